Background: an optimization exercise with open tools, aiming at small area, a short achievable clock period and few clock cycles. Do not read the settings as production practice. Where RTL was checked, it was by simulation tests only, not by an equivalence proof against the original. The runs stand in the order in which they began. Some may have run side by side, so a run need not build on the results above it, and the first need not be the original design. Not every run is shown, and edits may drop behaviour that the tests do not exercise. The RTL of runs 5 to 10, 15 and 25 was laid out without a check of its function. No activity file was given, so power comes from the tool's default toggle rates.

**flow/design.v**
```verilog
package cnn_axi_pkg;
  typedef enum logic [2:0] {
    IDLE,
    CHECK,
    RD_ADDR,
    RD_DATA,
    WR_ADDR,
    WR_DATA,
    WR_RESP,
    DONE
  } state_e;
  localparam logic [1:0] RESP_OKAY     = 2'b00;
  localparam logic [1:0] BURST_INCR    = 2'b01;
  localparam logic [3:0] CACHE_DEFAULT = 4'b0011;
  localparam logic [2:0] SIZE_16B      = 3'b100;
  localparam int unsigned BOUNDARY_4K  = 4096;
  function automatic logic crosses_4k(
    input logic [11:0] lo,
    input logic [12:0] bytes
  );
    logic [13:0] sum;
    sum = {2'b00, lo} + {1'b0, bytes};
    crosses_4k = (sum > 14'(BOUNDARY_4K));
  endfunction
endpackage
module cnn_beat_buffer #(
  parameter int DEPTH = 16,
  parameter int DW    = 128,
  parameter int AW    = 4
) (
  input  logic          clk_i,
  input  logic          we_i,
  input  logic [AW-1:0] waddr_i,
  input  logic [DW-1:0] wdata_i,
  input  logic [AW-1:0] raddr_i,
  output logic [DW-1:0] rdata_o
);
  logic [DW-1:0] mem_q [DEPTH];
  always_ff @(posedge clk_i) begin
    if (we_i) mem_q[waddr_i] <= wdata_i;
  end
  assign rdata_o = mem_q[raddr_i];
endmodule
module cnn_axi_burst_master #(
  parameter int C_M_AXI_ID_WIDTH   = 12,
  parameter int C_M_AXI_ADDR_WIDTH = 64,
  parameter int C_M_AXI_DATA_WIDTH = 128,
  parameter int BURST_LEN          = 16,
  parameter int ID_VALUE           = 0
) (
  input  logic                            M_AXI_ACLK,
  input  logic                            M_AXI_ARESETN,
  input  logic                            INIT_AXI_TXN,
  input  logic [C_M_AXI_ADDR_WIDTH-1:0]   input_Addr_Offset,
  input  logic [C_M_AXI_ADDR_WIDTH-1:0]   output_Addr_Offset,
  output logic                            TXN_DONE,
  output logic                            ERROR,
  output logic [C_M_AXI_ID_WIDTH-1:0]     M_AXI_ARID,
  output logic [C_M_AXI_ADDR_WIDTH-1:0]   M_AXI_ARADDR,
  output logic [7:0]                      M_AXI_ARLEN,
  output logic [2:0]                      M_AXI_ARSIZE,
  output logic [1:0]                      M_AXI_ARBURST,
  output logic                            M_AXI_ARLOCK,
  output logic [3:0]                      M_AXI_ARCACHE,
  output logic [2:0]                      M_AXI_ARPROT,
  output logic [3:0]                      M_AXI_ARQOS,
  output logic                            M_AXI_ARVALID,
  input  logic                            M_AXI_ARREADY,
  input  logic [C_M_AXI_ID_WIDTH-1:0]     M_AXI_RID,
  input  logic [C_M_AXI_DATA_WIDTH-1:0]   M_AXI_RDATA,
  input  logic [1:0]                      M_AXI_RRESP,
  input  logic                            M_AXI_RLAST,
  input  logic                            M_AXI_RVALID,
  output logic                            M_AXI_RREADY,
  output logic [C_M_AXI_ID_WIDTH-1:0]     M_AXI_AWID,
  output logic [C_M_AXI_ADDR_WIDTH-1:0]   M_AXI_AWADDR,
  output logic [7:0]                      M_AXI_AWLEN,
  output logic [2:0]                      M_AXI_AWSIZE,
  output logic [1:0]                      M_AXI_AWBURST,
  output logic                            M_AXI_AWLOCK,
  output logic [3:0]                      M_AXI_AWCACHE,
  output logic [2:0]                      M_AXI_AWPROT,
  output logic [3:0]                      M_AXI_AWQOS,
  output logic                            M_AXI_AWVALID,
  input  logic                            M_AXI_AWREADY,
  output logic [C_M_AXI_DATA_WIDTH-1:0]   M_AXI_WDATA,
  output logic [C_M_AXI_DATA_WIDTH/8-1:0] M_AXI_WSTRB,
  output logic                            M_AXI_WLAST,
  output logic                            M_AXI_WVALID,
  input  logic                            M_AXI_WREADY,
  input  logic [C_M_AXI_ID_WIDTH-1:0]     M_AXI_BID,
  input  logic [1:0]                      M_AXI_BRESP,
  input  logic                            M_AXI_BVALID,
  output logic                            M_AXI_BREADY
);
  localparam int AW = (BURST_LEN > 1) ? $clog2(BURST_LEN) : 1;
  localparam int PW = AW + 1;
  localparam logic [PW-1:0] LAST_BEAT = PW'(BURST_LEN - 1);
  localparam logic [12:0] BURST_BYTES =
    13'(BURST_LEN * (C_M_AXI_DATA_WIDTH / 8));
  cnn_axi_pkg::state_e state_q, state_d;
  logic [C_M_AXI_ADDR_WIDTH-1:0] in_addr_q, in_addr_d;
  logic [C_M_AXI_ADDR_WIDTH-1:0] out_addr_q, out_addr_d;
  logic [PW-1:0] wr_ptr_q, wr_ptr_d;
  logic [PW-1:0] rd_ptr_q, rd_ptr_d;
  logic error_q, error_d;
  logic arvalid_q, arvalid_d;
  logic r_hs, w_hs;
  logic bad_in, bad_out;
  logic [C_M_AXI_DATA_WIDTH-1:0] buf_rdata;
  logic unused_ids;
  assign unused_ids = ^{M_AXI_RID, M_AXI_BID};
  assign bad_in  = cnn_axi_pkg::crosses_4k(in_addr_q[11:0], BURST_BYTES)
                 | (in_addr_q[3:0] != 4'd0);
  assign bad_out = cnn_axi_pkg::crosses_4k(out_addr_q[11:0], BURST_BYTES)
                 | (out_addr_q[3:0] != 4'd0);
  assign M_AXI_RREADY  = (state_q == cnn_axi_pkg::RD_DATA);
  assign M_AXI_AWVALID = (state_q == cnn_axi_pkg::WR_ADDR);
  assign M_AXI_WVALID  = (state_q == cnn_axi_pkg::WR_DATA);
  assign M_AXI_BREADY  = (state_q == cnn_axi_pkg::WR_RESP);
  assign TXN_DONE      = (state_q == cnn_axi_pkg::DONE);
  assign M_AXI_ARVALID = arvalid_q;
  assign ERROR         = error_q;
  assign r_hs = M_AXI_RREADY & M_AXI_RVALID;
  assign w_hs = M_AXI_WVALID & M_AXI_WREADY;
  assign M_AXI_ARID    = C_M_AXI_ID_WIDTH'(ID_VALUE);
  assign M_AXI_ARADDR  = in_addr_q;
  assign M_AXI_ARLEN   = 8'(BURST_LEN - 1);
  assign M_AXI_ARSIZE  = cnn_axi_pkg::SIZE_16B;
  assign M_AXI_ARBURST = cnn_axi_pkg::BURST_INCR;
  assign M_AXI_ARLOCK  = 1'b0;
  assign M_AXI_ARCACHE = cnn_axi_pkg::CACHE_DEFAULT;
  assign M_AXI_ARPROT  = 3'b000;
  assign M_AXI_ARQOS   = 4'd0;
  assign M_AXI_AWID    = C_M_AXI_ID_WIDTH'(ID_VALUE);
  assign M_AXI_AWADDR  = out_addr_q;
  assign M_AXI_AWLEN   = 8'(BURST_LEN - 1);
  assign M_AXI_AWSIZE  = cnn_axi_pkg::SIZE_16B;
  assign M_AXI_AWBURST = cnn_axi_pkg::BURST_INCR;
  assign M_AXI_AWLOCK  = 1'b0;
  assign M_AXI_AWCACHE = cnn_axi_pkg::CACHE_DEFAULT;
  assign M_AXI_AWPROT  = 3'b000;
  assign M_AXI_AWQOS   = 4'd0;
  assign M_AXI_WDATA = buf_rdata;
  assign M_AXI_WSTRB = '1;
  assign M_AXI_WLAST = (state_q == cnn_axi_pkg::WR_DATA) && (rd_ptr_q == LAST_BEAT);
  cnn_beat_buffer #(
    .DEPTH (BURST_LEN),
    .DW    (C_M_AXI_DATA_WIDTH),
    .AW    (AW)
  ) u_buf (
    .clk_i   (M_AXI_ACLK),
    .we_i    (r_hs),
    .waddr_i (wr_ptr_q[AW-1:0]),
    .wdata_i (M_AXI_RDATA),
    .raddr_i (rd_ptr_q[AW-1:0]),
    .rdata_o (buf_rdata)
  );
  always_comb begin
    state_d    = state_q;
    in_addr_d  = in_addr_q;
    out_addr_d = out_addr_q;
    wr_ptr_d   = wr_ptr_q;
    rd_ptr_d   = rd_ptr_q;
    error_d    = error_q;
    arvalid_d  = 1'b0;
    unique case (state_q)
      cnn_axi_pkg::IDLE: begin
        if (INIT_AXI_TXN) begin
          state_d    = cnn_axi_pkg::CHECK;
          in_addr_d  = input_Addr_Offset;
          out_addr_d = output_Addr_Offset;
          wr_ptr_d   = '0;
          rd_ptr_d   = '0;
          error_d    = 1'b0;
        end
      end
      cnn_axi_pkg::CHECK: begin
        if (bad_in || bad_out) begin
          error_d = 1'b1;
          state_d = cnn_axi_pkg::DONE;
        end else begin
          state_d = cnn_axi_pkg::RD_ADDR;
        end
      end
      cnn_axi_pkg::RD_ADDR: begin
        arvalid_d = 1'b1;
        if (arvalid_q && M_AXI_ARREADY) begin
          arvalid_d = 1'b0;
          state_d   = cnn_axi_pkg::RD_DATA;
        end
      end
      cnn_axi_pkg::RD_DATA: begin
        if (r_hs) begin
          wr_ptr_d = wr_ptr_q + 1'b1;
          if (M_AXI_RRESP != cnn_axi_pkg::RESP_OKAY) error_d = 1'b1;
          if (wr_ptr_q == LAST_BEAT) begin
            if (!M_AXI_RLAST) error_d = 1'b1;
            state_d = cnn_axi_pkg::WR_ADDR;
          end else if (M_AXI_RLAST) begin
            error_d = 1'b1;
          end
        end
      end
      cnn_axi_pkg::WR_ADDR: begin
        if (M_AXI_AWREADY) state_d = cnn_axi_pkg::WR_DATA;
      end
      cnn_axi_pkg::WR_DATA: begin
        if (w_hs) begin
          rd_ptr_d = rd_ptr_q + 1'b1;
          if (rd_ptr_q == LAST_BEAT) state_d = cnn_axi_pkg::WR_RESP;
        end
      end
      cnn_axi_pkg::WR_RESP: begin
        if (M_AXI_BVALID) begin
          if (M_AXI_BRESP != cnn_axi_pkg::RESP_OKAY) error_d = 1'b1;
          state_d = cnn_axi_pkg::DONE;
        end
      end
      cnn_axi_pkg::DONE: state_d = cnn_axi_pkg::IDLE;
      default: state_d = cnn_axi_pkg::IDLE;
    endcase
  end
  always_ff @(posedge M_AXI_ACLK or negedge M_AXI_ARESETN) begin
    if (!M_AXI_ARESETN) begin
      state_q    <= cnn_axi_pkg::IDLE;
      in_addr_q  <= '0;
      out_addr_q <= '0;
      wr_ptr_q   <= '0;
      rd_ptr_q   <= '0;
      error_q    <= 1'b0;
      arvalid_q  <= 1'b0;
    end else begin
      state_q    <= state_d;
      in_addr_q  <= in_addr_d;
      out_addr_q <= out_addr_d;
      wr_ptr_q   <= wr_ptr_d;
      rd_ptr_q   <= rd_ptr_d;
      error_q    <= error_d;
      arvalid_q  <= arvalid_d;
    end
  end
endmodule
```
**flow/run.sh**
```bash
#!/bin/bash
# synth_recipe.tcl (not shown) runs the flow's synth.tcl, then flattens the netlist and writes it again
# the make line also repeats each setting of config.mk as NAME=value (left out here)
make -C /OpenROAD-flow-scripts/flow DESIGN_CONFIG=/design/flow/config.mk WORK_HOME=/design/flow/orfs CLKGATE_MAP_FILE= SYNTH_SCRIPT=/design/flow/synth_recipe.tcl finish
```
**flow/config.mk**
```make
export PLATFORM = sky130hd
export DESIGN_NAME = cnn_axi_burst_master
export DESIGN_NICKNAME = cnn_axi_burst_master
export VERILOG_FILES = /design/flow/design.v
export SDC_FILE = /design/flow/constraint.sdc
export NUM_CORES = 4
export LEC_CHECK = 0
export CAP_MARGIN = 20
export CORE_MARGIN = 2
export CORE_UTILIZATION = 40
export SLEW_MARGIN = 20
```
**flow/constraint.sdc**
```tcl
create_clock -name core_clock -period 5.5 [get_ports {M_AXI_ACLK}]
set_input_delay 1.1000 -clock core_clock [delete_from_list [all_inputs] [get_ports {M_AXI_ACLK}]]
set_output_delay 1.1000 -clock core_clock [all_outputs]
set_load 0.01 [all_outputs]
```
==> impl_results.md, run 1 <==
- Status: complete, no violations
- CTS max path bufs: 3
- Placer Congestion: 0.878
- Num rows: 166
- Worst-case hold slack: about 0.15 ns
- Setup slack after layout: 0.545 ns
- Die ar.: 0.210 sq mm
- Final worst-path cycle share: 0.901
- Clk root buf: clkbuf_16
- WP depth: 5
- Post-synth EDFFs: approximately 2.0k
- CP Capture Point: M_AXI_WDATA[61]
- Total power: about 48 mW
- Delay-heaviest family, CP: buffers and inverters
- Hold Buf Count CTS: 0
- CP Launch Point: rd_ptr_q[1]
- Leak: 30.7 nW
- Ys async rst share: 0.0653
- Post-Syn Area: 0.0826 sq mm
- Largest cells by area after synthesis: edfxtp_1 74%, mux4_2 14%, dfrtp_1 4.3%, o22ai_1 1.9%, mux2_2 1.5%
- Finished Core Util: 0.482
- Start of the worst register-to-register path: state_q[1]
- Worst Tran Pin Value: 1.09 ns
- Crit path largest cell delay: 0.80 ns
- Reg power frac: 0.414
- Critical Path AT: 3.86 ns
- FF-to-FF path depth: 5
- Synth area leader: edfxtp_1
- Die H: 458 microns
- First-pass GRT wire length: 295,000 microns
- Setup_tns: 0 ns
- Final setup viols: 0
- Unique cell type count in the Yosys netlist: 42
- Vias in the first global route: 40.1k
- Setup Skew: about 0.047 ns
- Max-Cap Viols: 0
- R2R Setup Slk: 2.09 ns
- Per-cell routed wire length: between 20 and 30 microns
- Final #Nets: 4,580
- Clock share of power: 0.309
- Sequential area share after synthesis: 0.788
- Num CTS Buffers: 219
- Port Buffers: between 500 and 600
- CTS clk-pin slew, worst paths: approximately 0.06 ns
- Post-Layout Cell Count: 7,163
- Kind of critical path: reg -> out
- Post-route cell area: roughly 0.1 sq mm
- Area grow syn2layout: 19.5%
- Comb pwr share: 0.277
- I/O pin cnt: 647
- DIE WIDTH: ~460 microns
- Placed Cells: 6,747
- Antenna violations before repair: 37
- Post-CTS Setup Bufs: 0
- All-Layer GR Usage: 0.195
- DP Area: 0.0915 sq mm
- Fin. max-slew vios: 0
- Min-Delay Path Class: in -> async
- Deepest level of the CTS H-tree: 4
- P_sw: 13.7 mW
- Synth Register Bits: 2,191
- Top_reg_cell synth: edfxtp_1
- Switching Share: 0.289
- Final wirelength: 208,000 microns
- DP Wirelength: approximately 110,000 microns
- Cell with the most instances after synthesis: edfxtp_1
- Remaining DRCs: 0
- Yosys warns: 2
- Syn Inst Count: between 3k and 4k
- Mean post-synth cell area: roughly 23 sq um
- Share of layout cells above drive strength 1: 0.235
- Peak VDD IR: 316 uV
- Detailed Route Iter0 Violations: ~3.3k
- Drt pass-1 iters: 7
- Routed vias: 39.3k
- CTS tree: built
- CTS resizes: 0
- Hold Violations, Final: 0
- Overflow after GRT: 0
- Startpoint types: flip-flop
- Initial Util: 0.403
- Max-slew headroom: 0.276
- Minimum clock period after layout: 4.96 ns
- CORE AREA: 0.205 sq mm
- Clk sinks: 2,191
- RR Endpoint: u_buf.mem_q[0][127]
- Share of the synthesized area in the top cell type: 0.745
- WP data required: between 4 and 5 ns
- Power per Cell Area: 482 mW/mm^2
- ANT nets after route: 0
- Setup crit end kind: primary output
- RSZ-0062 raised after global routing: no
- Critical-path maximum fanout: 45
- Worst-skew pair later-pin latency: approximately 0.85 ns
- CP cell instances: buf_4, mux4_2, o22ai_1, nor2_1, clkdlybuf4s50_1
- FMAX: 0.202 GHz
- Int Pwr: 33.8 mW
- Via density: 5.49
- Pre-CTS setup slack: 1.32 ns
- CP Buf/Inv Count: 2
- Pin count of the biggest net entering global routing: 111
- CP max stage cell: dfrtp_4
- Synth cell count leaders: 2,048 x edfxtp_1, 513 x mux4_2, 257 x o22ai_1
-- power groups by stage --
stage	logic, mW	registers (mW)	clock network, mW
2_1_floorplan	7.03	19.9	0
3_3_place_gp	13.5	20.0	0
3_5_place_dp	13.5	20.0	0
4_1_cts	13.5	19.7	15.0
5_1_grt	14.0	19.7	15.7
6_report	13.2	19.7	14.7
-- per-layer routing --
metal  global-route usage  share of wire
met1                0.269           0.43
met5                    0        0.00038
met4               0.0522          0.023
met3               0.0284          0.044
met2                0.326           0.50
-- cell usage in the layout (no fill, tap or decap), types with 5 or more instances in the layout --
master and n:
clkinv_16 5, buf_12 55, mux4_2 513, dfrtp_1 140, bufinv_16 20, nor4_1 5, conb_1 90, xnor2_1 6
clkinv_2 31, o22ai_1 257, diode_2 11, nor2_1 140, nor2_4 12, clkinvlp_4 8, clkdlybuf4s50_1 531, inv_1 9
mux2_1 20, mux2_2 108, clkinv_1 53, clkbuf_1 51, edfxtp_1 2048, buf_4 47, a211oi_1 5, clkbuf_16 221
ha_1 7, nand2_1 13
-- sequential cells by signal (all words and copies together), names as in the netlist --
| register | flops |
|---|---|
| in_addr_q | 64 |
| out_addr_q | 64 |
| rd_ptr_q | 5 |
| error_q | 1 |
| arvalid_q | 1 |
| wr_ptr_q | 5 |
| state_q | 3 |
| u_buf.mem_q | 2048 |
-- worst register-to-register path, stage by stage, from the launching register on --
cell	delay, ns
dfrtp_1	0.70
nor2b_1	0.35
and3_1	0.37
nand2_1	0.31
nor3_4	0.62
buf_4	0.63
-- cell families (layout without fill, tap and decap cells) --
kind of cell | Yosys count | after routing | share of synthesized area
compound gates | 281 | 281 | 0.0216
xor+xnor | 6 | 6 | 0.000637
fa+ha+maj | 7 | 7 | 0.00106
buf+inv | 293 | 1048 | 0.0209
flops | 2191 | 2191 | 0.788
mux | 641 | 641 | 0.157
other cells | 2 | 101 | 0.0000910
simple gates | 200 | 200 | 0.0101
-- worst min path at each step --
stage,start,end
2_1_floorplan,rd_ptr_q[4],rd_ptr_q[4]
3_3_place_gp,rd_ptr_q[4],rd_ptr_q[4]
3_5_place_dp,rd_ptr_q[4],rd_ptr_q[4]
4_1_cts,M_AXI_ARESETN,in_addr_q[55]
5_1_grt,M_AXI_ARESETN,error_q
6_report,M_AXI_ARESETN,in_addr_q[59]
-- cell type report --
class	instances	area [sq um]
Clock inverter	133	1350
Fill cell	16579	106000
Inverter	9	33.8
Timing Repair Buffer	634	6780
Multi-Input combinational cell	1225	16200
Clock buffer	272	5720
Tap cell	2688	3360
Antenna cell	11	27.5
Sequential cell	2191	65100
Testbench counts, summed over its fixed seeds: cycles 16,188.
==> run 2: changes to the inputs <==
==> flow/design.v (replaced) <==
package cnn_axi_pkg;
  localparam logic [1:0] RESP_OKAY     = 2'b00;
  localparam logic [1:0] BURST_INCR    = 2'b01;
  localparam logic [3:0] CACHE_DEFAULT = 4'b0011;
  localparam logic [2:0] SIZE_16B      = 3'b100;
endpackage
module cnn_beat_skid #(
  parameter int DW = 128,
  parameter int IW = 60
) (
  input  logic          clk_i,
  input  logic          rst_ni,
  input  logic          idle_i,        
  input  logic [IW-1:0] head_init_i,
  input  logic [IW-1:0] skid_init_i,
  input  logic          head_hold_i,   
  input  logic          skid_hold_i,   
  input  logic          in_valid_i,
  output logic          in_ready_o,
  input  logic [DW-1:0] in_data_i,
  output logic          out_valid_o,
  input  logic          out_ready_i,
  output logic [DW-1:0] out_data_o,
  output logic [DW-1:0] skid_data_o
);
  logic          head_v_q, skid_v_q;
  logic [DW-1:0] head_q, skid_q;
  logic          in_hs, head_load;
  assign in_ready_o  = ~skid_v_q;
  assign out_valid_o = head_v_q;
  assign out_data_o  = head_q;
  assign skid_data_o = skid_q;
  assign in_hs     = in_valid_i & ~skid_v_q;
  assign head_load = ~head_hold_i & (~head_v_q | out_ready_i);
  always_ff @(posedge clk_i or negedge rst_ni) begin
    if (!rst_ni) begin
      head_v_q <= 1'b0;
      skid_v_q <= 1'b0;
    end else if (head_load) begin
      head_v_q <= skid_v_q | in_hs;
      skid_v_q <= 1'b0;
    end else begin
      skid_v_q <= skid_v_q | in_hs;
    end
  end
  always_ff @(posedge clk_i) begin
    if (idle_i)
      head_q <= {head_q[DW-1:IW], head_init_i};
    else if (head_load)
      head_q <= skid_v_q ? skid_q : in_data_i;
    if (idle_i)
      skid_q <= {skid_q[DW-1:IW], skid_init_i};
    else if (!(skid_v_q | skid_hold_i))
      skid_q <= in_data_i;
  end
endmodule
module cnn_axi_burst_master #(
  parameter int C_M_AXI_ID_WIDTH   = 12,
  parameter int C_M_AXI_ADDR_WIDTH = 64,
  parameter int C_M_AXI_DATA_WIDTH = 128,
  parameter int BURST_LEN          = 16,
  parameter int ID_VALUE           = 0
) (
  input  logic                            M_AXI_ACLK,
  input  logic                            M_AXI_ARESETN,
  input  logic                            INIT_AXI_TXN,
  input  logic [C_M_AXI_ADDR_WIDTH-1:0]   input_Addr_Offset,
  input  logic [C_M_AXI_ADDR_WIDTH-1:0]   output_Addr_Offset,
  output logic                            TXN_DONE,
  output logic                            ERROR,
  output logic [C_M_AXI_ID_WIDTH-1:0]     M_AXI_ARID,
  output logic [C_M_AXI_ADDR_WIDTH-1:0]   M_AXI_ARADDR,
  output logic [7:0]                      M_AXI_ARLEN,
  output logic [2:0]                      M_AXI_ARSIZE,
  output logic [1:0]                      M_AXI_ARBURST,
  output logic                            M_AXI_ARLOCK,
  output logic [3:0]                      M_AXI_ARCACHE,
  output logic [2:0]                      M_AXI_ARPROT,
  output logic [3:0]                      M_AXI_ARQOS,
  output logic                            M_AXI_ARVALID,
  input  logic                            M_AXI_ARREADY,
  input  logic [C_M_AXI_ID_WIDTH-1:0]     M_AXI_RID,
  input  logic [C_M_AXI_DATA_WIDTH-1:0]   M_AXI_RDATA,
  input  logic [1:0]                      M_AXI_RRESP,
  input  logic                            M_AXI_RLAST,
  input  logic                            M_AXI_RVALID,
  output logic                            M_AXI_RREADY,
  output logic [C_M_AXI_ID_WIDTH-1:0]     M_AXI_AWID,
  output logic [C_M_AXI_ADDR_WIDTH-1:0]   M_AXI_AWADDR,
  output logic [7:0]                      M_AXI_AWLEN,
  output logic [2:0]                      M_AXI_AWSIZE,
  output logic [1:0]                      M_AXI_AWBURST,
  output logic                            M_AXI_AWLOCK,
  output logic [3:0]                      M_AXI_AWCACHE,
  output logic [2:0]                      M_AXI_AWPROT,
  output logic [3:0]                      M_AXI_AWQOS,
  output logic                            M_AXI_AWVALID,
  input  logic                            M_AXI_AWREADY,
  output logic [C_M_AXI_DATA_WIDTH-1:0]   M_AXI_WDATA,
  output logic [C_M_AXI_DATA_WIDTH/8-1:0] M_AXI_WSTRB,
  output logic                            M_AXI_WLAST,
  output logic                            M_AXI_WVALID,
  input  logic                            M_AXI_WREADY,
  input  logic [C_M_AXI_ID_WIDTH-1:0]     M_AXI_BID,
  input  logic [1:0]                      M_AXI_BRESP,
  input  logic                            M_AXI_BVALID,
  output logic                            M_AXI_BREADY
);
  localparam int CW = (BURST_LEN > 1) ? $clog2(BURST_LEN) : 1;
  localparam logic [CW-1:0] LAST_BEAT = CW'(BURST_LEN - 1);
  localparam int LO = $clog2(C_M_AXI_DATA_WIDTH / 8);    
  logic busy_q, done_q, err_q, arvalid_q, awvalid_q, bwait_q, wlast_q;
  logic [CW-1:0] rcnt_q, wcnt_q;
  localparam int IW = C_M_AXI_ADDR_WIDTH - LO;
  logic [C_M_AXI_DATA_WIDTH-1:0] skid_data;
  logic start, bad_in, bad_out, bad;
  logic r_hs, w_hs, b_hs, r_bad;
  logic wvalid, rready;
  logic unused_ids;
  assign unused_ids = ^{M_AXI_RID, M_AXI_BID};
  assign bad_in  = (|input_Addr_Offset[LO-1:0])
                 | ((&input_Addr_Offset[11:8]) & (|input_Addr_Offset[7:LO]));
  assign bad_out = (|output_Addr_Offset[LO-1:0])
                 | ((&output_Addr_Offset[11:8]) & (|output_Addr_Offset[7:LO]));
  assign bad     = bad_in | bad_out;
  assign start   = INIT_AXI_TXN & ~busy_q;
  assign r_hs  = M_AXI_RVALID & rready;
  assign w_hs  = wvalid & M_AXI_WREADY;
  assign b_hs  = M_AXI_BVALID & bwait_q;
  assign r_bad = (M_AXI_RRESP != cnn_axi_pkg::RESP_OKAY)
               | (M_AXI_RLAST != (rcnt_q == LAST_BEAT));
  cnn_beat_skid #(.DW(C_M_AXI_DATA_WIDTH), .IW(IW)) u_buf (
    .clk_i       (M_AXI_ACLK),
    .rst_ni      (M_AXI_ARESETN),
    .idle_i      (~busy_q),
    .head_init_i (output_Addr_Offset[C_M_AXI_ADDR_WIDTH-1:LO]),
    .skid_init_i (input_Addr_Offset[C_M_AXI_ADDR_WIDTH-1:LO]),
    .head_hold_i (awvalid_q & ~M_AXI_AWREADY),
    .skid_hold_i (arvalid_q),
    .in_valid_i  (M_AXI_RVALID),
    .in_ready_o  (rready),
    .in_data_i   (M_AXI_RDATA),
    .out_valid_o (wvalid),
    .out_ready_i (M_AXI_WREADY),
    .out_data_o  (M_AXI_WDATA),
    .skid_data_o (skid_data)
  );
  assign M_AXI_RREADY  = rready;
  assign M_AXI_WVALID  = wvalid;
  assign M_AXI_WLAST   = wlast_q;
  assign M_AXI_WSTRB   = '1;
  assign M_AXI_BREADY  = bwait_q;
  assign M_AXI_ARVALID = arvalid_q;
  assign M_AXI_AWVALID = awvalid_q;
  assign TXN_DONE      = done_q;
  assign ERROR         = err_q;
  assign M_AXI_ARID    = C_M_AXI_ID_WIDTH'(ID_VALUE);
  assign M_AXI_ARADDR  = {skid_data[IW-1:0], LO'(0)};
  assign M_AXI_ARLEN   = 8'(BURST_LEN - 1);
  assign M_AXI_ARSIZE  = cnn_axi_pkg::SIZE_16B;
  assign M_AXI_ARBURST = cnn_axi_pkg::BURST_INCR;
  assign M_AXI_ARLOCK  = 1'b0;
  assign M_AXI_ARCACHE = cnn_axi_pkg::CACHE_DEFAULT;
  assign M_AXI_ARPROT  = 3'b000;
  assign M_AXI_ARQOS   = 4'd0;
  assign M_AXI_AWID    = C_M_AXI_ID_WIDTH'(ID_VALUE);
  assign M_AXI_AWADDR  = {M_AXI_WDATA[IW-1:0], LO'(0)};
  assign M_AXI_AWLEN   = 8'(BURST_LEN - 1);
  assign M_AXI_AWSIZE  = cnn_axi_pkg::SIZE_16B;
  assign M_AXI_AWBURST = cnn_axi_pkg::BURST_INCR;
  assign M_AXI_AWLOCK  = 1'b0;
  assign M_AXI_AWCACHE = cnn_axi_pkg::CACHE_DEFAULT;
  assign M_AXI_AWPROT  = 3'b000;
  assign M_AXI_AWQOS   = 4'd0;
  always_ff @(posedge M_AXI_ACLK or negedge M_AXI_ARESETN) begin
    if (!M_AXI_ARESETN) begin
      busy_q    <= 1'b0;
      done_q    <= 1'b0;
      err_q     <= 1'b0;
      arvalid_q <= 1'b0;
      awvalid_q <= 1'b0;
      bwait_q   <= 1'b0;
      wlast_q   <= 1'b0;
      rcnt_q    <= '0;
      wcnt_q    <= '0;
    end else begin
      busy_q    <= start | (busy_q & ~done_q);
      done_q    <= (start & bad) | b_hs;
      arvalid_q <= (start & ~bad) | (arvalid_q & ~M_AXI_ARREADY);
      awvalid_q <= (start & ~bad) | (awvalid_q & ~M_AXI_AWREADY);
      bwait_q   <= (bwait_q & ~M_AXI_BVALID) | (w_hs & wlast_q);
      if (start)
        err_q <= bad;
      else if ((r_hs & r_bad) | (b_hs & (M_AXI_BRESP != cnn_axi_pkg::RESP_OKAY)))
        err_q <= 1'b1;
      if (r_hs) rcnt_q <= rcnt_q + 1'b1;
      if (w_hs) begin
        wcnt_q  <= wcnt_q + 1'b1;
        wlast_q <= (wcnt_q == LAST_BEAT - 1'b1);
      end
    end
  end
endmodule
==> flow/flow/run.sh (new file) <==
#!/bin/bash
# Standard ORFS layout with two changes: ports are buffered with the
# smallest plain buffer instead of the default delay buffer, and CTS adds
# no dummy clock loads.
set -euo pipefail
export BUFFER_PORTS_ARGS="-buffer_cell sky130_fd_sc_hd__buf_1"
export CTS_ARGS="-sink_clustering_enable -repair_clock_nets -dont_use_dummy_load"
bash standard.sh > standard.log 2>&1
==> flow/standard.sh (new file) <==
#!/bin/bash
# synth_recipe.tcl (not shown) runs the flow's synth.tcl, then flattens the netlist and writes it again
# the make line also repeats each setting of config.mk as NAME=value (left out here)
make -C /OpenROAD-flow-scripts/flow DESIGN_CONFIG=/design/flow/config.mk WORK_HOME=/design/flow/orfs CLKGATE_MAP_FILE= SYNTH_SCRIPT=/design/flow/synth_recipe.tcl "${@:-finish}"
removed: flow/run.sh
==> run 2 against run 1 <==
  * Cell count fell by 76%
  * Sequential share of layout area fell by 11 points
  * Maximum frequency increased by 50%
  * Critical path depth is 2 lower
  * Utilization fell by 1.4 points
  * Critical path type unchanged
  * Via count fell by 79%
  * Critical endpoint is now M_AXI_RREADY
  * Design area down 85%
  * Non-clock buffer count decreased by 99
  * Setup slack improved by 1.7 ns
  * Sequential power shrank 82%
==> impl_results.md, run 2 <==
- DR top layer: met4
- Die H: approximately 180 microns
- Filler cell count: 2,952
- Cell with the most instances after synthesis: edfxtp_1
- Pin count of the biggest net entering global routing: 75
- Sequential area share after synthesis: 0.626
- Clk sinks: 273
- Peak VDD IR: between 200 and 250 uV
- Post-synth EDFFs: 256
- Num CTS Buffers: 31
- Fin. max-slew vios: 0
- DRT met1 WL: 14,500 microns
- Clk root buf: clkbuf_16
- CTS resizes: 0
- Port Buffers: 524
- Top Registers: u_buf.head_q: 128 flops, u_buf.skid_q: 128 flops
- Per-cell routed wire length: 21.4 microns
- CORE AREA: 0.0317 sq mm
- Area grow syn2layout: 14.6%
- Minimum clock period after layout: 3.29 ns
- Vias in the first global route: 7,820
- FF-to-FF path depth: 3
- Yosys warns: 2
- All-Layer GR Usage: 0.202
- Leading cell types in the layout, fill and taps excluded: 524 x buf_1, 256 x edfxtp_1, 129 x mux2_2
- DP Wirelength: 28,000 microns
- Max-slew headroom: 0.300
- Unique cell type count in the Yosys netlist: 32
- Deepest level of the CTS H-tree: 1
- Final #Nets: between 1.5k and 2k
- Worst hold path stage count: 1
- Post-CTS Setup Bufs: 0
- Status: complete, no violations
- Finished Core Util: 0.468
- Max-Cap Viols: 0
- Overflow after GRT: 0
- Register Area: 0.00812 sq mm
- Critical Path AT: 2.19 ns
- Die ar.: ~0.034 sq mm
- Detailed Route Iter0 Violations: 443
- Share of the synthesized area in the top cell type: 0.594
- Hold Buf Count CTS: 0
- Worst-case hold slack: 0.477 ns
- Commonest non-fill, non-tap cell in the layout: buf_1
- ANT nets after route: 0
- Synth Register Bits: 273
- Kind of critical path: reg -> out
- DR WL met3: 2690 microns
- Top_reg_cell synth: edfxtp_1
- Worst Tran Pin Value: 1.05 ns
- First-pass GRT wire length: roughly 50,000 microns
- Ys async rst share: 0.0623
- Mean post-synth cell area: ~14 sq um
- Footprint of the multi-input gates: between 0.003 and 0.004 sq mm
- Worst-skew pair later-pin latency: 0.55 ns
- Leak: 5.20 nW
- Largest cells by area after synthesis: edfxtp_1 59%, buf_4 13%, mux2_2 11%, mux2i_1 4.6%, dfrtp_1 3.3%
- Synth area leader: edfxtp_1
- Setup_tns: 0 ns
- Routed vias: 8,116
- Initial Util: 0.408
- DIE WIDTH: 184 microns
- Critical-path maximum fanout: 43
- Remaining DRCs: 0
- Final setup viols: 0
- WP data required: 4.40 ns
- Startpoint types: flip-flop
- Min-Delay Path Class: reg -> reg
- Synth cell count leaders: 256 x edfxtp_1, 223 x buf_4, 129 x mux2_2
- Via density: 4.75
- Setup crit end kind: primary output
- Setup Skew: 0.0350 ns
- Share of layout cells above drive strength 1: 0.137
- Final worst-path cycle share: 0.599
- WL met2: 18,300 microns
- CTS max path bufs: 3
- Num rows: 65
- Syn Inst Count: 898
- Power per Cell Area: 506 mW/mm^2
- I/O pin cnt: 647
- CTS tree: built
- CTS clk-pin slew, worst paths: 0.05 ns
- Drt pass-1 iters: 4
- Hold Violations, Final: 0
- RSZ-0062 raised after global routing: no
- Placer Congestion: 0.830
- Final wirelength: approximately 37,000 microns
- FMAX: 0.303 GHz
- Post-Syn Area: between 0.01 and 0.015 sq mm
- Antenna violations before repair: 4
==> run 2: cell type report <==
cell class / count / share of cell area
Sequential cell: 273 / 0.547
Multi-Input combinational cell: 461 / 0.224
Timing Repair Buffer: 535 / 0.141
Clock buffer: 31 / 0.0523
Tap cell: 402 / 0.0339
Inverter: 7 / 0.00177
Antenna cell: 1 / 0.000169
==> run 2: cells by family (layout without fill, tap and decap cells) <==
family          Yosys count  after routing  synth area share
simple gates             90             90            0.0297
buf+inv                 260            573             0.148
compound gates           74             74            0.0297
flops                   273            273             0.626
mux                     189            189             0.159
xor+xnor                  7              7           0.00473
other cells               2             99          0.000580
fa+ha+maj                 3              3           0.00290
==> run 2: per-stage QoR <==
stage                     cell area (sq um)  power (mW)  setup slack (ns)  std cells
after floorplan                       13300        5.37              1.56        994
after global placement                14000        5.80              2.19       1675
after detailed placement              14100        5.84              2.16       1677
after CTS                             14800        7.58              2.18       1708
after global routing                  14800        7.90              2.11       1710
final                                 14800        7.51              2.21       1710
==> run 2: path summary, 6_finish.rpt <==
path / startpoint / to / slack, ns
worst max-delay path: u_buf.skid_v_q / M_AXI_RREADY / 2.21
worst min-delay path: rcnt_q[3] / rcnt_q[3] / 0.48
worst max register to register: busy_q / u_buf.skid_q[9] / 2.55
worst min register to register: rcnt_q[3] / rcnt_q[3] / 0.48
max in group asynchronous: M_AXI_ARESETN / busy_q / 4.13
min in group asynchronous: M_AXI_ARESETN / awvalid_q / 0.68
==> run 2: power by group <==
group / internal (mW) / switching, mW
clock network: 0.977 / 0.745
logic: 0.751 / 1.42
registers: 3.21 / 0.412
total: 4.93 / 2.58
==> run 2: critical path, stage by stage, from the launching register on <==
cell	delay, ns
dfrtp_4	0.67
buf_4	0.67
inv_1	0.08
buf_1	0.15
==> run 2: routing by layer <==
metal,track usage,vias to the layer above
met5,0,-
met2,0.350,363
li1,-,3749
met1,0.250,3944
met4,0.0640,0
met3,0.0473,60
Testbench counts for the RTL of run 2, summed over its fixed seeds: cycles 9,948.
==> run 3: changes to the inputs <==
--- a/flow/design.v
+++ b/flow/design.v
@@ -24,8 +24,8 @@
   output logic [DW-1:0] skid_data_o
 );
-  logic          head_v_q, skid_v_q;
+  logic          head_v_q, skid_v_q, ready_q;
   logic [DW-1:0] head_q, skid_q;
   logic          in_hs, head_load;
-  assign in_ready_o  = ~skid_v_q;
+  assign in_ready_o  = ready_q;
   assign out_valid_o = head_v_q;
   assign out_data_o  = head_q;
@@ -37,9 +37,12 @@
       head_v_q <= 1'b0;
       skid_v_q <= 1'b0;
+      ready_q  <= 1'b1;
     end else if (head_load) begin
       head_v_q <= skid_v_q | in_hs;
       skid_v_q <= 1'b0;
+      ready_q  <= 1'b1;
     end else begin
       skid_v_q <= skid_v_q | in_hs;
+      ready_q  <= ~(skid_v_q | in_hs);
     end
   end
==> run 3 against run 2 <==
  * Highest routed layer is now met5
  * Area after synthesis is 0.52% higher
  * Sequential power hardly changed
  * Largest power group unchanged
  * Maximum frequency is 10% higher
  * Register-to-register slack worse by 0.04 ns
  * Cell count is 2.6% higher
  * Wire length is 4.0% lower
  * Setup slack better by 0.30 ns
  * Utilization is 0.65 points lower
  * Count of clock-buffer cells in the layout stayed put
  * Still clean
  * Clock skew is 0.0073 ns higher
  * Largest cell class unchanged
  * Sequential share of layout area hardly changed
==> impl_results.md, run 3 <==
- Kind of critical path: reg -> reg
- Post-CTS Setup Bufs: 0
- Commonest non-fill, non-tap cell in the layout: buf_1
- CP max stage cell: buf_4
- ANT nets after route: 0
- Setup_tns: 0 ns
- Min-Delay Path Class: reg -> reg
- Top_reg_cell synth: edfxtp_1
- Met2 usage in global routing: 0.316
- Share of the synthesized area in the top cell type: 0.590
- Max-Cap Viols: 0
- DP Wirelength: 26,500 microns
- Syn Inst Count: 900
- Num CTS Buffers: 31
- Placed Cells: 1,717
- Fin. max-slew vios: 0
- Synth area leader: edfxtp_1
- First-pass GRT wire length: between 40,000 and 50,000 microns
- Mean post-synth cell area: 14.5 sq um
- CTS tree: built
- DP Area: 0.0141 sq mm
- Power per Cell Area: roughly 500 mW/mm^2
- CP Launch Point: busy_q
- I/O pin cnt: about 650
- Initial Util: 0.403
- CTS max path bufs: 3
- Area grow syn2layout: 14.5%
- Unique cell type count in the Yosys netlist: 33
- Total power: approximately 7.5 mW
- Drt pass-1 iters: 5
- Detailed Route Iter0 Violations: 409
- Critical-path maximum fanout: 84
- CTS clk-pin slew, worst paths: 0.06 ns
- Met3 GRT Util: 0.0611
- Hold Buf Count CTS: 0
- Pin count of the biggest net entering global routing: 85
- Crit path largest cell delay: 0.83 ns
- Final setup viols: 0
- Post-Syn Area: 0.0130 sq mm
- Top Registers: u_buf.head_q: 128 flops, u_buf.skid_q: 128 flops
- Die ar.: 0.0340 sq mm
- Worst-case hold slack: 0.443 ns
- Final #Nets: 1,605
- Overflow after GRT: 0
- Crit path top cell by count: buf_4
- Num rows: 66
- Worst Tran Pin Value: between 0.9 and 1 ns
- All-Layer GR Usage: 0.193
- Delay-heaviest family, CP: buffers and inverters
- Clk root buf: clkbuf_16
- Worst hold start: done_q
- Die H: 184 microns
- Final wirelength: between 30,000 and 40,000 microns
- CP Buf/Inv Count: 2
- Synth cell count leaders: 256 x edfxtp_1, 224 x buf_4, 129 x mux2_2
- Peak VDD IR: approximately 270 uV
- Max-slew headroom: 0.351
- Leading cell types in the layout, fill and taps excluded: 523 x buf_1, 256 x edfxtp_1, 129 x mux2_2
- R2R Setup Slk: 2.51 ns
- Per-cell routed wire length: about 20 microns
- Largest cells by area after synthesis: edfxtp_1 59%, buf_4 13%, mux2_2 11%, mux2i_1 4.6%, dfrtp_1 3.3%
- Critical Path AT: ~3.3 ns
- Worst-skew pair later-pin latency: 0.56 ns
- GRT busiest layer: met2
- Share of layout cells above drive strength 1: 0.139
- Setup slack after layout: between 2 and 3 ns
- Routed vias: 8,139
- Sequential area share after synthesis: 0.625
- WP data required: 5.78 ns
- DIE WIDTH: between 150 and 200 microns
- Final worst-path cycle share: 0.545
- Yosys warns: 2
- Startpoint types: flip-flop
- Ys async rst share: 0.0657
- Clk sinks: between 200 and 300
- Port Buffers: 524
- Placer Congestion: ~0.8
- Synth Register Bits: 274
- Hold Violations, Final: 0
- Deepest level of the CTS H-tree: 1
- Remaining DRCs: 0
- Post-route cell area: between 0.01 and 0.015 sq mm
- Cell with the most instances after synthesis: edfxtp_1
- Minimum clock period after layout: between 2 and 3 ns
- CTS resizes: 0
- Setup Skew: 0.0423 ns
- Post-Layout Cell Count: 1,754
- CORE AREA: 0.0323 sq mm
- Start of the worst register-to-register path: busy_q
- Post-synth EDFFs: roughly 260
- FMAX: 0.334 GHz
- Pre-CTS setup slack: 2.33 ns
- RSZ-0062 raised after global routing: no
- Via density: 4.64
- Antenna violations before repair: 8
- Finished Core Util: 0.462
- Status: complete, no violations
- Vias in the first global route: 7,666
- Leak: 5.20 nW
- CP cell instances: buf_4, buf_4, mux2_2
- Setup crit end kind: flip-flop
- GR Util met1: 0.248
[run 3: path summary, 6_finish.rpt]
| kind | end | depth (start not counted) |
|---|---|---|
| max | u_buf.skid_q[1] | 3 |
| min | busy_q | 1 |
| max reg2reg | u_buf.skid_q[1] | 3 |
| min reg2reg | busy_q | 1 |
| max in group asynchronous | u_buf.skid_v_q | 1 |
| min in group asynchronous | arvalid_q | 1 |
[run 3: logic make-up after synthesis]
logic type,synth area share
other cells,0.000577
fa+ha+maj,0.00288
flops,0.625
buf+inv,0.148
mux,0.158
compound gates,0.0303
simple gates,0.0302
xor+xnor,0.00471
[run 3: final cells by class]
type,count,area [sq um]
Fill cell,3023,17400
Sequential cell,274,8150
Multi-Input combinational cell,462,3340
Timing Repair Buffer,533,2040
Clock buffer,31,776
Tap cell,442,553
Inverter,7,26.3
Antenna cell,5,12.5
[run 3: report_power, final]
| group | internal (mW) | switching [mW] |
|---|---|---|
| Combinational | 0.733 | 1.40 |
| Clock | 0.977 | 0.746 |
| Sequential | 3.22 | 0.390 |
| Total | 4.93 | 2.53 |
[run 3: per-layer routing]
| metal | wire [microns] | vias up |
|---|---|---|
| li1 | - | 3748 |
| met1 | 14200 | 3992 |
| met2 | 16900 | 350 |
| met3 | 3270 | 43 |
| met4 | 722 | 6 |
| met5 | 44 | - |
Testbench counts for the RTL of run 3, summed over its fixed seeds: cycles 9,948.
==> run 4: changes to the inputs <==
--- a/flow/config.mk
+++ b/flow/config.mk
@@ -9,3 +9,4 @@
 export CORE_MARGIN = 2
 export CORE_UTILIZATION = 40
+export SETUP_SLACK_MARGIN = 3.3
 export SLEW_MARGIN = 20
==> run 4 against run 3 <==
  * Design area up 5.3%
  * Total power up 6.1%
  * Largest cell class unchanged
  * Maximum frequency up 30%
  * Global-route usage up 1.7 points
  * Utilization up 2.5 points
  * Critical endpoint is now M_AXI_WDATA[4]
  * First-iteration DRC count up 37%
  * Cell count up 1.8%
==> impl_results.md, run 4 <==
- Status: complete, no violations
- Power per Cell Area: 504 mW/mm^2
- Final worst-path cycle share: 0.420
- Unique cell type count in the Yosys netlist: 33
- Per-cell routed wire length: 21.5 microns
- Setup_tns: 0 ns
- Placer Congestion: 0.842
- Synth area leader: edfxtp_1
- Share of the synthesized area in the top cell type: 0.590
- Hold Violations, Final: 0
- Overflow after GRT: 0
- Critical-path maximum fanout: 2
- Drt pass-1 iters: 5
- Top_reg_cell synth: edfxtp_1
- Startpoint types: flip-flop
- Initial Util: 0.403
- Post-synth EDFFs: 256
- Pin count of the biggest net entering global routing: 183
- Area grow syn2layout: 20.5%
- Leading cell types in the layout, fill and taps excluded: 310 x buf_1, 256 x edfxtp_1, 159 x clkbuf_2
- Detailed Route Iter0 Violations: 560
- Fin. max-slew vios: 0
- Port Buffers: roughly 520
- Final setup viols: 0
- Synth cell count leaders: 256 x edfxtp_1, 224 x buf_4, 129 x mux2_2
- Vias in the first global route: 7,851
- DIE WIDTH: 184 microns
- Worst-skew pair later-pin latency: 0.55 ns
- Remaining DRCs: 0
- Critical Path AT: 1.21 ns
- DP Wirelength: 27,900 microns
- CORE AREA: 0.0323 sq mm
- Share of layout cells above drive strength 1: 0.320
- Setup crit end kind: primary output
- Leak: slightly above 6 nW
- First-pass GRT wire length: a little over 50,000 microns
- CTS max path bufs: 3
- Post-Syn Area: 0.0130 sq mm
- Ys async rst share: 0.0657
- Largest cells by area after synthesis: edfxtp_1 59%, buf_4 13%, mux2_2 11%, mux2i_1 4.6%, dfrtp_1 3.3%
- R2R Setup Slk: 3.45 ns
- CP Buf/Inv Count: 1
- Kind of critical path: reg -> out
- Finished Core Util: 0.486
- Num rows: 66
- Delay-heaviest family, CP: flip-flops
- Max-slew headroom: 0.257
- Clk sinks: 274
- RSZ-0062 raised after global routing: yes
- Via density: 4.67
- Max-Cap Viols: 0
- Top Registers: u_buf.head_q: 128 flops, u_buf.skid_q: 128 flops
- Peak VDD IR: a little over 300 uV
- Min-Delay Path Class: reg -> reg
- Setup Skew: 0.0105 ns
- Hold Buf Count CTS: 0
- Synth Register Bits: roughly 270
- Filler cell count: 2,963
- Commonest non-fill, non-tap cell in the layout: buf_1
- CTS tree: built
- CP max stage cell: edfxtp_1
- Die H: 184 microns
- Minimum clock period after layout: 2.31 ns
- Clk root buf: clkbuf_16
- Sequential area share after synthesis: 0.625
- Syn Inst Count: 900
- All-Layer GR Usage: 0.210
- CP cell instances: buf_1
- WP data required: 4.40 ns
- FMAX: 0.433 GHz
- Die ar.: roughly 0.034 sq mm
- CTS clk-pin slew, worst paths: 0.05 ns
- Antenna violations before repair: 17
- ANT nets after route: 0
- Worst Tran Pin Value: approximately 1.1 ns
- Cell with the most instances after synthesis: edfxtp_1
- Routed vias: 8,339
- Deepest level of the CTS H-tree: 1
- Crit path largest cell delay: 0.48 ns
- Final wirelength: 38,400 microns
- Yosys warns: 2
- Mean post-synth cell area: 14.5 sq um
- Num CTS Buffers: 31
- I/O pin cnt: between 600 and 700
- Final #Nets: ~1.6k
[run 4: cell type report]
class,instances,area [sq um],share of cell area
Timing Repair Buffer,563,2820,0.179
Clock buffer,31,776,0.0494
Sequential cell,274,8150,0.519
Antenna cell,6,15.0,0.000957
Inverter,7,26.3,0.00167
Tap cell,442,553,0.0352
Multi-Input combinational cell,462,3360,0.214
[run 4: logic make-up (layout without fill, tap and decap cells)]
logic type | Yosys count | after routing | synth area share
simple gates | 90 | 90 | 0.0302
other cells | 2 | 104 | 0.000577
fa+ha+maj | 3 | 3 | 0.00288
mux | 189 | 189 | 0.158
xor+xnor | 7 | 7 | 0.00471
flops | 274 | 274 | 0.625
buf+inv | 260 | 601 | 0.148
compound gates | 75 | 75 | 0.0303
[run 4: routing by layer]
layer	vias to the layer above	global-route usage	wire length, microns	part of all wire
met4	6	0.0618	1290	0.034
met2	377	0.360	19000	0.50
met5	-	0	36	0.00094
li1	3802	-	-	-
met1	4084	0.256	14700	0.38
met3	70	0.0597	3340	0.087
[run 4: final timing paths]
check,start,to,cells past startpoint
max in group asynchronous,M_AXI_ARESETN,busy_q,1
worst min register to register,done_q,busy_q,1
min in group asynchronous,M_AXI_ARESETN,err_q,1
worst max register to register,u_buf.skid_v_q,u_buf.skid_q[107],2
worst min-delay path,done_q,busy_q,1
worst max-delay path,u_buf.head_q[4],M_AXI_WDATA[4],1
[run 4: timing repair]
action,in CTS,in global routing
setup buffers,21,13
endpoints found under the setup margin,468,239
resized for setup,92,188
[run 4: metrics by stage]
stage	std cells	setup slack (ns)	instance area (sq um)	hold WS [ns]	power, mW
final	1785	3.19	15700	0.473	7.92
after global routing	1782	3.12	15700	0.482	8.30
after CTS	1766	3.14	15300	0.473	7.75
after detailed placement	1714	2.69	14100	0.462	5.83
after global placement	1714	2.68	14100	0.462	5.81
after floorplan	996	2.65	13400	0.442	5.38
[run 4: where the power goes]
group | internal (mW) | total [mW] | switching, mW
sequential | 3.22 | 3.60 | 0.382
clock | 0.977 | 1.75 | 0.776
combinational | 1.07 | 2.56 | 1.50
[run 4: worst register-to-register path, stage by stage, from the launching register on]
cell and delay, ns:
dfrtp_4 0.65, nor3_4 0.21, buf_4 0.75
==> run 5: changes to the inputs <==
--- a/flow/design.v
+++ b/flow/design.v
@@ -15,4 +15,6 @@
   input  logic [IW-1:0] skid_init_i,
   input  logic          head_hold_i,   
+  input  logic          head_rel_i,    
+  input  logic          head_hold_d_i,  
   input  logic          skid_hold_i,   
   input  logic          in_valid_i,
@@ -24,5 +26,5 @@
   output logic [DW-1:0] skid_data_o
 );
-  logic          head_v_q, skid_v_q, ready_q;
+  logic          head_v_q, skid_v_q, ready_q, free_q;
   logic [DW-1:0] head_q, skid_q;
   logic          in_hs, head_load;
@@ -32,5 +34,5 @@
   assign skid_data_o = skid_q;
   assign in_hs     = in_valid_i & ~skid_v_q;
-  assign head_load = ~head_hold_i & (~head_v_q | out_ready_i);
+  assign head_load = free_q | (head_v_q & out_ready_i) | (head_hold_i & head_rel_i);
   always_ff @(posedge clk_i or negedge rst_ni) begin
     if (!rst_ni) begin
@@ -38,22 +40,23 @@
       skid_v_q <= 1'b0;
       ready_q  <= 1'b1;
+      free_q   <= 1'b1;
     end else if (head_load) begin
       head_v_q <= skid_v_q | in_hs;
       skid_v_q <= 1'b0;
       ready_q  <= 1'b1;
+      free_q   <= ~(skid_v_q | in_hs | head_hold_d_i);
     end else begin
       skid_v_q <= skid_v_q | in_hs;
       ready_q  <= ~(skid_v_q | in_hs);
+      free_q   <= ~(head_v_q | head_hold_d_i);
     end
   end
+  logic [DW-1:0] head_src;
+  assign head_src = skid_v_q ? skid_q : in_data_i;
   always_ff @(posedge clk_i) begin
-    if (idle_i)
-      head_q <= {head_q[DW-1:IW], head_init_i};
-    else if (head_load)
-      head_q <= skid_v_q ? skid_q : in_data_i;
-    if (idle_i)
-      skid_q <= {skid_q[DW-1:IW], skid_init_i};
-    else if (!(skid_v_q | skid_hold_i))
-      skid_q <= in_data_i;
+    if (head_load)
+      head_q <= idle_i ? {head_src[DW-1:IW], head_init_i} : head_src;
+    if (!(skid_v_q | skid_hold_i))
+      skid_q <= idle_i ? {in_data_i[DW-1:IW], skid_init_i} : in_data_i;
   end
 endmodule
@@ -117,4 +120,5 @@
   localparam int IW = C_M_AXI_ADDR_WIDTH - LO;
   logic [C_M_AXI_DATA_WIDTH-1:0] skid_data;
+  logic awvalid_d;
   logic start, bad_in, bad_out, bad;
   logic r_hs, w_hs, b_hs, r_bad;
@@ -139,5 +143,7 @@
     .head_init_i (output_Addr_Offset[C_M_AXI_ADDR_WIDTH-1:LO]),
     .skid_init_i (input_Addr_Offset[C_M_AXI_ADDR_WIDTH-1:LO]),
-    .head_hold_i (awvalid_q & ~M_AXI_AWREADY),
+    .head_hold_i (awvalid_q),
+    .head_rel_i  (M_AXI_AWREADY),
+    .head_hold_d_i (awvalid_d),
     .skid_hold_i (arvalid_q),
     .in_valid_i  (M_AXI_RVALID),
@@ -176,4 +182,5 @@
   assign M_AXI_AWPROT  = 3'b000;
   assign M_AXI_AWQOS   = 4'd0;
+  assign awvalid_d = (start & ~bad) | (awvalid_q & ~M_AXI_AWREADY);
   always_ff @(posedge M_AXI_ACLK or negedge M_AXI_ARESETN) begin
     if (!M_AXI_ARESETN) begin
@@ -191,5 +198,5 @@
       done_q    <= (start & bad) | b_hs;
       arvalid_q <= (start & ~bad) | (arvalid_q & ~M_AXI_ARREADY);
-      awvalid_q <= (start & ~bad) | (awvalid_q & ~M_AXI_AWREADY);
+      awvalid_q <= awvalid_d;
       bwait_q   <= (bwait_q & ~M_AXI_BVALID) | (w_hs & wlast_q);
       if (start)
==> flow/flow/run.sh (replaced) <==
#!/bin/bash
# Standard ORFS layout with these changes: ports are buffered with the
# smallest plain buffer instead of the default delay buffer, and CTS adds
# no dummy clock loads and clusters more sinks per leaf buffer.
set -euo pipefail
export BUFFER_PORTS_ARGS="-buffer_cell sky130_fd_sc_hd__buf_1"
export CTS_ARGS="-sink_clustering_enable -repair_clock_nets -dont_use_dummy_load -sink_clustering_size 30 -sink_clustering_max_diameter 150"
bash standard.sh > standard.log 2>&1
==> run 5 against run 4 <==
  * Register-to-register slack got worse by 0.10 ns
  * Design area shrank 4.7%
  * Global-route usage decreased by 2.0 points
  * Clock power fell by about 40%
  * Total power rose by 6.8%
  * Clock skew increased by 0.055 ns
  * Die area decreased by 0.10%
  * Critical path type unchanged
  * Largest cell class unchanged
  * Highest routed layer unchanged
==> impl_results.md, run 5 <==
- Status: complete, no violations
- Clk root buf: clkbuf_16
- Fin. max-slew vios: 0
- Min-Delay Path Class: reg -> reg
- Share of the synthesized area in the top cell type: 0.591
- Hold Buf Count CTS: 0
- CTS tree: built
- FMAX: 0.440 GHz
- Via density: 4.62
- DIE WIDTH: 184 microns
- Commonest non-fill, non-tap cell in the layout: buf_1
- Deepest level of the CTS H-tree: 1
- Synth area leader: edfxtp_1
- CTS clk-pin slew, worst paths: roughly 0.12 ns
- Placer Congestion: 0.810
- Leak: approximately 5.6 nW
- Routed vias: slightly above 8k
- Port Buffers: between 500 and 600
- Delay-heaviest family, CP: flip-flops
- CTS max path bufs: 3
- All-Layer GR Usage: 0.189
- Cell with the most instances after synthesis: edfxtp_1
- Post-synth EDFFs: 256
- Largest cells by area after synthesis: edfxtp_1 59%, buf_4 13%, mux2_2 11%, mux2i_1 4.6%, dfrtp_1 3.3%
- Top Registers: u_buf.head_q: 128 flops, u_buf.skid_q: 128 flops
- Max-slew headroom: 0.426
- ANT nets after route: 0
- Synth cell count leaders: 256 x edfxtp_1, 226 x buf_4, 129 x mux2_2
- Worst hold path stage count: 1
- FF-to-FF path depth: 3
- Final #Nets: 1,606
- Remaining DRCs: 0
- CP Buf/Inv Count: 1
- CORE AREA: 0.0323 sq mm
- I/O pin cnt: 647
- Hold Violations, Final: 0
- Peak VDD IR: 288 uV
- Worst-skew pair later-pin latency: 0.48 ns
- Finished Core Util: 0.463
- Drt pass-1 iters: 4
- Synth Register Bits: 275
- Mean post-synth cell area: 14.5 sq um
- Final worst-path cycle share: 0.413
- Setup crit end kind: primary output
- Setup Skew: 0.0657 ns
- R2R Setup Slk: 3.35 ns
- Leading cell types in the layout, fill and taps excluded: 398 x buf_1, 256 x edfxtp_1, 129 x mux2_2
- Critical-path maximum fanout: 2
- Kind of critical path: reg -> out
- Start of the worst register-to-register path: u_buf.skid_v_q
- Startpoint types: flip-flop
- Area grow syn2layout: 15.0%
- Power per Cell Area: about 560 mW/mm^2
- Overflow after GRT: 0
- Initial Util: 0.403
- Die ar.: 0.0340 sq mm
- Setup slack after layout: approximately 3.2 ns
- Die H: around 180 microns
- Minimum clock period after layout: between 2 and 2.5 ns
- Pre-CTS setup slack: 2.45 ns
- Top_reg_cell synth: edfxtp_1
- Critical Path AT: 1.17 ns
- Per-cell routed wire length: slightly below 20 microns
- Final wirelength: approximately 35,000 microns
- Setup_tns: 0 ns
- CP Launch Point: u_buf.head_q[30]
- Total power: 8.45 mW
- Vias in the first global route: 7,479
- DP Wirelength: 24,900 microns
- WP data required: 4.40 ns
- CP Capture Point: M_AXI_AWADDR[34]
- Yosys warns: 2
- Num rows: between 60 and 70
- Max-Cap Viols: 0
- Pin count of the biggest net entering global routing: about 180
- Final setup viols: 0
- Antenna violations before repair: 4
- Ys async rst share: 0.0691
- Syn Inst Count: between 800 and 900
- WP depth: 1
- Detailed Route Iter0 Violations: 568
- Num CTS Buffers: 13
- Unique cell type count in the Yosys netlist: 36
- Crit path largest cell delay: 0.49 ns
- RR Endpoint: u_buf.head_q[58]
- CP max stage cell: edfxtp_1
- Sequential area share after synthesis: 0.628
- Worst Tran Pin Value: ~0.86 ns
- Clk sinks: 275
- First-pass GRT wire length: 47,500 microns
- RSZ-0062 raised after global routing: yes
- CP cell instances: clkbuf_2
- Share of layout cells above drive strength 1: 0.236
- Post-Syn Area: 0.0130 sq mm
[run 5: worst min-delay path by stage]
stage	from	endpoint
after floorplan	rcnt_q[3]	rcnt_q[3]
after global placement	awvalid_q	u_buf.free_q
after detailed placement	wcnt_q[3]	wcnt_q[3]
after CTS	wcnt_q[3]	wcnt_q[3]
after global routing	wcnt_q[3]	wcnt_q[3]
final	done_q	busy_q
[run 5: final cells by class]
| type | count | area (sq um) |
|---|---|---|
| diodes | 2 | 5.00 |
| fillers | 3027 | 17300 |
| well taps | 442 | 553 |
| inverters | 7 | 26.3 |
| flip-flops and latches | 275 | 8170 |
| repair buffers | 551 | 2510 |
| multi-input cells | 462 | 3360 |
| clock buffers | 13 | 325 |
[run 5: layer usage]
metal	share of wire	GRT usage
met5	0.00035	0
met4	0.018	0.0397
met3	0.075	0.0405
met2	0.49	0.320
met1	0.41	0.251
[run 5: logic make-up after synthesis]
family,share of synthesized area
adders and majority gates,0.00289
buffers and inverters,0.144
xor gates and xnor gates,0.00471
muxes,0.158
and+or+nand+nor,0.0308
DFF,0.628
AOI/OAI and AO/OA,0.0312
other,0.000577
[run 5: power breakdown]
group | switching [mW] | total, mW | internal (mW)
sequential | 0.488 | 4.04 | 3.55
clock | 0.623 | 1.05 | 0.429
combinational | 2.01 | 3.36 | 1.35
total | 3.12 | 8.45 | 5.33
[run 5: per-stage QoR]
stage / cell area, sq um / hold WS [ns] / cells
4_1_cts: 14700 / 0.486 / 1736
3_3_place_gp: 14100 / 0.455 / 1712
5_1_grt: 15000 / 0.508 / 1752
3_5_place_dp: 14100 / 0.465 / 1712
2_1_floorplan: 13400 / 0.442 / 995
6_report: 15000 / 0.481 / 1752
[run 5: timing repair]
action / 4_1_cts / 5_1_grt
setup buffers: 9 / 14
resized for setup: 44 / 121
endpoints found under the setup margin: 204 / 235
pin swaps: 0 / 0
cloned: 2 / 0
==> run 6: changes to the inputs <==
--- a/flow/config.mk
+++ b/flow/config.mk
@@ -8,5 +8,5 @@
 export CAP_MARGIN = 20
 export CORE_MARGIN = 2
-export CORE_UTILIZATION = 40
+export CORE_UTILIZATION = 65
 export SETUP_SLACK_MARGIN = 3.3
 export SLEW_MARGIN = 20
==> run 6 against run 5 <==
  * The flow now stops in I/O pin placement (3_2_place_iop)
  * Area after synthesis unchanged
  * Synthesized cell count unchanged
==> impl_results.md, run 6 <==
- Initial Util: 0.666
- Status: stopped before the end
- Share of the synthesized area in the top cell type: 0.591
- Top_reg_cell synth: edfxtp_1
- Post-Syn Area: 0.0130 sq mm
- Failing step: I/O pin placement (3_2_place_iop)
- Syn Inst Count: 899
- Yosys warns: 2
- Largest cells by area after synthesis: edfxtp_1 59%, buf_4 13%, mux2_2 11%, mux2i_1 4.6%, dfrtp_1 3.3%
- Synth area leader: edfxtp_1
- DIE WIDTH: 145 microns
- Synth Register Bits: around 280
- Cell with the most instances after synthesis: edfxtp_1
- Sequential area share after synthesis: 0.628
- Die H: 145 microns
- Mean post-synth cell area: 14.5 sq um
- Ys async rst share: 0.0691
- Synth cell count leaders: 256 x edfxtp_1, 226 x buf_4, 129 x mux2_2
- Num rows: 51
- Post-synth EDFFs: between 200 and 300
- Stop Error: [ERROR PPL-0024] Number of IO pins (647) exceeds maximum number of available positions (518). Increase the die perimeter from 581.80um to 879.92um.
- Unique cell type count in the Yosys netlist: 36
[run 6: cells by family after synthesis]
family | count (synthesis) | synth area share
DFF | 275 | 0.628
buffers and inverters | 260 | 0.144
muxes | 189 | 0.158
and+or+nand+nor | 88 | 0.0308
AOI/OAI and AO/OA | 75 | 0.0312
xor gates and xnor gates | 7 | 0.00471
adders and majority gates | 3 | 0.00289
other | 2 | 0.000577
==> run 7: changes to the inputs <==
--- a/flow/flow/run.sh
+++ b/flow/flow/run.sh
@@ -5,4 +5,4 @@
 set -euo pipefail
 export BUFFER_PORTS_ARGS="-buffer_cell sky130_fd_sc_hd__buf_1"
-export CTS_ARGS="-sink_clustering_enable -repair_clock_nets -dont_use_dummy_load -sink_clustering_size 30 -sink_clustering_max_diameter 150"
+export CTS_ARGS="-sink_clustering_enable -repair_clock_nets -dont_use_dummy_load -sink_clustering_size 40 -sink_clustering_max_diameter 100"
 bash standard.sh > standard.log 2>&1
--- a/flow/config.mk
+++ b/flow/config.mk
@@ -9,4 +9,4 @@
 export CORE_MARGIN = 2
 export CORE_UTILIZATION = 65
-export SETUP_SLACK_MARGIN = 3.3
+export SETUP_SLACK_MARGIN = 3.5
 export SLEW_MARGIN = 20
==> run 7 against run 6 <==
  * The flow again stops in I/O pin placement (3_2_place_iop)
  * Synthesized cell count unchanged
  * Area after synthesis unchanged
==> impl_results.md, run 7 <==
- Yosys warns: 2
- Top_reg_cell synth: edfxtp_1
- Num rows: 51
- DIE WIDTH: between 100 and 150 microns
- Initial Util: 0.666
- Synth Register Bits: 275
- Failing step: I/O pin placement (3_2_place_iop)
- Stop Error: [ERROR PPL-0024] Number of IO pins (647) exceeds maximum number of available positions (518). Increase the die perimeter from 581.80um to 879.92um.
- Share of the synthesized area in the top cell type: 0.591
- Synth cell count leaders: 256 x edfxtp_1, 226 x buf_4, 129 x mux2_2
- Largest cells by area after synthesis: edfxtp_1 59%, buf_4 13%, mux2_2 11%, mux2i_1 4.6%, dfrtp_1 3.3%
- Syn Inst Count: 899
- Die H: 145 microns
- Mean post-synth cell area: 14.5 sq um
- Cell with the most instances after synthesis: edfxtp_1
- Unique cell type count in the Yosys netlist: 36
- Post-Syn Area: approximately 0.013 sq mm
- Ys async rst share: 0.0691
- Sequential area share after synthesis: 0.628
- Synth area leader: edfxtp_1
- Status: stopped before the end
- Post-synth EDFFs: 256
[run 7: cell families after synthesis]
family / after synthesis / synth area share
adder cells (fa/ha/maj): 3 / 0.00289
other: 2 / 0.000577
AND/OR/NAND/NOR: 88 / 0.0308
AO/OA/AOI/OAI: 75 / 0.0312
multiplexers: 189 / 0.158
buffers and inverters: 260 / 0.144
flip-flops: 275 / 0.628
XOR/XNOR: 7 / 0.00471
==> run 8: changes to the inputs <==
--- a/flow/flow/run.sh
+++ b/flow/flow/run.sh
@@ -5,4 +5,4 @@
 set -euo pipefail
 export BUFFER_PORTS_ARGS="-buffer_cell sky130_fd_sc_hd__buf_1"
-export CTS_ARGS="-sink_clustering_enable -repair_clock_nets -dont_use_dummy_load -sink_clustering_size 40 -sink_clustering_max_diameter 100"
+export CTS_ARGS="-sink_clustering_enable -repair_clock_nets -dont_use_dummy_load -sink_clustering_size 30 -sink_clustering_max_diameter 150"
 bash standard.sh > standard.log 2>&1
--- a/flow/config.mk
+++ b/flow/config.mk
@@ -8,5 +8,5 @@
 export CAP_MARGIN = 20
 export CORE_MARGIN = 2
-export CORE_UTILIZATION = 65
+export CORE_UTILIZATION = 40
 export SETUP_SLACK_MARGIN = 3.5
 export SLEW_MARGIN = 20
==> run 8 against run 7 <==
  * Now clean on timing, DRC and antenna
  * Synthesized cell count is the same
  * Area after synthesis is the same
==> impl_results.md, run 8 <==
- Cell with the most instances after synthesis: edfxtp_1
- Mean post-synth cell area: 14.5 sq um
- Area grow syn2layout: 17.6%
- Setup_tns: 0 ns
- Kind of critical path: reg -> out
- Compound-Gate Fraction of Synth Area: 0.0312
- Routed vias: 8,217
- Num rows: 66
- Syn Inst Count: 899
- Sequential area share after synthesis: 0.628
- Int Pwr: 5.50 mW
- Main combinational cell family by area after synthesis: multiplexers
- WP data required: 4.40 ns
- Synth Register Bits: approximately 280
- CP Buf/Inv Count: 1
- Power per Cell Area: 568 mW/mm^2
- Placer Congestion: 0.810
- ANT nets after route: 0
- Unique cell type count in the Yosys netlist: 36
- Final #Nets: 1,618
- Worst hold start: done_q
- Port Buffers: 524
- Remaining DRCs: 0
- Ys async rst share: 0.0691
- Mux contribution to synthesized area: 0.158
- Synth cell count leaders: 256 x edfxtp_1, 226 x buf_4, 129 x mux2_2
- CORE AREA: 0.0323 sq mm
- Hold Violations, Final: 0
- Switching Share: 0.366
- CTS clk-pin slew, worst paths: 0.12 ns
- Share of the synthesized area in the top cell type: 0.591
- Deepest level of the CTS H-tree: 1
- Die H: 184 microns
- Drt pass-1 iters: 5
- Post-synth EDFFs: 256
- Via density: 4.66
- DIE WIDTH: around 180 microns
- DP Wirelength: 24,900 microns
- Adder-Cell Fraction of Synth Area: 0.00289
- First-pass GRT wire length: roughly 48,000 microns
- All-Layer GR Usage: 0.193
- Critical Path AT: 1.20 ns
- RSZ-0062 raised after global routing: yes
- Clk root buf: clkbuf_16
- Vias in the first global route: 7,503
- Final setup viols: 0
- Synth area leader: edfxtp_1
- Share of layout cells above drive strength 1: 0.317
- Antenna violations before repair: 4
- Post-synthesis xor/xnor area fraction: 0.00471
- Final wirelength: 35,700 microns
- Commonest non-fill, non-tap cell in the layout: buf_1
- Minimum clock period after layout: 2.30 ns
- Delay-heaviest family, CP: flip-flops
- Initial Util: 0.403
- Pin count of the biggest net entering global routing: ~180
- Setup crit end kind: primary output
- P_sw: 3.18 mW
- Final worst-path cycle share: 0.419
- Min-Delay Path Class: reg -> reg
- Start of the worst register-to-register path: busy_q
- Max-Cap Viols: 0
- CTS max path bufs: 3
- CP max stage cell: edfxtp_1
- Total power: 8.68 mW
- Top_reg_cell synth: edfxtp_1
- Fin. max-slew vios: 0
- Largest cells by area after synthesis: edfxtp_1 59%, buf_4 13%, mux2_2 11%, mux2i_1 4.6%, dfrtp_1 3.3%
- Setup Skew: 0.0658 ns
- Comb pwr share: 0.415
- CP cell instances: clkbuf_2
- CP Launch Point: u_buf.head_q[30]
- FMAX: 0.434 GHz
- Reg power frac: 0.464
- Max-slew headroom: 0.427
- Yosys warns: 2
- Post-Syn Area: between 0.01 and 0.015 sq mm
- Per-cell routed wire length: 20.2 microns
- Top Registers: u_buf.head_q: 128 flops, u_buf.skid_q: 128 flops
- Overflow after GRT: 0
- Simple-Gate Fraction of Synth Area: 0.0308
- Leak: 5.95 nW
- Leading cell types in the layout, fill and taps excluded: 302 x buf_1, 256 x edfxtp_1, 167 x clkbuf_2
- Die ar.: about 0.034 sq mm
- R2R Setup Slk: approximately 3.7 ns
- Detailed Route Iter0 Violations: 539
- Startpoint types: flip-flop
- I/O pin cnt: 647
- Clock share of power: 0.121
- Worst-skew pair later-pin latency: 0.48 ns
- Status: complete, no violations
- CTS tree: built
- Critical-path maximum fanout: 2
- Peak VDD IR: between 300 and 400 uV
- Worst Tran Pin Value: 0.859 ns
- Clk sinks: 275
- Num CTS Buffers: 13
- Crit path largest cell delay: approximately 0.52 ns
[run 8: cell counts after synthesis]
No cell type changed its count.
[run 8: final timing paths]
check                                         to  cells past startpoint
max in group asynchronous                 busy_q                      1
worst min-delay path                      busy_q                      1
min in group asynchronous              rcnt_q[2]                      1
worst min register to register            busy_q                      1
worst max-delay path            M_AXI_AWADDR[34]                      1
worst max register to register  u_buf.skid_q[33]                      2
[run 8: power groups by stage]
stage / clock network (mW) / logic, mW / registers (mW)
global route: 1.15 / 3.89 / 4.11
floorplan: 0 / 2.34 / 4.16
finish: 1.05 / 3.60 / 4.03
global placement: 0 / 3.04 / 4.08
CTS: 1.09 / 3.36 / 4.04
detailed placement: 0 / 3.03 / 4.11
[run 8: cell families (layout without fill, tap and decap cells)]
| group | Yosys count | after routing |
|---|---|---|
| flip-flops | 275 | 275 |
| buffers and inverters | 260 | 583 |
| multiplexers | 189 | 189 |
| AND/OR/NAND/NOR | 88 | 90 |
| AO/OA/AOI/OAI | 75 | 75 |
| XOR/XNOR | 7 | 7 |
| adder cells (fa/ha/maj) | 3 | 3 |
| other | 2 | 100 |
[run 8: timing repair]
action / CTS / global route
endpoints found under the setup margin: 604 / 383
resized for setup: 83 / 185
setup buffers: 21 / 12
hold buffers: 0 / 0
gates cloned: 3 / 1
[run 8: routing by layer]
| layer | global-route usage | up-vias | wire (microns) |
|---|---|---|---|
| met3 | 0.0393 | 32 | 2750 |
| met4 | 0.0400 | 2 | 649 |
| met2 | 0.327 | 384 | 17800 |
| met5 | 0 | - | 12 |
| li1 | - | 3765 | - |
| met1 | 0.257 | 4034 | 14500 |
[run 8: final cells by class]
class,instances,area (sq um)
diodes,2,5.00
clock buffers,13,325
fillers,2978,17000
inverters,7,26.3
multi-input cells,462,3370
flip-flops and latches,275,8170
well taps,442,553
repair buffers,563,2840
[run 8: stage by stage]
step	setup WS (ns)	instances	hold WS [ns]	util	area (sq um)
after CTS	3.22	1749	0.486	0.461	14900
after detailed placement	2.45	1712	0.465	0.438	14100
final	3.20	1764	0.484	0.474	15300
after global routing	3.19	1764	0.508	0.474	15300
after global placement	2.44	1712	0.455	0.438	14100
after floorplan	2.45	995	0.442	-	13400
==> run 9: changes to the inputs <==
==> flow/flow/run.sh (replaced) <==
#!/bin/bash
# Standard ORFS layout with these changes: ports are buffered with the
# smallest plain buffer instead of the default delay buffer; one tie cell
# of each kind drives all constant outputs; synthesized 2:1 muxes start at
# the smallest size; CTS adds no dummy clock loads and clusters more sinks
# per leaf buffer.
set -euo pipefail
HERE=$(cd "$(dirname "$0")" && pwd)
export BUFFER_PORTS_ARGS="-buffer_cell sky130_fd_sc_hd__buf_1"
export SKIP_REPAIR_TIE_FANOUT=1
export POST_FLOORPLAN_TCL="$HERE/post_floorplan.tcl"
export CTS_ARGS="-sink_clustering_enable -repair_clock_nets -dont_use_dummy_load -sink_clustering_size 30 -sink_clustering_max_diameter 150"
bash standard.sh > standard.log 2>&1
==> flow/flow/post_floorplan.tcl (new file) <==
# Start the synthesized 2:1 muxes at the smallest size; timing repair
# later upsizes any that need it.
foreach inst [get_cells -hier *] {
  if {[get_property $inst ref_name] eq "sky130_fd_sc_hd__mux2_2"} {
    replace_cell $inst sky130_fd_sc_hd__mux2_1
  }
}
--- a/flow/config.mk
+++ b/flow/config.mk
@@ -9,4 +9,4 @@
 export CORE_MARGIN = 2
 export CORE_UTILIZATION = 40
-export SETUP_SLACK_MARGIN = 3.5
+export SETUP_SLACK_MARGIN = 3.3
 export SLEW_MARGIN = 20
==> run 9 against run 8 <==
  * Area after synthesis did not move
  * Utilization fell by 1.7 points
  * Global-route usage rose by 0.43 points
  * First-iteration DRC count fell by 2.2%
  * Die area did not move
==> impl_results.md, run 9 <==
- Status: complete, no violations
- WP data required: about 4.4 ns
- Deepest level of the CTS H-tree: 1
- Placer Congestion: 0.860
- CP cell instances: clkbuf_2
- Power per Cell Area: 583 mW/mm^2
- Mean post-synth cell area: 14.5 sq um
- Final worst-path cycle share: 0.420
- Area grow syn2layout: 13.3%
- Port Buffers: 524
- Remaining DRCs: 0
- DP Wirelength: 25,600 microns
- Final setup viols: 0
- Top_reg_cell synth: edfxtp_1
- Antenna violations before repair: 1
- RSZ-0062 raised after global routing: yes
- Hold Violations, Final: 0
- Num CTS Buffers: 13
- Ys async rst share: 0.0691
- Worst-case hold slack: 0.477 ns
- Final #Nets: 1,510
- Clk sinks: 275
- Post-Layout Cell Count: ~1.7k
- Setup_tns: 0 ns
- Worst Tran Pin Value: 0.938 ns
- Post-synth EDFFs: ~260
- Total power: 8.59 mW
- Minimum clock period after layout: 2.31 ns
- Via density: between 4 and 5
- CTS tree: built
- Sequential area share after synthesis: 0.628
- First-pass GRT wire length: just under 50,000 microns
- Vias in the first global route: 7,624
- Synth Register Bits: 275
- Die ar.: 0.0340 sq mm
- DIE WIDTH: between 150 and 200 microns
- Kind of critical path: reg -> out
- WL met2: 18,500 microns
- Final wirelength: 36,300 microns
- DR top layer: met4
- Routed vias: approximately 8.0k
- CORE AREA: roughly 0.032 sq mm
- Drt pass-1 iters: 5
- Critical-path maximum fanout: 2
- Cell with the most instances after synthesis: edfxtp_1
- I/O pin cnt: 647
- Max-slew headroom: 0.375
- Detailed Route Iter0 Violations: 527
- DP Area: between 0.01 and 0.015 sq mm
- Top Registers: u_buf.head_q: 128 flops, u_buf.skid_q: 128 flops
- Startpoint types: flip-flop
- DR WL met3: between 2000 and 2500 microns
- Placed Cells: between 1.5k and 2k
- Yosys warns: 2
- Crit path largest cell delay: 0.53 ns
- ANT nets after route: 0
- Overflow after GRT: 0
- CP max stage cell: edfxtp_1
- FMAX: around 0.43 GHz
- Setup crit end kind: primary output
- Setup Skew: ~0.063 ns
- Share of layout cells above drive strength 1: 0.166
- Die H: ~180 microns
- Syn Inst Count: 899
- Synth area leader: edfxtp_1
- Critical Path AT: 1.21 ns
- Per-cell routed wire length: 21.9 microns
- Post-Syn Area: 0.0130 sq mm
- CTS max path bufs: 3
- Share of the synthesized area in the top cell type: 0.591
- Peak VDD IR: around 430 uV
- Leak: 5.37 nW
- Num rows: between 60 and 70
- Largest cells by area after synthesis: edfxtp_1 59%, buf_4 13%, mux2_2 11%, mux2i_1 4.6%, dfrtp_1 3.3%
- All-Layer GR Usage: 0.197
- Max-Cap Viols: 0
- Post-route cell area: 0.0147 sq mm
- Leading cell types in the layout, fill and taps excluded: 377 x buf_1, 256 x edfxtp_1, 129 x mux2_1
- CP Buf/Inv Count: 1
- Worst-skew pair later-pin latency: 0.50 ns
- Unique cell type count in the Yosys netlist: 36
- Min-Delay Path Class: reg -> reg
- CTS clk-pin slew, worst paths: 0.12 ns
- Commonest non-fill, non-tap cell in the layout: buf_1
- Fin. max-slew vios: 0
- DRT met1 WL: ~15,000 microns
- Clk root buf: clkbuf_16
- Hold Buf Count CTS: 0
- Synth cell count leaders: 256 x edfxtp_1, 226 x buf_4, 129 x mux2_2
- Delay-heaviest family, CP: flip-flops
- Initial Util: 0.403
- Pin count of the biggest net entering global routing: 179
## run 9: worst register-to-register path, cell delays in order, from the launching register on
cell and delay [ns]:
dfrtp_4 0.68, nor2_4 0.18, buf_12 0.50
## run 9: cell families (layout without fill, tap and decap cells)
group / after synthesis / count (layout) / synth area share
simple gates: 88 / 90 / 0.0308
fa+ha+maj: 3 / 3 / 0.00289
xor+xnor: 7 / 7 / 0.00471
mux: 189 / 189 / 0.158
buf+inv: 260 / 571 / 0.144
other cells: 2 / 4 / 0.000577
compound gates: 75 / 75 / 0.0312
flops: 275 / 275 / 0.628
## run 9: layout make-up
type	instances	area, sq um
Inverter	7	26.3
Tap cell	442	553
Sequential cell	275	8170
Antenna cell	2	5.00
Timing Repair Buffer	551	2660
Multi-Input combinational cell	366	3000
Fill cell	3003	17500
Clock buffer	13	325
## run 9: metal layers
layer,vias to the layer above,global-route usage
met3,45,0.0366
met4,0,0.0509
met1,3940,0.250
met2,358,0.346
li1,3643,-
met5,-,0
## run 9: worst paths after layout
kind	startpoint	to	depth (start not counted)	slack, ns
worst max-delay path	u_buf.head_q[21]	M_AXI_AWADDR[25]	1	3.19
worst min-delay path	done_q	busy_q	1	0.48
worst max register to register	u_buf.skid_v_q	u_buf.skid_q[2]	2	3.49
worst min register to register	done_q	busy_q	1	0.48
max in group asynchronous	M_AXI_ARESETN	u_buf.ready_q	1	4.54
min in group asynchronous	M_AXI_ARESETN	done_q	1	0.55
## run 9: where the power goes
| part | switching [mW] | total [mW] | internal (mW) |
|---|---|---|---|
| clock | 0.641 | 1.07 | 0.430 |
| sequential | 0.509 | 4.06 | 3.55 |
| combinational | 2.11 | 3.46 | 1.35 |
| total | 3.26 | 8.59 | 5.33 |
## run 9: what timing repair did
item                       4_1_cts  5_1_grt
hold endpoints to repair         0        0
setup endpoints to repair      244      190
setup buffers                   12       11
gates resized for setup         71      148
pin swaps                        0        0
cloned                           2        0
## run 9: through the flow
step / util / worst slack [ns]
finish: 0.457 / 3.19
global route: 0.456 / 3.14
CTS: 0.446 / 3.16
detailed placement: 0.427 / 2.39
global placement: 0.427 / 2.42
floorplan: - / 2.45
==> run 10: changes to the inputs <==
--- a/flow/design.v
+++ b/flow/design.v
@@ -7,15 +7,12 @@
 module cnn_beat_skid #(
   parameter int DW = 128,
-  parameter int IW = 60
+  parameter int IW = 120
 ) (
   input  logic          clk_i,
   input  logic          rst_ni,
   input  logic          idle_i,        
-  input  logic [IW-1:0] head_init_i,
-  input  logic [IW-1:0] skid_init_i,
-  input  logic          head_hold_i,   
-  input  logic          head_rel_i,    
-  input  logic          head_hold_d_i,  
-  input  logic          skid_hold_i,   
+  input  logic [IW-1:0] init_i,
+  input  logic          hold_i,        
+  input  logic          hold_d_i,      
   input  logic          in_valid_i,
   output logic          in_ready_o,
@@ -27,4 +24,5 @@
 );
   logic          head_v_q, skid_v_q, ready_q, free_q;
+  logic          head_v_d, skid_v_d;
   logic [DW-1:0] head_q, skid_q;
   logic          in_hs, head_load;
@@ -33,6 +31,15 @@
   assign out_data_o  = head_q;
   assign skid_data_o = skid_q;
-  assign in_hs     = in_valid_i & ~skid_v_q;
-  assign head_load = free_q | (head_v_q & out_ready_i) | (head_hold_i & head_rel_i);
+  assign in_hs     = in_valid_i & ready_q;
+  assign head_load = free_q | out_ready_i;        
+  always_comb begin
+    if (head_load) begin
+      head_v_d = skid_v_q | in_hs;
+      skid_v_d = 1'b0;
+    end else begin
+      head_v_d = 1'b1;
+      skid_v_d = skid_v_q | in_hs;
+    end
+  end
   always_ff @(posedge clk_i or negedge rst_ni) begin
     if (!rst_ni) begin
@@ -41,22 +48,16 @@
       ready_q  <= 1'b1;
       free_q   <= 1'b1;
-    end else if (head_load) begin
-      head_v_q <= skid_v_q | in_hs;
-      skid_v_q <= 1'b0;
-      ready_q  <= 1'b1;
-      free_q   <= ~(skid_v_q | in_hs | head_hold_d_i);
     end else begin
-      skid_v_q <= skid_v_q | in_hs;
-      ready_q  <= ~(skid_v_q | in_hs);
-      free_q   <= ~(head_v_q | head_hold_d_i);
+      head_v_q <= head_v_d;
+      skid_v_q <= skid_v_d;
+      ready_q  <= ~head_v_d | ~(skid_v_d | hold_d_i);
+      free_q   <= ~head_v_d;
     end
   end
-  logic [DW-1:0] head_src;
-  assign head_src = skid_v_q ? skid_q : in_data_i;
   always_ff @(posedge clk_i) begin
     if (head_load)
-      head_q <= idle_i ? {head_src[DW-1:IW], head_init_i} : head_src;
-    if (!(skid_v_q | skid_hold_i))
-      skid_q <= idle_i ? {in_data_i[DW-1:IW], skid_init_i} : in_data_i;
+      head_q <= skid_v_q ? skid_q : in_data_i;
+    if (!(skid_v_q | hold_i))
+      skid_q <= idle_i ? {in_data_i[DW-1:IW], init_i} : in_data_i;
   end
 endmodule
@@ -120,5 +121,5 @@
   localparam int IW = C_M_AXI_ADDR_WIDTH - LO;
   logic [C_M_AXI_DATA_WIDTH-1:0] skid_data;
-  logic awvalid_d;
+  logic arvalid_d, awvalid_d;
   logic start, bad_in, bad_out, bad;
   logic r_hs, w_hs, b_hs, r_bad;
@@ -137,14 +138,12 @@
   assign r_bad = (M_AXI_RRESP != cnn_axi_pkg::RESP_OKAY)
                | (M_AXI_RLAST != (rcnt_q == LAST_BEAT));
-  cnn_beat_skid #(.DW(C_M_AXI_DATA_WIDTH), .IW(IW)) u_buf (
+  cnn_beat_skid #(.DW(C_M_AXI_DATA_WIDTH), .IW(2 * IW)) u_buf (
     .clk_i       (M_AXI_ACLK),
     .rst_ni      (M_AXI_ARESETN),
     .idle_i      (~busy_q),
-    .head_init_i (output_Addr_Offset[C_M_AXI_ADDR_WIDTH-1:LO]),
-    .skid_init_i (input_Addr_Offset[C_M_AXI_ADDR_WIDTH-1:LO]),
-    .head_hold_i (awvalid_q),
-    .head_rel_i  (M_AXI_AWREADY),
-    .head_hold_d_i (awvalid_d),
-    .skid_hold_i (arvalid_q),
+    .init_i      ({output_Addr_Offset[C_M_AXI_ADDR_WIDTH-1:LO],
+                   input_Addr_Offset[C_M_AXI_ADDR_WIDTH-1:LO]}),
+    .hold_i      (arvalid_q | awvalid_q),
+    .hold_d_i    (arvalid_d | awvalid_d),
     .in_valid_i  (M_AXI_RVALID),
     .in_ready_o  (rready),
@@ -174,5 +173,5 @@
   assign M_AXI_ARQOS   = 4'd0;
   assign M_AXI_AWID    = C_M_AXI_ID_WIDTH'(ID_VALUE);
-  assign M_AXI_AWADDR  = {M_AXI_WDATA[IW-1:0], LO'(0)};
+  assign M_AXI_AWADDR  = {skid_data[2*IW-1:IW], LO'(0)};
   assign M_AXI_AWLEN   = 8'(BURST_LEN - 1);
   assign M_AXI_AWSIZE  = cnn_axi_pkg::SIZE_16B;
@@ -182,4 +181,5 @@
   assign M_AXI_AWPROT  = 3'b000;
   assign M_AXI_AWQOS   = 4'd0;
+  assign arvalid_d = (start & ~bad) | (arvalid_q & ~M_AXI_ARREADY);
   assign awvalid_d = (start & ~bad) | (awvalid_q & ~M_AXI_AWREADY);
   always_ff @(posedge M_AXI_ACLK or negedge M_AXI_ARESETN) begin
@@ -197,5 +197,5 @@
       busy_q    <= start | (busy_q & ~done_q);
       done_q    <= (start & bad) | b_hs;
-      arvalid_q <= (start & ~bad) | (arvalid_q & ~M_AXI_ARREADY);
+      arvalid_q <= arvalid_d;
       awvalid_q <= awvalid_d;
       bwait_q   <= (bwait_q & ~M_AXI_BVALID) | (w_hs & wlast_q);
==> flow/flow/run.sh (replaced) <==
#!/bin/bash
# Standard ORFS layout with these changes: ports are buffered with the
# smallest plain buffer instead of the default delay buffer; one tie cell
# of each kind drives all constant outputs; CTS adds no dummy clock loads
# and clusters more sinks per leaf buffer.
set -euo pipefail
export BUFFER_PORTS_ARGS="-buffer_cell sky130_fd_sc_hd__buf_1"
export SKIP_REPAIR_TIE_FANOUT=1
export CTS_ARGS="-sink_clustering_enable -repair_clock_nets -dont_use_dummy_load -sink_clustering_size 30 -sink_clustering_max_diameter 150"
bash standard.sh > standard.log 2>&1
removed: flow/flow/post_floorplan.tcl
==> run 10 against run 9 <==
  * Still clean on timing, DRC and antenna
  * Sequential power shrank 21%
  * Register-to-register slack worse by 0.09 ns
  * Critical path depth is the same
  * Design area shrank 0.46%
==> impl_results.md, run 10 <==
- Cell with the most instances after synthesis: edfxtp_1
- CTS max path bufs: 3
- Mean post-synth cell area: 15.8 sq um
- Final setup viols: 0
- DIE WIDTH: 185 microns
- Sequential area share after synthesis: 0.622
- Overflow after GRT: 0
- Final worst-path cycle share: 0.412
- Setup slack after layout: 3.23 ns
- ANT nets after route: 0
- Finished Core Util: 0.452
- R2R Setup Slk: 3.40 ns
- Footprint of the multi-input gates: 0.00319 sq mm
- Antenna violations before repair: 15
- Num CTS Buffers: 13
- Share of layout cells above drive strength 1: 0.206
- Filler cell count: 3,034
- Min-Delay Path Class: reg -> reg
- Total power: 5.94 mW
- Routed vias: between 7k and 8k
- CTS tree: built
- Die H: 185 microns
- Remaining DRCs: 0
- Max-Cap Viols: 0
- Port Buffers: between 500 and 600
- Startpoint types: flip-flop
- Minimum clock period after layout: between 2 and 2.5 ns
- Pin count of the biggest net entering global routing: 76
- Largest cells by area after synthesis: edfxtp_1 59%, buf_4 13%, mux2_1 12%, mux2_2 9.2%, dfrtp_1 3.2%
- Ys async rst share: 0.0691
- Placer Congestion: 0.830
- Initial Util: 0.405
- Power per Cell Area: a little over 400 mW/mm^2
- Vias in the first global route: 7,357
- Post-Layout Cell Count: 1,597
- Setup Skew: 0.0747 ns
- Synth cell count leaders: 256 x edfxtp_1, 219 x buf_4, 142 x mux2_1
- Peak VDD IR: 418 uV
- Delay-heaviest family, CP: flip-flops
- CP cell instances: buf_6
- Register Area: about 0.0082 sq mm
- Setup_tns: 0 ns
- Fin. max-slew vios: 0
- CP Buf/Inv Count: 1
- Top Registers: u_buf.head_q: 128 flops, u_buf.skid_q: 128 flops
- RSZ-0062 raised after global routing: yes
- Drt pass-1 iters: 4
- Status: complete, no violations
- Detailed Route Iter0 Violations: 422
- Leak: 5.14 nW
- WP data required: approximately 4.4 ns
- Critical-path maximum fanout: 2
- Hold Violations, Final: 0
- Yosys warns: 2
- DR WL met3: 1870 microns
- Commonest non-fill, non-tap cell in the layout: buf_1
- Die ar.: about 0.034 sq mm
- FMAX: 0.441 GHz
- Via density: ~4.7
- Final #Nets: 1,441
- Synth Register Bits: 275
- I/O pin cnt: 647
- Area grow syn2layout: 11.7%
- DP Wirelength: 27,400 microns
- First-pass GRT wire length: 48,900 microns
- Crit path largest cell delay: 0.57 ns
- Per-cell routed wire length: 22.7 microns
- Leading cell types in the layout, fill and taps excluded: 442 x buf_1, 256 x edfxtp_1, 142 x mux2_1
- CTS clk-pin slew, worst paths: 0.12 ns
- Kind of critical path: reg -> out
- Max-slew headroom: 0.543
- Post-Syn Area: 0.0131 sq mm
- Post-synth EDFFs: 256
- Share of the synthesized area in the top cell type: 0.585
- Unique cell type count in the Yosys netlist: 31
- Deepest level of the CTS H-tree: 1
- WL met2: 20,400 microns
- Synth area leader: edfxtp_1
- Pre-CTS setup slack: 2.53 ns
- Clk sinks: 275
- All-Layer GR Usage: 0.198
- Syn Inst Count: 830
- DRT met1 WL: 13,000 microns
- Setup crit end kind: primary output
- Placed Cells: 1,557
- CORE AREA: approximately 0.032 sq mm
- Num rows: 66
- Critical Path AT: roughly 1.2 ns
- Final wirelength: roughly 36,000 microns
- Clk root buf: clkbuf_16
- Worst Tran Pin Value: 0.686 ns
- DR top layer: met4
- Top_reg_cell synth: edfxtp_1
- CP max stage cell: dfstp_2
- Worst-skew pair later-pin latency: 0.50 ns
## run 10: per-layer routing
metal | vias up | track usage
met5 | - | 0
met2 | 300 | 0.381
met4 | 0 | 0.0660
met3 | 41 | 0.0326
li1 | 3449 | -
met1 | 3739 | 0.220
## run 10: path summary, 6_finish.rpt
check / from / end / depth (start not counted)
max: u_buf.ready_q / M_AXI_RREADY / 1
min: rcnt_q[3] / rcnt_q[3] / 1
max reg2reg: u_buf.skid_v_q / u_buf.skid_q[65] / 2
min reg2reg: rcnt_q[3] / rcnt_q[3] / 1
max in group asynchronous: M_AXI_ARESETN / u_buf.skid_v_q / 1
min in group asynchronous: M_AXI_ARESETN / wcnt_q[2] / 1
## run 10: cells by family (layout without fill, tap and decap cells)
logic type               after synthesis  in the layout  synth area share
other                                  2             14          0.000572
AND/OR/NAND/NOR                       34             34            0.0153
XOR/XNOR                               7              7           0.00467
flip-flops                           275            275             0.622
multiplexers                         249            249             0.214
AO/OA/AOI/OAI                          9              9           0.00438
buffers and inverters                251            564             0.137
adder cells (fa/ha/maj)                3              3           0.00286
## run 10: repair_timing
item                                    4_1_cts  5_1_grt
pin swaps                                     1        0
endpoints found under the setup margin      295      192
hold endpoints to repair                      0        0
hold buffers                                  0        0
gates resized for setup                      44       75
setup buffers                                 5       10
## run 10: where the power goes
group | internal [mW] | total (mW) | switching (mW)
logic | 0.763 | 1.66 | 0.900
registers | 2.90 | 3.21 | 0.302
clock network | 0.430 | 1.07 | 0.641
total | 4.10 | 5.94 | 1.84
## run 10: stage by stage
stage               instance area [sq um]  hold WS, ns
floorplan                           13200        0.442
global placement                    14000        0.460
detailed placement                  14000        0.465
CTS                                 14400        0.490
global route                        14700        0.513
finish                              14700        0.485
## run 10: area by class of cell
class / count / area share
multi-input cells: 304 / 0.217
inverters: 5 / 0.00128
flip-flops and latches: 275 / 0.557
diodes: 12 / 0.00205
well taps: 442 / 0.0377
clock buffers: 13 / 0.0222
repair buffers: 546 / 0.163
==> run 11: changes to the inputs <==
--- a/flow/design.v
+++ b/flow/design.v
@@ -13,5 +13,4 @@
   input  logic          idle_i,        
   input  logic [IW-1:0] init_i,
-  input  logic          hold_i,        
   input  logic          hold_d_i,      
   input  logic          in_valid_i,
@@ -23,5 +22,5 @@
   output logic [DW-1:0] skid_data_o
 );
-  logic          head_v_q, skid_v_q, ready_q, free_q;
+  logic          head_v_q, skid_v_q, ready_q, free_q, skid_en_q;
   logic          head_v_d, skid_v_d;
   logic [DW-1:0] head_q, skid_q;
@@ -46,6 +45,7 @@
       head_v_q <= 1'b0;
       skid_v_q <= 1'b0;
-      ready_q  <= 1'b1;
+      ready_q  <= 1'b0;
       free_q   <= 1'b1;
+      skid_en_q <= 1'b1;
     end else begin
       head_v_q <= head_v_d;
@@ -53,4 +53,5 @@
       ready_q  <= ~head_v_d | ~(skid_v_d | hold_d_i);
       free_q   <= ~head_v_d;
+      skid_en_q <= ~(skid_v_d | hold_d_i);
     end
   end
@@ -58,5 +59,5 @@
     if (head_load)
       head_q <= skid_v_q ? skid_q : in_data_i;
-    if (!(skid_v_q | hold_i))
+    if (skid_en_q)
       skid_q <= idle_i ? {in_data_i[DW-1:IW], init_i} : in_data_i;
   end
@@ -144,5 +145,4 @@
     .init_i      ({output_Addr_Offset[C_M_AXI_ADDR_WIDTH-1:LO],
                    input_Addr_Offset[C_M_AXI_ADDR_WIDTH-1:LO]}),
-    .hold_i      (arvalid_q | awvalid_q),
     .hold_d_i    (arvalid_d | awvalid_d),
     .in_valid_i  (M_AXI_RVALID),
==> run 11 against run 10 <==
  * Maximum frequency up 0.21%
  * Sequential cell count grew 1
  * Clock power hardly changed
  * Setup slack gained 0.0048 ns
  * Non-clock buffer count increased by 1
  * Area after synthesis is essentially flat
  * Design area grew 0.63%
  * Count of clock-buffer cells in the layout stayed put
==> impl_results.md, run 11 <==
- Pin count of the biggest net entering global routing: between 80 and 90
- Leading cell types in the layout, fill and taps excluded: 433 x buf_1, 256 x edfxtp_1, 169 x mux2_1
- Final worst-path cycle share: 0.412
- Status: complete, no violations
- Detailed Route Iter0 Violations: 415
- DP Wirelength: 27,900 microns
- Minimum clock period after layout: 2.26 ns
- Peak VDD IR: 256 uV
- Unique cell type count in the Yosys netlist: 31
- ANT nets after route: 0
- Area grow syn2layout: 12.4%
- Deepest level of the CTS H-tree: 1
- Clk root buf: clkbuf_16
- Power per Cell Area: 406 mW/mm^2
- CORE AREA: 0.0325 sq mm
- Synth cell count leaders: 256 x edfxtp_1, 218 x buf_4, 169 x mux2_1
- CP Buf/Inv Count: 1
- Initial Util: 0.405
- Min-Delay Path Class: reg -> reg
- Port Buffers: between 500 and 600
- Overflow after GRT: 0
- CP cell instances: clkbuf_2
- I/O pin cnt: 647
- Cell with the most instances after synthesis: edfxtp_1
- Hold Buf Count CTS: 0
- Synth area leader: edfxtp_1
- Worst Tran Pin Value: 0.834 ns
- Commonest non-fill, non-tap cell in the layout: buf_1
- Post-synth EDFFs: 256
- Num rows: 66
- Sequential area share after synthesis: 0.623
- Final #Nets: 1,447
- CTS tree: built
- Fin. max-slew vios: 0
- Critical Path AT: 1.16 ns
- Pre-CTS setup slack: 2.52 ns
- Share of layout cells above drive strength 1: 0.189
- Final wirelength: 37,600 microns
- Kind of critical path: reg -> out
- CP max stage cell: edfxtp_1
- Syn Inst Count: around 830
- Setup slack after layout: 3.24 ns
- CTS clk-pin slew, worst paths: 0.12 ns
- First-pass GRT wire length: 50,600 microns
- Routed vias: 7,536
- Setup Skew: approximately 0.038 ns
- Num CTS Buffers: 13
- DIE WIDTH: 185 microns
- Startpoint types: flip-flop
- RSZ-0062 raised after global routing: yes
- Setup crit end kind: primary output
- Yosys warns: 2
- Delay-heaviest family, CP: flip-flops
- Via density: roughly 4.7
- Die H: 185 microns
- Leak: 5.20 nW
- Share of the synthesized area in the top cell type: 0.585
- Worst-skew pair later-pin latency: around 0.5 ns
- All-Layer GR Usage: 0.205
- Max-slew headroom: 0.444
- Crit path largest cell delay: a little under 0.5 ns
- CTS max path bufs: 3
- Placer Congestion: between 0.8 and 0.9
- Post-Syn Area: 0.0131 sq mm
- Finished Core Util: 0.455
- Setup_tns: 0 ns
- Drt pass-1 iters: 4
- Synth Register Bits: 276
- Post-Layout Cell Count: 1,597
- Vias in the first global route: 7,490
- Critical-path maximum fanout: 2
- Hold Violations, Final: 0
- Placed Cells: 1,559
- Remaining DRCs: 0
- FMAX: 0.442 GHz
- Mean post-synth cell area: 15.8 sq um
- Top Registers: u_buf.head_q: 128 flops, u_buf.skid_q: 128 flops
- Die ar.: 0.0343 sq mm
- Max-Cap Viols: 0
- WP data required: 4.40 ns
- Per-cell routed wire length: 23.5 microns
- Ys async rst share: 0.0725
- Clk sinks: 276
- Final setup viols: 0
- Antenna violations before repair: 9
- Largest cells by area after synthesis: edfxtp_1 59%, mux2_1 14%, buf_4 12%, mux2_2 6.9%, dfrtp_1 3.4%
- Top_reg_cell synth: edfxtp_1
-- run 11: cell types whose count changed after synthesis, sizes merged, moves of 2 or more --
cell	previous run	this run
clkbuf	0	4
nor2b	2	0
nand2	8	10
nand2b	0	2
or2	3	1
buf	246	242
-- run 11: per-layer routing --
layer,part of all wire,up-vias,GRT usage
li1,-,3454,-
met1,0.37,3726,0.231
met2,0.54,307,0.381
met3,0.064,49,0.0460
met4,0.028,0,0.0686
met5,0,-,0
-- run 11: kinds of logic after synthesis --
logic type      after synthesis  share of synthesized area
compound gates               10                    0.00438
xor+xnor                      7                    0.00467
fa+ha+maj                     3                    0.00286
buf+inv                     250                      0.136
flops                       276                      0.623
mux                         249                      0.213
other cells                   2                   0.000572
simple gates                 36                     0.0150
-- run 11: timing repair --
item                       4_1_cts  5_1_grt
gates resized for setup         43      105
cloned                           2        0
setup buffers                    4       13
pin swaps                        1        1
setup endpoints to repair      170      142
-- run 11: per-stage QoR --
stage / hold slack (ns) / area (sq um) / power, mW
6_report: 0.447 / 14800 / 6.00
5_1_grt: 0.455 / 14800 / 6.28
4_1_cts: 0.446 / 14500 / 5.95
3_5_place_dp: 0.432 / 14000 / 4.82
3_3_place_gp: 0.433 / 14000 / 4.79
2_1_floorplan: 0.442 / 13100 / 4.52
-- run 11: cell type report --
class | instances | area, sq um
Multi-Input combinational cell | 309 | 3180
Clock buffer | 13 | 325
Timing Repair Buffer | 547 | 2470
Inverter | 4 | 15.0
Antenna cell | 6 | 15.0
Sequential cell | 276 | 8200
Tap cell | 442 | 553
Fill cell | 3067 | 17700
-- run 11: path summary, 6_finish.rpt --
kind	start	end	slack (ns)	cells past startpoint
max reg2reg	busy_q	u_buf.skid_q[28]	3.40	2
max	u_buf.skid_q[24]	M_AXI_ARADDR[28]	3.24	1
min in group asynchronous	M_AXI_ARESETN	err_q	0.54	1
min	done_q	busy_q	0.45	1
min reg2reg	done_q	busy_q	0.45	1
max in group asynchronous	M_AXI_ARESETN	u_buf.skid_v_q	4.57	1
-- run 11: power by group --
part           switching (mW)  internal, mW  total (mW)
clock                   0.650         0.431        1.08
combinational           0.898         0.778        1.68
sequential              0.326          2.91        3.24
total                    1.87          4.12        6.00
Testbench counts for the RTL of run 11, summed over its fixed seeds: cycles 9,948.
==> run 12: changes to the inputs <==
--- a/flow/config.mk
+++ b/flow/config.mk
@@ -9,4 +9,4 @@
 export CORE_MARGIN = 2
 export CORE_UTILIZATION = 40
-export SETUP_SLACK_MARGIN = 3.3
+export SETUP_SLACK_MARGIN = 3.45
 export SLEW_MARGIN = 20
==> run 12 against run 11 <==
  * Via count is 2.9% higher
  * Critical path depth stayed put
  * Utilization is 1.4 points higher
  * Clock skew is 0.029 ns higher
  * Synthesized cell count stayed put
  * Design area is 3.0% higher
  * Clock power hardly changed
  * Cell count is 1.3% higher
  * Critical path type unchanged
==> impl_results.md, run 12 <==
- CP Buf/Inv Count: 1
- Die ar.: 0.0343 sq mm
- Final setup viols: 0
- DIE WIDTH: 185 microns
- Cell with the most instances after synthesis: edfxtp_1
- Detailed Route Iter0 Violations: roughly 500
- Top_reg_cell synth: edfxtp_1
- Port Buffers: 524
- Share of the synthesized area in the top cell type: 0.585
- Setup_tns: 0 ns
- Num rows: 66
- Per-cell routed wire length: 25.2 microns
- Commonest non-fill, non-tap cell in the layout: buf_1
- Compound-Gate Fraction of Synth Area: 0.00438
- Startpoint types: flip-flop
- Routed vias: around 7.8k
- CP max stage cell: edfxtp_1
- Post-Syn Area: 0.0131 sq mm
- Post-Layout Cell Count: 1,617
- Clk root buf: clkbuf_16
- Setup crit end kind: primary output
- Drt pass-1 iters: 4
- Remaining DRCs: 0
- Unique cell type count in the Yosys netlist: 31
- Final wirelength: 40,700 microns
- Setup slack after layout: 3.21 ns
- Critical-path maximum fanout: 2
- Main combinational cell family by area after synthesis: multiplexers
- DP Wirelength: 30,000 microns
- Post-synthesis xor/xnor area fraction: 0.00467
- Crit path largest cell delay: 0.50 ns
- CORE AREA: 0.0325 sq mm
- CTS clk-pin slew, worst paths: roughly 0.12 ns
- Min-Delay Path Class: reg -> reg
- Worst-case hold slack: 0.481 ns
- Via density: approximately 4.8
- Sequential area share after synthesis: 0.623
- Pin count of the biggest net entering global routing: 76
- Worst-skew pair later-pin latency: 0.52 ns
- Ys async rst share: 0.0725
- Filler cell count: ~3.0k
- Synth area leader: edfxtp_1
- All-Layer GR Usage: 0.223
- Top Registers: u_buf.head_q: 128 flops, u_buf.skid_q: 128 flops
- Simple-Gate Fraction of Synth Area: 0.0150
- Status: complete, no violations
- Setup Skew: 0.0672 ns
- Hold Buf Count CTS: 0
- Adder-Cell Fraction of Synth Area: 0.00286
- Mean post-synth cell area: 15.8 sq um
- RSZ-0062 raised after global routing: yes
- Max-Cap Viols: 0
- CTS max path bufs: 3
- Initial Util: 0.405
- Placed Cells: about 1.6k
- I/O pin cnt: 647
- Finished Core Util: 0.469
- Num CTS Buffers: 13
- Fin. max-slew vios: 0
- WP data required: 4.40 ns
- ANT nets after route: 0
- Area grow syn2layout: 15.8%
- Final #Nets: 1,460
- FMAX: 0.436 GHz
- Hold Violations, Final: 0
- Placer Congestion: 0.852
- Share of layout cells above drive strength 1: 0.336
- Synth Register Bits: 276
- Final worst-path cycle share: 0.417
- R2R Setup Slk: between 3 and 4 ns
- CP cell instances: buf_6
- CTS tree: built
- Antenna violations before repair: 23
- Critical Path AT: ~1.2 ns
- Syn Inst Count: approximately 830
- First-pass GRT wire length: 54,000 microns
- Yosys warns: 2
- Pre-CTS setup slack: 2.57 ns
- Minimum clock period after layout: ~2.3 ns
- Kind of critical path: reg -> out
- Leading cell types in the layout, fill and taps excluded: 274 x buf_1, 256 x edfxtp_1, 169 x mux2_1
- Post-synth EDFFs: ~260
- Peak VDD IR: 239 uV
- Die H: 185 microns
- Largest cells by area after synthesis: edfxtp_1 59%, mux2_1 14%, buf_4 12%, mux2_2 6.9%, dfrtp_1 3.4%
- Deepest level of the CTS H-tree: 1
- Overflow after GRT: 0
- Synth cell count leaders: 256 x edfxtp_1, 218 x buf_4, 169 x mux2_1
- Worst Tran Pin Value: approximately 0.73 ns
- Mux contribution to synthesized area: 0.213
- Clk sinks: roughly 280
- Leak: 5.77 nW
- Delay-heaviest family, CP: flip-flops
- Vias in the first global route: approximately 7.6k
- Power per Cell Area: 405 mW/mm^2
- Max-slew headroom: 0.512
-- run 12: cell counts after synthesis --
Identical to the previous run, type by type.
-- run 12: routing by layer --
metal,global-route usage,share of wire,up-vias
li1,-,-,3498
met1,0.254,0.37,3850
met2,0.413,0.53,342
met3,0.0535,0.075,58
met4,0.0625,0.020,4
met5,0,0.00054,-
-- run 12: metrics by stage --
stage / cell area, sq um / power [mW]
floorplan: 13200 / 4.52
global placement: 14000 / 4.79
detailed placement: 14000 / 4.83
CTS: 14800 / 6.08
global route: 15200 / 6.44
finish: 15200 / 6.17
-- run 12: power breakdown --
group,total (mW),internal (mW),switching (mW)
registers,3.23,2.91,0.315
clock network,1.08,0.431,0.653
logic,1.86,0.896,0.962
-- run 12: cell type report --
class,count,area [sq um],share of cell area
timing repair buffer,560,2880,0.189
antenna,13,32.5,0.00214
multi-input combinational,309,3200,0.211
tap,442,553,0.0363
clock buffer,13,325,0.0214
sequential,276,8200,0.539
inverter,4,15.0,0.000987
-- run 12: cells by family (layout without fill, tap and decap cells) --
family / count (synthesis) / count (layout)
AO/OA/AOI/OAI: 10 / 10
XOR/XNOR: 7 / 7
adder cells (fa/ha/maj): 3 / 3
buffers and inverters: 250 / 577
flip-flops: 276 / 276
multiplexers: 249 / 249
other: 2 / 15
AND/OR/NAND/NOR: 36 / 38
-- run 12: repair_timing --
action / CTS / global route
endpoints found under the hold margin: 0 / 0
setup endpoints to repair: 527 / 325
setup buffers: 18 / 12
pin swaps: 1 / 0
cloned: 2 / 0
resized for setup: 159 / 172
-- run 12: final timing paths --
path	from	end	depth (start not counted)
max	u_buf.skid_q[62]	M_AXI_AWADDR[6]	1
min	rcnt_q[3]	rcnt_q[3]	1
max reg2reg	u_buf.skid_en_q	u_buf.skid_q[41]	1
min reg2reg	rcnt_q[3]	rcnt_q[3]	1
max in group asynchronous	M_AXI_ARESETN	busy_q	1
min in group asynchronous	M_AXI_ARESETN	awvalid_q	1
==> run 13: changes to the inputs <==
--- a/flow/config.mk
+++ b/flow/config.mk
@@ -9,4 +9,3 @@
 export CORE_MARGIN = 2
 export CORE_UTILIZATION = 40
-export SETUP_SLACK_MARGIN = 3.45
 export SLEW_MARGIN = 20
==> run 13 against run 12 <==
  * Utilization decreased by 2.7 points
  * Clock skew increased by 0.00068 ns
  * Area after synthesis unchanged
  * Worst hold slack got worse by 0.029 ns
  * Setup slack got worse by 0.16 ns
  * Die area unchanged
  * Cell count decreased by 2.1%
  * Register-to-register slack got worse by 0.38 ns
  * Sequential power about the same
  * Largest cell class unchanged
==> impl_results.md, run 13 <==
- Status: complete, no violations
- WP data required: 5.57 ns
- Deepest level of the CTS H-tree: 1
- R2R Setup Slk: about 3.2 ns
- Post-route cell area: 0.0143 sq mm
- CTS clk-pin slew, worst paths: 0.12 ns
- Peak VDD IR: roughly 210 uV
- Clock share of power: 0.184
- Sequential area share after synthesis: 0.623
- Compound-Gate Fraction of Synth Area: 0.00438
- Hold Violations, Final: 0
- Mux contribution to synthesized area: 0.213
- Leak: 4.80 nW
- Port Buffers: 524
- DIE WIDTH: between 150 and 200 microns
- Detailed Route Iter0 Violations: 400
- DP Area: 0.0140 sq mm
- Post-Syn Area: roughly 0.013 sq mm
- Min-Delay Path Class: reg -> reg
- Max-slew headroom: 0.334
- FMAX: 0.408 GHz
- Largest cells by area after synthesis: edfxtp_1 59%, mux2_1 14%, buf_4 12%, mux2_2 6.9%, dfrtp_1 3.4%
- Comb pwr share: 0.257
- Worst-skew pair later-pin latency: roughly 0.5 ns
- Max-Cap Viols: 0
- P_sw: approximately 1.8 mW
- Start of the worst register-to-register path: busy_q
- Critical-path maximum fanout: slightly below 80
- Die H: between 150 and 200 microns
- Pin count of the biggest net entering global routing: about 80
- Unique cell type count in the Yosys netlist: 31
- Area grow syn2layout: 9.02%
- Total power: roughly 5.8 mW
- Register Area: 0.00820 sq mm
- Die ar.: roughly 0.034 sq mm
- Per-cell routed wire length: 23.4 microns
- Post-synthesis xor/xnor area fraction: 0.00467
- Syn Inst Count: around 830
- Clk root buf: clkbuf_16
- Synth Register Bits: 276
- Power per Cell Area: 405 mW/mm^2
- Pre-CTS setup slack: 2.51 ns
- Footprint of the multi-input gates: 0.00317 sq mm
- DP Wirelength: 28,400 microns
- Final wirelength: between 30,000 and 40,000 microns
- Yosys warns: 2
- CP cell instances: buf_1, or2_4, buf_12
- Leading cell types in the layout, fill and taps excluded: 524 x buf_1, 256 x edfxtp_1, 169 x mux2_1
- Setup crit end kind: flip-flop
- Kind of critical path: in -> reg
- Remaining DRCs: 0
- Vias in the first global route: 7,411
- Share of layout cells above drive strength 1: 0.0963
- Drt pass-1 iters: 6
- Commonest non-fill, non-tap cell in the layout: buf_1
- CTS resizes: 0
- CP max stage cell: or2_4
- Simple-Gate Fraction of Synth Area: 0.0150
- Via density: about 4.7
- Adder-Cell Fraction of Synth Area: 0.00286
- Num rows: 66
- Delay-heaviest family, CP: simple AND/OR/NAND/NOR gates
- Top Registers: u_buf.head_q: 128 flops, u_buf.skid_q: 128 flops
- Critical Path AT: roughly 2.5 ns
- Switching Share: 0.315
- Worst hold path stage count: 1
- Share of the synthesized area in the top cell type: 0.585
- Synth area leader: edfxtp_1
- Final #Nets: 1,430
- Post-CTS Setup Bufs: 0
- Worst hold start: done_q
- Startpoint types: input pin
- Int Pwr: 3.97 mW
- Main combinational cell family by area after synthesis: multiplexers
- Final setup viols: 0
- Clk sinks: 276
- RSZ-0062 raised after global routing: no
- ANT nets after route: 0
- Synth cell count leaders: 256 x edfxtp_1, 218 x buf_4, 169 x mux2_1
- Fin. max-slew vios: 0
- Filler cell count: roughly 3.1k
- Worst Tran Pin Value: around 1.0 ns
- Overflow after GRT: 0
- Num CTS Buffers: 13
- Minimum clock period after layout: about 2.5 ns
- Reg power frac: 0.559
- CTS tree: built
- Hold Buf Count CTS: 0
- Antenna violations before repair: 14
- Setup slack after layout: 3.05 ns
- Hold EP: busy_q
- CP Buf/Inv Count: 2
- Setup_tns: 0 ns
- Top_reg_cell synth: edfxtp_1
- Crit path largest cell delay: 0.71 ns
- RR Endpoint: u_buf.skid_q[99]
- Final worst-path cycle share: 0.446
- Placer Congestion: between 0.8 and 0.9
- Routed vias: 7,456
- FF-to-FF path depth: 2
- Mean post-synth cell area: 15.8 sq um
- CORE AREA: roughly 0.032 sq mm
- All-Layer GR Usage: 0.203
- Ys async rst share: 0.0725
- Initial Util: 0.405
- Setup Skew: 0.0678 ns
- First-pass GRT wire length: 49,900 microns
- Post-synth EDFFs: between 200 and 300
- I/O pin cnt: 647
- CTS max path bufs: 3
- Cell with the most instances after synthesis: edfxtp_1
## run 13: layer usage
metal / vias up / global-route usage / share of wire
li1: 3426 / - / -
met1: 3652 / 0.214 / 0.35
met2: 319 / 0.391 / 0.55
met3: 57 / 0.0470 / 0.069
met4: 2 / 0.0679 / 0.028
met5: - / 0 / 0.00035
## run 13: power by group through the flow
stage                     clock, mW  sequential (mW)  combinational, mW
after floorplan                   0             3.23               1.30
after detailed placement          0             3.30               1.52
after global routing           1.16             3.31               1.62
after global placement            0             3.28               1.49
after CTS                      1.10             3.25               1.52
final                          1.07             3.24               1.49
## run 13: metrics by stage
| stage | util | hold slack [ns] | cells |
|---|---|---|---|
| after global placement | 0.431 | 0.438 | 1561 |
| after global routing | 0.441 | 0.473 | 1579 |
| after CTS | 0.441 | 0.454 | 1574 |
| after detailed placement | 0.431 | 0.437 | 1561 |
| after floorplan | - | 0.442 | 833 |
| final | 0.441 | 0.452 | 1583 |
## run 13: worst max path at each step
stage,from,endpoint,slack (ns),cells after the start
5_1_grt,M_AXI_WREADY,u_buf.head_q[126],2.92,3
3_3_place_gp,M_AXI_WREADY,u_buf.ready_q,2.58,5
4_1_cts,M_AXI_WREADY,u_buf.head_q[126],3.01,3
6_report,M_AXI_WREADY,u_buf.head_q[114],3.05,3
2_1_floorplan,M_AXI_WREADY,u_buf.ready_q,2.22,3
3_5_place_dp,M_AXI_WREADY,u_buf.ready_q,2.51,5
## run 13: final cells by class
cell class              count  area share
clock buffers              13      0.0227
flip-flops and latches    276       0.573
well taps                 442      0.0386
diodes                      9     0.00157
multi-input cells         307       0.221
repair buffers            532       0.142
inverters                   4     0.00105
## run 13: cell families (layout without fill, tap and decap cells)
| logic type | count (synthesis) | after routing |
|---|---|---|
| flip-flops | 276 | 276 |
| buffers and inverters | 250 | 549 |
| multiplexers | 249 | 249 |
| AND/OR/NAND/NOR | 36 | 36 |
| AO/OA/AOI/OAI | 10 | 10 |
| XOR/XNOR | 7 | 7 |
| adder cells (fa/ha/maj) | 3 | 3 |
| other | 2 | 11 |
==> run 14: changes to the inputs <==
--- a/flow/config.mk
+++ b/flow/config.mk
@@ -9,3 +9,4 @@
 export CORE_MARGIN = 2
 export CORE_UTILIZATION = 40
+export SETUP_SLACK_MARGIN = 3.0
 export SLEW_MARGIN = 20
==> run 14 against run 13 <==
  * Combinational power up 5%
  * Total power increased by 0.56%
  * Wire length up 0.75%
  * First-iteration DRC count is 1.0% lower
  * Maximum frequency up 5.0%
  * Still clean
  * Sequential cell count unchanged
  * Worst hold slack lost 0.016 ns
  * Area after synthesis unchanged
  * Utilization barely moved
  * Cell count about the same
  * Highest routed layer unchanged
  * Design area about the same
  * Setup slack gained 0.12 ns
==> impl_results.md, run 14 <==
- Largest cells by area after synthesis: edfxtp_1 59%, mux2_1 14%, buf_4 12%, mux2_2 6.9%, dfrtp_1 3.4%
- CTS resizes: 0
- Synth Register Bits: between 200 and 300
- Critical-path maximum fanout: 88
- RSZ-0062 raised after global routing: no
- Setup slack after layout: 3.17 ns
- Max-Cap Viols: 0
- Post-Syn Area: 0.0131 sq mm
- Per-cell routed wire length: 23.6 microns
- CTS max path bufs: 3
- Top Registers: u_buf.head_q: 128 flops, u_buf.skid_q: 128 flops
- Leading cell types in the layout, fill and taps excluded: 523 x buf_1, 256 x edfxtp_1, 169 x mux2_1
- Post-CTS Setup Bufs: 0
- Hold Buf Count CTS: 0
- Remaining DRCs: 0
- Clk sinks: 276
- Placer Congestion: 0.820
- Synth cell count leaders: 256 x edfxtp_1, 218 x buf_4, 169 x mux2_1
- DIE WIDTH: 185 microns
- CTS clk-pin slew, worst paths: roughly 0.12 ns
- Setup crit end kind: flip-flop
- Worst-skew pair later-pin latency: about 0.5 ns
- WP data required: between 5 and 6 ns
- Via density: 4.71
- Startpoint types: input pin
- DP Wirelength: 28,600 microns
- Final wirelength: 37,400 microns
- Min-Delay Path Class: reg -> reg
- Status: complete, no violations
- Pin count of the biggest net entering global routing: 101
- Final setup viols: 0
- Die ar.: ~0.034 sq mm
- All-Layer GR Usage: 0.205
- I/O pin cnt: 647
- Clk root buf: clkbuf_16
- Share of the synthesized area in the top cell type: 0.585
- Worst Tran Pin Value: 0.875 ns
- Die H: 185 microns
- Max-slew headroom: 0.416
- Detailed Route Iter0 Violations: 396
- Power per Cell Area: 407 mW/mm^2
- Peak VDD IR: 226 uV
- Overflow after GRT: 0
- Setup_tns: 0 ns
- Final #Nets: between 1k and 1.5k
- Final worst-path cycle share: 0.425
- Mean post-synth cell area: ~16 sq um
- Top_reg_cell synth: edfxtp_1
- Routed vias: 7,453
- Vias in the first global route: roughly 7.5k
- Leak: 4.79 nW
- CTS tree: built
- Syn Inst Count: between 800 and 900
- Initial Util: 0.405
- Deepest level of the CTS H-tree: 1
- Ys async rst share: 0.0725
- First-pass GRT wire length: 50,300 microns
- Num CTS Buffers: 13
- R2R Setup Slk: 3.37 ns
- Post-synth EDFFs: 256
- Kind of critical path: in -> reg
- Hold Violations, Final: 0
- Drt pass-1 iters: 4
- Cell with the most instances after synthesis: edfxtp_1
- Commonest non-fill, non-tap cell in the layout: buf_1
- Setup Skew: slightly below 0.07 ns
- Minimum clock period after layout: 2.33 ns
- Area grow syn2layout: 9.06%
- ANT nets after route: 0
- Critical Path AT: roughly 2.5 ns
- Pre-CTS setup slack: roughly 2.6 ns
- Yosys warns: 2
- Synth area leader: edfxtp_1
- Num rows: 66
- Sequential area share after synthesis: 0.623
- Unique cell type count in the Yosys netlist: 31
- FMAX: 0.428 GHz
- Antenna violations before repair: 18
- Fin. max-slew vios: 0
- Share of layout cells above drive strength 1: 0.0956
- Port Buffers: 524
- CORE AREA: ~0.032 sq mm
run 14: area by class of cell:
| class | count | area [sq um] |
|---|---|---|
| fillers | 3128 | 18100 |
| repair buffers | 530 | 2040 |
| well taps | 442 | 553 |
| diodes | 12 | 30.0 |
| clock buffers | 13 | 325 |
| multi-input cells | 307 | 3170 |
| flip-flops and latches | 276 | 8200 |
| inverters | 4 | 15.0 |
run 14: routing by layer:
metal / routed length (microns) / global-route usage / up-vias / part of all wire
met3: 2660 / 0.0509 / 50 / 0.071
li1: - / - / 3433 / -
met4: 1180 / 0.0806 / 2 / 0.031
met5: 13 / 0 / - / 0.00035
met2: 20100 / 0.378 / 316 / 0.54
met1: 13400 / 0.225 / 3652 / 0.36
run 14: per-stage QoR:
stage	total power, mW	std cells	hold WS (ns)	util	instance area, sq um
3_5_place_dp	4.85	1559	0.436	0.431	14000
4_1_cts	5.92	1572	0.419	0.441	14300
2_1_floorplan	4.52	833	0.442	-	13100
6_report	5.83	1584	0.437	0.442	14300
3_3_place_gp	4.80	1559	0.432	0.431	14000
5_1_grt	6.12	1582	0.457	0.441	14300
run 14: cells by family (layout without fill, tap and decap cells):
kind of cell	count (synthesis)	after routing	share of synthesized area
DFF	276	276	0.623
buffers and inverters	250	547	0.136
muxes	249	249	0.213
and+or+nand+nor	36	36	0.0150
AOI/OAI and AO/OA	10	10	0.00438
xor gates and xnor gates	7	7	0.00467
adders and majority gates	3	3	0.00286
other	2	14	0.000572
run 14: critical path, stage by stage:
cell and delay (ns):
buf_1 0.13, or2_4 0.62, buf_12 0.45
run 14: path summary, 6_finish.rpt:
| kind | from | end | depth (start not counted) |
|---|---|---|---|
| max | M_AXI_WREADY | u_buf.head_q[84] | 3 |
| min | done_q | busy_q | 1 |
| max reg2reg | busy_q | u_buf.skid_q[106] | 2 |
| min reg2reg | done_q | busy_q | 1 |
| max in group asynchronous | M_AXI_ARESETN | u_buf.skid_v_q | 1 |
| min in group asynchronous | M_AXI_ARESETN | busy_q | 1 |
run 14: report_power, final:
part	internal, mW	leakage (nW)	switching (mW)	total (mW)
combinational	0.628	1.80	0.929	1.56
clock	0.430	0.160	0.647	1.08
sequential	2.91	2.84	0.283	3.19
total	3.97	4.79	1.86	5.83
==> run 15: changes to the inputs <==
--- a/flow/design.v
+++ b/flow/design.v
@@ -5,5 +5,5 @@
   localparam logic [2:0] SIZE_16B      = 3'b100;
 endpackage
-module cnn_beat_skid #(
+module cnn_beat_reg #(
   parameter int DW = 128,
   parameter int IW = 120
@@ -19,46 +19,27 @@
   output logic          out_valid_o,
   input  logic          out_ready_i,
-  output logic [DW-1:0] out_data_o,
-  output logic [DW-1:0] skid_data_o
+  output logic [DW-1:0] data_o
 );
-  logic          head_v_q, skid_v_q, ready_q, free_q, skid_en_q;
-  logic          head_v_d, skid_v_d;
-  logic [DW-1:0] head_q, skid_q;
-  logic          in_hs, head_load;
+  logic          valid_q, valid_d, ready_q, load_q, ready_d;
+  logic [DW-1:0] data_q;
   assign in_ready_o  = ready_q;
-  assign out_valid_o = head_v_q;
-  assign out_data_o  = head_q;
-  assign skid_data_o = skid_q;
-  assign in_hs     = in_valid_i & ready_q;
-  assign head_load = free_q | out_ready_i;        
-  always_comb begin
-    if (head_load) begin
-      head_v_d = skid_v_q | in_hs;
-      skid_v_d = 1'b0;
-    end else begin
-      head_v_d = 1'b1;
-      skid_v_d = skid_v_q | in_hs;
-    end
-  end
+  assign out_valid_o = valid_q;
+  assign data_o      = data_q;
+  assign valid_d = valid_q ? ~out_ready_i : (in_valid_i & ready_q);
+  assign ready_d = ~valid_d & ~hold_d_i;
   always_ff @(posedge clk_i or negedge rst_ni) begin
     if (!rst_ni) begin
-      head_v_q <= 1'b0;
-      skid_v_q <= 1'b0;
-      ready_q  <= 1'b0;
-      free_q   <= 1'b1;
-      skid_en_q <= 1'b1;
+      valid_q <= 1'b0;
+      ready_q <= 1'b0;
+      load_q  <= 1'b1;
     end else begin
-      head_v_q <= head_v_d;
-      skid_v_q <= skid_v_d;
-      ready_q  <= ~head_v_d | ~(skid_v_d | hold_d_i);
-      free_q   <= ~head_v_d;
-      skid_en_q <= ~(skid_v_d | hold_d_i);
+      valid_q <= valid_d;
+      ready_q <= ready_d;
+      load_q  <= ready_d;
     end
   end
   always_ff @(posedge clk_i) begin
-    if (head_load)
-      head_q <= skid_v_q ? skid_q : in_data_i;
-    if (skid_en_q)
-      skid_q <= idle_i ? {in_data_i[DW-1:IW], init_i} : in_data_i;
+    if (load_q)
+      data_q <= idle_i ? {in_data_i[DW-1:IW], init_i} : in_data_i;
   end
 endmodule
@@ -121,5 +102,5 @@
   logic [CW-1:0] rcnt_q, wcnt_q;
   localparam int IW = C_M_AXI_ADDR_WIDTH - LO;
-  logic [C_M_AXI_DATA_WIDTH-1:0] skid_data;
+  logic [C_M_AXI_DATA_WIDTH-1:0] buf_data;
   logic arvalid_d, awvalid_d;
   logic start, bad_in, bad_out, bad;
@@ -139,5 +120,5 @@
   assign r_bad = (M_AXI_RRESP != cnn_axi_pkg::RESP_OKAY)
                | (M_AXI_RLAST != (rcnt_q == LAST_BEAT));
-  cnn_beat_skid #(.DW(C_M_AXI_DATA_WIDTH), .IW(2 * IW)) u_buf (
+  cnn_beat_reg #(.DW(C_M_AXI_DATA_WIDTH), .IW(2 * IW)) u_buf (
     .clk_i       (M_AXI_ACLK),
     .rst_ni      (M_AXI_ARESETN),
@@ -151,9 +132,9 @@
     .out_valid_o (wvalid),
     .out_ready_i (M_AXI_WREADY),
-    .out_data_o  (M_AXI_WDATA),
-    .skid_data_o (skid_data)
+    .data_o      (buf_data)
   );
   assign M_AXI_RREADY  = rready;
   assign M_AXI_WVALID  = wvalid;
+  assign M_AXI_WDATA   = buf_data;
   assign M_AXI_WLAST   = wlast_q;
   assign M_AXI_WSTRB   = '1;
@@ -164,5 +145,5 @@
   assign ERROR         = err_q;
   assign M_AXI_ARID    = C_M_AXI_ID_WIDTH'(ID_VALUE);
-  assign M_AXI_ARADDR  = {skid_data[IW-1:0], LO'(0)};
+  assign M_AXI_ARADDR  = {buf_data[IW-1:0], LO'(0)};
   assign M_AXI_ARLEN   = 8'(BURST_LEN - 1);
   assign M_AXI_ARSIZE  = cnn_axi_pkg::SIZE_16B;
@@ -173,5 +154,5 @@
   assign M_AXI_ARQOS   = 4'd0;
   assign M_AXI_AWID    = C_M_AXI_ID_WIDTH'(ID_VALUE);
-  assign M_AXI_AWADDR  = {skid_data[2*IW-1:IW], LO'(0)};
+  assign M_AXI_AWADDR  = {buf_data[2*IW-1:IW], LO'(0)};
   assign M_AXI_AWLEN   = 8'(BURST_LEN - 1);
   assign M_AXI_AWSIZE  = cnn_axi_pkg::SIZE_16B;
--- a/flow/config.mk
+++ b/flow/config.mk
@@ -9,4 +9,4 @@
 export CORE_MARGIN = 2
 export CORE_UTILIZATION = 40
-export SETUP_SLACK_MARGIN = 3.0
+export SETUP_SLACK_MARGIN = 3.3
 export SLEW_MARGIN = 20
==> run 15 against run 14 <==
  * The run now fails in I/O pin placement (3_2_place_iop)
  * Area after synthesis decreased by 41%
  * Synthesized cell count decreased by 34%
==> impl_results.md, run 15 <==
- Synth cell count leaders: 218 x buf_4, 128 x edfxtp_1, 120 x mux2_1
- Ys async rst share: 0.123
- Top_reg_cell synth: edfxtp_1
- Die H: 143 microns
- DIE WIDTH: between 100 and 150 microns
- Status: stopped before the end
- Stop Error: [ERROR PPL-0024] Number of IO pins (647) exceeds maximum number of available positions (508). Increase the die perimeter from 571.06um to 879.92um.
- Synth area leader: edfxtp_1
- Post-synthesis xor/xnor area fraction: 0.00796
- Synth Register Bits: 146
- Yosys warns: 2
- Post-Syn Area: 0.00770 sq mm
- Mux contribution to synthesized area: 0.178
- Main combinational cell family by area after synthesis: buffers and inverters
- Compound-Gate Fraction of Synth Area: 0.00975
- Failing step: I/O pin placement (3_2_place_iop)
- Syn Inst Count: 553
- Share of the synthesized area in the top cell type: 0.499
- Unique cell type count in the Yosys netlist: 28
- Initial Util: 0.409
- Cell with the most instances after synthesis: buf_4
- Mean post-synth cell area: 13.9 sq um
- Adder-Cell Fraction of Synth Area: 0.00487
- Post-synth EDFFs: between 100 and 150
- Simple-Gate Fraction of Synth Area: 0.0172
- Largest cells by area after synthesis: edfxtp_1 50%, buf_4 21%, mux2_1 18%, dfrtp_1 5.5%, buf_2 0.84%
- Sequential area share after synthesis: 0.558
- Num rows: 50
## run 15: changes by cell type after synthesis, moves of 4 or more
cell / before / now
buf_2: 22 / 13
clkbuf_1: 4 / 0
nand2_1: 10 / 6
edfxtp_1: 256 / 128
mux2_1: 169 / 120
mux2_2: 80 / 1
## run 15: cells by family after synthesis
kind of cell | count (synthesis)
flops | 146
compound gates | 11
other cells | 2
mux | 122
buf+inv | 236
simple gates | 26
xor+xnor | 7
fa+ha+maj | 3
==> run 16: changes to the inputs <==
--- a/flow/design.v
+++ b/flow/design.v
@@ -100,5 +100,5 @@
   localparam int LO = $clog2(C_M_AXI_DATA_WIDTH / 8);    
   logic busy_q, done_q, err_q, arvalid_q, awvalid_q, bwait_q, wlast_q;
-  logic [CW-1:0] rcnt_q, wcnt_q;
+  logic [CW-1:0] wcnt_q;
   localparam int IW = C_M_AXI_ADDR_WIDTH - LO;
   logic [C_M_AXI_DATA_WIDTH-1:0] buf_data;
@@ -119,5 +119,5 @@
   assign b_hs  = M_AXI_BVALID & bwait_q;
   assign r_bad = (M_AXI_RRESP != cnn_axi_pkg::RESP_OKAY)
-               | (M_AXI_RLAST != (rcnt_q == LAST_BEAT));
+               | (M_AXI_RLAST != wlast_q);
   cnn_beat_reg #(.DW(C_M_AXI_DATA_WIDTH), .IW(2 * IW)) u_buf (
     .clk_i       (M_AXI_ACLK),
@@ -173,5 +173,4 @@
       bwait_q   <= 1'b0;
       wlast_q   <= 1'b0;
-      rcnt_q    <= '0;
       wcnt_q    <= '0;
     end else begin
@@ -185,5 +184,4 @@
       else if ((r_hs & r_bad) | (b_hs & (M_AXI_BRESP != cnn_axi_pkg::RESP_OKAY)))
         err_q <= 1'b1;
-      if (r_hs) rcnt_q <= rcnt_q + 1'b1;
       if (w_hs) begin
         wcnt_q  <= wcnt_q + 1'b1;
--- a/flow/config.mk
+++ b/flow/config.mk
@@ -8,5 +8,6 @@
 export CAP_MARGIN = 20
 export CORE_MARGIN = 2
-export CORE_UTILIZATION = 40
+export CORE_UTILIZATION = 24
+export PLACE_DENSITY = 0.35
 export SETUP_SLACK_MARGIN = 3.3
 export SLEW_MARGIN = 20
==> run 16 against run 15 <==
  * The run now finishes clean
  * Synthesized cell count fell by 2.4%
  * Area after synthesis fell by 1.3%
==> impl_results.md, run 16 <==
- Status: complete, no violations
- DP Wirelength: ~21,000 microns
- CP cell instances: clkbuf_2
- Post-Syn Area: 0.00760 sq mm
- Fin. max-slew vios: 0
- ANT nets after route: 0
- RR Endpoint: u_buf.data_q[27]
- Max-Cap Viols: 0
- Antenna violations before repair: 6
- Reg with most FFs: u_buf.data_q
- Final wirelength: 26,300 microns
- Peak VDD IR: 215 uV
- Hold Violations, Final: 0
- Min-Delay Path Class: reg -> reg
- Max reg flops: 128
- Area grow syn2layout: 16.5%
- Worst Tran Pin Value: 0.925 ns
- Kind of critical path: reg -> out
- Worst hold path stage count: 1
- Largest cells by area after synthesis: edfxtp_1 51%, buf_4 23%, mux2_2 18%, dfrtp_1 4.3%, nor4_2 0.49%
- Sequential area share after synthesis: 0.552
- Delay-heaviest family, CP: flip-flops
- Share of the synthesized area in the top cell type: 0.506
- Drt pass-1 iters: 4
- Total power: 4.32 mW
- Die ar.: roughly 0.033 sq mm
- Deepest level of the CTS H-tree: 4
- CP max stage cell: edfxtp_1
- Start of the worst register-to-register path: busy_q
- Met2 usage in global routing: 0.287
- Placer Congestion: 0.762
- CORE AREA: 0.0314 sq mm
- Syn Inst Count: 540
- Crit path largest cell delay: 0.52 ns
- Leading cell types in the layout, fill and taps excluded: 516 x buf_1, 128 x edfxtp_1, 120 x mux2_2
- Port Buffers: 524
- CTS clk-pin slew, worst paths: 0.07 ns
- I/O pin cnt: around 650
- Clock share of power: 0.223
- GR Util met1: 0.166
- Remaining DRCs: 0
- Vias in the first global route: 5,005
- Critical Path AT: 1.11 ns
- Detailed Route Iter0 Violations: 192
- Clk root buf: clkbuf_16
- DIE WIDTH: about 180 microns
- Hold EP: wcnt_q[3]
- FF-to-FF path depth: 2
- Unique cell type count in the Yosys netlist: 30
- Final #Nets: roughly 1.2k
- Mean post-synth cell area: 14.1 sq um
- Max-slew headroom: 0.383
- Overflow after GRT: 0
- Clk sinks: between 100 and 150
- Top_reg_cell synth: edfxtp_1
- Commonest non-fill, non-tap cell in the layout: buf_1
- Setup_tns: 0 ns
- FMAX: 0.453 GHz
- Num CTS Buffers: 17
- Ant. Diodes: 0
- Post-route cell area: 0.00885 sq mm
- Final worst-path cycle share: 0.401
- First-pass GRT wire length: 35,100 microns
- Setup crit end kind: primary output
- Setup Skew: 0.0214 ns
- Synth cell count leaders: 228 x buf_4, 128 x edfxtp_1, 120 x mux2_2
- Via density: 4.01
- Int Pwr: between 2 and 3 mW
- Yosys warns: 2
- WP depth: 1
- All-Layer GR Usage: 0.151
- P_sw: 1.55 mW
- Initial Util: 0.242
- Die H: 182 microns
- R2R Setup Slk: 3.43 ns
- Synth area leader: edfxtp_1
- DP Area: ~0.0084 sq mm
- Ys async rst share: 0.0986
- Num rows: 65
- Comb pwr share: 0.342
- CTS tree: built
- Leak: around 2.9 nW
- Setup slack after layout: approximately 3.3 ns
- Per-cell routed wire length: ~21 microns
- Worst-skew pair later-pin latency: roughly 0.42 ns
- CTS max path bufs: 2
- Cell with the most instances after synthesis: buf_4
- Switching Share: 0.358
- Critical-path maximum fanout: 2
- Startpoint types: flip-flop
- CP Buf/Inv Count: 1
- Routed vias: 5,046
- Finished Core Util: 0.282
- Synth Register Bits: 142
- Filler cell count: about 3.3k
- Met3 GRT Util: 0.0431
- Reg power frac: 0.435
- GRT busiest layer: met2
- Minimum clock period after layout: about 2.2 ns
- Top Registers: u_buf.data_q: 128 flops, wcnt_q: 4 flops
- Final setup viols: 0
- Power per Cell Area: 489 mW/mm^2
- Pin count of the biggest net entering global routing: 68
- RSZ-0062 raised after global routing: yes
- Post-synth EDFFs: 128
- WP data required: 4.40 ns
- Pre-CTS setup slack: 2.89 ns
- Worst hold start: wcnt_q[3]
- Share of layout cells above drive strength 1: 0.188
-- run 16: kinds of logic (layout without fill, tap and decap cells) --
logic type               count (synthesis)  in the layout  synth area share
AO/OA/AOI/OAI                           11             11            0.0114
XOR/XNOR                                 4              4           0.00461
adder cells (fa/ha/maj)                  2              2           0.00329
buffers and inverters                  236            551             0.230
flip-flops                             142            142             0.552
multiplexers                           121            121             0.179
other                                    2              2          0.000988
AND/OR/NAND/NOR                         22             22            0.0188
-- run 16: metal layers --
| metal | up-vias | wire length, microns |
|---|---|---|
| li1 | 2308 | - |
| met1 | 2411 | 9880 |
| met2 | 298 | 14200 |
| met3 | 27 | 1810 |
| met4 | 2 | 340 |
| met5 | - | 13 |
-- run 16: cell type report --
class                           instances  area, sq um  area share
Clock buffer                           17          425      0.0481
Inverter                                5         18.8     0.00212
Multi-Input combinational cell        162         1660       0.187
Sequential cell                       142         4210       0.475
Tap cell                              402          503      0.0568
Timing Repair Buffer                  529         2040       0.231
-- run 16: metrics by stage --
stage | std cells | hold WS [ns]
finish | 1257 | 0.485
detailed placement | 1238 | 0.462
global placement | 1238 | 0.439
CTS | 1256 | 0.479
floorplan | 540 | 0.442
global route | 1257 | 0.522
-- run 16: power groups by stage --
stage,registers (mW),clock network (mW),logic [mW]
6_report,1.88,0.963,1.48
3_3_place_gp,1.96,0,1.44
3_5_place_dp,1.95,0,1.42
5_1_grt,1.92,1.05,1.60
2_1_floorplan,1.97,0,1.15
4_1_cts,1.90,1.01,1.49
-- run 16: worst max path at each step --
stage,start,endpoint,slack [ns]
finish,u_buf.data_q[58],M_AXI_ARADDR[62],3.29
global route,u_buf.data_q[58],M_AXI_ARADDR[62],3.26
CTS,u_buf.data_q[59],M_AXI_ARADDR[63],3.25
detailed placement,busy_q,u_buf.data_q[91],2.89
global placement,busy_q,u_buf.data_q[91],2.87
floorplan,input_Addr_Offset[8],u_buf.ready_q,3.55
-- run 16: repair_timing --
| action | CTS | global route |
|---|---|---|
| hold buffers | 0 | 0 |
| resized for setup | 5 | 9 |
| setup buffers | 1 | 1 |
| gates cloned | 0 | 0 |
| pin swaps | 0 | 0 |
| setup endpoints to repair | 77 | 11 |
-- run 16: worst reg2reg max path, stage by stage (launching register included) --
cell,delay (ns)
dfrtp_4,0.74
buf_6,0.58
mux2_2,0.49
Testbench counts for the RTL of run 16, summed over its fixed seeds: cycles 13,992.
==> run 17: changes to the inputs <==
--- a/flow/config.mk
+++ b/flow/config.mk
@@ -9,5 +9,4 @@
 export CORE_MARGIN = 2
 export CORE_UTILIZATION = 24
-export PLACE_DENSITY = 0.35
 export SETUP_SLACK_MARGIN = 3.3
 export SLEW_MARGIN = 20
==> run 17 against run 16 <==
  * Still clean
  * Worst hold slack got worse by 0.017 ns
  * Design area increased by 0.37%
  * Setup slack improved by 0.029 ns
  * Via count increased by 4.5%
  * Area after synthesis unchanged
  * Non-clock buffer count decreased by 1
  * Clock skew decreased by 0.0049 ns
  * Register-to-register slack got worse by 0.03 ns
  * Critical path type unchanged
  * Highest routed layer is now met4
==> impl_results.md, run 17 <==
- Clk sinks: 142
- Routed vias: 5,271
- Max-Cap Viols: 0
- Critical-path maximum fanout: 2
- Pre-CTS setup slack: 2.95 ns
- Worst-skew pair later-pin latency: 0.41 ns
- Pin count of the biggest net entering global routing: 67
- Power per Cell Area: 496 mW/mm^2
- Startpoint types: flip-flop
- Crit path largest cell delay: 0.48 ns
- Mux contribution to synthesized area: 0.179
- CP Buf/Inv Count: 1
- Int Pwr: 2.78 mW
- Delay-heaviest family, CP: flip-flops
- Overflow after GRT: 0
- WP data required: ~4.4 ns
- Clock share of power: 0.217
- Ys async rst share: 0.0986
- Synth cell count leaders: 228 x buf_4, 128 x edfxtp_1, 120 x mux2_2
- RSZ-0062 raised after global routing: yes
- Syn Inst Count: 540
- Worst Tran Pin Value: 0.843 ns
- Switching Share: 0.368
- Sequential area share after synthesis: 0.552
- Post-Layout Cell Count: roughly 1.3k
- Post-synthesis xor/xnor area fraction: 0.00461
- Leak: 2.95 nW
- Post-Syn Area: ~0.0076 sq mm
- Yosys warns: 2
- Final setup viols: 0
- Setup crit end kind: primary output
- Mean post-synth cell area: between 10 and 15 sq um
- Per-cell routed wire length: ~25 microns
- Simple-Gate Fraction of Synth Area: 0.0188
- CP cell instances: buf_1
- Clk root buf: clkbuf_16
- CTS tree: built
- DP Wirelength: 25,400 microns
- Hold Buf Count CTS: 0
- All-Layer GR Usage: 0.182
- Max-slew headroom: 0.438
- Final #Nets: between 1k and 1.5k
- Antenna violations before repair: 33
- Min-Delay Path Class: reg -> reg
- Deepest level of the CTS H-tree: 4
- Critical Path AT: 1.08 ns
- Minimum clock period after layout: between 2 and 2.5 ns
- Adder-Cell Fraction of Synth Area: 0.00329
- FF-to-FF path depth: 1
- I/O pin cnt: 647
- Leading cell types in the layout, fill and taps excluded: 512 x buf_1, 128 x edfxtp_1, 120 x mux2_2
- Die H: roughly 180 microns
- Detailed Route Iter0 Violations: 373
- Setup_tns: 0 ns
- Post-synth EDFFs: 128
- Top Registers: u_buf.data_q: 128 flops, wcnt_q: 4 flops
- Largest cells by area after synthesis: edfxtp_1 51%, buf_4 23%, mux2_2 18%, dfrtp_1 4.3%, nor4_2 0.49%
- Placed Cells: 1,237
- Synth Register Bits: 142
- CORE AREA: 0.0314 sq mm
- Drt pass-1 iters: 4
- Port Buffers: 524
- Reg with most FFs: u_buf.data_q
- Num rows: 65
- CP max stage cell: edfxtp_1
- Reg power frac: 0.438
- Via density: 4.17
- CTS clk-pin slew, worst paths: 0.07 ns
- FMAX: 0.459 GHz
- Synth area leader: edfxtp_1
- Initial Util: 0.242
- Area grow syn2layout: 16.9%
- P_sw: 1.62 mW
- Worst hold path stage count: 1
- Main combinational cell family by area after synthesis: buffers and inverters
- Commonest non-fill, non-tap cell in the layout: buf_1
- Remaining DRCs: 0
- ANT nets after route: 0
- Final worst-path cycle share: 0.396
- Cell with the most instances after synthesis: buf_4
- Die ar.: 0.0331 sq mm
- Vias in the first global route: 5,206
- First-pass GRT wire length: between 40,000 and 50,000 microns
- Unique cell type count in the Yosys netlist: 30
- Setup Skew: 0.0165 ns
- Compound-Gate Fraction of Synth Area: 0.0114
- Total power: about 4.4 mW
- Peak VDD IR: slightly below 200 uV
- Top_reg_cell synth: edfxtp_1
- Comb pwr share: 0.345
- Setup slack after layout: ~3.3 ns
- Hold Violations, Final: 0
- Status: complete, no violations
- Share of layout cells above drive strength 1: 0.190
- Share of the synthesized area in the top cell type: 0.506
- Final wirelength: between 30,000 and 40,000 microns
- WP depth: 1
- DIE WIDTH: 182 microns
- Kind of critical path: reg -> out
- Filler cell count: 3,342
- Num CTS Buffers: 17
- R2R Setup Slk: ~3.4 ns
- Max reg flops: 128
- Placer Congestion: between 0.8 and 0.9
- CTS max path bufs: 2
- Fin. max-slew vios: 0
run 17: cell types whose count changed in the layout (fill, tap and decap cells not counted), sizes merged:
cell | previous run | this run
buf | 522 | 528
clkbuf | 24 | 17
diode | 0 | 8
run 17: cell families after synthesis:
logic type,count (synthesis)
AND/OR/NAND/NOR,22
flip-flops,142
adder cells (fa/ha/maj),2
multiplexers,121
AO/OA/AOI/OAI,11
other,2
XOR/XNOR,4
buffers and inverters,236
run 17: through the flow:
stage / cell area, sq um / util / hold slack (ns)
after global placement: 8360 / 0.266 / 0.457
after global routing: 8870 / 0.283 / 0.493
after detailed placement: 8360 / 0.266 / 0.463
after CTS: 8860 / 0.282 / 0.475
final: 8880 / 0.283 / 0.469
after floorplan: 7600 / - / 0.442
run 17: area by class of cell:
cell class / instances / area [sq um] / area share
tap: 402 / 503 / 0.0566
multi-input combinational: 162 / 1660 / 0.187
clock buffer: 17 / 425 / 0.0479
antenna: 8 / 20.0 / 0.00225
inverter: 5 / 18.8 / 0.00211
timing repair buffer: 528 / 2060 / 0.231
sequential: 142 / 4200 / 0.473
run 17: metal layers:
layer	routed length (microns)	GRT usage	vias to the layer above
met5	0	0	-
met4	1030	0.0619	0
met3	1960	0.0433	65
met2	17700	0.360	321
met1	10600	0.185	2567
li1	-	-	2318
run 17: final timing paths:
check	from	end
worst max-delay path	u_buf.data_q[93]	M_AXI_WDATA[93]
worst min-delay path	wcnt_q[3]	wcnt_q[3]
worst max register to register	u_buf.load_q	u_buf.data_q[87]
worst min register to register	wcnt_q[3]	wcnt_q[3]
max in group asynchronous	M_AXI_ARESETN	busy_q
min in group asynchronous	M_AXI_ARESETN	wcnt_q[3]
run 17: power groups by stage:
stage | sequential (mW) | combinational (mW) | clock, mW
finish | 1.93 | 1.52 | 0.954
global route | 1.97 | 1.63 | 1.02
CTS | 1.94 | 1.55 | 0.985
detailed placement | 2.01 | 1.42 | 0
global placement | 2.00 | 1.41 | 0
floorplan | 1.97 | 1.15 | 0
run 17: timing repair:
item / CTS / global route
hold endpoints to repair: 0 / 0
setup buffers: 2 / 0
resized for setup: 13 / 0
setup endpoints to repair: 110 / 1
==> run 18: changes to the inputs <==
--- a/flow/flow/run.sh
+++ b/flow/flow/run.sh
@@ -7,4 +7,4 @@
 export BUFFER_PORTS_ARGS="-buffer_cell sky130_fd_sc_hd__buf_1"
 export SKIP_REPAIR_TIE_FANOUT=1
-export CTS_ARGS="-sink_clustering_enable -repair_clock_nets -dont_use_dummy_load -sink_clustering_size 30 -sink_clustering_max_diameter 150"
+export CTS_ARGS='-sink_clustering_enable -repair_clock_nets -dont_use_dummy_load -sink_clustering_size 30 -sink_clustering_max_diameter 150 -buf_list {sky130_fd_sc_hd__clkbuf_4 sky130_fd_sc_hd__clkbuf_8}'
 bash standard.sh > standard.log 2>&1
==> run 18 against run 17 <==
  * Maximum frequency decreased by 0.90%
  * Global-route usage about the same
  * Wire length decreased by 0.27%
  * Sequential cell count unchanged
  * Setup slack got worse by 0.020 ns
  * Synthesized cell count unchanged
  * Critical path depth unchanged
  * First-iteration DRC count decreased by 14%
  * Die area unchanged
==> impl_results.md, run 18 <==
- R2R Setup Slk: around 3.4 ns
- Die H: 182 microns
- Syn Inst Count: 540
- Antenna violations before repair: 33
- Vias in the first global route: just over 5k
- Reg power frac: 0.463
- Post-synth EDFFs: around 130
- Peak VDD IR: 187 uV
- Post-Syn Area: ~0.0076 sq mm
- Routed vias: about 5.3k
- Critical-path maximum fanout: 2
- RSZ-0062 raised after global routing: yes
- Top Registers: u_buf.data_q: 128 flops, wcnt_q: 4 flops
- Met2 usage in global routing: 0.365
- Remaining DRCs: 0
- Worst-case hold slack: around 0.47 ns
- Comb pwr share: 0.380
- Kind of critical path: reg -> out
- Minimum clock period after layout: 2.20 ns
- Max-slew headroom: 0.460
- Int Pwr: 2.58 mW
- Max reg flops: 128
- Fin. max-slew vios: 0
- GR Util met1: 0.185
- Worst-skew pair later-pin latency: 0.44 ns
- CTS clk-pin slew, worst paths: 0.09 ns
- Num CTS Buffers: 17
- Clk sinks: 142
- Per-cell routed wire length: 24.7 microns
- Detailed Route Iter0 Violations: around 320
- CTS tree: built
- Min-Delay Path Class: reg -> reg
- Synth area leader: edfxtp_1
- CTS max path bufs: 2
- Post-route cell area: approximately 0.0088 sq mm
- DP Wirelength: 25,400 microns
- P_sw: between 1.5 and 2 mW
- Critical Path AT: 1.10 ns
- Synth cell count leaders: 228 x buf_4, 128 x edfxtp_1, 120 x mux2_2
- Sequential area share after synthesis: 0.552
- Cell with the most instances after synthesis: buf_4
- DIE WIDTH: 182 microns
- Largest cells by area after synthesis: edfxtp_1 51%, buf_4 23%, mux2_2 18%, dfrtp_1 4.3%, nor4_2 0.49%
- Setup Skew: 0.0205 ns
- Deepest level of the CTS H-tree: 4
- Status: complete, no violations
- Share of layout cells above drive strength 1: 0.243
- Power per Cell Area: 472 mW/mm^2
- I/O pin cnt: 647
- DP Area: 0.00836 sq mm
- Clock share of power: 0.157
- Placer Congestion: between 0.8 and 0.9
- Hold Buf Count CTS: 0
- Final setup viols: 0
- Drt pass-1 iters: 5
- Switching Share: 0.382
- Setup crit end kind: primary output
- Port Buffers: around 520
- Total power: 4.17 mW
- Clk root buf: clkbuf_8
- Synth Register Bits: 142
- Share of the synthesized area in the top cell type: 0.506
- Top_reg_cell synth: edfxtp_1
- Yosys warns: 2
- Reg with most FFs: u_buf.data_q
- Final wirelength: slightly above 30,000 microns
- Num rows: 65
- Ys async rst share: 0.0986
- Setup_tns: 0 ns
- Met3 GRT Util: 0.0455
- Leading cell types in the layout, fill and taps excluded: 468 x buf_1, 128 x edfxtp_1, 120 x mux2_2
- CP cell instances: buf_1
- Area grow syn2layout: 16.3%
- Max-Cap Viols: 0
- Hold Violations, Final: 0
- GRT busiest layer: met2
- Final #Nets: 1,153
- CP max stage cell: edfxtp_1
- WP data required: 4.40 ns
- CP Buf/Inv Count: 1
- All-Layer GR Usage: 0.182
- Unique cell type count in the Yosys netlist: 30
- Worst Tran Pin Value: 0.809 ns
- Commonest non-fill, non-tap cell in the layout: buf_1
- FMAX: 0.455 GHz
- ANT nets after route: 0
- Mean post-synth cell area: 14.1 sq um
- First-pass GRT wire length: 40,900 microns
- Via density: 4.17
- Startpoint types: flip-flop
- Crit path largest cell delay: roughly 0.49 ns
- Delay-heaviest family, CP: flip-flops
- Final worst-path cycle share: 0.399
- Die ar.: 0.0331 sq mm
- Pin count of the biggest net entering global routing: 67
- Initial Util: 0.242
- Overflow after GRT: 0
- Leak: 3.03 nW
- CORE AREA: 0.0314 sq mm
-- run 18: final timing paths --
| path | depth (start not counted) | startpoint | endpoint |
|---|---|---|---|
| setup / recovery | 1 | u_buf.data_q[93] | M_AXI_WDATA[93] |
| hold / removal | 1 | wcnt_q[3] | wcnt_q[3] |
| setup reg to reg | 2 | busy_q | u_buf.data_q[106] |
| hold reg to reg | 1 | wcnt_q[3] | wcnt_q[3] |
| max in group asynchronous | 1 | M_AXI_ARESETN | busy_q |
| min in group asynchronous | 1 | M_AXI_ARESETN | wcnt_q[2] |
-- run 18: per-layer routing --
layer / wire (microns) / vias to the layer above / share of wire
met5: 0 / - / 0
met4: 821 / 0 / 0.026
met3: 2200 / 71 / 0.071
met2: 17900 / 337 / 0.57
met1: 10300 / 2542 / 0.33
li1: - / 2312 / -
-- run 18: cell type report --
class | count | area (sq um)
fill | 3348 | 22600
multi-input combinational | 162 | 1660
inverter | 5 | 18.8
clock buffer | 17 | 234
tap | 402 | 503
sequential | 142 | 4200
timing repair buffer | 530 | 2210
antenna | 3 | 7.51
-- run 18: kinds of logic after synthesis --
group                      count (synthesis)  share of synthesized area
AOI/OAI and AO/OA                         11                     0.0114
xor gates and xnor gates                   4                    0.00461
adders and majority gates                  2                    0.00329
buffers and inverters                    236                      0.230
DFF                                      142                      0.552
muxes                                    121                      0.179
other                                      2                   0.000988
and+or+nand+nor                           22                     0.0188
-- run 18: what timing repair did --
item,CTS,global route
setup buffers,4,0
endpoints found under the setup margin,135,79
resized for setup,26,62
-- run 18: power groups by stage --
stage               Clock, mW  Combinational (mW)  Sequential [mW]
finish                  0.653                1.58             1.93
global route            0.725                1.69             1.97
CTS                     0.685                1.57             1.93
detailed placement          0                1.42             2.01
global placement            0                1.41             2.00
floorplan                   0                1.15             1.97
-- run 18: stage by stage --
step	setup slack, ns	util	cells
final	3.30	0.281	1261
after global routing	3.23	0.281	1261
after CTS	3.25	0.278	1258
after detailed placement	2.95	0.266	1237
after global placement	2.97	0.266	1237
after floorplan	3.55	-	540
==> run 19: changes to the inputs <==
--- a/flow/config.mk
+++ b/flow/config.mk
@@ -9,4 +9,4 @@
 export CORE_MARGIN = 2
 export CORE_UTILIZATION = 24
-export SETUP_SLACK_MARGIN = 3.3
+export SETUP_SLACK_MARGIN = 3.0
 export SLEW_MARGIN = 20
==> run 19 against run 18 <==
  * Still clean
  * Setup slack worse by 0.090 ns
  * Clock skew is 0.0064 ns higher
  * Synthesized cell count did not move
  * Critical path depth did not move
  * Clock power barely moved
  * Die area unchanged
  * Sequential share of layout area increased by 0.94 points
  * First-iteration DRC count grew 13%
  * Global-route usage grew 0.87 points
  * Worst hold slack worse by 0.019 ns
==> impl_results.md, run 19 <==
- Drt pass-1 iters: 5
- Max-Cap Viols: 0
- Delay-heaviest family, CP: flip-flops
- Die ar.: about 0.033 sq mm
- Filler cell count: 3,357
- Num CTS Buffers: 17
- Setup crit end kind: primary output
- Synth Register Bits: 142
- ANT nets after route: 0
- Placed Cells: approximately 1.2k
- Pre-CTS setup slack: 3.03 ns
- Placer Congestion: 0.824
- Commonest non-fill, non-tap cell in the layout: buf_1
- CP cell instances: buf_1
- Clk root buf: clkbuf_8
- Detailed Route Iter0 Violations: between 300 and 400
- Num rows: between 60 and 70
- Reg with most FFs: u_buf.data_q
- DIE WIDTH: 182 microns
- Setup Skew: around 0.027 ns
- Setup_tns: 0 ns
- Clk sinks: 142
- Syn Inst Count: 540
- CTS tree: built
- All-Layer GR Usage: 0.191
- First-pass GRT wire length: 41,700 microns
- Startpoint types: flip-flop
- Share of layout cells above drive strength 1: 0.176
- DP Area: 0.00837 sq mm
- Post-Syn Area: 0.00760 sq mm
- CP Buf/Inv Count: 1
- Synth area leader: edfxtp_1
- Kind of critical path: reg -> out
- CP max stage cell: edfxtp_1
- Routed vias: 5,338
- WP data required: between 4 and 5 ns
- Yosys warns: 2
- DP Wirelength: 27,800 microns
- Initial Util: 0.242
- CTS max path bufs: 2
- Per-cell routed wire length: 26.0 microns
- Status: complete, no violations
- Port Buffers: 524
- Remaining DRCs: 0
- Pin count of the biggest net entering global routing: 87
- Fin. max-slew vios: 0
- Leading cell types in the layout, fill and taps excluded: 524 x buf_1, 128 x edfxtp_1, 120 x mux2_2
- Crit path largest cell delay: 0.39 ns
- Synth cell count leaders: 228 x buf_4, 128 x edfxtp_1, 120 x mux2_2
- Via density: 4.21
- Final #Nets: roughly 1.2k
- Cell with the most instances after synthesis: buf_4
- Peak VDD IR: between 150 and 200 uV
- Top Registers: u_buf.data_q: 128 flops, wcnt_q: 4 flops
- Minimum clock period after layout: ~2.3 ns
- Worst-case hold slack: 0.452 ns
- Share of the synthesized area in the top cell type: 0.506
- Vias in the first global route: 5,153
- I/O pin cnt: 647
- Top_reg_cell synth: edfxtp_1
- Post-Layout Cell Count: 1,268
- Critical Path AT: between 1 and 1.5 ns
- Leak: 2.82 nW
- Worst Tran Pin Value: 0.796 ns
- Setup slack after layout: between 3 and 4 ns
- Max reg flops: 128
- CTS resizes: 0
- Final setup viols: 0
- Final worst-path cycle share: 0.416
- Antenna violations before repair: 45
- Max-slew headroom: 0.469
- CORE AREA: 0.0314 sq mm
- Post-CTS Setup Bufs: 0
- CTS clk-pin slew, worst paths: 0.10 ns
- Post-route cell area: 0.00866 sq mm
- Overflow after GRT: 0
- Sequential area share after synthesis: 0.552
- Hold Violations, Final: 0
- Die H: 182 microns
- Worst-skew pair later-pin latency: 0.44 ns
- RSZ-0062 raised after global routing: no
- Unique cell type count in the Yosys netlist: 30
- Deepest level of the CTS H-tree: 4
- Post-synth EDFFs: about 130
- Min-Delay Path Class: reg -> reg
- Critical-path maximum fanout: 2
- Area grow syn2layout: 14.0%
- Largest cells by area after synthesis: edfxtp_1 51%, buf_4 23%, mux2_2 18%, dfrtp_1 4.3%, nor4_2 0.49%
- Ys async rst share: 0.0986
- Hold Buf Count CTS: 0
- Mean post-synth cell area: 14.1 sq um
- FMAX: about 0.44 GHz
- Final wirelength: 33,000 microns
- Power per Cell Area: 467 mW/mm^2
## run 19: layout make-up
cell class              count  area, sq um  area share
diodes                     12         30.0     0.00347
clock buffers              17          234      0.0270
inverters                   5         18.8     0.00217
multi-input cells         162         1660       0.191
flip-flops and latches    142         4200       0.485
well taps                 402          503      0.0581
repair buffers            528         2020       0.233
## run 19: final timing paths
kind	start	to	slack (ns)	cells past startpoint
worst max-delay path	u_buf.data_q[92]	M_AXI_AWADDR[36]	3.21	1
worst min-delay path	done_q	busy_q	0.45	1
worst max register to register	busy_q	u_buf.data_q[105]	3.30	2
worst min register to register	done_q	busy_q	0.45	1
max in group asynchronous	M_AXI_ARESETN	busy_q	4.19	1
min in group asynchronous	M_AXI_ARESETN	err_q	0.72	1
## run 19: power by group
part | total [mW] | internal [mW] | switching, mW
logic | 1.47 | 0.606 | 0.865
registers | 1.92 | 1.61 | 0.305
clock network | 0.653 | 0.274 | 0.380
total | 4.04 | 2.49 | 1.55
## run 19: routing by layer
layer / share of wire / routed length [microns] / global-route usage / vias to the layer above
li1: - / - / - / 2313
met3: 0.055 / 1810 / 0.0427 / 111
met4: 0.057 / 1890 / 0.114 / 4
met2: 0.56 / 18400 / 0.368 / 349
met5: 0.00070 / 23 / 0 / -
met1: 0.33 / 10800 / 0.185 / 2561
## run 19: metrics by stage
step	utilization	power, mW
floorplan	-	3.12
global placement	0.267	3.40
detailed placement	0.267	3.42
CTS	0.274	4.09
global route	0.276	4.23
finish	0.276	4.04
## run 19: cells by family after synthesis
| group | count (synthesis) | synth area share |
|---|---|---|
| buffers and inverters | 236 | 0.230 |
| DFF | 142 | 0.552 |
| muxes | 121 | 0.179 |
| and+or+nand+nor | 22 | 0.0188 |
| AOI/OAI and AO/OA | 11 | 0.0114 |
| xor gates and xnor gates | 4 | 0.00461 |
| adders and majority gates | 2 | 0.00329 |
| other | 2 | 0.000988 |
==> run 20: changes to the inputs <==
--- a/flow/config.mk
+++ b/flow/config.mk
@@ -9,4 +9,4 @@
 export CORE_MARGIN = 2
 export CORE_UTILIZATION = 24
-export SETUP_SLACK_MARGIN = 3.0
+export SETUP_SLACK_MARGIN = 2.0
 export SLEW_MARGIN = 20
==> run 20 against run 19 <==
  * Non-clock buffer count is the same
  * Sequential power about the same
  * Synthesized cell count unchanged
  * Total power unchanged
  * Worst hold slack stayed put
==> impl_results.md, run 20 <==
- Critical-path maximum fanout: 2
- Yosys warns: 2
- Commonest non-fill, non-tap cell in the layout: buf_1
- Via density: 4.21
- RR Endpoint: u_buf.data_q[105]
- Setup slack after layout: 3.21 ns
- Placer Congestion: 0.824
- Cell with the most instances after synthesis: buf_4
- Crit path largest cell delay: around 0.39 ns
- Area grow syn2layout: 14.0%
- Synth area leader: edfxtp_1
- Worst hold path stage count: 1
- Minimum clock period after layout: 2.29 ns
- WP depth: 1
- Final setup viols: 0
- Clock share of power: 0.162
- Hold EP: busy_q
- Deepest level of the CTS H-tree: 4
- Post-synth EDFFs: 128
- Initial Util: 0.242
- ANT nets after route: 0
- Hold Buf Count CTS: 0
- DP Wirelength: 27,800 microns
- Hold Violations, Final: 0
- Num rows: 65
- Antenna violations before repair: 45
- Setup crit end kind: primary output
- Final wirelength: 33,000 microns
- Top Registers: u_buf.data_q: 128 flops, wcnt_q: 4 flops
- Clk root buf: clkbuf_8
- CORE AREA: roughly 0.031 sq mm
- Reg with most FFs: u_buf.data_q
- Worst Tran Pin Value: 0.796 ns
- RSZ-0062 raised after global routing: no
- Status: complete, no violations
- Pin count of the biggest net entering global routing: 87
- R2R Setup Slk: 3.30 ns
- Vias in the first global route: 5,153
- Share of the synthesized area in the top cell type: 0.506
- Start of the worst register-to-register path: busy_q
- CP max stage cell: edfxtp_1
- Die H: approximately 180 microns
- DIE WIDTH: between 150 and 200 microns
- Share of layout cells above drive strength 1: 0.176
- CTS max path bufs: 2
- CTS clk-pin slew, worst paths: 0.10 ns
- Switching Share: 0.383
- Top_reg_cell synth: edfxtp_1
- Mean post-synth cell area: around 14 sq um
- Overflow after GRT: 0
- Ys async rst share: 0.0986
- Delay-heaviest family, CP: flip-flops
- Peak VDD IR: 195 uV
- Drt pass-1 iters: 5
- Post-Syn Area: around 0.0076 sq mm
- Synth cell count leaders: 228 x buf_4, 128 x edfxtp_1, 120 x mux2_2
- Startpoint types: flip-flop
- Post-CTS Setup Bufs: 0
- CP Buf/Inv Count: 1
- Largest cells by area after synthesis: edfxtp_1 51%, buf_4 23%, mux2_2 18%, dfrtp_1 4.3%, nor4_2 0.49%
- Leading cell types in the layout, fill and taps excluded: 524 x buf_1, 128 x edfxtp_1, 120 x mux2_2
- CP cell instances: buf_1
- Comb pwr share: 0.364
- CP Launch Point: u_buf.data_q[92]
- Num CTS Buffers: 17
- Die ar.: 0.0331 sq mm
- Setup Skew: 0.0269 ns
- Final worst-path cycle share: 0.416
- Sequential area share after synthesis: 0.552
- CTS resizes: 0
- Detailed Route Iter0 Violations: 359
- Per-cell routed wire length: 26.0 microns
- First-pass GRT wire length: 41,700 microns
- Remaining DRCs: 0
- Port Buffers: between 500 and 600
- P_sw: approximately 1.5 mW
- Pre-CTS setup slack: roughly 3.0 ns
- Worst-skew pair later-pin latency: 0.44 ns
- Fin. max-slew vios: 0
- Power per Cell Area: 467 mW/mm^2
- Kind of critical path: reg -> out
- Setup_tns: 0 ns
- Syn Inst Count: between 500 and 600
- Worst hold start: done_q
- Int Pwr: 2.49 mW
- CTS tree: built
- WP data required: ~4.4 ns
- Reg power frac: 0.474
- FMAX: 0.437 GHz
- FF-to-FF path depth: 2
- Max-Cap Viols: 0
- All-Layer GR Usage: 0.191
- Max-slew headroom: 0.469
- Routed vias: 5,338
- Leak: approximately 2.8 nW
- Final #Nets: 1,151
- Filler cell count: 3,357
- Clk sinks: 142
- Unique cell type count in the Yosys netlist: 30
- Min-Delay Path Class: reg -> reg
- I/O pin cnt: 647
- Synth Register Bits: 142
- Max reg flops: 128
- Critical Path AT: approximately 1.2 ns
==> run 20: cell counts after synthesis <==
No cell type changed its count.
==> run 20: cells by family after synthesis <==
group / share of synthesized area
fa+ha+maj: 0.00329
compound gates: 0.0114
xor+xnor: 0.00461
simple gates: 0.0188
other cells: 0.000988
buf+inv: 0.230
mux: 0.179
flops: 0.552
==> run 20: how the worst max path moves through the flow <==
stage | endpoint | slack (ns)
3_5_place_dp | u_buf.ready_q | 3.03
3_3_place_gp | u_buf.ready_q | 3.07
2_1_floorplan | u_buf.data_q[0] | 3.13
4_1_cts | u_buf.data_q[120] | 3.06
5_1_grt | M_AXI_AWADDR[57] | 3.13
6_report | M_AXI_AWADDR[36] | 3.21
==> run 20: final cells by class <==
type	instances	area [sq um]	share of cell area
Timing Repair Buffer	528	2020	0.233
Tap cell	402	503	0.0581
Multi-Input combinational cell	162	1660	0.191
Antenna cell	12	30.0	0.00347
Sequential cell	142	4200	0.485
Clock buffer	17	234	0.0270
Inverter	5	18.8	0.00217
==> run 20: per-stage QoR <==
stage,util,hold slack [ns],cell area (sq um),std cells,power [mW]
floorplan,-,0.442,7600,540,3.12
global placement,0.267,0.443,8370,1238,3.40
detailed placement,0.267,0.459,8370,1238,3.42
CTS,0.274,0.468,8610,1255,4.09
global route,0.276,0.495,8650,1263,4.23
finish,0.276,0.452,8660,1268,4.04
==> run 20: power groups by stage <==
stage,Clock (mW),Sequential (mW),Combinational [mW]
global placement,0,1.97,1.43
floorplan,0,1.98,1.15
global route,0.710,1.95,1.56
finish,0.653,1.92,1.47
detailed placement,0,1.97,1.45
CTS,0.679,1.96,1.45
==> run 20: per-layer routing <==
metal,part of all wire,GRT usage,vias to the layer above
li1,-,-,2313
met1,0.33,0.185,2561
met2,0.56,0.368,349
met3,0.055,0.0427,111
met4,0.057,0.114,4
met5,0.00070,0,-
==> run 21: changes to the inputs <==
--- a/flow/design.v
+++ b/flow/design.v
@@ -12,4 +12,5 @@
   input  logic          rst_ni,
   input  logic          idle_i,        
+  input  logic          busy_i,        
   input  logic [IW-1:0] init_i,
   input  logic          hold_d_i,      
@@ -41,5 +42,6 @@
   always_ff @(posedge clk_i) begin
     if (load_q)
-      data_q <= idle_i ? {in_data_i[DW-1:IW], init_i} : in_data_i;
+      data_q <= {in_data_i[DW-1:IW],
+                 (in_data_i[IW-1:0] & {IW{busy_i}}) | (init_i & {IW{idle_i}})};
   end
 endmodule
@@ -99,5 +101,5 @@
   localparam logic [CW-1:0] LAST_BEAT = CW'(BURST_LEN - 1);
   localparam int LO = $clog2(C_M_AXI_DATA_WIDTH / 8);    
-  logic busy_q, done_q, err_q, arvalid_q, awvalid_q, bwait_q, wlast_q;
+  logic busy_q, idle_q, done_q, err_q, arvalid_q, awvalid_q, bwait_q, wlast_q;
   logic [CW-1:0] wcnt_q;
   localparam int IW = C_M_AXI_ADDR_WIDTH - LO;
@@ -123,5 +125,6 @@
     .clk_i       (M_AXI_ACLK),
     .rst_ni      (M_AXI_ARESETN),
-    .idle_i      (~busy_q),
+    .idle_i      (idle_q),
+    .busy_i      (busy_q),
     .init_i      ({output_Addr_Offset[C_M_AXI_ADDR_WIDTH-1:LO],
                    input_Addr_Offset[C_M_AXI_ADDR_WIDTH-1:LO]}),
@@ -167,4 +170,5 @@
     if (!M_AXI_ARESETN) begin
       busy_q    <= 1'b0;
+      idle_q    <= 1'b1;
       done_q    <= 1'b0;
       err_q     <= 1'b0;
@@ -176,4 +180,5 @@
     end else begin
       busy_q    <= start | (busy_q & ~done_q);
+      idle_q    <= ~(start | (busy_q & ~done_q));
       done_q    <= (start & bad) | b_hs;
       arvalid_q <= arvalid_d;
--- a/flow/config.mk
+++ b/flow/config.mk
@@ -9,4 +9,4 @@
 export CORE_MARGIN = 2
 export CORE_UTILIZATION = 24
-export SETUP_SLACK_MARGIN = 2.0
+export SETUP_SLACK_MARGIN = 3.3
 export SLEW_MARGIN = 20
==> run 21 against run 20 <==
  * Synthesized cell count is 3.0% higher
  * Area after synthesis is 3.0% lower
  * The run now fails in I/O pin placement (3_2_place_iop)
==> impl_results.md, run 21 <==
- Status: stopped before the end
- Failing step: I/O pin placement (3_2_place_iop)
- Stop Error: [ERROR PPL-0024] Number of IO pins (647) exceeds maximum number of available positions (642). Increase the die perimeter from 717.10um to 879.92um.
- Die H: 179 microns
- Num rows: 64
- Largest cells by area after synthesis: edfxtp_1 52%, buf_4 23%, a22o_1 14%, dfrtp_1 4.4%, dfstp_2 0.71%
- Unique cell type count in the Yosys netlist: 32
- Initial Util: 0.242
- Synth area leader: edfxtp_1
- Cell with the most instances after synthesis: buf_4
- Post-Syn Area: 0.00737 sq mm
- Synth cell count leaders: 226 x buf_4, 128 x edfxtp_1, 120 x a22o_1
- Syn Inst Count: 556
- DIE WIDTH: 179 microns
- Top_reg_cell synth: edfxtp_1
- Sequential area share after synthesis: 0.573
- Ys async rst share: 0.105
- Synth Register Bits: 143
- Post-synth EDFFs: 128
- Yosys warns: 2
- Share of the synthesized area in the top cell type: 0.521
- Mean post-synth cell area: ~13 sq um
[run 21: cell families after synthesis]
kind of cell / count (synthesis) / share of synthesized area
other: 2 / 0.00102
adder cells (fa/ha/maj): 2 / 0.00339
AND/OR/NAND/NOR: 26 / 0.0231
XOR/XNOR: 4 / 0.00475
multiplexers: 1 / 0.00136
flip-flops: 143 / 0.573
buffers and inverters: 249 / 0.243
AO/OA/AOI/OAI: 129 / 0.151
Testbench counts for the RTL of run 21, summed over its fixed seeds: cycles 13,992.
==> run 22: changes to the inputs <==
--- a/flow/config.mk
+++ b/flow/config.mk
@@ -9,4 +9,4 @@
 export CORE_MARGIN = 2
 export CORE_UTILIZATION = 24
-export SETUP_SLACK_MARGIN = 3.3
+export SETUP_SLACK_MARGIN = 3.45
 export SLEW_MARGIN = 20
==> run 22 against run 21 <==
  * The flow again stops in I/O pin placement (3_2_place_iop)
  * Synthesized cell count unchanged
  * Area after synthesis is the same
==> impl_results.md, run 22 <==
- Status: stopped before the end
- Failing step: I/O pin placement (3_2_place_iop)
- Stop Error: [ERROR PPL-0024] Number of IO pins (647) exceeds maximum number of available positions (642). Increase the die perimeter from 717.10um to 879.92um.
- Cell with the most instances after synthesis: buf_4
- Unique cell type count in the Yosys netlist: 32
- Syn Inst Count: 556
- Top_reg_cell synth: edfxtp_1
- Num rows: 64
- Initial Util: 0.242
- Sequential area share after synthesis: 0.573
- Share of the synthesized area in the top cell type: 0.521
- Synth cell count leaders: 226 x buf_4, 128 x edfxtp_1, 120 x a22o_1
- Post-synth EDFFs: 128
- Die H: 179 microns
- Synth area leader: edfxtp_1
- Yosys warns: 2
- Synth Register Bits: ~140
- Mean post-synth cell area: 13.3 sq um
- Largest cells by area after synthesis: edfxtp_1 52%, buf_4 23%, a22o_1 14%, dfrtp_1 4.4%, dfstp_2 0.71%
- DIE WIDTH: about 180 microns
- Post-Syn Area: 0.00737 sq mm
- Ys async rst share: 0.105
run 22: cell counts after synthesis:
Identical to the previous run, type by type.
run 22: cells by family after synthesis:
| logic type | count (synthesis) | synth area share |
|---|---|---|
| buf+inv | 249 | 0.243 |
| flops | 143 | 0.573 |
| compound gates | 129 | 0.151 |
| simple gates | 26 | 0.0231 |
| xor+xnor | 4 | 0.00475 |
| fa+ha+maj | 2 | 0.00339 |
| other cells | 2 | 0.00102 |
| mux | 1 | 0.00136 |
==> run 23: changes to the inputs <==
--- a/flow/flow/run.sh
+++ b/flow/flow/run.sh
@@ -7,4 +7,5 @@
 export BUFFER_PORTS_ARGS="-buffer_cell sky130_fd_sc_hd__buf_1"
 export SKIP_REPAIR_TIE_FANOUT=1
+export PLACE_PINS_ARGS="-min_distance 1 -min_distance_in_tracks"
 export CTS_ARGS='-sink_clustering_enable -repair_clock_nets -dont_use_dummy_load -sink_clustering_size 30 -sink_clustering_max_diameter 150 -buf_list {sky130_fd_sc_hd__clkbuf_4 sky130_fd_sc_hd__clkbuf_8}'
 bash standard.sh > standard.log 2>&1
--- a/flow/config.mk
+++ b/flow/config.mk
@@ -7,6 +7,6 @@
 export LEC_CHECK = 0
 export CAP_MARGIN = 20
-export CORE_MARGIN = 2
-export CORE_UTILIZATION = 24
-export SETUP_SLACK_MARGIN = 3.45
+export CORE_AREA = 2.5 2.5 127.5 127.5
+export DIE_AREA = 0 0 130 130
+export SETUP_SLACK_MARGIN = 3.3
 export SLEW_MARGIN = 20
==> run 23 against run 22 <==
  * Now clean on timing, DRC and antenna
  * Synthesized cell count is the same
  * Area after synthesis did not move
==> impl_results.md, run 23 <==
- Worst hold start: wcnt_q[3]
- FMAX: 0.455 GHz
- Hold Buf Count CTS: 0
- Unique cell type count in the Yosys netlist: 32
- Kind of critical path: reg -> out
- CP Capture Point: M_AXI_WDATA[19]
- Final worst-path cycle share: 0.400
- Filler cell count: 1,338
- CP Launch Point: u_buf.data_q[19]
- Top Registers: u_buf.data_q: 128 flops, wcnt_q: 4 flops
- Peak VDD IR: 176 uV
- CORE AREA: 0.0153 sq mm
- DP Area: 0.00786 sq mm
- Area grow syn2layout: 10.5%
- CTS max path bufs: 2
- Cell with the most instances after synthesis: buf_4
- Clk sinks: 143
- Max-slew headroom: 0.455
- Max-Cap Viols: 0
- Delay-heaviest family, CP: flip-flops
- Drt pass-1 iters: 6
- Power per Cell Area: 397 mW/mm^2
- Mux contribution to synthesized area: 0.00136
- Setup Skew: ~0.023 ns
- Setup slack after layout: 3.30 ns
- Deepest level of the CTS H-tree: 4
- Main combinational cell family by area after synthesis: buffers and inverters
- Critical Path AT: 1.10 ns
- Startpoint types: flip-flop
- Critical-path maximum fanout: 2
- Mean post-synth cell area: 13.3 sq um
- DP Wirelength: 14,300 microns
- Post-synth EDFFs: between 100 and 150
- DR WL met3: 1770 microns
- Via density: 5.01
- CP max stage cell: edfxtp_1
- Synth area leader: edfxtp_1
- DRT met1 WL: between 7000 and 8000 microns
- Largest cells by area after synthesis: edfxtp_1 52%, buf_4 23%, a22o_1 14%, dfrtp_1 4.4%, dfstp_2 0.71%
- Num rows: 45
- Synth cell count leaders: 226 x buf_4, 128 x edfxtp_1, 120 x a22o_1
- Minimum clock period after layout: 2.20 ns
- DIE WIDTH: 130 microns
- Max reg flops: ~130
- I/O pin cnt: 647
- Syn Inst Count: 556
- Die ar.: 0.0169 sq mm
- WP depth: 1
- Footprint of the multi-input gates: around 0.0014 sq mm
- RSZ-0062 raised after global routing: yes
- Leak: between 2 and 3 nW
- Remaining DRCs: 0
- Post-synthesis xor/xnor area fraction: 0.00475
- Setup crit end kind: primary output
- Detailed Route Iter0 Violations: 260
- Routed vias: 5,351
- CP Buf/Inv Count: 1
- Post-Syn Area: 0.00737 sq mm
- Reg with most FFs: u_buf.data_q
- Worst Tran Pin Value: slightly above 0.8 ns
- DR top layer: met4
- Fin. max-slew vios: 0
- CTS clk-pin slew, worst paths: 0.07 ns
- RR Endpoint: u_buf.data_q[85]
- Port Buffers: about 520
- Pre-CTS setup slack: 3.20 ns
- Final #Nets: between 1k and 1.5k
- Worst-case hold slack: around 0.46 ns
- Status: complete, no violations
- Share of layout cells above drive strength 1: 0.0362
- ANT nets after route: 0
- Start of the worst register-to-register path: busy_q
- Synth Register Bits: 143
- WL met2: 9370 microns
- Worst-skew pair later-pin latency: 0.42 ns
- Final wirelength: between 15,000 and 20,000 microns
- Compound-Gate Fraction of Synth Area: 0.151
- CTS tree: built
- Yosys warns: 2
- Finished Core Util: 0.534
- Ys async rst share: 0.105
- Final setup viols: 0
- Min-Delay Path Class: reg -> reg
- Die H: 130 microns
- Simple-Gate Fraction of Synth Area: 0.0231
- Setup_tns: 0 ns
- FF-to-FF path depth: 2
- Placer Congestion: 0.835
- Overflow after GRT: 0
- Crit path largest cell delay: 0.49 ns
- WP data required: 4.40 ns
- Initial Util: 0.483
- Vias in the first global route: 4,825
- Hold Violations, Final: 0
- Pin count of the biggest net entering global routing: around 120
- Post-route cell area: between 0.008 and 0.009 sq mm
- Leading cell types in the layout, fill and taps excluded: 522 x buf_1, 128 x edfxtp_1, 120 x a22o_1
- Commonest non-fill, non-tap cell in the layout: buf_1
- Adder-Cell Fraction of Synth Area: 0.00339
- R2R Setup Slk: 3.62 ns
- Num CTS Buffers: 17
- All-Layer GR Usage: 0.197
- CP cell instances: clkbuf_2
- Antenna violations before repair: 1
- Top_reg_cell synth: edfxtp_1
- Per-cell routed wire length: 17.6 microns
- Register Area: 0.00423 sq mm
- Sequential area share after synthesis: 0.573
- First-pass GRT wire length: ~25,000 microns
- Share of the synthesized area in the top cell type: 0.521
- Clk root buf: clkbuf_8
run 23: cells by family after synthesis:
group,after synthesis
XOR/XNOR,4
other,2
flip-flops,143
adder cells (fa/ha/maj),2
buffers and inverters,249
AO/OA/AOI/OAI,129
multiplexers,1
AND/OR/NAND/NOR,26
run 23: power by group:
part,internal (mW),switching [mW]
combinational,0.345,0.589
clock,0.272,0.315
sequential,1.51,0.199
total,2.13,1.10
run 23: stage by stage:
step / total power [mW] / instances
final: 3.23 / 1068
after global routing: 3.41 / 1067
after CTS: 3.25 / 1065
after detailed placement: 2.65 / 1048
after global placement: 2.64 / 1048
after floorplan: 2.50 / 556
run 23: layout make-up:
| class | instances | area share |
|---|---|---|
| Sequential cell | 143 | 0.520 |
| Timing Repair Buffer | 528 | 0.250 |
| Multi-Input combinational cell | 164 | 0.167 |
| Tap cell | 211 | 0.0324 |
| Clock buffer | 17 | 0.0287 |
| Inverter | 4 | 0.00184 |
| Antenna cell | 1 | 0.000307 |
run 23: repair_timing:
| action | in CTS | in global routing |
|---|---|---|
| pin swaps | 0 | 0 |
| setup buffers | 0 | 1 |
| setup endpoints to repair | 61 | 15 |
| resized for setup | 1 | 2 |
run 23: how the worst min path moves through the flow:
stage                 to  slack [ns]  cells past startpoint
5_1_grt        wcnt_q[3]        0.50                      1
3_3_place_gp      busy_q        0.45                      1
2_1_floorplan  wcnt_q[3]        0.44                      1
3_5_place_dp   wcnt_q[3]        0.46                      1
6_report       wcnt_q[3]        0.46                      1
4_1_cts        wcnt_q[3]        0.47                      1
run 23: metal layers:
layer  vias up  global-route usage
met4         0              0.0848
met1      2498               0.231
met2       380               0.339
met3        45              0.0582
met5         -                   0
li1       2428                   -
==> run 24: changes to the inputs <==
--- a/flow/flow/run.sh
+++ b/flow/flow/run.sh
@@ -8,4 +8,4 @@
 export SKIP_REPAIR_TIE_FANOUT=1
 export PLACE_PINS_ARGS="-min_distance 1 -min_distance_in_tracks"
-export CTS_ARGS='-sink_clustering_enable -repair_clock_nets -dont_use_dummy_load -sink_clustering_size 30 -sink_clustering_max_diameter 150 -buf_list {sky130_fd_sc_hd__clkbuf_4 sky130_fd_sc_hd__clkbuf_8}'
+export CTS_ARGS='-sink_clustering_enable -repair_clock_nets -dont_use_dummy_load -sink_clustering_size 30 -sink_clustering_max_diameter 150 -root_buf sky130_fd_sc_hd__clkbuf_16 -buf_list {sky130_fd_sc_hd__clkbuf_4}'
 bash standard.sh > standard.log 2>&1
==> run 24 against run 23 <==
  * Still clean
  * Cell count is the same
  * Worst hold slack better by 0.0019 ns
  * Design area decreased by 1.1%
  * Non-clock buffer count did not move
  * Critical path depth did not move
  * Wire length rose by 0.30%
  * First-iteration DRC count grew 21%
  * Total power is 3.9% lower
  * Critical path type unchanged
==> impl_results.md, run 24 <==
- Remaining DRCs: 0
- Largest cells by area after synthesis: edfxtp_1 52%, buf_4 23%, a22o_1 14%, dfrtp_1 4.4%, dfstp_2 0.71%
- Synth area leader: edfxtp_1
- Syn Inst Count: 556
- Setup slack after layout: 3.36 ns
- Final setup viols: 0
- Yosys warns: 2
- CP cell instances: buf_1
- Setup crit end kind: primary output
- Die ar.: 0.0169 sq mm
- Post-Syn Area: 0.00737 sq mm
- Cell with the most instances after synthesis: buf_4
- Placer Congestion: 0.835
- ANT nets after route: 0
- Final wirelength: 18,800 microns
- Leak: roughly 2.7 nW
- Pin count of the biggest net entering global routing: 121
- Power per Cell Area: between 300 and 400 mW/mm^2
- Port Buffers: 524
- Hold Violations, Final: 0
- Setup_tns: 0 ns
- Deepest level of the CTS H-tree: 4
- Met2 usage in global routing: 0.339
- First-pass GRT wire length: 24,800 microns
- CTS clk-pin slew, worst paths: 0.11 ns
- CTS max path bufs: 2
- Minimum clock period after layout: 2.14 ns
- Filler cell count: 1,352
- Clk root buf: clkbuf_16
- Via density: 5.03
- Max reg flops: 128
- All-Layer GR Usage: 0.197
- Setup Skew: approximately 0.037 ns
- Antenna violations before repair: 1
- CP max stage cell: edfxtp_1
- DIE WIDTH: 130 microns
- Share of layout cells above drive strength 1: 0.0339
- Mean post-synth cell area: 13.3 sq um
- Area grow syn2layout: 9.23%
- Overflow after GRT: 0
- Drt pass-1 iters: 6
- Worst-skew pair later-pin latency: 0.36 ns
- CTS tree: built
- GRT busiest layer: met2
- Num CTS Buffers: 17
- Top_reg_cell synth: edfxtp_1
- DP Wirelength: 14,300 microns
- Die H: 130 microns
- Vias in the first global route: 4,831
- CP Buf/Inv Count: 1
- GR Util met1: 0.230
- Worst Tran Pin Value: 0.822 ns
- Final worst-path cycle share: 0.389
- Critical Path AT: 1.04 ns
- FMAX: 0.467 GHz
- Pre-CTS setup slack: 3.20 ns
- Critical-path maximum fanout: 2
- Routed vias: 5,372
- Kind of critical path: reg -> out
- I/O pin cnt: about 650
- Share of the synthesized area in the top cell type: 0.521
- RSZ-0062 raised after global routing: no
- Fin. max-slew vios: 0
- CORE AREA: 0.0153 sq mm
- Commonest non-fill, non-tap cell in the layout: buf_1
- Top Registers: u_buf.data_q: 128 flops, wcnt_q: 4 flops
- Crit path largest cell delay: 0.50 ns
- Synth Register Bits: 143
- Ys async rst share: 0.105
- Leading cell types in the layout, fill and taps excluded: 524 x buf_1, 128 x edfxtp_1, 120 x a22o_1
- Startpoint types: flip-flop
- Max-slew headroom: 0.452
- Final #Nets: 1,153
- Min-Delay Path Class: reg -> reg
- Status: complete, no violations
- Clk sinks: between 100 and 150
- Met3 GRT Util: 0.0582
- WP data required: 4.40 ns
- Peak VDD IR: 164 uV
- Initial Util: 0.483
- Detailed Route Iter0 Violations: 315
- Unique cell type count in the Yosys netlist: 32
- Sequential area share after synthesis: 0.573
- Synth cell count leaders: 226 x buf_4, 128 x edfxtp_1, 120 x a22o_1
- Reg with most FFs: u_buf.data_q
- Post-synth EDFFs: roughly 130
- Num rows: 45
- Hold Buf Count CTS: 0
- Delay-heaviest family, CP: flip-flops
- Per-cell routed wire length: 17.6 microns
- Max-Cap Viols: 0
run 24: cell types whose count changed in the layout (fill, tap and decap cells not counted), sizes merged:
cell    before  now
clkbuf      19   17
buf        526  528
run 24: power by group:
| part | leakage (nW) | internal, mW | total, mW | switching (mW) |
|---|---|---|---|---|
| clock | 0.0859 | 0.169 | 0.464 | 0.295 |
| combinational | 1.18 | 0.345 | 0.933 | 0.588 |
| sequential | 1.47 | 1.51 | 1.71 | 0.200 |
| total | 2.74 | 2.02 | 3.10 | 1.08 |
run 24: path summary, 6_finish.rpt:
check                           cells after the start  slack [ns]          endpoint             start
worst max-delay path                                1        3.36   M_AXI_WDATA[19]  u_buf.data_q[19]
worst max register to register                      2        3.62  u_buf.data_q[85]            busy_q
min in group asynchronous                           1        0.79             err_q     M_AXI_ARESETN
worst min-delay path                                1        0.47         wcnt_q[3]         wcnt_q[3]
worst min register to register                      1        0.47         wcnt_q[3]         wcnt_q[3]
max in group asynchronous                           1        4.07            busy_q     M_AXI_ARESETN
run 24: cell type report:
cell class | count | area, sq um | area share
Timing Repair Buffer | 528 | 2030 | 0.252
Multi-Input combinational cell | 164 | 1360 | 0.169
Sequential cell | 143 | 4230 | 0.526
Clock buffer | 17 | 145 | 0.0180
Tap cell | 211 | 264 | 0.0328
Inverter | 4 | 15.0 | 0.00186
Antenna cell | 1 | 2.50 | 0.000311
run 24: cell families after synthesis:
group	share of synthesized area
buffers and inverters	0.243
flip-flops	0.573
AO/OA/AOI/OAI	0.151
AND/OR/NAND/NOR	0.0231
XOR/XNOR	0.00475
adder cells (fa/ha/maj)	0.00339
other	0.00102
multiplexers	0.00136
run 24: worst register-to-register path: stages, from the launching register on:
cell     delay, ns
dfrtp_4       0.70
buf_4         0.74
a22o_1        0.31
run 24: through the flow:
step,utilization,instances,hold slack [ns],cell area (sq um),power (mW)
2_1_floorplan,-,556,0.442,7380,2.50
3_3_place_gp,0.515,1048,0.453,7860,2.64
3_5_place_dp,0.515,1048,0.464,7860,2.65
4_1_cts,0.525,1065,0.474,8000,3.12
5_1_grt,0.528,1067,0.505,8050,3.29
6_report,0.528,1068,0.465,8050,3.10
run 24: what timing repair did:
action | CTS | global route
setup endpoints to repair | 59 | 20
cloned | 0 | 0
gates resized for setup | 1 | 0
setup buffers | 0 | 1
run 24: layer usage:
metal | wire length [microns] | vias to the layer above
met3 | 1720 | 40
met1 | 7220 | 2544
met4 | 521 | 0
met2 | 9370 | 360
met5 | 0 | -
li1 | - | 2428
==> run 25: changes to the inputs <==
--- a/flow/design.v
+++ b/flow/design.v
@@ -11,10 +11,10 @@
   input  logic          clk_i,
   input  logic          rst_ni,
-  input  logic          idle_i,        
-  input  logic          busy_i,        
+  input  logic          idle_d_i,      
   input  logic [IW-1:0] init_i,
   input  logic          hold_d_i,      
   input  logic          in_valid_i,
   output logic          in_ready_o,
+  output logic          in_take_o,     
   input  logic [DW-1:0] in_data_i,
   output logic          out_valid_o,
@@ -22,26 +22,32 @@
   output logic [DW-1:0] data_o
 );
-  logic          valid_q, valid_d, ready_q, load_q, ready_d;
+  logic          valid_q, valid_d, ready_q, ready_d;
+  logic          sel_init_q, sel_in_q, sel_hold_q;
   logic [DW-1:0] data_q;
   assign in_ready_o  = ready_q;
   assign out_valid_o = valid_q;
   assign data_o      = data_q;
-  assign valid_d = valid_q ? ~out_ready_i : (in_valid_i & ready_q);
+  assign in_take_o = sel_in_q;
+  assign valid_d = valid_q ? ~out_ready_i : (in_valid_i & sel_in_q);
   assign ready_d = ~valid_d & ~hold_d_i;
   always_ff @(posedge clk_i or negedge rst_ni) begin
     if (!rst_ni) begin
-      valid_q <= 1'b0;
-      ready_q <= 1'b0;
-      load_q  <= 1'b1;
+      valid_q    <= 1'b0;
+      ready_q    <= 1'b0;
+      sel_init_q <= 1'b1;
+      sel_in_q   <= 1'b0;
+      sel_hold_q <= 1'b0;
     end else begin
-      valid_q <= valid_d;
-      ready_q <= ready_d;
-      load_q  <= ready_d;
+      valid_q    <= valid_d;
+      ready_q    <= ready_d;
+      sel_init_q <= idle_d_i;
+      sel_in_q   <= ready_d & ~idle_d_i;
+      sel_hold_q <= ~ready_d;
     end
   end
   always_ff @(posedge clk_i) begin
-    if (load_q)
-      data_q <= {in_data_i[DW-1:IW],
-                 (in_data_i[IW-1:0] & {IW{busy_i}}) | (init_i & {IW{idle_i}})};
+    data_q <= (in_data_i & {DW{sel_in_q}})
+            | ({{(DW-IW){1'b0}}, init_i} & {DW{sel_init_q}})
+            | (data_q & {DW{sel_hold_q}});
   end
 endmodule
@@ -101,12 +107,12 @@
   localparam logic [CW-1:0] LAST_BEAT = CW'(BURST_LEN - 1);
   localparam int LO = $clog2(C_M_AXI_DATA_WIDTH / 8);    
-  logic busy_q, idle_q, done_q, err_q, arvalid_q, awvalid_q, bwait_q, wlast_q;
-  logic [CW-1:0] wcnt_q;
+  logic busy_q, busy_d, done_q, err_q, arvalid_q, awvalid_q, bwait_q, wlast_q;
+  logic [CW-1:0] rcnt_q;
   localparam int IW = C_M_AXI_ADDR_WIDTH - LO;
   logic [C_M_AXI_DATA_WIDTH-1:0] buf_data;
   logic arvalid_d, awvalid_d;
   logic start, bad_in, bad_out, bad;
-  logic r_hs, w_hs, b_hs, r_bad;
-  logic wvalid, rready;
+  logic r_hs, b_hs, r_bad, r_last;
+  logic wvalid, rready, r_take;
   logic unused_ids;
   assign unused_ids = ^{M_AXI_RID, M_AXI_BID};
@@ -117,14 +123,13 @@
   assign bad     = bad_in | bad_out;
   assign start   = INIT_AXI_TXN & ~busy_q;
-  assign r_hs  = M_AXI_RVALID & rready;
-  assign w_hs  = wvalid & M_AXI_WREADY;
-  assign b_hs  = M_AXI_BVALID & bwait_q;
-  assign r_bad = (M_AXI_RRESP != cnn_axi_pkg::RESP_OKAY)
-               | (M_AXI_RLAST != wlast_q);
+  assign r_hs   = M_AXI_RVALID & r_take;
+  assign b_hs   = M_AXI_BVALID & bwait_q;
+  assign r_last = (rcnt_q == LAST_BEAT);
+  assign r_bad  = (M_AXI_RRESP != cnn_axi_pkg::RESP_OKAY)
+                | (M_AXI_RLAST != r_last);
   cnn_beat_reg #(.DW(C_M_AXI_DATA_WIDTH), .IW(2 * IW)) u_buf (
     .clk_i       (M_AXI_ACLK),
     .rst_ni      (M_AXI_ARESETN),
-    .idle_i      (idle_q),
-    .busy_i      (busy_q),
+    .idle_d_i    (~busy_d),
     .init_i      ({output_Addr_Offset[C_M_AXI_ADDR_WIDTH-1:LO],
                    input_Addr_Offset[C_M_AXI_ADDR_WIDTH-1:LO]}),
@@ -132,4 +137,5 @@
     .in_valid_i  (M_AXI_RVALID),
     .in_ready_o  (rready),
+    .in_take_o   (r_take),
     .in_data_i   (M_AXI_RDATA),
     .out_valid_o (wvalid),
@@ -165,4 +171,5 @@
   assign M_AXI_AWPROT  = 3'b000;
   assign M_AXI_AWQOS   = 4'd0;
+  assign busy_d    = start | (busy_q & ~done_q);
   assign arvalid_d = (start & ~bad) | (arvalid_q & ~M_AXI_ARREADY);
   assign awvalid_d = (start & ~bad) | (awvalid_q & ~M_AXI_AWREADY);
@@ -170,5 +177,4 @@
     if (!M_AXI_ARESETN) begin
       busy_q    <= 1'b0;
-      idle_q    <= 1'b1;
       done_q    <= 1'b0;
       err_q     <= 1'b0;
@@ -177,19 +183,18 @@
       bwait_q   <= 1'b0;
       wlast_q   <= 1'b0;
-      wcnt_q    <= '0;
+      rcnt_q    <= '0;
     end else begin
-      busy_q    <= start | (busy_q & ~done_q);
-      idle_q    <= ~(start | (busy_q & ~done_q));
+      busy_q    <= busy_d;
       done_q    <= (start & bad) | b_hs;
       arvalid_q <= arvalid_d;
       awvalid_q <= awvalid_d;
-      bwait_q   <= (bwait_q & ~M_AXI_BVALID) | (w_hs & wlast_q);
+      bwait_q   <= (bwait_q & ~M_AXI_BVALID) | (r_hs & r_last);
       if (start)
         err_q <= bad;
       else if ((r_hs & r_bad) | (b_hs & (M_AXI_BRESP != cnn_axi_pkg::RESP_OKAY)))
         err_q <= 1'b1;
-      if (w_hs) begin
-        wcnt_q  <= wcnt_q + 1'b1;
-        wlast_q <= (wcnt_q == LAST_BEAT - 1'b1);
+      if (r_hs) begin
+        rcnt_q  <= rcnt_q + 1'b1;
+        wlast_q <= r_last;
       end
     end
==> flow/flow/run.sh (replaced) <==
#!/bin/bash
# Standard ORFS layout with these changes: ports are buffered with the
# smallest plain buffer instead of the default delay buffer; one tie cell
# of each kind drives all constant outputs; CTS adds no dummy clock loads
# and clusters more sinks per leaf buffer.
set -euo pipefail
export BUFFER_PORTS_ARGS="-buffer_cell sky130_fd_sc_hd__buf_1"
export SKIP_REPAIR_TIE_FANOUT=1
export CTS_ARGS='-sink_clustering_enable -repair_clock_nets -dont_use_dummy_load -sink_clustering_size 30 -sink_clustering_max_diameter 150 -root_buf sky130_fd_sc_hd__clkbuf_16 -buf_list {sky130_fd_sc_hd__clkbuf_8}'
bash standard.sh > standard.log 2>&1
--- a/flow/config.mk
+++ b/flow/config.mk
@@ -7,6 +7,8 @@
 export LEC_CHECK = 0
 export CAP_MARGIN = 20
-export CORE_AREA = 2.5 2.5 127.5 127.5
-export DIE_AREA = 0 0 130 130
+export CELL_PAD_IN_SITES_DETAIL_PLACEMENT = 1
+export CELL_PAD_IN_SITES_GLOBAL_PLACEMENT = 1
+export CORE_AREA = 2.5 2.5 181.5 181.5
+export DIE_AREA = 0 0 184 184
 export SETUP_SLACK_MARGIN = 3.3
 export SLEW_MARGIN = 20
==> run 25 against run 24 <==
  * Still clean on timing, DRC and antenna
  * Clock skew shrank 0.010 ns
  * Sequential cell count grew 1
  * Design area shrank 3.1%
  * Clock power grew 43%
  * Sequential power grew 35%
==> impl_results.md, run 25 <==
- Status: complete, no violations
- Min-Delay Path Class: reg -> reg
- Post-synth EDFFs: 0
- Share of the synthesized area in the top cell type: 0.372
- Setup crit end kind: primary output
- Setup Skew: 0.0272 ns
- DRT met1 WL: 12,000 microns
- Placer Congestion: 0.835
- Critical-path maximum fanout: 3
- Final worst-path cycle share: 0.387
- Clk root buf: clkbuf_16
- Hold Buf Count CTS: 0
- DIE WIDTH: 184 microns
- Syn Inst Count: 698
- Detailed Route Iter0 Violations: 882
- RSZ-0062 raised after global routing: no
- DR top layer: met5
- Filler cell count: ~3.9k
- CP max stage cell: dfxtp_1
- Synth area leader: dfxtp_1
- Num rows: 65
- Post-Syn Area: roughly 0.007 sq mm
- Die ar.: 0.0339 sq mm
- Top Registers: u_buf.data_q: 128 flops, rcnt_q: 4 flops
- Peak VDD IR: 234 uV
- Total power: 5.40 mW
- All-Layer GR Usage: 0.174
- Synth cell count leaders: 218 x buf_4, 128 x dfxtp_1, 123 x inv_1
- Port Buffers: roughly 520
- Per-cell routed wire length: 22.6 microns
- Commonest non-fill, non-tap cell in the layout: buf_1
- Crit path largest cell delay: between 0.3 and 0.4 ns
- Initial Util: 0.218
- Start of the worst register-to-register path: u_buf.sel_hold_q
- CTS max path bufs: 2
- ANT nets after route: 0
- Post-route cell area: 0.00780 sq mm
- Overflow after GRT: 0
- Final wirelength: 31,500 microns
- Hold Violations, Final: 0
- Worst-skew pair later-pin latency: around 0.36 ns
- Vias in the first global route: 6,267
- I/O pin cnt: 647
- Pre-CTS setup slack: 2.96 ns
- FF-to-FF path depth: 3
- CTS tree: built
- CTS clk-pin slew, worst paths: 0.06 ns
- Setup_tns: 0 ns
- DP Wirelength: 24,900 microns
- Mean post-synth cell area: about 9.9 sq um
- Drt pass-1 iters: 9
- Final setup viols: 0
- First-pass GRT wire length: 42,800 microns
- CP cell instances: buf_1
- Max reg flops: 128
- Unique cell type count in the Yosys netlist: 35
- Setup slack after layout: 3.37 ns
- Synth Register Bits: 144
- Yosys warns: 2
- Deepest level of the CTS H-tree: 4
- Critical Path AT: 1.03 ns
- CP Buf/Inv Count: 1
- Leading cell types in the layout, fill and taps excluded: 524 x buf_1, 128 x dfxtp_1, 123 x inv_1
- Clk sinks: 144
- Remaining DRCs: 0
- Cell with the most instances after synthesis: buf_4
- CORE AREA: 0.0316 sq mm
- RR Endpoint: u_buf.data_q[114]
- WL met2: roughly 17,000 microns
- Fin. max-slew vios: 0
- Max-slew headroom: 0.381
- FMAX: 0.470 GHz
- Delay-heaviest family, CP: flip-flops
- Final #Nets: about 1.3k
- Worst Tran Pin Value: 0.928 ns
- Antenna violations before repair: 23
- Die H: 184 microns
- Sequential area share after synthesis: 0.430
- R2R Setup Slk: 3.44 ns
- Ys async rst share: 0.111
- WP data required: 4.40 ns
- Minimum clock period after layout: 2.13 ns
- Hold EP: u_buf.data_q[124]
- Share of layout cells above drive strength 1: 0.0315
- Worst hold path stage count: 1
- Largest cells by area after synthesis: dfxtp_1 37%, buf_4 24%, a222oi_1 17%, inv_1 6.7%, dfrtp_1 5.4%
- Routed vias: 6,406
- Top_reg_cell synth: dfxtp_1
- Startpoint types: flip-flop
- Num CTS Buffers: 17
- Reg with most FFs: u_buf.data_q
- Kind of critical path: reg -> out
- Area grow syn2layout: 13.2%
- DR WL met3: approximately 2200 microns
- DP Area: 0.00751 sq mm
- Via density: 4.61
- Max-Cap Viols: 0
- Leak: 3.17 nW
- Worst hold start: u_buf.data_q[124]
- Power per Cell Area: 692 mW/mm^2
- Pin count of the biggest net entering global routing: 78
## run 25: area by class of cell
class	count	area (sq um)	area share
sequential	144	2980	0.381
timing repair buffer	528	2020	0.259
multi-input combinational	171	1580	0.203
tap	402	503	0.0645
inverter	123	462	0.0592
clock buffer	17	245	0.0314
antenna	5	12.5	0.00160
## run 25: worst register-to-register path: cells and delay by family, from the launching register on
family	cells	cell delay, ns
flops	1	0.83
buf+inv	2	0.92
compound gates	1	0.23
## run 25: how the worst max path moves through the flow
| stage | depth (start not counted) | slack [ns] | startpoint | to |
|---|---|---|---|---|
| after floorplan | 4 | 3.54 | input_Addr_Offset[8] | u_buf.sel_hold_q |
| after global placement | 4 | 2.95 | u_buf.sel_in_q | u_buf.sel_in_q |
| after detailed placement | 4 | 2.96 | u_buf.sel_in_q | u_buf.ready_q |
| after CTS | 1 | 3.34 | u_buf.data_q[38] | M_AXI_WDATA[38] |
| after global routing | 3 | 3.30 | u_buf.sel_hold_q | u_buf.data_q[114] |
| final | 1 | 3.37 | u_buf.data_q[71] | M_AXI_AWADDR[15] |
## run 25: metal layers
metal	up-vias	track usage
li1	2827	-
met1	3148	0.209
met2	378	0.308
met3	51	0.0372
met4	2	0.0589
met5	-	0
## run 25: timing repair
item / CTS / global route
setup buffers: 1 / 0
resized for setup: 2 / 2
setup endpoints to repair: 12 / 3
gates cloned: 0 / 0
## run 25: power by group
part	switching [mW]	leakage, nW	internal, mW
sequential	0.691	1.27	1.61
clock	0.371	0.127	0.292
combinational	1.55	1.77	0.887
## run 25: cell families (layout without fill, tap and decap cells)
group | count (synthesis) | count (layout) | synth area share
buf+inv | 383 | 668 | 0.340
flops | 144 | 144 | 0.430
compound gates | 136 | 136 | 0.193
simple gates | 26 | 26 | 0.0258
xor+xnor | 4 | 4 | 0.00508
other cells | 2 | 7 | 0.00109
mux | 2 | 2 | 0.00309
fa+ha+maj | 1 | 1 | 0.00181
## run 25: metrics by stage
step           hold slack, ns  cells   util
3_3_place_gp            0.451   1367  0.238
6_report                0.467   1390  0.247
5_1_grt                 0.486   1390  0.247
2_1_floorplan           0.442    698      -
4_1_cts                 0.473   1385  0.247
3_5_place_dp            0.454   1367  0.238
==> run 26: changes to the inputs <==
--- a/flow/design.v
+++ b/flow/design.v
@@ -16,5 +16,4 @@
   input  logic          in_valid_i,
   output logic          in_ready_o,
-  output logic          in_take_o,     
   input  logic [DW-1:0] in_data_i,
   output logic          out_valid_o,
@@ -28,6 +27,5 @@
   assign out_valid_o = valid_q;
   assign data_o      = data_q;
-  assign in_take_o = sel_in_q;
-  assign valid_d = valid_q ? ~out_ready_i : (in_valid_i & sel_in_q);
+  assign valid_d = valid_q ? ~out_ready_i : (in_valid_i & ready_q);
   assign ready_d = ~valid_d & ~hold_d_i;
   always_ff @(posedge clk_i or negedge rst_ni) begin
@@ -108,11 +106,11 @@
   localparam int LO = $clog2(C_M_AXI_DATA_WIDTH / 8);    
   logic busy_q, busy_d, done_q, err_q, arvalid_q, awvalid_q, bwait_q, wlast_q;
-  logic [CW-1:0] rcnt_q;
+  logic [CW-1:0] wcnt_q;
   localparam int IW = C_M_AXI_ADDR_WIDTH - LO;
   logic [C_M_AXI_DATA_WIDTH-1:0] buf_data;
   logic arvalid_d, awvalid_d;
   logic start, bad_in, bad_out, bad;
-  logic r_hs, b_hs, r_bad, r_last;
-  logic wvalid, rready, r_take;
+  logic r_hs, w_hs, b_hs, r_bad;
+  logic wvalid, rready;
   logic unused_ids;
   assign unused_ids = ^{M_AXI_RID, M_AXI_BID};
@@ -123,9 +121,9 @@
   assign bad     = bad_in | bad_out;
   assign start   = INIT_AXI_TXN & ~busy_q;
-  assign r_hs   = M_AXI_RVALID & r_take;
-  assign b_hs   = M_AXI_BVALID & bwait_q;
-  assign r_last = (rcnt_q == LAST_BEAT);
-  assign r_bad  = (M_AXI_RRESP != cnn_axi_pkg::RESP_OKAY)
-                | (M_AXI_RLAST != r_last);
+  assign r_hs  = M_AXI_RVALID & rready;
+  assign w_hs  = wvalid & M_AXI_WREADY;
+  assign b_hs  = M_AXI_BVALID & bwait_q;
+  assign r_bad = (M_AXI_RRESP != cnn_axi_pkg::RESP_OKAY)
+               | (M_AXI_RLAST != wlast_q);
   cnn_beat_reg #(.DW(C_M_AXI_DATA_WIDTH), .IW(2 * IW)) u_buf (
     .clk_i       (M_AXI_ACLK),
@@ -137,5 +135,4 @@
     .in_valid_i  (M_AXI_RVALID),
     .in_ready_o  (rready),
-    .in_take_o   (r_take),
     .in_data_i   (M_AXI_RDATA),
     .out_valid_o (wvalid),
@@ -183,5 +180,5 @@
       bwait_q   <= 1'b0;
       wlast_q   <= 1'b0;
-      rcnt_q    <= '0;
+      wcnt_q    <= '0;
     end else begin
       busy_q    <= busy_d;
@@ -189,12 +186,12 @@
       arvalid_q <= arvalid_d;
       awvalid_q <= awvalid_d;
-      bwait_q   <= (bwait_q & ~M_AXI_BVALID) | (r_hs & r_last);
+      bwait_q   <= (bwait_q & ~M_AXI_BVALID) | (w_hs & wlast_q);
       if (start)
         err_q <= bad;
       else if ((r_hs & r_bad) | (b_hs & (M_AXI_BRESP != cnn_axi_pkg::RESP_OKAY)))
         err_q <= 1'b1;
-      if (r_hs) begin
-        rcnt_q  <= rcnt_q + 1'b1;
-        wlast_q <= r_last;
+      if (w_hs) begin
+        wcnt_q  <= wcnt_q + 1'b1;
+        wlast_q <= (wcnt_q == LAST_BEAT - 1'b1);
       end
     end
--- a/flow/config.mk
+++ b/flow/config.mk
@@ -7,6 +7,4 @@
 export LEC_CHECK = 0
 export CAP_MARGIN = 20
-export CELL_PAD_IN_SITES_DETAIL_PLACEMENT = 1
-export CELL_PAD_IN_SITES_GLOBAL_PLACEMENT = 1
 export CORE_AREA = 2.5 2.5 181.5 181.5
 export DIE_AREA = 0 0 184 184
==> run 26 against run 25 <==
  * Clock skew about the same
  * Via count fell by 0.97%
  * Sequential share of layout area barely moved
  * Combinational power shrank 43%
  * Sequential cell count unchanged
  * Maximum frequency hardly changed
  * Die area is the same
  * Register-to-register slack gained 0.08 ns
  * Largest power group is now registers
==> impl_results.md, run 26 <==
- Setup slack after layout: around 3.4 ns
- Power per Cell Area: 492 mW/mm^2
- Finished Core Util: 0.247
- Critical-path maximum fanout: 3
- Ys async rst share: 0.111
- CP Buf/Inv Count: 1
- Setup crit end kind: primary output
- All-Layer GR Usage: 0.155
- Peak VDD IR: approximately 260 uV
- Setup_tns: 0 ns
- CTS max path bufs: 2
- Share of layout cells above drive strength 1: 0.0324
- Antenna violations before repair: 21
- Status: complete, no violations
- Final wirelength: between 20,000 and 30,000 microns
- Startpoint types: flip-flop
- Vias in the first global route: ~5.4k
- GRT busiest layer: met2
- Routed vias: 6,344
- Kind of critical path: reg -> out
- Cell with the most instances after synthesis: buf_4
- FF-to-FF path depth: 3
- WP data required: 4.40 ns
- Met2 usage in global routing: 0.273
- Reg with most FFs: u_buf.data_q
- Met3 GRT Util: 0.0406
- Clk root buf: clkbuf_16
- Pre-CTS setup slack: approximately 3.2 ns
- Initial Util: 0.216
- Worst hold path stage count: 1
- Minimum clock period after layout: between 2 and 2.5 ns
- Final worst-path cycle share: 0.387
- Delay-heaviest family, CP: flip-flops
- RSZ-0062 raised after global routing: no
- Sequential area share after synthesis: 0.434
- Post-synth EDFFs: 0
- DIE WIDTH: 184 microns
- Syn Inst Count: 702
- First-pass GRT wire length: around 38,000 microns
- Max-Cap Viols: 0
- Per-cell routed wire length: 20.4 microns
- Die H: roughly 180 microns
- Synth Register Bits: about 140
- Detailed Route Iter0 Violations: 926
- Leading cell types in the layout, fill and taps excluded: 520 x buf_1, 128 x dfxtp_1, 124 x inv_1
- Final setup viols: 0
- Num rows: 65
- GR Util met1: 0.185
- Mean post-synth cell area: 9.73 sq um
- Overflow after GRT: 0
- Port Buffers: between 500 and 600
- CP max stage cell: dfxtp_1
- DP Wirelength: 23,000 microns
- Setup Skew: 0.0276 ns
- Share of the synthesized area in the top cell type: 0.375
- Clk sinks: around 140
- ANT nets after route: 0
- Die ar.: roughly 0.034 sq mm
- WP depth: 1
- CTS tree: built
- Post-Syn Area: approximately 0.0068 sq mm
- Num CTS Buffers: 17
- I/O pin cnt: between 600 and 700
- Hold Violations, Final: 0
- Top Registers: u_buf.data_q: 128 flops, wcnt_q: 4 flops
- Critical Path AT: between 1 and 1.5 ns
- Synth area leader: dfxtp_1
- CP cell instances: buf_1
- Worst Tran Pin Value: between 0.8 and 0.9 ns
- Leak: between 3 and 4 nW
- Remaining DRCs: 0
- Largest cells by area after synthesis: dfxtp_1 38%, buf_4 24%, a222oi_1 18%, inv_1 6.8%, dfrtp_1 5.5%
- Top_reg_cell synth: dfxtp_1
- Worst-skew pair later-pin latency: slightly below 0.4 ns
- Commonest non-fill, non-tap cell in the layout: buf_1
- Pin count of the biggest net entering global routing: 69
- Yosys warns: 2
- Fin. max-slew vios: 0
- Max-slew headroom: 0.437
- CTS clk-pin slew, worst paths: about 0.090 ns
- Max reg flops: 128
- Unique cell type count in the Yosys netlist: 37
- Placer Congestion: around 0.85
- Synth cell count leaders: 218 x buf_4, 128 x dfxtp_1, 124 x inv_1
- Crit path largest cell delay: roughly 0.43 ns
- Final #Nets: around 1.3k
- Drt pass-1 iters: 9
- Deepest level of the CTS H-tree: 4
- Area grow syn2layout: 14.2%
- CORE AREA: 0.0316 sq mm
- Min-Delay Path Class: reg -> reg
- FMAX: 0.470 GHz
- Via density: 4.55
## run 26: cell types whose count changed after synthesis, moves of 2 or more
cell	delta
nand2_1	+2
buf_6	-11
buf_1	-9
nor2_1	-2
nand2b_1	-2
clkbuf_1	+19
## run 26: logic make-up after synthesis
kind of cell | count (synthesis) | share of synthesized area
buffers and inverters | 383 | 0.331
flip-flops | 144 | 0.434
XOR/XNOR | 4 | 0.00513
AO/OA/AOI/OAI | 137 | 0.195
multiplexers | 1 | 0.00147
adder cells (fa/ha/maj) | 2 | 0.00366
other | 2 | 0.00110
AND/OR/NAND/NOR | 29 | 0.0280
## run 26: area by class of cell
type | instances | area (sq um)
diodes | 4 | 10.0
clock buffers | 17 | 245
fillers | 3508 | 23800
inverters | 124 | 465
multi-input cells | 175 | 1600
flip-flops and latches | 144 | 2980
well taps | 402 | 503
repair buffers | 527 | 2000
## run 26: repair_timing
| action | in CTS | in global routing |
|---|---|---|
| endpoints found under the setup margin | 4 | 38 |
| hold buffers | 0 | 0 |
| setup buffers | 0 | 0 |
| gates resized for setup | 4 | 1 |
| endpoints found under the hold margin | 0 | 0 |
## run 26: path summary, 6_finish.rpt
path / startpoint / to / slack [ns]
worst min register to register: u_buf.data_q[123] / u_buf.data_q[123] / 0.48
max in group asynchronous: M_AXI_ARESETN / u_buf.sel_in_q / 4.08
worst min-delay path: u_buf.data_q[123] / u_buf.data_q[123] / 0.48
worst max-delay path: u_buf.data_q[20] / M_AXI_ARADDR[24] / 3.37
worst max register to register: u_buf.sel_in_q / u_buf.data_q[91] / 3.52
min in group asynchronous: M_AXI_ARESETN / arvalid_q / 0.79
## run 26: metal layers
metal  vias up  wire length (microns)
met2       445                  15000
li1       2846                      -
met3        55                   2360
met1      2998                  10600
met4         0                    497
met5         -                      0
## run 26: per-stage QoR
step,area (sq um),hold WS (ns),power (mW),std cells
final,7800,0.476,3.84,1393
after global routing,7790,0.494,4.09,1391
after CTS,7790,0.478,3.88,1389
after detailed placement,7540,0.454,3.20,1372
after global placement,7540,0.451,3.19,1372
after floorplan,6830,0.442,2.87,702
## run 26: report_power, final
part / internal [mW] / switching, mW
Clock: 0.291 / 0.365
Combinational: 0.509 / 0.883
Sequential: 1.38 / 0.403
Testbench counts for the RTL of run 26, summed over its fixed seeds: cycles 13,992.
==> run 27: changes to the inputs <==
--- a/flow/config.mk
+++ b/flow/config.mk
@@ -9,4 +9,4 @@
 export CORE_AREA = 2.5 2.5 181.5 181.5
 export DIE_AREA = 0 0 184 184
-export SETUP_SLACK_MARGIN = 3.3
+export SETUP_SLACK_MARGIN = 3.45
 export SLEW_MARGIN = 20
==> run 27 against run 26 <==
  * Still clean
  * Register-to-register slack better by 0.04 ns
  * Synthesized cell count did not move
  * Non-clock buffer count grew 5
  * Clock power about the same
  * Total power up 6.1%
  * Sequential power grew 3%
  * Wire length grew 1.3%
  * Clock skew hardly changed
  * Setup slack better by 0.083 ns
  * Via count is 1.4% higher
  * Critical endpoint is now M_AXI_WLAST
  * Largest power group unchanged
==> impl_results.md, run 27 <==
- Worst-skew pair later-pin latency: 0.39 ns
- CP cell instances: buf_6
- WP depth: 1
- P_sw: 1.66 mW
- Clock share of power: 0.162
- Minimum clock period after layout: 2.05 ns
- Clk root buf: clkbuf_16
- Remaining DRCs: 0
- Sequential area share after synthesis: 0.434
- Power per Cell Area: about 500 mW/mm^2
- Post-synth EDFFs: 0
- Largest cells by area after synthesis: dfxtp_1 38%, buf_4 24%, a222oi_1 18%, inv_1 6.8%, dfrtp_1 5.5%
- Mean post-synth cell area: between 9 and 10 sq um
- Synth cell count leaders: 218 x buf_4, 128 x dfxtp_1, 124 x inv_1
- Ys async rst share: 0.111
- Crit path largest cell delay: about 0.44 ns
- Unique cell type count in the Yosys netlist: 37
- Commonest non-fill, non-tap cell in the layout: buf_1
- Leading cell types in the layout, fill and taps excluded: 319 x buf_1, 124 x inv_1, 120 x a222oi_1
- CP max stage cell: dfrtp_2
- Fin. max-slew vios: 0
- CTS max path bufs: 2
- Worst hold path stage count: 2
- Comb pwr share: 0.388
- Final worst-path cycle share: 0.372
- Finished Core Util: 0.264
- Antenna violations before repair: 21
- Num rows: 65
- Deepest level of the CTS H-tree: 4
- Worst Tran Pin Value: 0.833 ns
- CORE AREA: 0.0316 sq mm
- Top_reg_cell synth: dfxtp_1
- Min-Delay Path Class: reg -> reg
- Critical Path AT: around 0.95 ns
- Final wirelength: 28,900 microns
- DIE WIDTH: 184 microns
- Share of layout cells above drive strength 1: 0.320
- Delay-heaviest family, CP: flip-flops
- Peak VDD IR: 273 uV
- Num CTS Buffers: 17
- Yosys warns: 2
- Critical-path maximum fanout: 2
- Die ar.: 0.0339 sq mm
- I/O pin cnt: roughly 650
- Int Pwr: 2.41 mW
- Final #Nets: between 1k and 1.5k
- Share of the synthesized area in the top cell type: 0.375
- FMAX: just under 0.5 GHz
- ANT nets after route: 0
- Cell with the most instances after synthesis: buf_4
- Syn Inst Count: about 700
- Leak: 3.87 nW
- Final setup viols: 0
- Overflow after GRT: 0
- Clk sinks: 144
- Drt pass-1 iters: 11
- Hold Violations, Final: 0
- Reg power frac: 0.451
- DP Wirelength: 23,000 microns
- Reg with most FFs: u_buf.data_q
- Detailed Route Iter0 Violations: 867
- RSZ-0062 raised after global routing: yes
- CTS clk-pin slew, worst paths: 0.07 ns
- Setup_tns: 0 ns
- CTS tree: built
- Initial Util: 0.216
- Synth Register Bits: 144
- All-Layer GR Usage: 0.156
- Max-slew headroom: 0.445
- Per-cell routed wire length: 20.6 microns
- Routed vias: 6,432
- Max reg flops: 128
- Pre-CTS setup slack: about 3.2 ns
- WP data required: ~4.4 ns
- Vias in the first global route: 5,510
- Max-Cap Viols: 0
- Setup slack after layout: 3.45 ns
- Startpoint types: flip-flop
- Port Buffers: 524
- Via density: 4.60
- Kind of critical path: reg -> out
- Pin count of the biggest net entering global routing: 69
- First-pass GRT wire length: between 30,000 and 40,000 microns
- Post-Syn Area: about 0.007 sq mm
- Area grow syn2layout: 21.8%
- Status: complete, no violations
- Switching Share: 0.408
- Top Registers: u_buf.data_q: 128 flops, wcnt_q: 4 flops
- Setup Skew: 0.0276 ns
- CP Buf/Inv Count: 1
- Placer Congestion: between 0.8 and 0.9
- Setup crit end kind: primary output
- FF-to-FF path depth: 3
- Post-route cell area: 0.00832 sq mm
- Synth area leader: dfxtp_1
- DP Area: ~0.0075 sq mm
- Die H: around 180 microns
-- run 27: power by group through the flow --
stage	Combinational, mW	Sequential [mW]	Clock (mW)
finish	1.58	1.84	0.658
global placement	1.40	1.79	0
CTS	1.52	1.80	0.691
global route	1.71	1.87	0.736
detailed placement	1.41	1.79	0
floorplan	1.10	1.76	0
-- run 27: cell type report --
| cell class | count | area (sq um) |
|---|---|---|
| Fill cell | 3480 | 23200 |
| Sequential cell | 144 | 3090 |
| Timing Repair Buffer | 532 | 2410 |
| Multi-Input combinational cell | 175 | 1600 |
| Tap cell | 402 | 503 |
| Inverter | 124 | 465 |
| Clock buffer | 17 | 245 |
| Antenna cell | 4 | 10.0 |
-- run 27: cell families after synthesis --
| kind of cell | Yosys count | share of synthesized area |
|---|---|---|
| buf+inv | 383 | 0.331 |
| flops | 144 | 0.434 |
| compound gates | 137 | 0.195 |
| simple gates | 29 | 0.0280 |
| xor+xnor | 4 | 0.00513 |
| fa+ha+maj | 2 | 0.00366 |
| other cells | 2 | 0.00110 |
| mux | 1 | 0.00147 |
-- run 27: path summary, 6_finish.rpt --
| path | to | startpoint | slack, ns |
|---|---|---|---|
| max in group asynchronous | u_buf.sel_in_q | M_AXI_ARESETN | 4.09 |
| min | u_buf.data_q[17] | u_buf.data_q[17] | 0.47 |
| min in group asynchronous | arvalid_q | M_AXI_ARESETN | 0.78 |
| min reg2reg | u_buf.data_q[17] | u_buf.data_q[17] | 0.47 |
| max | M_AXI_WLAST | wlast_q | 3.45 |
| max reg2reg | u_buf.data_q[44] | u_buf.sel_init_q | 3.56 |
-- run 27: per-layer routing --
| metal | routed length (microns) | vias to the layer above | track usage |
|---|---|---|---|
| met3 | 2380 | 55 | 0.0408 |
| met4 | 657 | 0 | 0.0605 |
| met5 | 0 | - | 0 |
| met1 | 10700 | 3056 | 0.186 |
| li1 | - | 2854 | - |
| met2 | 15100 | 467 | 0.270 |
-- run 27: stage by stage --
stage | power, mW | std cells | hold WS, ns
finish | 4.07 | 1398 | 0.473
global route | 4.32 | 1398 | 0.496
CTS | 4.00 | 1392 | 0.478
detailed placement | 3.20 | 1372 | 0.454
global placement | 3.19 | 1372 | 0.451
floorplan | 2.87 | 702 | 0.442
-- run 27: timing repair --
action | CTS | global route
hold buffers | 0 | 0
pin swaps | 0 | 0
setup buffers | 3 | 2
setup endpoints to repair | 214 | 208
resized for setup | 176 | 152
-- run 27: tightest hold or removal path: stages (launching register included) --
cell	delay (ns)
dfxtp_2	0.34
a222oi_1	0.06
inv_1	0.05
==> run 28: changes to the inputs <==
==> flow/flow/run.sh (replaced) <==
#!/bin/bash
# Standard ORFS layout with these changes: ports are buffered with the
# smallest plain buffer instead of the default delay buffer; one tie cell
# of each kind drives all constant outputs; pins sit one track apart
# (the die is small), with the clock pin placed alone mid left edge; CTS
# adds no dummy clock loads, clusters more sinks per leaf buffer, and
# uses a clkbuf_16 root and clkbuf_8 leaves.
set -euo pipefail
HERE=$(cd "$(dirname "$0")" && pwd)
export BUFFER_PORTS_ARGS="-buffer_cell sky130_fd_sc_hd__buf_1"
export SKIP_REPAIR_TIE_FANOUT=1
export IO_CONSTRAINTS="$HERE/io.tcl"
export PLACE_PINS_ARGS="-min_distance 1 -min_distance_in_tracks -exclude left:72-78"
export CTS_ARGS='-sink_clustering_enable -repair_clock_nets -dont_use_dummy_load -sink_clustering_size 30 -sink_clustering_max_diameter 150 -root_buf sky130_fd_sc_hd__clkbuf_16 -buf_list {sky130_fd_sc_hd__clkbuf_8}'
bash standard.sh > standard.log 2>&1
==> flow/flow/io.tcl (new file) <==
# Put the clock pin in the middle of the left edge; place_pins keeps the
# other pins out of a band around it (PLACE_PINS_ARGS -exclude).
place_pin -pin_name M_AXI_ACLK -layer met3 -location {0 75} -force_to_die_boundary
--- a/flow/config.mk
+++ b/flow/config.mk
@@ -7,6 +7,8 @@
 export LEC_CHECK = 0
 export CAP_MARGIN = 20
-export CORE_AREA = 2.5 2.5 181.5 181.5
-export DIE_AREA = 0 0 184 184
-export SETUP_SLACK_MARGIN = 3.45
+export CELL_PAD_IN_SITES_DETAIL_PLACEMENT = 1
+export CELL_PAD_IN_SITES_GLOBAL_PLACEMENT = 1
+export CORE_AREA = 2.5 2.5 147.5 147.5
+export DIE_AREA = 0 0 150 150
+export SETUP_SLACK_MARGIN = 3.3
 export SLEW_MARGIN = 20
==> run 28 against run 27 <==
  * Synthesized cell count unchanged
  * Clock power down 3.2%
  * Utilization up 10 points
  * Non-clock buffer count down 5
  * Setup slack worse by 0.067 ns
  * Sequential power down 4%
  * Total power down 7.9%
  * Design area down 8.3%
  * Via count down 1.1%
  * Register-to-register slack worse by 0.07 ns
  * Area after synthesis unchanged
  * Critical path type unchanged
  * Critical endpoint is now M_AXI_WVALID
  * Largest cell class unchanged
  * Highest routed layer unchanged
==> impl_results.md, run 28 <==
- Yosys warns: 2
- Final setup viols: 0
- CP Capture Point: M_AXI_WVALID
- FMAX: between 0.4 and 0.5 GHz
- Leading cell types in the layout, fill and taps excluded: 524 x buf_1, 128 x dfxtp_1, 124 x inv_1
- Port Buffers: 524
- DIE WIDTH: roughly 150 microns
- WP data required: 4.40 ns
- RR Endpoint: u_buf.data_q[47]
- DP Wirelength: 17,500 microns
- FF-to-FF path depth: 3
- Unique cell type count in the Yosys netlist: 37
- Initial Util: 0.328
- Remaining DRCs: 0
- Routed vias: 6,360
- Clk sinks: 144
- Reg with most FFs: u_buf.data_q
- Fin. max-slew vios: 0
- Top Registers: u_buf.data_q: 128 flops, wcnt_q: 4 flops
- Synth area leader: dfxtp_1
- Num rows: 53
- First-pass GRT wire length: 33,400 microns
- Deepest level of the CTS H-tree: 4
- Peak VDD IR: ~150 uV
- Startpoint types: flip-flop
- Crit path largest cell delay: 0.48 ns
- Synth cell count leaders: 218 x buf_4, 128 x dfxtp_1, 124 x inv_1
- Syn Inst Count: approximately 700
- Critical-path maximum fanout: 5
- Leak: 3.18 nW
- Placer Congestion: around 0.85
- Final wirelength: 23,300 microns
- Worst Tran Pin Value: 0.925 ns
- Final worst-path cycle share: 0.384
- Largest cells by area after synthesis: dfxtp_1 38%, buf_4 24%, a222oi_1 18%, inv_1 6.8%, dfrtp_1 5.5%
- Synth Register Bits: 144
- Num CTS Buffers: 17
- CTS tree: built
- Mean post-synth cell area: around 9.7 sq um
- Setup crit end kind: primary output
- Start of the worst register-to-register path: u_buf.sel_in_q
- Drt pass-1 iters: 9
- WP depth: 1
- R2R Setup Slk: 3.49 ns
- Ys async rst share: 0.111
- Power per Cell Area: approximately 490 mW/mm^2
- Max reg flops: 128
- Filler cell count: 2,623
- Minimum clock period after layout: 2.11 ns
- Post-Syn Area: 0.00683 sq mm
- Worst hold start: u_buf.data_q[124]
- Share of layout cells above drive strength 1: 0.0294
- Pin count of the biggest net entering global routing: 73
- Share of the synthesized area in the top cell type: 0.375
- Die ar.: 0.0225 sq mm
- Min-Delay Path Class: reg -> reg
- Cell with the most instances after synthesis: buf_4
- CP Buf/Inv Count: 1
- Setup Skew: 0.0267 ns
- Finished Core Util: 0.366
- Detailed Route Iter0 Violations: about 630
- Commonest non-fill, non-tap cell in the layout: buf_1
- Die H: 150 microns
- Final #Nets: 1,284
- Status: complete, no violations
- Via density: 5.04
- CP cell instances: buf_1
- Max-slew headroom: 0.383
- Top_reg_cell synth: dfxtp_1
- Kind of critical path: reg -> out
- All-Layer GR Usage: 0.191
- Post-CTS Setup Bufs: 0
- CP Launch Point: u_buf.valid_q
- Sequential area share after synthesis: 0.434
- CORE AREA: about 0.021 sq mm
- RSZ-0062 raised after global routing: no
- Per-cell routed wire length: around 18 microns
- Max-Cap Viols: 0
- Antenna violations before repair: 0
- CTS clk-pin slew, worst paths: about 0.060 ns
- Worst-skew pair later-pin latency: roughly 0.37 ns
- CTS max path bufs: 2
- Hold Violations, Final: 0
- Overflow after GRT: 0
- Area grow syn2layout: 11.7%
- Worst hold path stage count: 1
- Clk root buf: clkbuf_16
- Register Area: 0.00298 sq mm
- Post-synth EDFFs: 0
- Setup_tns: 0 ns
- ANT nets after route: 0
- Critical Path AT: 1.01 ns
- Delay-heaviest family, CP: flip-flops
- I/O pin cnt: between 600 and 700
- Footprint of the multi-input gates: 0.00160 sq mm
- Vias in the first global route: 6,294
- CP max stage cell: dfrtp_1
run 28: cell counts after synthesis:
Identical to the previous run, type by type.
run 28: how the worst min path moves through the flow:
stage / endpoint / slack (ns)
after floorplan: wcnt_q[3] / 0.44
after global placement: u_buf.data_q[120] / 0.45
after detailed placement: u_buf.data_q[124] / 0.45
after CTS: u_buf.data_q[124] / 0.47
after global routing: u_buf.data_q[124] / 0.49
final: u_buf.data_q[124] / 0.47
run 28: routing by layer:
metal / share of wire / up-vias / routed length [microns] / track usage
met1: 0.36 / 3050 / 8340 / 0.212
met5: 0 / - / 0 / 0
met3: 0.097 / 59 / 2270 / 0.0616
met2: 0.51 / 416 / 11900 / 0.333
met4: 0.034 / 0 / 804 / 0.0841
li1: - / 2835 / - / -
run 28: per-stage QoR:
stage	hold slack (ns)	total power [mW]	instance area [sq um]	setup slack (ns)	instances
after CTS	0.474	3.79	7620	3.34	1262
after global placement	0.454	3.11	7380	3.22	1245
after floorplan	0.442	2.87	6830	3.53	702
final	0.473	3.75	7630	3.39	1263
after detailed placement	0.453	3.12	7380	3.22	1245
after global routing	0.493	4.01	7630	3.30	1262
run 28: power breakdown:
| part | internal (mW) | total, mW | leakage (nW) | switching [mW] |
|---|---|---|---|---|
| registers | 1.38 | 1.76 | 1.27 | 0.380 |
| clock network | 0.292 | 0.637 | 0.127 | 0.346 |
| logic | 0.508 | 1.35 | 1.78 | 0.841 |
run 28: what timing repair did:
action,CTS,global route
hold endpoints to repair,0,0
hold buffers,0,0
setup endpoints to repair,0,14
gates resized for setup,0,2
run 28: cells by family after synthesis:
logic type               Yosys count  synth area share
AO/OA/AOI/OAI                    137             0.195
XOR/XNOR                           4           0.00513
adder cells (fa/ha/maj)            2           0.00366
buffers and inverters            383             0.331
flip-flops                       144             0.434
multiplexers                       1           0.00147
other                              2           0.00110
AND/OR/NAND/NOR                   29            0.0280
run 28: cell type report:
| cell class | count | area share |
|---|---|---|
| clock buffers | 17 | 0.0321 |
| inverters | 124 | 0.0610 |
| repair buffers | 527 | 0.261 |
| well taps | 275 | 0.0451 |
| diodes | 1 | 0.000328 |
| flip-flops and latches | 144 | 0.390 |
| multi-input cells | 175 | 0.210 |
==> run 29: changes to the inputs <==
--- a/flow/flow/run.sh
+++ b/flow/flow/run.sh
@@ -11,5 +11,5 @@
 export SKIP_REPAIR_TIE_FANOUT=1
 export IO_CONSTRAINTS="$HERE/io.tcl"
-export PLACE_PINS_ARGS="-min_distance 1 -min_distance_in_tracks -exclude left:72-78"
+export PLACE_PINS_ARGS="-min_distance 1 -min_distance_in_tracks -exclude left:62-68"
 export CTS_ARGS='-sink_clustering_enable -repair_clock_nets -dont_use_dummy_load -sink_clustering_size 30 -sink_clustering_max_diameter 150 -root_buf sky130_fd_sc_hd__clkbuf_16 -buf_list {sky130_fd_sc_hd__clkbuf_8}'
 bash standard.sh > standard.log 2>&1
==> flow/flow/io.tcl (replaced) <==
# Put the clock pin in the middle of the left edge; place_pins keeps the
# other pins out of a band around it (PLACE_PINS_ARGS -exclude).
place_pin -pin_name M_AXI_ACLK -layer met3 -location {0 65} -force_to_die_boundary
==> flow/config.mk (replaced) <==
export PLATFORM = sky130hd
export DESIGN_NAME = cnn_axi_burst_master
export DESIGN_NICKNAME = cnn_axi_burst_master
export VERILOG_FILES = /design/flow/design.v
export SDC_FILE = /design/flow/constraint.sdc
export NUM_CORES = 4
export LEC_CHECK = 0
export CAP_MARGIN = 20
export CORE_AREA = 2.5 2.5 127.5 127.5
export DIE_AREA = 0 0 130 130
export SETUP_SLACK_MARGIN = 3.3
export SLEW_MARGIN = 20
==> run 29 against run 28 <==
  * Sequential cell count unchanged
  * Critical endpoint unchanged
  * Sequential share of layout area increased by 0.33 points
  * Highest routed layer unchanged
  * Cell count decreased by 5.1%
  * Global-route usage increased by 2.3 points
  * Largest power group unchanged
==> impl_results.md, run 29 <==
- Status: complete, no violations
- Final wirelength: 20,200 microns
- Num rows: 45
- Comb pwr share: 0.357
- CORE AREA: around 0.015 sq mm
- Setup_tns: 0 ns
- Mux contribution to synthesized area: 0.00147
- Switching Share: 0.411
- Die ar.: 0.0169 sq mm
- Final setup viols: 0
- Setup crit end kind: primary output
- Reg power frac: 0.474
- CP Buf/Inv Count: 1
- Crit path largest cell delay: between 0.4 and 0.5 ns
- Post-Syn Area: 0.00683 sq mm
- CTS resizes: 0
- Worst-case hold slack: 0.470 ns
- Antenna violations before repair: 0
- Finished Core Util: 0.496
- Syn Inst Count: about 700
- Peak VDD IR: 278 uV
- Leading cell types in the layout, fill and taps excluded: 524 x buf_1, 128 x dfxtp_1, 124 x inv_1
- Total power: 3.71 mW
- Detailed Route Iter0 Violations: 830
- Top_reg_cell synth: dfxtp_1
- Drt pass-1 iters: 9
- Critical-path maximum fanout: 5
- Clk sinks: 144
- Max reg flops: 128
- I/O pin cnt: 647
- CP cell instances: buf_1
- Placed Cells: between 1k and 1.5k
- Startpoint types: flip-flop
- Share of the synthesized area in the top cell type: 0.375
- Num CTS Buffers: 17
- Adder-Cell Fraction of Synth Area: 0.00366
- WP data required: 4.40 ns
- Yosys warns: 2
- Register Area: 0.00298 sq mm
- Remaining DRCs: 0
- Post-Layout Cell Count: 1,198
- P_sw: 1.53 mW
- Post-synth EDFFs: 0
- CTS clk-pin slew, worst paths: roughly 0.060 ns
- Final #Nets: 1,284
- CP max stage cell: dfrtp_1
- Setup Skew: 0.0156 ns
- Overflow after GRT: 0
- Hold Buf Count CTS: 0
- Int Pwr: ~2.2 mW
- CTS max path bufs: 2
- Synth area leader: dfxtp_1
- Filler cell count: 1,491
- CTS tree: built
- Post-CTS Setup Bufs: 0
- Clk root buf: clkbuf_16
- Min-Delay Path Class: reg -> reg
- Unique cell type count in the Yosys netlist: 37
- Kind of critical path: reg -> out
- FMAX: between 0.4 and 0.5 GHz
- Fin. max-slew vios: 0
- Mean post-synth cell area: 9.73 sq um
- Footprint of the multi-input gates: 0.00160 sq mm
- Placer Congestion: 0.942
- Minimum clock period after layout: 2.09 ns
- Initial Util: 0.448
- Post-synthesis xor/xnor area fraction: 0.00513
- Synth cell count leaders: 218 x buf_4, 128 x dfxtp_1, 124 x inv_1
- Die H: roughly 130 microns
- Leak: 3.19 nW
- Routed vias: 6,230
- Max-slew headroom: 0.417
- Deepest level of the CTS H-tree: 4
- All-Layer GR Usage: 0.214
- Pin count of the biggest net entering global routing: 121
- Delay-heaviest family, CP: flip-flops
- Cell with the most instances after synthesis: buf_4
- Ant. Diodes: 0
- Commonest non-fill, non-tap cell in the layout: buf_1
- Main combinational cell family by area after synthesis: buffers and inverters
- Power per Cell Area: 491 mW/mm^2
- Hold Violations, Final: 0
- Simple-Gate Fraction of Synth Area: 0.0280
- Ys async rst share: 0.111
- First-pass GRT wire length: around 28,000 microns
- Top Registers: u_buf.data_q: 128 flops, wcnt_q: 4 flops
- Share of layout cells above drive strength 1: 0.0284
- Largest cells by area after synthesis: dfxtp_1 38%, buf_4 24%, a222oi_1 18%, inv_1 6.8%, dfrtp_1 5.5%
- Compound-Gate Fraction of Synth Area: 0.195
- Area grow syn2layout: 10.7%
- Per-cell routed wire length: between 15 and 20 microns
- Synth Register Bits: 144
- Final worst-path cycle share: 0.380
- Port Buffers: 524
- ANT nets after route: 0
- Critical Path AT: 0.99 ns
- Worst-skew pair later-pin latency: 0.37 ns
- Reg with most FFs: u_buf.data_q
- Max-Cap Viols: 0
- DIE WIDTH: 130 microns
- Via density: ~5.2
- Vias in the first global route: 5,505
- DP Wirelength: 14,900 microns
- Worst Tran Pin Value: 0.875 ns
- Clock share of power: 0.169
- Sequential area share after synthesis: 0.434
- RSZ-0062 raised after global routing: no
[run 29: cells by family (layout without fill, tap and decap cells)]
| group | Yosys count | in the layout |
|---|---|---|
| AOI/OAI and AO/OA | 137 | 137 |
| and+or+nand+nor | 29 | 29 |
| other | 2 | 2 |
| xor gates and xnor gates | 4 | 4 |
| buffers and inverters | 383 | 668 |
| muxes | 1 | 1 |
| DFF | 144 | 144 |
| adders and majority gates | 2 | 2 |
[run 29: cell type report]
type	instances	area share
multi-input cells	175	0.212
well taps	211	0.0349
repair buffers	527	0.266
inverters	124	0.0615
clock buffers	17	0.0324
flip-flops and latches	144	0.393
[run 29: final timing paths]
check / slack (ns) / end / depth (start not counted) / start
min in group asynchronous: 0.81 / awvalid_q / 1 / M_AXI_ARESETN
hold / removal: 0.47 / u_buf.data_q[124] / 1 / u_buf.data_q[124]
max in group asynchronous: 4.03 / u_buf.sel_in_q / 1 / M_AXI_ARESETN
setup / recovery: 3.41 / M_AXI_WVALID / 1 / u_buf.valid_q
hold reg to reg: 0.47 / u_buf.data_q[124] / 1 / u_buf.data_q[124]
setup reg to reg: 3.56 / u_buf.data_q[64] / 3 / u_buf.sel_in_q
[run 29: power groups by stage]
stage / clock, mW / sequential (mW) / combinational [mW]
6_report: 0.627 / 1.76 / 1.33
2_1_floorplan: 0 / 1.76 / 1.10
5_1_grt: 0.697 / 1.80 / 1.46
4_1_cts: 0.655 / 1.77 / 1.29
3_3_place_gp: 0 / 1.80 / 1.29
3_5_place_dp: 0 / 1.79 / 1.29
[run 29: per-stage QoR]
| stage | setup WS (ns) | cell area (sq um) |
|---|---|---|
| floorplan | 3.53 | 6830 |
| detailed placement | 3.17 | 7290 |
| global placement | 3.18 | 7290 |
| global route | 3.32 | 7560 |
| CTS | 3.37 | 7530 |
| finish | 3.41 | 7560 |
[run 29: per-layer routing]
metal  wire length (microns)  GRT usage  vias up  part of all wire
met5                       0          0        -                 0
met4                     607     0.0799        0             0.030
met3                    2480     0.0824       54              0.12
met2                    9970      0.364      463              0.49
met1                    7150      0.244     2882              0.35
li1                        -          -     2831                 -
==> run 30: changes to the inputs <==
--- a/flow/design.v
+++ b/flow/design.v
@@ -16,4 +16,5 @@
   input  logic          in_valid_i,
   output logic          in_ready_o,
+  output logic          in_take_o,     
   input  logic [DW-1:0] in_data_i,
   output logic          out_valid_o,
@@ -27,5 +28,6 @@
   assign out_valid_o = valid_q;
   assign data_o      = data_q;
-  assign valid_d = valid_q ? ~out_ready_i : (in_valid_i & ready_q);
+  assign in_take_o = sel_in_q;
+  assign valid_d = valid_q ? ~out_ready_i : (in_valid_i & sel_in_q);
   assign ready_d = ~valid_d & ~hold_d_i;
   always_ff @(posedge clk_i or negedge rst_ni) begin
@@ -106,11 +108,11 @@
   localparam int LO = $clog2(C_M_AXI_DATA_WIDTH / 8);    
   logic busy_q, busy_d, done_q, err_q, arvalid_q, awvalid_q, bwait_q, wlast_q;
-  logic [CW-1:0] wcnt_q;
+  logic [CW-1:0] rcnt_q;
   localparam int IW = C_M_AXI_ADDR_WIDTH - LO;
   logic [C_M_AXI_DATA_WIDTH-1:0] buf_data;
   logic arvalid_d, awvalid_d;
   logic start, bad_in, bad_out, bad;
-  logic r_hs, w_hs, b_hs, r_bad;
-  logic wvalid, rready;
+  logic r_hs, w_hs, b_hs, r_bad, r_last;
+  logic wvalid, rready, r_take;
   logic unused_ids;
   assign unused_ids = ^{M_AXI_RID, M_AXI_BID};
@@ -121,9 +123,10 @@
   assign bad     = bad_in | bad_out;
   assign start   = INIT_AXI_TXN & ~busy_q;
-  assign r_hs  = M_AXI_RVALID & rready;
-  assign w_hs  = wvalid & M_AXI_WREADY;
-  assign b_hs  = M_AXI_BVALID & bwait_q;
-  assign r_bad = (M_AXI_RRESP != cnn_axi_pkg::RESP_OKAY)
-               | (M_AXI_RLAST != wlast_q);
+  assign r_hs   = M_AXI_RVALID & r_take;
+  assign w_hs   = wvalid & M_AXI_WREADY;
+  assign b_hs   = M_AXI_BVALID & bwait_q;
+  assign r_last = (rcnt_q == LAST_BEAT);
+  assign r_bad  = (M_AXI_RRESP != cnn_axi_pkg::RESP_OKAY)
+                | (M_AXI_RLAST != r_last);
   cnn_beat_reg #(.DW(C_M_AXI_DATA_WIDTH), .IW(2 * IW)) u_buf (
     .clk_i       (M_AXI_ACLK),
@@ -135,4 +138,5 @@
     .in_valid_i  (M_AXI_RVALID),
     .in_ready_o  (rready),
+    .in_take_o   (r_take),
     .in_data_i   (M_AXI_RDATA),
     .out_valid_o (wvalid),
@@ -180,5 +184,5 @@
       bwait_q   <= 1'b0;
       wlast_q   <= 1'b0;
-      wcnt_q    <= '0;
+      rcnt_q    <= '0;
     end else begin
       busy_q    <= busy_d;
@@ -191,7 +195,7 @@
       else if ((r_hs & r_bad) | (b_hs & (M_AXI_BRESP != cnn_axi_pkg::RESP_OKAY)))
         err_q <= 1'b1;
-      if (w_hs) begin
-        wcnt_q  <= wcnt_q + 1'b1;
-        wlast_q <= (wcnt_q == LAST_BEAT - 1'b1);
+      if (r_hs) begin
+        rcnt_q  <= rcnt_q + 1'b1;
+        wlast_q <= r_last;
       end
     end
==> run 30 against run 29 <==
  * Wire length is 4.2% higher
  * Non-clock buffer count unchanged
  * Setup slack gained 0.026 ns
  * Critical endpoint is now M_AXI_ARADDR[17]
  * Largest cell class unchanged
==> impl_results.md, run 30 <==
- Comb pwr share: 0.438
- FMAX: 0.485 GHz
- Final setup viols: 0
- CORE AREA: 0.0153 sq mm
- Total power: 5.15 mW
- Yosys warns: 2
- GRT busiest layer: met2
- DP Wirelength: approximately 16,000 microns
- Setup crit end kind: primary output
- Final worst-path cycle share: 0.375
- Placer Congestion: 0.998
- Worst hold start: u_buf.data_q[126]
- Hold Violations, Final: 0
- Ant. Diodes: 0
- Detailed Route Iter0 Violations: 733
- Start of the worst register-to-register path: u_buf.sel_in_q
- CTS clk-pin slew, worst paths: roughly 0.070 ns
- Post-Syn Area: 0.00683 sq mm
- ANT nets after route: 0
- Deepest level of the CTS H-tree: 4
- Max-slew headroom: 0.444
- CTS max path bufs: 2
- Critical-path maximum fanout: 3
- Share of layout cells above drive strength 1: 0.0305
- Share of the synthesized area in the top cell type: 0.375
- Setup_tns: 0 ns
- CTS resizes: 0
- Delay-heaviest family, CP: flip-flops
- Register Area: just under 0.003 sq mm
- Pre-CTS setup slack: 3.29 ns
- Switching Share: 0.462
- Int Pwr: 2.77 mW
- Leak: 3.17 nW
- Critical Path AT: ~0.96 ns
- Peak VDD IR: 414 uV
- CP Launch Point: u_buf.data_q[13]
- Die ar.: 0.0169 sq mm
- CP Buf/Inv Count: 1
- Synth area leader: dfxtp_1
- Overflow after GRT: 0
- Reg with most FFs: u_buf.data_q
- DP Area: 0.00727 sq mm
- Status: complete, no violations
- Synth cell count leaders: 218 x buf_4, 128 x dfxtp_1, 123 x inv_1
- DIE WIDTH: ~130 microns
- Largest cells by area after synthesis: dfxtp_1 38%, buf_4 24%, a222oi_1 18%, inv_1 6.8%, dfrtp_1 5.5%
- WP data required: 4.40 ns
- Clk root buf: clkbuf_16
- Max reg flops: ~130
- Setup Skew: 0.0221 ns
- Die H: 130 microns
- Power per Cell Area: 682 mW/mm^2
- Footprint of the multi-input gates: 0.00159 sq mm
- Met3 GRT Util: 0.0697
- Routed vias: 6,249
- P_sw: 2.38 mW
- Final #Nets: 1,279
- R2R Setup Slk: 3.51 ns
- Num CTS Buffers: 17
- Sequential area share after synthesis: 0.434
- Leading cell types in the layout, fill and taps excluded: 524 x buf_1, 128 x dfxtp_1, 123 x inv_1
- Setup slack after layout: 3.44 ns
- Area grow syn2layout: 10.5%
- Kind of critical path: reg -> out
- All-Layer GR Usage: 0.224
- Post-route cell area: 0.00755 sq mm
- Drt pass-1 iters: 7
- CTS tree: built
- Num rows: 45
- GR Util met1: 0.259
- Filler cell count: 1,504
- Via density: ~5.2
- Minimum clock period after layout: 2.06 ns
- Final wirelength: 21,100 microns
- Hold Buf Count CTS: 0
- CP cell instances: buf_1
- Commonest non-fill, non-tap cell in the layout: buf_1
- Worst Tran Pin Value: 0.834 ns
- Initial Util: 0.448
- Post-CTS Setup Bufs: 0
- Remaining DRCs: 0
- Antenna violations before repair: 0
- Fin. max-slew vios: 0
- Min-Delay Path Class: reg -> reg
- RSZ-0062 raised after global routing: no
- Cell with the most instances after synthesis: buf_4
- Port Buffers: 524
- Startpoint types: flip-flop
- Syn Inst Count: 699
- Vias in the first global route: 5,476
- Worst-skew pair later-pin latency: 0.36 ns
- Top Registers: u_buf.data_q: 128 flops, rcnt_q: 4 flops
- Clock share of power: 0.123
- Ys async rst share: 0.111
- Reg power frac: 0.439
- Met2 usage in global routing: 0.377
- Post-synth EDFFs: 0
- First-pass GRT wire length: 29,200 microns
- Pin count of the biggest net entering global routing: 121
- I/O pin cnt: 647
- CP max stage cell: dfxtp_1
- Per-cell routed wire length: 17.6 microns
- Crit path largest cell delay: 0.38 ns
- Max-Cap Viols: 0
- Clk sinks: 144
- Top_reg_cell synth: dfxtp_1
- Synth Register Bits: 144
- Mean post-synth cell area: 9.77 sq um
- Unique cell type count in the Yosys netlist: 35
==> run 30: cell types whose count changed in the layout (fill, tap and decap cells not counted), moves of 2 or more <==
cell,before,now
o21ai_1,0,2
o21ai_0,4,2
nand2_1,6,4
nand2b_1,3,5
==> run 30: per-layer routing <==
layer	share of wire	routed length, microns
met3	0.098	2060
met4	0.046	960
met1	0.36	7520
met2	0.50	10500
met5	0	0
==> run 30: cell families (layout without fill, tap and decap cells) <==
group	Yosys count	in the layout	share of synthesized area
DFF	144	144	0.434
AOI/OAI and AO/OA	136	136	0.195
xor gates and xnor gates	4	4	0.00513
buffers and inverters	383	667	0.333
muxes	2	2	0.00311
other	2	2	0.00110
and+or+nand+nor	27	27	0.0271
adders and majority gates	1	1	0.00183
==> run 30: worst paths after layout <==
check,depth (start not counted),to
max,1,M_AXI_ARADDR[17]
min,1,u_buf.data_q[126]
max reg2reg,3,u_buf.data_q[44]
min reg2reg,1,u_buf.data_q[126]
max in group asynchronous,1,u_buf.sel_hold_q
min in group asynchronous,1,arvalid_q
==> run 30: power by group through the flow <==
stage | logic (mW) | registers, mW | clock network (mW)
2_1_floorplan | 1.91 | 2.19 | 0
3_3_place_gp | 2.15 | 2.33 | 0
3_5_place_dp | 2.16 | 2.33 | 0
4_1_cts | 2.16 | 2.32 | 0.659
5_1_grt | 2.48 | 2.32 | 0.704
6_report | 2.25 | 2.26 | 0.631
==> run 30: layout make-up <==
cell class	instances	area share
sequential	144	0.394
inverter	123	0.0612
timing repair buffer	527	0.266
multi-input combinational	172	0.211
clock buffer	17	0.0325
tap	211	0.0350
==> run 30: metrics by stage <==
step / instances / hold WS, ns / util
2_1_floorplan: 699 / 0.427 / -
3_3_place_gp: 1176 / 0.453 / 0.477
3_5_place_dp: 1176 / 0.457 / 0.477
4_1_cts: 1193 / 0.474 / 0.493
5_1_grt: 1194 / 0.486 / 0.495
6_report: 1194 / 0.467 / 0.495
Testbench counts for the RTL of run 30, summed over its fixed seeds: cycles 13,992.
==> run 31: changes to the inputs <==
==> flow/flow/run.sh (replaced) <==
#!/bin/bash
# Standard ORFS layout with these changes: ports are buffered with the
# smallest plain buffer instead of the default delay buffer; one tie cell
# of each kind drives all constant outputs; pins sit one track apart
# (the die is small), with the clock pin placed alone mid left edge; CTS
# adds no dummy clock loads, clusters more sinks per leaf buffer, and
# uses a clkbuf_16 root and clkbuf_4 leaves.
set -euo pipefail
HERE=$(cd "$(dirname "$0")" && pwd)
export BUFFER_PORTS_ARGS="-buffer_cell sky130_fd_sc_hd__buf_1"
export SKIP_REPAIR_TIE_FANOUT=1
export IO_CONSTRAINTS="$HERE/io.tcl"
export PLACE_PINS_ARGS="-min_distance 1 -min_distance_in_tracks -exclude left:62-68"
export CTS_ARGS='-sink_clustering_enable -repair_clock_nets -dont_use_dummy_load -sink_clustering_size 30 -sink_clustering_max_diameter 150 -root_buf sky130_fd_sc_hd__clkbuf_16 -buf_list {sky130_fd_sc_hd__clkbuf_4}'
bash standard.sh > standard.log 2>&1
==> run 31 against run 30 <==
  * Utilization is 0.66 points lower
  * Sequential power is essentially flat
  * First-iteration DRC count is 0.55% lower
  * Clock power fell by 22%
  * Setup slack worse by 0.011 ns
  * Area after synthesis unchanged
  * Critical path depth did not move
  * Global-route usage decreased by 0.15 points
  * Wire length decreased by 0.88%
  * Clock skew up 0.014 ns
  * Critical path type unchanged
  * Largest cell class unchanged
  * Largest power group unchanged
==> impl_results.md, run 31 <==
- Power per Cell Area: 671 mW/mm^2
- Remaining DRCs: 0
- WL met2: ~10,000 microns
- CTS clk-pin slew, worst paths: 0.11 ns
- Reg with most FFs: u_buf.data_q
- DP Wirelength: 15,800 microns
- Peak VDD IR: around 360 uV
- All-Layer GR Usage: 0.223
- Crit path largest cell delay: 0.41 ns
- ANT nets after route: 0
- DRT met1 WL: 7420 microns
- Critical-path maximum fanout: 3
- Filler cell count: approximately 1.5k
- Synth cell count leaders: 218 x buf_4, 128 x dfxtp_1, 123 x inv_1
- CP max stage cell: dfxtp_1
- Commonest non-fill, non-tap cell in the layout: buf_1
- Clk root buf: clkbuf_16
- Synth area leader: dfxtp_1
- Deepest level of the CTS H-tree: 4
- Synth Register Bits: approximately 140
- DIE WIDTH: 130 microns
- Overflow after GRT: 0
- I/O pin cnt: ~650
- Vias in the first global route: 5,456
- Pin count of the biggest net entering global routing: roughly 120
- Register Area: 0.00298 sq mm
- Share of layout cells above drive strength 1: 0.0305
- Critical Path AT: 0.97 ns
- DR WL met3: 2130 microns
- Main combinational cell family by area after synthesis: buffers and inverters
- Fin. max-slew vios: 0
- Num rows: 45
- Ant. Diodes: 0
- Mux contribution to synthesized area: 0.00311
- Startpoint types: flip-flop
- Final worst-path cycle share: 0.377
- Yosys warns: 2
- Detailed Route Iter0 Violations: between 700 and 800
- Mean post-synth cell area: 9.77 sq um
- Post-synthesis xor/xnor area fraction: 0.00513
- CP Buf/Inv Count: 1
- Final #Nets: 1,279
- Max-slew headroom: 0.444
- Adder-Cell Fraction of Synth Area: 0.00183
- Sequential area share after synthesis: 0.434
- CTS resizes: 0
- CTS tree: built
- Ys async rst share: 0.111
- Per-cell routed wire length: 17.5 microns
- Unique cell type count in the Yosys netlist: 35
- Minimum clock period after layout: 2.07 ns
- Top_reg_cell synth: dfxtp_1
- Max-Cap Viols: 0
- Compound-Gate Fraction of Synth Area: 0.195
- Delay-heaviest family, CP: flip-flops
- Final wirelength: 20,900 microns
- Cell with the most instances after synthesis: buf_4
- RSZ-0062 raised after global routing: no
- Top Registers: u_buf.data_q: 128 flops, rcnt_q: 4 flops
- Post-route cell area: 0.00745 sq mm
- Setup Skew: 0.0362 ns
- Port Buffers: 524
- Placer Congestion: 0.998
- Hold Violations, Final: 0
- Max reg flops: 128
- DR top layer: met4
- Clk sinks: 144
- Final setup viols: 0
- Worst Tran Pin Value: 0.834 ns
- Share of the synthesized area in the top cell type: 0.375
- Num CTS Buffers: 17
- Drt pass-1 iters: 10
- Post-Syn Area: 0.00683 sq mm
- Routed vias: 6,216
- Simple-Gate Fraction of Synth Area: 0.0271
- First-pass GRT wire length: 29,000 microns
- WP data required: ~4.4 ns
- Via density: ~5.2
- Status: complete, no violations
- Leak: 3.13 nW
- Setup crit end kind: primary output
- Largest cells by area after synthesis: dfxtp_1 38%, buf_4 24%, a222oi_1 18%, inv_1 6.8%, dfrtp_1 5.5%
- Footprint of the multi-input gates: 0.00159 sq mm
- Worst-skew pair later-pin latency: 0.37 ns
- CORE AREA: 0.0153 sq mm
- Die ar.: between 0.015 and 0.02 sq mm
- Post-synth EDFFs: 0
- Hold Buf Count CTS: 0
- CP cell instances: buf_1
- Antenna violations before repair: 0
- Kind of critical path: reg -> out
- Syn Inst Count: 699
- Die H: 130 microns
- CTS max path bufs: 2
- Min-Delay Path Class: reg -> reg
- Post-CTS Setup Bufs: 0
- Setup_tns: 0 ns
- Leading cell types in the layout, fill and taps excluded: 524 x buf_1, 128 x dfxtp_1, 123 x inv_1
- DP Area: 0.00727 sq mm
- Worst-case hold slack: 0.475 ns
- Area grow syn2layout: 9.01%
- FMAX: a little under 0.5 GHz
- Initial Util: 0.448
## run 31: cell count changes in the layout (fill, tap and decap cells not counted)
cell / change
clkbuf_4: +16
clkbuf_8: -16
## run 31: cell type report
class,count,share of cell area
inverter,123,0.0620
clock buffer,17,0.0195
tap,211,0.0355
multi-input combinational,172,0.214
sequential,144,0.400
timing repair buffer,527,0.270
## run 31: through the flow
step / power [mW] / std cells / util / setup slack (ns)
3_3_place_gp: 4.47 / 1176 / 0.477 / 3.27
5_1_grt: 5.36 / 1194 / 0.488 / 3.35
2_1_floorplan: 4.11 / 699 / - / 3.52
4_1_cts: 4.99 / 1193 / 0.486 / 3.40
6_report: 5.00 / 1194 / 0.488 / 3.43
3_5_place_dp: 4.49 / 1176 / 0.477 / 3.29
## run 31: logic make-up (layout without fill, tap and decap cells)
logic type | count (synthesis) | count (layout)
other | 2 | 2
xor gates and xnor gates | 4 | 4
AOI/OAI and AO/OA | 136 | 136
muxes | 2 | 2
adders and majority gates | 1 | 1
DFF | 144 | 144
buffers and inverters | 383 | 667
and+or+nand+nor | 27 | 27
## run 31: routing by layer
| layer | GRT usage | vias up |
|---|---|---|
| met2 | 0.374 | 460 |
| met4 | 0.108 | 0 |
| li1 | - | 2826 |
| met3 | 0.0689 | 70 |
| met1 | 0.259 | 2860 |
| met5 | 0 | - |
## run 31: worst paths after layout
path                                         from                end  slack (ns)  cells past startpoint
min in group asynchronous           M_AXI_ARESETN          rcnt_q[1]        0.79                      1
worst max-delay path             u_buf.data_q[14]   M_AXI_ARADDR[18]        3.43                      1
worst min register to register  u_buf.data_q[126]  u_buf.data_q[126]        0.47                      1
worst max register to register     u_buf.sel_in_q   u_buf.data_q[48]        3.50                      3
worst min-delay path            u_buf.data_q[126]  u_buf.data_q[126]        0.47                      1
max in group asynchronous           M_AXI_ARESETN   u_buf.sel_hold_q        4.10                      1
## run 31: power breakdown
group          switching [mW]  internal (mW)  total (mW)
sequential              0.651           1.60        2.25
clock                   0.322          0.169       0.491
combinational            1.38          0.875        2.25

[static timing again, ports no longer ideal]
How much do the figures lean on ideal ports? The routed layouts below were timed once more, with nothing changed but the port constraints. Step 1: set_driving_cell puts a clkbuf_16 on M_AXI_ACLK and a buf_2 on each other input, an assumption about the parent block. Step 2 adds t to the input delays and takes it off the output delays; t is the mean of the earliest and latest rising clock arrival at the registers after step 1. Input paths then give back, and output paths get back, about the clock's delay inside the block. Slacks: no drivers / after step 1 / after step 2; pairs: no drivers / after step 1.
| run | shift t [ns] | setup slack, ns | latest minus earliest clock arrival (ns) |
|---|---|---|---|
| run 1 | 0.923 | 0.545 / 0.457 / 1.380 | 0.066 / 0.066 |
| run 2 | 0.589 | 2.205 / 2.149 / 2.177 | 0.043 / 0.043 |
| run 3 | 0.595 | 2.505 / 2.505 / 2.411 | 0.049 / 0.049 |
| run 4 | 0.603 | 3.191 / 3.140 / 2.821 | 0.015 / 0.015 |
| run 5 | 0.510 | 3.228 / 3.176 / 2.903 | 0.088 / 0.089 |
| run 8 | 0.510 | 3.198 / 3.146 / 3.029 | 0.092 / 0.091 |
| run 9 | 0.521 | 3.190 / 3.140 / 2.990 | 0.063 / 0.064 |
| run 10 | 0.511 | 3.232 / 3.181 / 2.909 | 0.075 / 0.074 |
| run 11 | 0.532 | 3.237 / 3.186 / 2.899 | 0.042 / 0.042 |
| run 12 | 0.534 | 3.208 / 3.156 / 2.958 | 0.068 / 0.068 |
| run 13 | 0.516 | 3.048 / 3.038 / 2.522 | 0.068 / 0.068 |
| run 14 | 0.520 | 3.165 / 3.121 / 2.624 | 0.075 / 0.075 |
| run 16 | 0.460 | 3.294 / 3.243 / 3.129 | 0.029 / 0.029 |
| run 17 | 0.451 | 3.323 / 3.277 / 3.085 | 0.027 / 0.026 |
| run 18 | 0.465 | 3.304 / 3.264 / 3.073 | 0.034 / 0.034 |
| run 19 | 0.470 | 3.213 / 3.173 / 3.030 | 0.040 / 0.041 |
| run 20 | 0.470 | 3.213 / 3.173 / 3.030 | 0.040 / 0.041 |
| run 23 | 0.450 | 3.301 / 3.264 / 3.216 | 0.023 / 0.023 |
| run 24 | 0.383 | 3.360 / 3.319 / 3.202 | 0.038 / 0.038 |
| run 25 | 0.405 | 3.371 / 3.319 / 3.214 | 0.043 / 0.044 |
| run 26 | 0.422 | 3.372 / 3.325 / 3.153 | 0.038 / 0.038 |
| run 27 | 0.423 | 3.455 / 3.408 / 3.137 | 0.039 / 0.038 |
| run 28 | 0.389 | 3.388 / 3.354 / 3.231 | 0.036 / 0.037 |
| run 29 | 0.389 | 3.412 / 3.382 / 3.109 | 0.028 / 0.028 |
| run 30 | 0.387 | 3.438 / 3.406 / 3.283 | 0.024 / 0.025 |
| run 31 | 0.382 | 3.426 / 3.395 / 3.291 | 0.041 / 0.041 |
After both steps every run listed still meets setup and hold. The setup slack of run 14, which loses most, moves by -0.044 ns with the drivers and by -0.541 ns with both steps.
